This is an optimization exercise on Yosys and OpenROAD, whose aim is small area, not a production implementation.
The RTL was checked by simulation tests, not by an equivalence proof against the original design.
Runs are listed by start time; runs that overlapped did not see each other's results, and the first one shown may already differ from the original design.
Some runs may be left out. An edit can pass the tests and still lose a function that they never use.
Power figures rest on the tool's default switching activity, not on a simulated workload. The clock port is modelled as an ideal driver; clocking choices that lean on that would not hold on a real chip.

--- design/flow/config.mk ---
export PLATFORM = sky130hd
export DESIGN_NAME = pcSequencer
export DESIGN_NICKNAME = pcSequencer
export VERILOG_FILES = /design/flow/design.v
export SDC_FILE = /design/flow/constraint.sdc
export NUM_CORES = 4
export LEC_CHECK = 0
export CAP_MARGIN = 20
export CORE_MARGIN = 2
export CORE_UTILIZATION = 40
export SLEW_MARGIN = 20
--- design/flow/constraint.sdc ---
create_clock -name core_clock -period 8.0 [get_ports {clk}]
set_input_delay 1.6000 -clock core_clock [delete_from_list [all_inputs] [get_ports {clk}]]
set_output_delay 1.6000 -clock core_clock [all_outputs]
set_load 0.01 [all_outputs]
--- design/flow/design.v ---
package pcSequencerPkg;
	typedef logic [31:0] addrT;
	typedef logic [31:0] wordT;
	typedef logic [4:0] regIdxT;
	typedef logic [23:0] labelT;
	typedef enum logic [2:0] {
		brNone  = 3'b000,
		brReg   = 3'b001,
		brLabel = 3'b010,
		brTest  = 3'b100
	} branchTypeT;
	typedef logic [2:0] funcCodeT;
	localparam funcCodeT fnB    = 3'b000;
	localparam funcCodeT fnBl   = 3'b001;
	localparam funcCodeT fnBcy  = 3'b010;
	localparam funcCodeT fnBcny = 3'b011;
	localparam funcCodeT fnBltz = 3'b000;
	localparam funcCodeT fnBz   = 3'b001;
	localparam funcCodeT fnBnz  = 3'b010;
endpackage
`timescale 1ns/100ps
module branchDecode (
	input  logic                       clk,
	input  logic                       rst,
	input  logic                       instrValid,
	input  pcSequencerPkg::wordT       instr,
	output logic                       decValid,
	output pcSequencerPkg::branchTypeT decType,
	output pcSequencerPkg::funcCodeT   decFunc,
	output pcSequencerPkg::regIdxT     decRs,
	output pcSequencerPkg::labelT      decLabel
);
	pcSequencerPkg::branchTypeT typeNext;
	pcSequencerPkg::funcCodeT funcNext;
	pcSequencerPkg::regIdxT rsNext;
	pcSequencerPkg::labelT labelNext;
	always_comb begin
		case (instr[31:29])
			3'b001: typeNext = pcSequencerPkg::brReg;
			3'b010: typeNext = pcSequencerPkg::brLabel;
			3'b100: typeNext = pcSequencerPkg::brTest;
			default: typeNext = pcSequencerPkg::brNone;
		endcase
	end
	assign funcNext = instr[28:26];
	assign rsNext = instr[23:19];
	always_comb begin
		if (typeNext == pcSequencerPkg::brTest) begin
			labelNext = {5'd0, instr[18:0]};
		end else begin
			labelNext = instr[23:0];
		end
	end
	always_ff @(posedge clk) begin
		if (rst) begin
			decValid <= 1'b0;
		end else begin
			decValid <= instrValid;
		end
	end
	always_ff @(posedge clk) begin
		if (instrValid) begin
			decType  <= typeNext;
			decFunc  <= funcNext;
			decRs    <= rsNext;
			decLabel <= labelNext;
		end
	end
endmodule
`timescale 1ns/100ps
module operandFetch (
	input  logic                       clk,
	input  logic                       rst,
	input  logic                       decValid,
	input  pcSequencerPkg::branchTypeT decType,
	input  pcSequencerPkg::funcCodeT   decFunc,
	input  pcSequencerPkg::regIdxT     decRs,
	input  pcSequencerPkg::labelT      decLabel,
	output logic                       fetValid,
	output pcSequencerPkg::branchTypeT fetType,
	output pcSequencerPkg::funcCodeT   fetFunc,
	output pcSequencerPkg::labelT      fetLabel,
	output pcSequencerPkg::wordT       fetRegData,
	output logic                       fetCarry,
	input  logic                       aluValid,
	input  pcSequencerPkg::regIdxT     aluDest,
	input  pcSequencerPkg::wordT       aluData,
	input  logic                       aluCarry,
	input  logic                       linkValid,
	input  pcSequencerPkg::wordT       linkData
);
	localparam pcSequencerPkg::regIdxT linkIdx = pcSequencerPkg::regIdxT'(31);
	pcSequencerPkg::wordT regFile [0:32-1];
	logic carryFlag;
	pcSequencerPkg::wordT readData;
	always_ff @(posedge clk) begin
		if (rst) begin
			for (int i = 0; i < 32; i++) begin
				regFile[i] <= '0;
			end
			carryFlag <= 1'b0;
		end else begin
			if (aluValid) begin
				regFile[aluDest] <= aluData;
				carryFlag <= aluCarry;
			end
			if (linkValid) begin
				regFile[linkIdx] <= linkData;
			end
		end
	end
	assign readData = regFile[decRs];
	always_ff @(posedge clk) begin
		if (rst) begin
			fetValid <= 1'b0;
		end else begin
			fetValid <= decValid;
		end
	end
	always_ff @(posedge clk) begin
		if (decValid) begin
			fetType    <= decType;
			fetFunc    <= decFunc;
			fetLabel   <= decLabel;
			fetRegData <= readData;
			fetCarry   <= carryFlag;
		end
	end
endmodule
`timescale 1ns/100ps
module branchResolve (
	input  logic                       clk,
	input  logic                       rst,
	input  logic                       fetValid,
	input  pcSequencerPkg::branchTypeT fetType,
	input  pcSequencerPkg::funcCodeT   fetFunc,
	input  pcSequencerPkg::labelT      fetLabel,
	input  pcSequencerPkg::wordT       fetRegData,
	input  logic                       fetCarry,
	output logic                       nextPcValid,
	output pcSequencerPkg::addrT       nextPc,
	output logic                       branchTaken,
	output logic                       linkValid,
	output pcSequencerPkg::wordT       linkData
);
	pcSequencerPkg::addrT pcReg;
	pcSequencerPkg::addrT pcPlusOne;
	pcSequencerPkg::addrT labelAddr;
	pcSequencerPkg::addrT target;
	logic takeBranch;
	logic isLink;
	assign pcPlusOne = pcReg + pcSequencerPkg::addrT'(1);
	assign labelAddr = pcSequencerPkg::addrT'(fetLabel);
	always_comb begin
		takeBranch = 1'b0;
		target     = labelAddr;
		case (fetType)
			pcSequencerPkg::brReg: begin
				takeBranch = 1'b1;
				target     = fetRegData;
			end
			pcSequencerPkg::brLabel: begin
				case (fetFunc)
					pcSequencerPkg::fnB, pcSequencerPkg::fnBl: takeBranch = 1'b1;
					pcSequencerPkg::fnBcy:     takeBranch = fetCarry;
					pcSequencerPkg::fnBcny:    takeBranch = ~fetCarry;
					default:   takeBranch = 1'b0;
				endcase
			end
			pcSequencerPkg::brTest: begin
				case (fetFunc)
					pcSequencerPkg::fnBltz:  takeBranch = fetRegData[31];
					pcSequencerPkg::fnBz:    takeBranch = (fetRegData == '0);
					pcSequencerPkg::fnBnz:   takeBranch = (fetRegData != '0);
					default: takeBranch = 1'b0;
				endcase
			end
			default: takeBranch = 1'b0;
		endcase
	end
	assign isLink = (fetType == pcSequencerPkg::brLabel) && (fetFunc == pcSequencerPkg::fnBl);
	always_ff @(posedge clk) begin
		if (rst) begin
			pcReg       <= pcSequencerPkg::addrT'(32'd0);
			nextPcValid <= 1'b0;
			branchTaken <= 1'b0;
			linkValid   <= 1'b0;
		end else begin
			nextPcValid <= fetValid;
			branchTaken <= fetValid & takeBranch;
			linkValid   <= fetValid & isLink;
			if (fetValid) begin
				pcReg <= takeBranch ? target : pcPlusOne;
			end
		end
	end
	always_ff @(posedge clk) begin
		if (fetValid) begin
			linkData <= pcSequencerPkg::wordT'(pcPlusOne);
		end
	end
	assign nextPc = pcReg;
endmodule
`timescale 1ns/100ps
module pcSequencer (
	input  logic                   clk,
	input  logic                   rst,
	input  logic                   instrValid,
	input  pcSequencerPkg::wordT   instr,
	input  logic                   aluValid,
	input  pcSequencerPkg::regIdxT aluDest,
	input  pcSequencerPkg::wordT   aluData,
	input  logic                   aluCarry,
	output logic                   nextPcValid,
	output pcSequencerPkg::addrT   nextPc,
	output logic                   branchTaken
);
	logic linkValid;
	pcSequencerPkg::wordT linkData;
	logic decValid;
	pcSequencerPkg::branchTypeT decType;
	pcSequencerPkg::funcCodeT decFunc;
	pcSequencerPkg::regIdxT decRs;
	pcSequencerPkg::labelT decLabel;
	logic fetValid;
	pcSequencerPkg::branchTypeT fetType;
	pcSequencerPkg::funcCodeT fetFunc;
	pcSequencerPkg::labelT fetLabel;
	pcSequencerPkg::wordT fetRegData;
	logic fetCarry;
	branchDecode u_branchDecode (
		.clk        (clk),
		.rst        (rst),
		.instrValid (instrValid),
		.instr      (instr),
		.decValid   (decValid),
		.decType    (decType),
		.decFunc    (decFunc),
		.decRs      (decRs),
		.decLabel   (decLabel)
	);
	operandFetch u_operandFetch (
		.clk        (clk),
		.rst        (rst),
		.decValid   (decValid),
		.decType    (decType),
		.decFunc    (decFunc),
		.decRs      (decRs),
		.decLabel   (decLabel),
		.fetValid   (fetValid),
		.fetType    (fetType),
		.fetFunc    (fetFunc),
		.fetLabel   (fetLabel),
		.fetRegData (fetRegData),
		.fetCarry   (fetCarry),
		.aluValid   (aluValid),
		.aluDest    (aluDest),
		.aluData    (aluData),
		.aluCarry   (aluCarry),
		.linkValid  (linkValid),
		.linkData   (linkData)
	);
	branchResolve u_branchResolve (
		.clk         (clk),
		.rst         (rst),
		.fetValid    (fetValid),
		.fetType     (fetType),
		.fetFunc     (fetFunc),
		.fetLabel    (fetLabel),
		.fetRegData  (fetRegData),
		.fetCarry    (fetCarry),
		.nextPcValid (nextPcValid),
		.nextPc      (nextPc),
		.branchTaken (branchTaken),
		.linkValid   (linkValid),
		.linkData    (linkData)
	);
endmodule
--- design/flow/run.sh ---
#!/bin/bash
# synth_recipe.tcl (not shown) runs the flow's synth.tcl, then flattens the netlist and writes it again
# the make line also repeats each setting of config.mk as NAME=value (left out here)
make -C /OpenROAD-flow-scripts/flow DESIGN_CONFIG=/design/flow/config.mk WORK_HOME=/design/flow/orfs CLKGATE_MAP_FILE= SYNTH_SCRIPT=/design/flow/synth_recipe.tcl finish
==> results list, run 1 <==
- The run finished with no timing, DRC or antenna violations.
- By area the synthesized netlist is led by sky130_fd_sc_hd__edfxtp_1 65%, sky130_fd_sc_hd__mux4_2 14%, sky130_fd_sc_hd__and2_1 12%, sky130_fd_sc_hd__clkbuf_1 1.9%, sky130_fd_sc_hd__dfxtp_1 1.4%.
- After synthesis, the share of flip-flops with an asynchronous set or reset is 0%.
- In this run the critical register-to-register path is launched from u_branchDecode.decRs[0].
- Number of warnings printed during yosys synthesis: 3
- In this run, flip-flops and latches consume a little over half of the power.
* Cell-internal power: 10.77 mW
- Standard-cell rows: around 130
- DP HPWL: 83470 um
* Post-route clock period utilization: 55.03%
- The clock drives about 1200 sinks.
* Launch instance of the worst min-delay path: u_branchDecode.decType[2]
- Post-route cell area: around 0.060 mm^2
* Total nets after synthesis: 3315
* Clock-pin slew on the worst setup and hold paths: approximately 0.070 ns
* Final Hold Violating Endpoints: 0
- For the worst setup path, the data required time is roughly 8.4 ns.
- For this block, the initial DRC count from the detailed router was between 3000 and 4000.
- The clock passes through at most 3 buffers.
- Category of the worst setup path launch point: input port
* Number of global-route vias before repair: 28280
- Via count: about 29000
* Final WS setup: approximately 3.6 ns
- Summed over its instances, the top area cell type makes up approximately two thirds of the synthesized netlist area.
* Summed instance area of the synthesized netlist: approximately 0.053 mm^2
- Wire length of the first global-routing pass: 210200 um
- Post-synthesis area per instance: around 16 um^2
- Post-route DRC violation count: 0
- Synth cell types: 52
- For this block, the routed nets add up to roughly 150000 um of wire.
- TritonCTS clock tree: done
- Worst min-delay path category: reg2reg
* Die height: roughly 370 um
- EDFF count, synth: 1154
- Once layout is complete, the utilization of the core stands at a little under half.
* Crit path arrival time: 4.78 ns
- Fraction of the yosys area taken by sequential cells: about two thirds
- Power spread over the standard cell area amounts to roughly 230 mW/mm^2.
- Buffers placed on the I/O ports in this run total approximately 110.
- The net count of the finished layout is around 3300.
- The tree is rooted in a sky130_fd_sc_hd__clkbuf_16.
- Tightest Pin Transition: approximately 1.2 ns
- Net Sw Power: 3.215 mW
- Measured along the x axis, the die boundary spans about 370 um.
- Of the total power, combinational logic draws about 8.3%.
- In this run the static leakage power is 20.30 nW.
- Switching part of the total: 22.99%
- CTS hold repair buffers: 0
- Met2 WL: approximately 66000 um
- Timing analysis after detailed placement gives a worst setup slack of 2.724 ns.
- The clock network is responsible for around 40% of the overall power.
- Counting the buffers created by CTS gives 120.
* Kind of end point of the critical path: flop
* WL met3: 14220 um
- Worst Path Max Fanout: 33
- RSZ-0062 raised after global routing: false
- Measured against its own limit, the worst slew margin works out to between 20 and 25%.
* Area of the core: roughly 0.13 mm^2
* Antenna Nets Post-Route: 0
- In this run the critical register-to-register path is captured at u_operandFetch.fetRegData[23].
- Maximum number of pins on one net before global-route repair: approximately 110
* WHS Path Cells: 0
* Post-cts resize count: 0
- For hold timing, the worst endpoint is u_operandFetch.fetType[2].
- The largest total area in the synthesized netlist belongs to sky130_fd_sc_hd__edfxtp_1.
* Synthesized instance count: between 3000 and 4000
- I/O pin total: 108
- Max-cap violations in this run came to 0.
- Drt via density: 5.587
* Fmax: roughly 0.23 GHz
* Initial cell density of the core: 40.31%
- DR top layer: met5
* Time the worst path needs with I/O delays and setup: approximately 4.4 ns
- Clock insertion delay at the later pin of the skew report: about 0.74 ns
- IR analysis of the VDD net gives a maximum drop of approximately 0.00017 V.
- Overall power: roughly 14 mW
- Setup violations remaining at the end of the flow were counted as 0.
* GRT Overall Usage: a little over a fifth
- Worst reg-to-reg path cell count: 5
- Fraction of final layout cells with drive strength greater than 1: 20.98%
* Placed instance area: around 0.056 mm^2
* Setup Fix Bufs, Post-CTS: 0
- The die covers 0.1354 mm^2.
* Post-synth top flop: sky130_fd_sc_hd__edfxtp_1
- Synth Register Bits: roughly 1200
* Register-to-Register Setup Slack: between 4 and 5 ns
* Wire length on met1: ~64000 um
- The first detailed-routing pass took 5 iterations.
- Leftover overflow at the end of global routing: 0
- TNS Setup: 0 ns
- Number of antenna violations at the first check in global routing: 15
- From synthesis to final layout, the design area changed by 13.20%.
- Between clock sinks in the finished design, the worst skew comes to between 0.02 and 0.03 ns.
- The setup path with the least slack is of type in2reg.
* Wire length per cell: approximately 29 um
- H-tree level count: 3
* Placer Congestion: ~0.85
- The final max-slew violation count was 0.
[metal layers]
layer  vias up  global-route usage (%)
li1      12210                       -
met1     14950                   32.53
met2      1234                   32.58
met3       185                   5.004
met4        12                   4.772
met5         -                       0
[area by class of cell]
type	count	area, um^2
diodes	11	27.53
clock buffers	146	3122
flip-flops and latches	1192	35420
well taps	1755	2196
fillers	11280	71470
multi-input cells	1723	16780
clock inverters	78	661.9
repair buffers	198	1729
inverters	14	53.80
[cell families after synthesis]
kind of cell             after synthesis  share of synthesized area (%)
buffers and inverters                325                          2.392
adder cells (fa/ha/maj)                1                        0.02361
multiplexers                         379                          14.79
flip-flops                          1192                          66.82
AND/OR/NAND/NOR                     1190                          13.75
AO/OA/AOI/OAI                        122                          1.707
XOR/XNOR                              31                         0.5123
[metrics by stage]
| stage | instances | hold WS, ns |
|---|---|---|
| after floorplan | 3240 | 0.4003 |
| after global placement | 4881 | 0.4037 |
| after detailed placement | 4881 | 0.4045 |
| after CTS | 5105 | 0.4148 |
| after global routing | 5106 | 0.4269 |
| final | 5117 | 0.4148 |
[cells in the mapped netlist (7+ instances only)]
cell	count
sky130_fd_sc_hd__dfxtp_1	38
sky130_fd_sc_hd__a22o_1	32
sky130_fd_sc_hd__edfxtp_1	1154
sky130_fd_sc_hd__mux2_2	34
sky130_fd_sc_hd__a211oi_1	7
sky130_fd_sc_hd__nor4_1	15
sky130_fd_sc_hd__nor3_1	19
sky130_fd_sc_hd__o21ai_0	35
sky130_fd_sc_hd__inv_1	12
sky130_fd_sc_hd__o311ai_0	8
sky130_fd_sc_hd__mux4_2	320
sky130_fd_sc_hd__xor2_1	12
sky130_fd_sc_hd__buf_1	32
sky130_fd_sc_hd__nor2_1	56
sky130_fd_sc_hd__a22oi_1	7
sky130_fd_sc_hd__nand2_1	17
sky130_fd_sc_hd__nor2b_1	9
sky130_fd_sc_hd__nand3_1	16
sky130_fd_sc_hd__and2_1	993
sky130_fd_sc_hd__clkbuf_1	271
sky130_fd_sc_hd__nand3b_1	7
sky130_fd_sc_hd__mux2i_1	25
sky130_fd_sc_hd__nor3b_1	10
sky130_fd_sc_hd__and3_1	10
sky130_fd_sc_hd__nand4_1	12
sky130_fd_sc_hd__xnor2_1	19
[worst max-delay path: stages]
cell	delay, ns
sky130_fd_sc_hd__clkdlybuf4s50_1	0.55
sky130_fd_sc_hd__nand3_1	0.58
sky130_fd_sc_hd__o2111ai_2	0.22
sky130_fd_sc_hd__nor2_4	0.82
sky130_fd_sc_hd__or3_2	0.49
sky130_fd_sc_hd__buf_4	0.47
[how the worst max path moves through the flow]
stage          startpoint                              to  cells past startpoint  slack [ns]
6_report       aluDest[4]  u_operandFetch.regFile[31][22]                      6        3.60
5_1_grt               rst  u_operandFetch.regFile[31][17]                      8        3.52
4_1_cts               rst       u_branchResolve.pcReg[16]                      6        3.52
3_5_place_dp          rst       u_branchResolve.pcReg[16]                      6        2.72
3_3_place_gp          rst       u_branchResolve.pcReg[16]                      6        2.74
2_1_floorplan         rst   u_operandFetch.regFile[20][0]                      7        2.59
[placed cells by master (no fill, tap or decap), types with 23 or more instances in the layout]
| master | n |
|---|---|
| sky130_fd_sc_hd__dfxtp_1 | 36 |
| sky130_fd_sc_hd__o21ai_4 | 31 |
| sky130_fd_sc_hd__clkinv_1 | 38 |
| sky130_fd_sc_hd__edfxtp_1 | 1154 |
| sky130_fd_sc_hd__clkinv_2 | 23 |
| sky130_fd_sc_hd__and2_1 | 993 |
| sky130_fd_sc_hd__clkbuf_16 | 121 |
| sky130_fd_sc_hd__mux2_2 | 34 |
| sky130_fd_sc_hd__nor2_1 | 23 |
| sky130_fd_sc_hd__clkbuf_1 | 25 |
| sky130_fd_sc_hd__clkdlybuf4s50_1 | 89 |
| sky130_fd_sc_hd__mux2i_1 | 25 |
| sky130_fd_sc_hd__mux4_2 | 320 |
| sky130_fd_sc_hd__a22o_1 | 32 |
| sky130_fd_sc_hd__nor2_2 | 31 |
| sky130_fd_sc_hd__buf_4 | 89 |
[power groups by stage]
stage          clock, mW  sequential (mW)  combinational [mW]
6_report            5.53             7.29                1.17
5_1_grt             5.86             7.31                1.22
4_1_cts             5.61             7.29                1.18
3_5_place_dp           0             7.42                1.18
3_3_place_gp           0             7.41                1.17
2_1_floorplan          0             7.37               0.723
[state kept, by name (all words and copies together) (netlist names)]
signal / cells
u_branchDecode.decValid: 1
u_operandFetch.fetRegData: 32
u_operandFetch.carryFlag: 1
u_branchDecode.decFunc: 3
u_branchDecode.decType: 3
u_branchResolve.pcReg: 32
u_operandFetch.fetCarry: 1
u_branchResolve.linkValid: 1
u_operandFetch.fetValid: 1
u_operandFetch.regFile: 1024
u_branchDecode.decLabel: 24
u_branchResolve.branchTaken: 1
u_branchResolve.linkData: 32
u_branchDecode.decRs: 5
u_operandFetch.fetType: 3
u_operandFetch.fetFunc: 3
u_operandFetch.fetLabel: 24
u_branchResolve.nextPcValid: 1
==> run 2: changes to the inputs <==
==> design/flow/design.v (replaced) <==
`timescale 1ns/100ps
module pcSequencer (
	input  logic        clk,
	input  logic        rst,
	input  logic        instrValid,
	input  logic [31:0] instr,
	input  logic        aluValid,
	input  logic [4:0]  aluDest,
	input  logic [31:0] aluData,
	input  logic        aluCarry,
	output logic        nextPcValid,
	output logic [31:0] nextPc,
	output logic        branchTaken
);
	logic [1:0] cSrc;
	logic       cPol, cReg, cLink;
	always_comb begin
		cSrc  = 2'd0;
		cPol  = 1'b0;
		cReg  = 1'b0;
		cLink = 1'b0;
		case (instr[31:29])
			3'b001: begin
				cPol = 1'b1;
				cReg = 1'b1;
			end
			3'b010: begin
				case (instr[28:26])
					3'd0: cPol = 1'b1;
					3'd1: begin
						cPol  = 1'b1;
						cLink = 1'b1;
					end
					3'd2: cSrc = 2'd1;
					3'd3: begin
						cSrc = 2'd1;
						cPol = 1'b1;
					end
					default: ;
				endcase
			end
			3'b100: begin
				case (instr[28:26])
					3'd0: cSrc = 2'd2;
					3'd1: cSrc = 2'd3;
					3'd2: begin
						cSrc = 2'd3;
						cPol = 1'b1;
					end
					default: ;
				endcase
			end
			default: ;
		endcase
	end
	logic        dValid;
	logic [1:0]  dSrc;
	logic        dPol, dReg, dLink;
	logic [23:0] dBits;
	always_ff @(posedge clk) begin
		dValid <= instrValid & ~rst;
		dSrc   <= cSrc;
		dPol   <= cPol;
		dReg   <= cReg;
		dLink  <= cLink;
		dBits  <= instr[23:0];
	end
	logic [31:0] regFile [0:31];
	logic        carryFlag;
	logic        linkValid;
	logic [31:0] linkData;
	logic [31:0] wrData;
	logic [31:0] wrData31;
	logic [31:0] wrEn;
	assign wrData   = aluData & {32{~rst}};
	assign wrData31 = (linkValid ? linkData : aluData) & {32{~rst}};
	always_comb begin
		for (int i = 0; i < 31; i++) begin
			wrEn[i] = rst | (aluValid & (aluDest == 5'(i)));
		end
		wrEn[31] = rst | linkValid | (aluValid & (aluDest == 5'd31));
	end
	always_ff @(posedge clk) begin
		for (int i = 0; i < 31; i++) begin
			if (wrEn[i]) regFile[i] <= wrData;
		end
		if (wrEn[31]) regFile[31] <= wrData31;
	end
	always_ff @(posedge clk) begin
		if (rst | aluValid) carryFlag <= aluCarry & ~rst;
	end
	logic [31:0] rdData;
	always_comb begin
		rdData = '0;
		for (int i = 0; i < 32; i++) begin
			rdData = rdData | (regFile[i] & {32{dBits[23:19] == 5'(i)}});
		end
	end
	logic srcVal;
	always_comb begin
		case (dSrc)
			2'd0: srcVal = 1'b0;
			2'd1: srcVal = carryFlag;
			2'd2: srcVal = rdData[31];
			default: srcVal = (rdData == '0);
		endcase
	end
	logic        fValid, fTaken, fLink;
	logic [31:0] fTarget;
	always_ff @(posedge clk) begin
		fValid  <= dValid & ~rst;
		fTaken  <= dPol ^ srcVal;
		fLink   <= dLink;
		fTarget <= dReg ? rdData : {8'd0, dBits[23:19] & {5{~dSrc[1]}}, dBits[18:0]};
	end
	logic [31:0] pcReg;
	logic [31:0] pcPlusOne;
	assign pcPlusOne = pcReg + 32'd1;
	always_ff @(posedge clk) begin
		if (rst) begin
			pcReg <= '0;
		end else if (fValid) begin
			pcReg <= fTaken ? fTarget : pcPlusOne;
		end
		nextPcValid <= fValid & ~rst;
		branchTaken <= fValid & fTaken & ~rst;
		linkValid   <= fValid & fLink & ~rst;
		linkData    <= pcPlusOne;
	end
	assign nextPc = pcReg;
endmodule
==> results list, run 2 <==
- The path class of the tightest hold or removal check is reg2reg.
* Synth Register Bits: 1157 (-2.9%)
- The ratio of routed vias to standard cells came to 6.507 (+16%).
- WHS Path Cells: 0 (unchanged)
- The clock input transition at the sequential cells of the worst setup and hold paths came to 0.06 ns (about the same).
* Endpoint of the most critical register-to-register path: fTaken
* Critical path's largest stage delay: 0.85 ns (+0.03 ns)
* Post-route DRC violation count: 0 (unchanged)
* Post-route cell area: 0.05152 mm^2 (-14%)
- The remaining number of nets flagged by the antenna check after routing was 0 (unchanged).
- The number of buffers inserted by post-CTS setup repair came to 0 (unchanged).
- The flip-flop count of the largest register after layout was 1024 (unchanged).
- The fraction of final layout cells sized beyond drive strength 1 is 14.24% (-6.7 points).
* TNS Setup: 0 ns (unchanged)
- The post-layout minimum cycle time was 5.066 ns (+0.6641 ns).
* Initial cell density of the core: 40.44% (+0.13 points)
- Walking the worst path, the cells encountered are buf_4, or3b_1, nor2_2, buf_4, a2111oi_0, nand3_1, or4_1, nor3_1, and4_1, a21oi_1, xnor2_1.
- The CTS H-tree depth is 3 (unchanged).
- Post-synthesis async set-or-reset flop share: 0% (unchanged)
* Buffer depth of the longest clock path: 3 (unchanged)
- The setup path with the least slack is of type reg2reg.
- The tree is rooted in a sky130_fd_sc_hd__clkbuf_16.
* Final Hold Slack: 0.3482 ns (-0.06656 ns)
* Cell with the largest stage delay on the worst path: sky130_fd_sc_hd__nor3_1
- Clock tree skew after final layout: 0.01870 ns (-0.008649 ns)
- The clock latency on the worst-skew pair was 0.71 ns (-0.03 ns).
* Worst slew margin: 17.59% (-5.1 points)
- The average instance area after synthesis came to 15.98 um^2 (-2.3%).
- The number of DRC markers after the initial detailed-route iteration came to 5378 (+45%).
* Worst setup path end: fTaken
- Counting instances in the post-synthesis netlist gives the leading cell types as 1025 x sky130_fd_sc_hd__edfxtp_1, 248 x sky130_fd_sc_hd__a22oi_1, 167 x sky130_fd_sc_hd__and3_1.
* Wirelength, routed: 163400 um (+10%)
- Fraction of the yosys area taken by sequential cells: 75.71% (+8.9 points)
- GRT Overall Usage: 28.46% (+6.7 points)
* Area of the core: 0.1092 mm^2 (-17%)
- The width of the chip came to 336.2 um (-8.6%).
* TritonCTS clock tree: done
- I/O pin total: 108 (unchanged)
* Largest area contributor in the synthesized netlist: sky130_fd_sc_hd__edfxtp_1
- Most area-consuming cells after synthesis: sky130_fd_sc_hd__edfxtp_1 70%, sky130_fd_sc_hd__dfxtp_1 6.0%, sky130_fd_sc_hd__a22oi_1 4.2%, sky130_fd_sc_hd__and3_1 2.4%, sky130_fd_sc_hd__mux2i_1 2.3%
- The power density normalized to cell area was 265.9 mW/mm^2 (+14%).
- The startpoint identified for the worst register-to-register timing path is dBits[21].
- The number of input and output port buffers inserted is 105 (unchanged).
* Post-synth top flop: sky130_fd_sc_hd__edfxtp_1
- The worst setup path is launched from a flop.
* Tightest Pin Transition: 1.236 ns (+0.08189 ns)
- The cell count of the worst reg-to-reg path was 11 (+6).
- Leaving out fill and tap cells, the most frequent cell in the layout is sky130_fd_sc_hd__edfxtp_1.
- Clock tree sinks: 1157 (-2.9%)
- Kind of end point of the critical path: flop
- Setup repair after global routing left no endpoint under its margin.
- The net count after synthesis came to 2837 (-14%).
- Worst EP required: 8.59 ns (+0.21 ns)
* Leading cell type by number of instances after synthesis: sky130_fd_sc_hd__edfxtp_1
* Worst Path Max Fanout: 47 (+42%)
* Leftover overflow at the end of global routing: 0 (unchanged)
- CTS hold repair buffers: 0 (unchanged)
- Library cell appearing most often on the critical path: sky130_fd_sc_hd__buf_4
- The global-route wire length before repair is 222000 um (+5.6%).
- Final Hold Violating Endpoints: 0 (unchanged)
* Number of max-slew violations in the final report: 0 (unchanged)
* EDFF count, synth: 1025 (-11%)
- regFile holds more flip-flops than any other register.
- Synth cell types: 78 (+50%)
* Overall power: 13.70 mW (-2.1%)
- Register-to-Register Setup Slack: 2.93 ns (-1.43 ns)
- Fmax: 0.1974 GHz (-13%)
- Critical path launch point: dBits[21]
* Setup violations, final: 0 (unchanged)
* DP HPWL: 91140 um (+9.2%)
- The flow ran to the end and the layout has no timing, DRC or antenna violations.
- Count of maximum capacitance violations: 0 (unchanged)
- Layout overhead on the synthesized area: 16.69%
- Number of antenna violations at the first check in global routing: 7 (-8)
- The post-synthesis cell count came to 2762 (-15%).
- Post-route clock period utilization: 63.33% (+8.3 points)
- The final-stage net count is 2989 (-10%).
- Maximum number of pins on one net before global-route repair: 79 (-30%)
- The site row count came to 121 (-9.0%).
* Placer Congestion: 0.8733 (+2.5%)
- Number of warnings printed during yosys synthesis: 2 (-1)
- Post-cts resize count: 0 (unchanged)
- Leakage power of the design: 17.74 nW (-13%)
* Placed instance area: 0.04759 mm^2 (-15%)
- Die height: 336.2 um (-8.6%)
* Crit path arrival time: 5.65 ns (+0.87 ns)
- Number of global-route vias before repair: 27840 (-1.6%)
* Share of the core filled with cells: 47.20% (+1.6 points)
- The total CTS buffers came to 114 (-5.0%).
- Summed instance area of the synthesized netlist: 0.04415 mm^2 (-17%)
- Fraction of synthesized cell area taken by the top area cell type: 69.72% (+4.3 points)
- Wire length per cell: 36.38 um (+26%)
- Die area: 0.1130 mm^2 (-17%)
- The via count came to 29220 (+2.2%).
- Maximum vdd drop: 0.0001787 V (+3.7%)
* Leading cell types in the layout, fill and taps excluded: 1025 x sky130_fd_sc_hd__edfxtp_1, 248 x sky130_fd_sc_hd__a22oi_1, 167 x sky130_fd_sc_hd__and3_1
- The total iterations of the first detailed-routing run was 8 (+3).
==> run 2: cell types whose count changed after synthesis, sizes merged, moves of 49 or more <==
cell / delta
mux4: -317
nand3: +49
a2111oi: +49
nor2: +82
clkbuf: -156
and2: -980
dfxtp: +94
nand2: +51
mux2i: +76
and3: +158
edfxtp: -129
a22oi: +241
==> run 2: per-stage QoR <==
stage          std cells  setup slack [ns]
6_report            4490             2.934
5_1_grt             4488             2.850
4_1_cts             4488             3.182
3_5_place_dp        4274             3.233
3_3_place_gp        4274             3.208
2_1_floorplan       2762             3.243
==> run 2: logic make-up after synthesis <==
kind of cell | Yosys count | synth area share (%)
buffers and inverters | 179 | 1.783
adders and majority gates | 1 | 0.02834
muxes | 140 | 3.361
AOI/OAI and AO/OA | 544 | 9.409
xor gates and xnor gates | 32 | 0.6349
and+or+nand+nor | 709 | 9.078
DFF | 1157 | 75.71
==> run 2: critical path, delay by kind of cell (launching register included) <==
family / cells / cell delay (ns)
AOI/OAI and AO/OA: 2 / 0.66
xor gates and xnor gates: 1 / 0.13
buffers and inverters: 2 / 1.07
DFF: 1 / 0.62
and+or+nand+nor: 6 / 2.40
==> run 2: final cells by class <==
cell class	instances	area [um^2]
well taps	1476	1847
clock inverters	60	654.4
diodes	2	5.005
flip-flops and latches	1157	33440
multi-input cells	1426	10550
inverters	10	37.54
repair buffers	205	1812
fillers	9270	57640
clock buffers	154	3164
==> run 2: routing by layer <==
layer | global-route usage, % | vias to the layer above | wire [um]
li1 | - | 11430 | -
met1 | 37.95 | 14830 | 58050
met2 | 43.31 | 2427 | 73000
met3 | 6.678 | 513 | 22240
met4 | 15.10 | 10 | 10000
met5 | 0 | - | 79
==> run 2: how the worst min path moves through the flow <==
stage,startpoint,endpoint,slack (ns)
after global placement,dLink,fLink,0.31
after CTS,dLink,fLink,0.34
after detailed placement,dLink,fLink,0.32
after global routing,dLink,fLink,0.36
final,dLink,fLink,0.35
after floorplan,dLink,fLink,0.31
==> run 2: where the power goes <==
group | total, mW | leakage (nW) | internal [mW] | switching, mW
logic | 0.941 | 4.88 | 0.230 | 0.711
registers | 7.26 | 11.0 | 7.10 | 0.154
clock network | 5.50 | 1.86 | 3.19 | 2.31
==> run 3: changes to the inputs <==
--- a/design/flow/config.mk
+++ b/design/flow/config.mk
@@ -8,4 +8,5 @@
 export CAP_MARGIN = 20
 export CORE_MARGIN = 2
 export CORE_UTILIZATION = 40
+export CTS_BUF_LIST = sky130_fd_sc_hd__clkbuf_4 sky130_fd_sc_hd__clkbuf_8
 export SLEW_MARGIN = 20
==> results list, run 3 <==
- Tightest Pin Transition: 1.233 ns (-0.003545 ns)
* Crit path max-delay family: simple AND/OR/NAND/NOR gates
- The biggest area contributor in the post-synthesis netlist is sky130_fd_sc_hd__edfxtp_1.
- The width of the chip came to 336.2 um (unchanged).
- Endpoint of the most critical register-to-register path: fTaken
- The number of DRC markers after the initial detailed-route iteration was 5143 (-4.4%).
- Count of maximum capacitance violations: 0 (unchanged)
* Worst slew margin: 17.82% (+0.24 points)
- Final Hold Slack: 0.3540 ns (+0.005733 ns)
- The post-detailed-route DRC marker count is 0 (unchanged).
* TritonCTS clock tree: done
* Register-to-Register Setup Slack: 2.95 ns (about the same)
- Number of buffers inserted during clock tree synthesis: 178 (+56%)
- The count of warnings emitted by yosys was 2 (unchanged).
* Setup Fix Bufs, Post-CTS: 0 (unchanged)
- The buffering stage count on the worst path with inverters included came to 2 (unchanged).
- The total of cells resized after clock tree synthesis was 0 (unchanged).
* Detailed Routing Iterations Pass 1: 6 (-2)
* Crit path arrival time: 5.77 ns (+0.12 ns)
* Wire length of the first global-routing pass: 223000 um (+0.44%)
- For this design, the slowest cell found on the critical path is sky130_fd_sc_hd__nor3_1.
- Type of the worst setup path: reg2reg
- TNS Setup: 0 ns (unchanged)
* Overall power: 12.94 mW (-5.5%)
- The final max-slew violation count was 0 (unchanged).
- Category of the worst setup path launch point: flop
* Leading cell types in the layout, fill and taps excluded: 1025 x sky130_fd_sc_hd__edfxtp_1, 248 x sky130_fd_sc_hd__a22oi_1, 192 x sky130_fd_sc_hd__clkbuf_8
- STA classifies the critical path endpoint as a flop.
* Leading cell type by number of instances after synthesis: sky130_fd_sc_hd__edfxtp_1
- Critical path's largest stage delay: 0.86 ns (about the same)
- Number of antenna violations at the first check in global routing: 8 (+1)
- Fraction of synthesized cell area taken by the top area cell type: 69.72% (unchanged)
- Power per cell area: 253.5 mW/mm^2 (-4.6%)
* Clock tree skew after final layout: 0.04202 ns (+0.02332 ns)
- The overall routed net length came to 164400 um (+0.61%).
* Post-synthesis area per instance: 15.98 um^2 (unchanged)
- Fmax: 0.1979 GHz (+0.24%)
- Wire length per cell: 35.85 um (-1.5%)
* Most area-consuming cells after synthesis: sky130_fd_sc_hd__edfxtp_1 70%, sky130_fd_sc_hd__dfxtp_1 6.0%, sky130_fd_sc_hd__a22oi_1 4.2%, sky130_fd_sc_hd__and3_1 2.4%, sky130_fd_sc_hd__mux2i_1 2.3%
- The static power due to leakage was 17.66 nW (-0.47%).
- For this run, the leading register cell type out of synthesis is sky130_fd_sc_hd__edfxtp_1.
- Area of the core: 0.1092 mm^2 (unchanged)
- Cell Count, Final, Fillers Out: 4584 (+2.1%)
- Antenna Nets Post-Route: 0 (unchanged)
- Fraction of the yosys area taken by sequential cells: 75.71% (unchanged)
* Standard-cell rows: 121 (unchanged)
- Walking the worst path, the cells encountered are buf_4, or3b_1, nor2_2, buf_4, a2111oi_0, nand3_1, or4_1, nor3_1, and4_1, a21oi_1, xnor2_1.
- Placer Congestion: 0.8733 (unchanged)
* Startpoint of the worst register-to-register path: dBits[21]
* Max reg flops: 1024 (unchanged)
- The library cell used most frequently in the layout, excluding fill and tap cells, is sky130_fd_sc_hd__edfxtp_1.
* Post-synthesis async set-or-reset flop share: 0% (unchanged)
- The pin count of the biggest net entering global routing is 79 (unchanged).
* Worst EP required: 8.72 ns (+0.13 ns)
- The post-synthesis cell count came to 2762 (unchanged).
- Fraction of final layout cells with drive strength greater than 1: 17.15% (+2.9 points)
* Summed instance area of the synthesized netlist: 0.04415 mm^2 (unchanged)
* Share of the core filled with cells: 46.76% (-0.44 points)
* Clock tree sinks: 1157 (unchanged)
- Layout overhead on the synthesized area: 15.61%
- Clock-pin slew on the worst setup and hold paths: 0.06 ns (about the same)
- The most critical setup path has its endpoint at fTaken.
- In this run the worst setup path begins at dBits[21].
- The clock latency on the worst-skew pair came to 0.86 ns (+0.15 ns).
- Nets: 3053 (+2.1%)
- Status: complete, no violations
- List of most frequent post-synthesis cells: 1025 x sky130_fd_sc_hd__edfxtp_1, 248 x sky130_fd_sc_hd__a22oi_1, 167 x sky130_fd_sc_hd__and3_1
- H-tree level count: 4 (+1)
- The number of hold-repair buffers added at the cts stage was 0 (unchanged).
- Time the worst path needs with I/O delays and setup: 5.054 ns (-0.01215 ns)
- The half-perimeter wire length after placement came to 91140 um (unchanged).
- The net count after synthesis was 2837 (unchanged).
- Worst Path Max Fanout: 47 (unchanged)
- The via count is 29510 (+1.0%).
* RSZ-0062 raised after global routing: false
- Library cell appearing most often on the critical path: sky130_fd_sc_hd__buf_4
- Cell Count Post-Placement: 4274 (unchanged)
- The initial standard-cell utilization of the core came to 40.44% (unchanged).
- The ratio of routed vias to standard cells was 6.437 (-1.1%).
- The global-route usage over all layers is 28.69% (+0.23 points).
* Die height: 336.2 um (unchanged)
- The number of input and output port buffers inserted was 105 (unchanged).
- CTS placed an instance of sky130_fd_sc_hd__clkbuf_8 at the clock tree root.
- The number of flops mapped to enable cells by yosys was 1025 (unchanged).
- Final Hold Violating Endpoints: 0 (unchanged)
* I/O pin total: 108 (unchanged)
- Leftover overflow at the end of global routing: 0 (unchanged)
- The maximum vdd ir drop came to 0.0001431 V (-20%).
* Synth Register Bits: 1157 (unchanged)
- Synth cell types: 78 (unchanged)
* Worst reg-to-reg path cell count: 11 (unchanged)
* Number of cells on the critical path: 11 (unchanged)
* Worst min-delay path category: reg2reg
- The maximum clock insertion buffer count came to 3 (unchanged).
- More flip-flops sit in one register than any other, and that register is regFile.
* Post-route clock period utilization: 63.17% (-0.15 points)
- Number of global-route vias before repair: 28300 (+1.6%)
* Die area: 0.1130 mm^2 (unchanged)
* Setup violations, final: 0 (unchanged)
==> run 3: through the flow <==
step / setup slack, ns / instance area [um^2]
after floorplan: 3.243 / 44150
after global placement: 3.208 / 47560
after detailed placement: 3.233 / 47590
after CTS: 3.192 / 50920
after global routing: 2.945 / 51030
final: 2.946 / 51040
==> run 3: cells by family after synthesis <==
family	after synthesis	synth area share [%]
AOI/OAI and AO/OA	544	9.409
xor gates and xnor gates	32	0.6349
adders and majority gates	1	0.02834
buffers and inverters	179	1.783
DFF	1157	75.71
muxes	140	3.361
and+or+nand+nor	709	9.078
==> run 3: worst min-delay path by stage <==
stage	startpoint	endpoint	slack, ns	cells after the start
after floorplan	dLink	fLink	0.31	0
after global placement	dLink	fLink	0.31	0
after detailed placement	dLink	fLink	0.32	0
after CTS	dLink	fLink	0.35	0
after global routing	dLink	fLink	0.36	0
final	dLink	fLink	0.35	0
==> run 3: cell type report <==
class,instances,area (um^2)
multi-input combinational,1426,10550
tap,1476,1847
clock buffer,257,3131
timing repair buffer,205,1812
fill,9344,58120
sequential,1157,33440
inverter,10,37.54
antenna,6,15.01
clock inverter,47,206.4
==> run 3: report_power, final <==
part           switching, mW  internal (mW)
clock network           2.25           2.49
logic                  0.713          0.230
registers              0.154           7.11
==> run 3: routing by layer <==
metal	track usage, %	part of all wire [%]	vias up
li1	-	-	11560
met3	7.653	13	546
met1	37.32	36	14990
met4	16.03	6.0	12
met2	43.65	45	2404
met5	0	0.053	-
==> run 4: changes to the inputs <==
--- a/design/flow/design.v
+++ b/design/flow/design.v
@@ -89,11 +89,35 @@
 	always_ff @(posedge clk) begin
 		if (rst | aluValid) carryFlag <= aluCarry & ~rst;
 	end
+	logic [31:0] rdSel;
+	always_comb begin
+		for (int i = 0; i < 32; i++) begin
+			rdSel[i] = (dBits[23:19] == 5'(i));
+		end
+	end
+	logic [31:0] rdGrpN [0:10];
+	for (genvar g = 0; g < 10; g++) begin : gRdGrp
+		for (genvar j = 0; j < 32; j++) begin : gBit
+			aoi222 u_aoi (
+				.a0 (rdSel[3*g]),   .b0 (regFile[3*g][j]),
+				.a1 (rdSel[3*g+1]), .b1 (regFile[3*g+1][j]),
+				.a2 (rdSel[3*g+2]), .b2 (regFile[3*g+2][j]),
+				.y  (rdGrpN[g][j])
+			);
+		end
+	end
+	for (genvar j = 0; j < 32; j++) begin : gRdLast
+		aoi22 u_aoi (
+			.a0 (rdSel[30]), .b0 (regFile[30][j]),
+			.a1 (rdSel[31]), .b1 (regFile[31][j]),
+			.y  (rdGrpN[10][j])
+		);
+	end
 	logic [31:0] rdData;
 	always_comb begin
 		rdData = '0;
-		for (int i = 0; i < 32; i++) begin
-			rdData = rdData | (regFile[i] & {32{dBits[23:19] == 5'(i)}});
+		for (int g = 0; g < 11; g++) begin
+			rdData = rdData | ~rdGrpN[g];
 		end
 	end
 	logic srcVal;
@@ -129,3 +153,15 @@
 	end
 	assign nextPc = pcReg;
 endmodule
+module aoi222 (
+	input  logic a0, b0, a1, b1, a2, b2,
+	output logic y
+);
+	assign y = ~((a0 & b0) | (a1 & b1) | (a2 & b2));
+endmodule
+module aoi22 (
+	input  logic a0, b0, a1, b1,
+	output logic y
+);
+	assign y = ~((a0 & b0) | (a1 & b1));
+endmodule
==> design/flow/flow/run.sh (new file) <==
#!/bin/bash
# Standard ORFS layout with three changes: port buffers use the smallest
# buffer, clock tree sinks are clustered in larger groups without dummy
# loads, and non-critical cells are downsized after global routing.
set -euo pipefail
cd "$(dirname "$0")/.."
bash standard.sh \
	"BUFFER_PORTS_ARGS=-buffer_cell sky130_fd_sc_hd__buf_1" \
	"CTS_ARGS=-sink_clustering_enable -repair_clock_nets -dont_use_dummy_load -sink_clustering_size 25 -sink_clustering_max_diameter 60" \
	"RECOVER_POWER=100" \
	finish > flow_make.log 2>&1
==> design/flow/standard.sh (new file) <==
#!/bin/bash
# synth_recipe.tcl (not shown) runs the flow's synth.tcl, then flattens the netlist and writes it again
# the make line also repeats each setting of config.mk as NAME=value (left out here)
make -C /OpenROAD-flow-scripts/flow DESIGN_CONFIG=/design/flow/config.mk WORK_HOME=/design/flow/orfs CLKGATE_MAP_FILE= SYNTH_SCRIPT=/design/flow/synth_recipe.tcl "${@:-finish}"
--- a/design/flow/config.mk
+++ b/design/flow/config.mk
@@ -8,5 +8,5 @@
 export CAP_MARGIN = 20
 export CORE_MARGIN = 2
 export CORE_UTILIZATION = 40
-export CTS_BUF_LIST = sky130_fd_sc_hd__clkbuf_4 sky130_fd_sc_hd__clkbuf_8
 export SLEW_MARGIN = 20
+export SYNTH_HIERARCHICAL = 1
removed: design/flow/run.sh
==> results list, run 4 <==
- The total iterations of the first detailed-routing run is 9 (+3).
- The post-synthesis cell count was 2258 (-18%).
- Drt via density: 6.251 (-2.9%)
* Die Span X: 325.2 um (-3.3%)
- Post-synthesis area per instance: 18.27 um^2 (+14%)
- Storage element area: 0.03342 mm^2 (about the same)
- Count of buffering cells on the critical path with inverters included: 5 (+3)
- The final max-slew violation count came to 1969 (+1969).
- The signal on the critical path passes through clkbuf_1, inv_1, buf_4, nand2_1, clkbuf_1, clkbuf_1.
- The final sum of negative setup slack was 0 ns (unchanged).
- The total CTS buffers was 81 (-54%).
- The biggest cell delay along the critical path was 1.51 ns (+0.65 ns).
- Area taken by multi-input logic gates: 0.007629 mm^2 (-28%)
- Status: failed layout checks
- Wirelength, routed: 114700 um (-30%)
- Wire length of the first global-routing pass: 161900 um (-27%)
- Wire length per cell: 29.99 um (-16%)
- Most area-consuming cells after synthesis: sky130_fd_sc_hd__edfxtp_1 75%, sky130_fd_sc_hd__a222oi_1 7.8%, sky130_fd_sc_hd__dfxtp_1 6.4%, sky130_fd_sc_hd__nor2_1 1.3%, sky130_fd_sc_hd__nand4_1 1.2%
* Initial cell density of the core: 40.44% (about the same)
- GRT Overall Usage: 21.00% (-7.7 points)
- The count of maximum capacitance violations is 65 (+65).
- For this run, the leading register cell type out of synthesis is sky130_fd_sc_hd__edfxtp_1.
* Time the worst path needs with I/O delays and setup: 6.179 ns (+1.125 ns)
* Final Hold Violating Endpoints: 0 (unchanged)
- The peak clock frequency supported by timing was 0.1618 GHz (-18%).
* First DRT Iteration DRCs: 4124 (-20%)
- The number of buffers inserted by post-CTS setup repair came to 0 (unchanged).
* Clock network fraction of design power: 31.5% (-5.1 points)
- The register area share after synthesis was 81.01% (+5.3 points).
* Largest area contributor in the synthesized netlist: sky130_fd_sc_hd__edfxtp_1
* Worst slew margin: -104.4% (-120 points)
- Layout violations: capacitance limit, slew limit
* Part of the total power dissipated in combinational logic: 5.3% (-2.0 points)
- The post-synthesis sequential element count was 1157 (unchanged).
- EDFF count, synth: 1025 (unchanged)
- The relative contribution of sequential cells to total power was 63.2% (+7.1 points).
* I/O pin total: 108 (unchanged)
* Commonest non-fill, non-tap cell in the layout: sky130_fd_sc_hd__edfxtp_1
- List of most frequent post-synthesis cells: 1025 x sky130_fd_sc_hd__edfxtp_1, 320 x sky130_fd_sc_hd__a222oi_1, 144 x sky130_fd_sc_hd__nor2_1
- Cell-internal power: 9.013 mW (-8.2%)
* Leading cell type by number of instances after synthesis: sky130_fd_sc_hd__edfxtp_1
- The via count is 23910 (-19%).
- The slew at the pin closest to its max-slew limit was 3.033 ns (+1.801 ns).
- In this design, the largest share of critical-path delay is due to buffers and inverters.
* Power per cell area: 251.6 mW/mm^2 (-0.78%)
- Die height: 325.2 um (-3.3%)
* Number of warnings printed during yosys synthesis: 10 (+8)
* Total nets after synthesis: 2333 (-18%)
* Post-synthesis async set-or-reset flop share: 0% (unchanged)
- Nets: 2532 (-17%)
* Clock insertion delay at the later pin of the skew report: 0.66 ns (-0.20 ns)
- The total of cells resized after clock tree synthesis was 0 (unchanged).
- The tree is rooted in a sky130_fd_sc_hd__clkbuf_16.
- The total die area was 0.1057 mm^2 (-6.5%).
- The core region area was 0.1020 mm^2 (-6.5%).
- The utilization after layout came to 44.72% (-2.0 points).
- The site row count was 117 (-3.3%).
- Final Hold Slack: 0.3647 ns (+0.01073 ns)
- Fraction of final layout cells with drive strength greater than 1: 8.269% (-8.9 points)
- The half-perimeter wire length after placement is 67890 um (-26%).
* Crit path arrival time: 6.41 ns (+0.64 ns)
* Cell with the largest stage delay on the worst path: sky130_fd_sc_hd__clkbuf_1
* Number of antenna violations at the first check in global routing: 2 (-6)
* Worst Path Max Fanout: 40 (-15%)
- In the layout the commonest cells are 1025 x sky130_fd_sc_hd__edfxtp_1, 320 x sky130_fd_sc_hd__a222oi_1, 130 x sky130_fd_sc_hd__dfxtp_1.
- Clock-pin slew on the worst setup and hold paths: 0.09 ns (+0.03 ns)
- The worst setup path is launched from an input port.
- Antenna Nets Post-Route: 0 (unchanged)
- Fill cell instance count of the final layout: 8754 (-6.3%)
- Summed instance area of the synthesized netlist: 0.04126 mm^2 (-6.5%)
- The total chip power came to 11.48 mW (-11%).
- Max reg flops: 1024 (unchanged)
- Type of the worst setup path: in2reg
- Clock tree skew after final layout: 0.08979 ns (+0.04777 ns)
- The via count of the first global-routing pass is 23190 (-18%).
- RSZ-0062 raised after global routing: false
* Synth cell types: 61 (-22%)
- Layout overhead on the synthesized area: 10.59%
- The pin count of the biggest net entering global routing came to 87 (+10%).
* Library cell appearing most often on the critical path: sky130_fd_sc_hd__clkbuf_1
- Leftover overflow at the end of global routing: 0 (unchanged)
- The share of the clock period used by the worst path was 77.24% (+14 points).
- The last weighted congestion value of the routability-driven placer is 0.8586 (-1.7%).
- STA classifies the critical path endpoint as a flop.
- The maximum clock insertion buffer count was 3 (unchanged).
- CTS hold repair buffers: 0 (unchanged)
* Worst EP required: 8.23 ns (-0.49 ns)
* Fraction of synthesized cell area taken by the top area cell type: 74.60% (+4.9 points)
- Net Sw Power: 2.465 mW (-21%)
- The CTS H-tree depth came to 3 (-1).
* Clock tree sinks: 1157 (unchanged)
* Maximum vdd drop: 0.0001477 V (+3.2%)
- Reg with most FFs: regFile
* Worst min-delay path category: reg2reg
* Post-route DRC violation count: 0 (unchanged)
- TritonCTS clock tree: done
- The final-report setup violation count is 0 (unchanged).
- The number of input and output port buffers inserted was 105 (unchanged).
- Switching part of the total: 21.48% (-2.6 points)
* Leakage power of the design: 14.42 nW (-18%)
## run 4: changes by cell type in the layout (fill, tap and decap cells not counted), moves of 34 or more
cell                              previous run  this run
sky130_fd_sc_hd__clkbuf_4                   65         0
sky130_fd_sc_hd__clkbuf_16                   0        81
sky130_fd_sc_hd__and3_1                    167        14
sky130_fd_sc_hd__buf_1                       0       104
sky130_fd_sc_hd__clkdlybuf4s50_1           104         0
sky130_fd_sc_hd__clkinv_1                   34         0
sky130_fd_sc_hd__mux2i_1                   101        33
sky130_fd_sc_hd__a22oi_1                   248        16
sky130_fd_sc_hd__a2111oi_0                  43         2
sky130_fd_sc_hd__clkbuf_8                  192         0
sky130_fd_sc_hd__a222oi_1                    8       320
sky130_fd_sc_hd__buf_4                     100        39
## run 4: logic make-up after synthesis
family / share of synthesized area (%)
buffers and inverters: 0.7065
DFF: 81.01
AOI/OAI and AO/OA: 10.97
xor gates and xnor gates: 0.6368
and+or+nand+nor: 5.850
muxes: 0.8006
adders and majority gates: 0.03032
## run 4: worst register-to-register path, delay by kind of cell (launching register included)
family | cells | cell delay, ns
AOI/OAI and AO/OA | 2 | 1.00
buffers and inverters | 1 | 0.84
DFF | 1 | 0.49
and+or+nand+nor | 7 | 2.85
## run 4: path summary, 6_finish.rpt
path / start / to / slack [ns] / cells after the start
setup / recovery: rst / regFile[16][2] / 1.82 / 6
hold / removal: dLink / fLink / 0.36 / 0
setup reg to reg: dBits[19] / fTaken / 2.72 / 10
hold reg to reg: dLink / fLink / 0.36 / 0
## run 4: power groups by stage
| stage | clock, mW | sequential, mW | combinational [mW] |
|---|---|---|---|
| finish | 3.62 | 7.25 | 0.611 |
| global route | 3.88 | 7.29 | 0.636 |
| CTS | 3.68 | 7.23 | 0.631 |
| detailed placement | 0 | 7.37 | 0.629 |
| global placement | 0 | 7.33 | 0.613 |
| floorplan | 0 | 7.32 | 0.302 |
## run 4: final cells by class
type                            instances  share of cell area, %
Inverter                               10                0.08227
Clock buffer                           81                  4.442
Timing Repair Buffer                  172                  1.736
Multi-Input combinational cell       1035                  16.72
Antenna cell                            2                0.01097
Tap cell                             1368                  3.751
Sequential cell                      1157                  73.26
## run 4: Yosys stat by module (local to each module, per instance)
module / times used / flip-flops and latches
aoi222: 320 / 0
aoi22: 32 / 0
pcSequencer: 1 / 1157
## run 4: per-layer routing
layer	vias up	track usage [%]	share of wire [%]
met4	0	8.494	4.2
met1	12330	27.63	39
li1	10090	-	-
met3	220	2.897	8.2
met2	1267	35.20	49
met5	-	0	0
## run 4: per-stage QoR
| stage | instance area [um^2] | cells | worst slack [ns] |
|---|---|---|---|
| after floorplan | 41260 | 2258 | 3.131 |
| after global placement | 43970 | 3739 | 3.689 |
| after detailed placement | 44030 | 3741 | 3.655 |
| after CTS | 46060 | 3822 | 3.635 |
| after global routing | 45620 | 3823 | 1.685 |
| final | 45630 | 3825 | 1.821 |
==> run 5: changes to the inputs <==
==> design/flow/run.sh (new file) <==
#!/bin/bash
# synth_recipe.tcl (not shown) runs the flow's synth.tcl, then flattens the netlist and writes it again
# the make line also repeats each setting of config.mk as NAME=value (left out here)
make -C /OpenROAD-flow-scripts/flow DESIGN_CONFIG=/design/flow/config.mk WORK_HOME=/design/flow/orfs CLKGATE_MAP_FILE= SYNTH_SCRIPT=/design/flow/synth_recipe.tcl finish
--- a/design/flow/config.mk
+++ b/design/flow/config.mk
@@ -8,5 +8,7 @@
 export CAP_MARGIN = 20
 export CORE_MARGIN = 2
 export CORE_UTILIZATION = 40
+export CTS_CLUSTER_DIAMETER = 60
+export CTS_CLUSTER_SIZE = 25
 export SLEW_MARGIN = 20
 export SYNTH_HIERARCHICAL = 1
removed: design/flow/flow/run.sh
removed: design/flow/standard.sh
==> results list, run 5 <==
- Setup Fix Bufs, Post-CTS: 0 (unchanged)
- Worst Path Max Fanout: 32 (-20%)
- The number of endpoints with negative hold slack in the final report came to 0 (unchanged).
- Wirelength, routed: 112100 um (-2.2%)
- The static power due to leakage came to 15.36 nW (+6.6%).
- The commonest cells after synthesis are 1025 x sky130_fd_sc_hd__edfxtp_1, 320 x sky130_fd_sc_hd__a222oi_1, 144 x sky130_fd_sc_hd__nor2_1.
- Die Span X: 325.2 um (unchanged)
- The final sum of negative setup slack is 0 ns (unchanged).
- DP HPWL: 67680 um (-0.31%)
* Drt via density: 6.095 (-2.5%)
- For this run, the leading register cell type out of synthesis is sky130_fd_sc_hd__edfxtp_1.
- The fraction of registers with async set/reset came to 0% (unchanged).
* Fraction of the yosys area taken by sequential cells: 81.01% (unchanged)
* Detailed Routing Iterations Pass 1: 6 (-3)
- The normalized max-slew margin was 21.79% (+130 points).
- The met1 global-route usage came to 26.69% (-0.94 points).
- The worst setup path is captured at a flop.
- Maximum vdd drop: 0.0001477 V (about the same)
* Clock insertion delay at the later pin of the skew report: 0.69 ns (+0.03 ns)
- The number of hold-repair buffers added at the cts stage is 0 (unchanged).
- TritonCTS built the clock tree.
- Leading cell types in the layout, fill and taps excluded: 1025 x sky130_fd_sc_hd__edfxtp_1, 320 x sky130_fd_sc_hd__a222oi_1, 130 x sky130_fd_sc_hd__dfxtp_1
* Standard-cell rows: 117 (unchanged)
* Global Route met2 Usage: 35.86% (+0.66 points)
- Commonest non-fill, non-tap cell in the layout: sky130_fd_sc_hd__edfxtp_1
- Die area: 0.1057 mm^2 (unchanged)
- The slew at the pin closest to its max-slew limit is 1.164 ns (-1.869 ns).
- Wire length of the first global-routing pass: 160200 um (-1.1%)
* Leading cell type by number of instances after synthesis: sky130_fd_sc_hd__edfxtp_1
- I/O pin total: 108 (unchanged)
- The clock input transition at the sequential cells of the worst setup and hold paths is 0.10 ns (about the same).
- The average instance area after synthesis was 18.27 um^2 (unchanged).
- The count of distinct cell types in the synthesized netlist was 61 (unchanged).
- The number of input and output port buffers inserted came to 105 (unchanged).
- The met3 track utilization from global routing came to 2.622% (-0.27 points).
- regFile holds more flip-flops than any other register.
- The post-layout minimum cycle time came to 4.445 ns (-1.734 ns).
* H-tree level count: 3 (unchanged)
- Largest area contributor in the synthesized netlist: sky130_fd_sc_hd__edfxtp_1
- The post-synthesis cell count was 2258 (unchanged).
- The via count came to 23750 (-0.68%).
* Worst EP required: 8.57 ns (+0.34 ns)
- Final Hold Slack: 0.3521 ns (-0.01264 ns)
* Max reg flops: 1024 (unchanged)
* Layout overhead on the synthesized area: 15.54%
* Clock tree sinks: 1157 (unchanged)
- Fill cell instance count of the final layout: 8528 (-2.6%)
- Number of warnings printed during yosys synthesis: 10 (unchanged)
- The arrival time of data at the critical path endpoint was 5.02 ns (-1.39 ns).
- Buffer depth of the longest clock path: 3 (unchanged)
* Number of global-route vias before repair: 23330 (+0.62%)
- GRT Overall Usage: 20.66% (-0.34 points)
- Setup repair after global routing left no endpoint under its margin.
- First DRT Iteration DRCs: 3722 (-9.7%)
* Status: complete, no violations
* Initial cell density of the core: 40.44% (unchanged)
- The netlist area before placement was 0.04126 mm^2 (unchanged).
* Area of the core: 0.1020 mm^2 (unchanged)
- Fraction of final layout cells with drive strength greater than 1: 14.17% (+5.9 points)
- STA classifies the critical path startpoint as a flop.
* Most congested layer reported by global routing: met2
* Number of buffers inserted during clock tree synthesis: 79 (-2.5%)
* Number of antenna violations at the first check in global routing: 1 (-1)
- The last weighted congestion value of the routability-driven placer is 0.8393 (-2.2%).
- The final-report setup violation count is 0 (unchanged).
- Die height: 325.2 um (unchanged)
* Leftover overflow at the end of global routing: 0 (unchanged)
- Number of max-slew violations in the final report: 0 (-100%)
- Count of maximum capacitance violations: 0 (-100%)
- The average detailed-routed wire length per instance was 28.78 um (-4.0%).
- Clock tree skew after final layout: 0.04798 ns (-0.04181 ns)
- The fraction of synthesized cell area taken by the top area cell type was 74.60% (unchanged).
* Synth Register Bits: 1157 (unchanged)
- In this run the clock root is driven by a sky130_fd_sc_hd__clkbuf_16.
* Cell Count, Final, Fillers Out: 3896 (+1.9%)
- The utilization after layout came to 46.72% (+2.0 points).
* Nets: 2537 (+0.20%)
* Post-route DRC violation count: 0 (unchanged)
- The pin count of the biggest net entering global routing was 87 (unchanged).
- Total nets after synthesis: 2333 (unchanged)
* EDFF count, synth: 1025 (unchanged)
* Most area-consuming cells after synthesis: sky130_fd_sc_hd__edfxtp_1 75%, sky130_fd_sc_hd__a222oi_1 7.8%, sky130_fd_sc_hd__dfxtp_1 6.4%, sky130_fd_sc_hd__nor2_1 1.3%, sky130_fd_sc_hd__nand4_1 1.2%
- Type of the worst setup path: reg2reg
- The share of the clock period used by the worst path came to 55.56% (-22 points).
- The remaining number of nets flagged by the antenna check after routing was 0 (unchanged).
- The post-placement cell count came to 3744 (+0.080%).
- The path class of the tightest hold or removal check is reg2reg.
- Post-cts resize count: 0 (unchanged)
* Power per cell area: 256.5 mW/mm^2 (+2.0%)
- The peak clock frequency supported by timing is 0.2250 GHz (+39%).
## run 5: critical path, cell delays in order (launching register included)
cell                        delay, ns
sky130_fd_sc_hd__dfxtp_1         0.54
sky130_fd_sc_hd__nand2b_1        0.56
sky130_fd_sc_hd__nor2_2          0.06
sky130_fd_sc_hd__buf_4           0.31
sky130_fd_sc_hd__a222oi_1        0.49
sky130_fd_sc_hd__nand4_1         0.35
sky130_fd_sc_hd__nor3_1          0.98
sky130_fd_sc_hd__nand4_1         0.37
sky130_fd_sc_hd__nor3_1          0.36
sky130_fd_sc_hd__nor2_1          0.07
sky130_fd_sc_hd__a2111oi_0       0.26
## run 5: final cells by class
cell class                      count  area [um^2]  area share (%)
Multi-Input combinational cell   1035         8008           16.80
Clock inverter                     63        755.7           1.585
Inverter                           10        37.54         0.07874
Tap cell                         1368         1712           3.591
Antenna cell                        1        2.502        0.005249
Sequential cell                  1157        33420           70.12
Clock buffer                       83         2034           4.268
Timing Repair Buffer              179         1695           3.557
## run 5: where the power goes
group,leakage [nW],switching [mW],internal (mW)
registers,11.0,0.136,7.09
clock network,1.35,2.27,2.08
logic,3.01,0.494,0.164
## run 5: logic make-up (layout without fill, tap and decap cells)
logic type	after synthesis	in the layout	share of synthesized area [%]
xor+xnor	30	30	0.6368
mux	33	33	0.8006
flops	1157	1157	81.01
buf+inv	66	335	0.7065
simple gates	476	476	5.850
fa+ha+maj	1	1	0.03032
compound gates	495	495	10.97
other cells	0	1	0
## run 5: worst paths after layout
check,depth (start not counted),slack [ns],start,to
worst min-delay path,0,0.35,dLink,fLink
worst max-delay path,10,3.56,dBits[19],fTaken
worst max register to register,10,3.56,dBits[19],fTaken
worst min register to register,0,0.35,dLink,fLink
## run 5: per-module statistics from Yosys (local to each module, per instance)
module	flip-flops and latches	cell area (um^2)	copies in the design	cells
pcSequencer	1157	37650	1	1906
aoi222	0	10.01	320	1
aoi22	0	12.51	32	1
## run 5: metal layers
layer,vias to the layer above,wire [um]
met1,12160,42660
met2,1219,56570
met4,0,3815
met3,193,9085
li1,10180,-
met5,-,0
## run 5: stage by stage
step	instance area (um^2)	power (mW)	setup slack (ns)
6_report	47670	12.23	3.555
3_5_place_dp	44670	8.013	3.439
2_1_floorplan	41260	7.624	3.131
5_1_grt	47670	12.60	3.531
4_1_cts	47460	12.31	3.664
3_3_place_gp	44640	7.967	3.486
==> run 6: changes to the inputs <==
--- a/design/flow/design.v
+++ b/design/flow/design.v
@@ -73,7 +73,7 @@
 	logic [31:0] wrData31;
 	logic [31:0] wrEn;
 	assign wrData   = aluData & {32{~rst}};
-	assign wrData31 = (linkValid ? linkData : aluData) & {32{~rst}};
+	assign wrData31 = (linkValid & ~rst) ? linkData : wrData;
 	always_comb begin
 		for (int i = 0; i < 31; i++) begin
 			wrEn[i] = rst | (aluValid & (aluDest == 5'(i)));
==> design/flow/flow/run.sh (new file) <==
#!/bin/bash
# Standard ORFS layout with two changes: port buffers use the smallest
# buffer, and clock tree sinks are clustered in larger groups without
# dummy loads.
set -euo pipefail
cd "$(dirname "$0")/.."
bash standard.sh \
	"BUFFER_PORTS_ARGS=-buffer_cell sky130_fd_sc_hd__buf_1" \
	"CTS_ARGS=-sink_clustering_enable -repair_clock_nets -dont_use_dummy_load -sink_clustering_size 28 -sink_clustering_max_diameter 80" \
	finish > flow_make.log 2>&1
==> design/flow/standard.sh (new file) <==
#!/bin/bash
# synth_recipe.tcl (not shown) runs the flow's synth.tcl, then flattens the netlist and writes it again
# the make line also repeats each setting of config.mk as NAME=value (left out here)
make -C /OpenROAD-flow-scripts/flow DESIGN_CONFIG=/design/flow/config.mk WORK_HOME=/design/flow/orfs CLKGATE_MAP_FILE= SYNTH_SCRIPT=/design/flow/synth_recipe.tcl "${@:-finish}"
--- a/design/flow/config.mk
+++ b/design/flow/config.mk
@@ -8,7 +8,5 @@
 export CAP_MARGIN = 20
 export CORE_MARGIN = 2
 export CORE_UTILIZATION = 40
-export CTS_CLUSTER_DIAMETER = 60
-export CTS_CLUSTER_SIZE = 25
 export SLEW_MARGIN = 20
 export SYNTH_HIERARCHICAL = 1
removed: design/flow/run.sh
==> results list, run 6 <==
- Fraction of final layout cells with drive strength greater than 1: 10.60% (-3.6 points)
- The average detailed-routed wire length per instance came to 30.29 um (+5.2%).
- Area of the core: 0.1019 mm^2 (-0.14%)
- The number of flops mapped to enable cells by yosys came to 1025 (unchanged).
- WL met3: 10490 um (+15%)
- The width of the chip is 324.9 um (about the same).
* Cell Count Post-Placement: 3734 (-0.27%)
* Fmax: 0.2105 GHz (-6.4%)
* H-tree level count: 2 (-1)
- The static power due to leakage is 14.35 nW (-6.6%).
- List of most frequent post-synthesis cells: 1025 x sky130_fd_sc_hd__edfxtp_1, 320 x sky130_fd_sc_hd__a222oi_1, 139 x sky130_fd_sc_hd__nor2_1
- The normalized max-slew margin was 17.02% (-4.8 points).
- STA classifies the critical path startpoint as a flop.
- Worst min-delay path category: reg2reg
* Kind of end point of the critical path: flop
- Die area: 0.1056 mm^2 (-0.15%)
* Count of maximum capacitance violations: 0 (unchanged)
- DR top layer: met5
* Final Hold Violating Endpoints: 0 (unchanged)
- The total iterations of the first detailed-routing run is 6 (unchanged).
* TritonCTS clock tree: done
* Initial cell density of the core: 40.43% (about the same)
* Post-route cell area: 0.04543 mm^2 (-4.7%)
- Leaving out fill and tap cells, the most frequent cell in the layout is sky130_fd_sc_hd__edfxtp_1.
- Reg with most FFs: regFile
- Max reg flops: 1024 (unchanged)
- Register-to-Register Setup Slack: 3.25 ns (-0.31 ns)
- The count of distinct cell types in the synthesized netlist is 57 (-6.6%).
* Maximum number of pins on one net before global-route repair: 81 (-6.9%)
* Met2 WL: 55320 um (-2.2%)
- Synth Register Bits: 1157 (unchanged)
- Via count: 23680 (-0.27%)
* Clock insertion delay at the later pin of the skew report: 0.65 ns (-0.04 ns)
* Standard-cell rows: 117 (unchanged)
- Post-synth top flop: sky130_fd_sc_hd__edfxtp_1
- The number of antenna violations at the first check in global routing is 5 (+4).
- Placer Congestion: 0.8261 (-1.6%)
* Wire length of the first global-routing pass: 161600 um (+0.93%)
* Leftover overflow at the end of global routing: 0 (unchanged)
* Worst reg-to-reg path cell count: 10 (unchanged)
- Power per cell area: 235.0 mW/mm^2 (-8.4%)
* Type of the worst setup path: reg2reg
* Total nets after synthesis: 2326 (-0.30%)
- The die boundary height was 324.9 um (about the same).
- The total CTS buffers came to 50 (-37%).
- Setup Fix Bufs, Post-CTS: 0 (unchanged)
* Clock tree sinks: 1157 (unchanged)
* Setup violations, final: 0 (unchanged)
* Time the worst path needs with I/O delays and setup: 4.750 ns (+0.3055 ns)
- Number of global-route vias before repair: 22920 (-1.8%)
- The number of DRC markers after the initial detailed-route iteration was 3810 (+2.4%).
* IO Port Bufs: 105 (unchanged)
* Clock tree skew after final layout: 0.06103 ns (+0.01305 ns)
- The number of top-level pins was 108 (unchanged).
- The post-detailed-route DRC marker count is 0 (unchanged).
- TNS Setup: 0 ns (unchanged)
- The netlist area before placement came to 0.04119 mm^2 (-0.15%).
- Buffer depth of the longest clock path: 3 (unchanged)
* Overall power: 10.68 mW (-13%)
* Clock root buffer: sky130_fd_sc_hd__clkbuf_16
- The fraction of registers with async set/reset is 0% (unchanged).
* Number of warnings printed during yosys synthesis: 10 (unchanged)
* Antenna Nets Post-Route: 0 (unchanged)
- Post-cts resize count: 0 (unchanged)
* Leading cell types in the layout, fill and taps excluded: 1025 x sky130_fd_sc_hd__edfxtp_1, 320 x sky130_fd_sc_hd__a222oi_1, 130 x sky130_fd_sc_hd__dfxtp_1
* Clock-pin slew on the worst setup and hold paths: 0.11 ns (about the same)
- The worst hold path cell count came to 0 (unchanged).
- From synthesis to final layout, the design area changed by 10.29%.
- Post-route clock period utilization: 59.38% (+3.8 points)
* CTS hold repair buffers: 0 (unchanged)
- Wire length on met1: 44440 um (+4.2%)
- Drt via density: 6.257 (+2.7%)
* Post-synthesis area per instance: 18.30 um^2 (+0.16%)
- Wirelength, routed: 114600 um (+2.2%)
* Status: complete, no violations
- Fraction of synthesized cell area taken by the top area cell type: 74.72% (+0.12 points)
- RSZ-0062 raised after global routing: false
* Cell Count, Final, Fillers Out: 3785 (-2.8%)
* Synthesized instance count: 2251 (-0.31%)
- The arrival time of data at the critical path endpoint was 5.28 ns (+0.26 ns).
- Ranked by total cell area, the synthesized netlist is headed by sky130_fd_sc_hd__edfxtp_1 75%, sky130_fd_sc_hd__a222oi_1 7.8%, sky130_fd_sc_hd__dfxtp_1 6.4%, sky130_fd_sc_hd__nor2_1 1.3%, sky130_fd_sc_hd__nand4_1 1.2%.
* Maximum vdd drop: 0.0001499 V (+1.5%)
* Worst Path Max Fanout: 32 (unchanged)
- Fraction of the yosys area taken by sequential cells: 81.13% (+0.13 points)
* DP HPWL: 67300 um (-0.57%)
* Tightest Pin Transition: 1.235 ns (+0.07101 ns)
* Nets: 2493 (-1.7%)
* GRT Overall Usage: 20.96% (+0.30 points)
* Leading cell type by number of instances after synthesis: sky130_fd_sc_hd__edfxtp_1
- The total placed instance area came to 0.04404 mm^2 (-1.4%).
- The final max-slew violation count was 0 (unchanged).
* Largest area contributor in the synthesized netlist: sky130_fd_sc_hd__edfxtp_1
* Worst EP required: 8.53 ns (-0.04 ns)
==> run 6: cell count changes after synthesis, sizes merged, moves of 4 or more <==
cell   before  now
o21ai      48   35
o31ai       6   16
nor2      145  139
nor3       41   36
or3         1    6
nand2      70   74
==> run 6: final cells by class <==
class	instances	area [um^2]
well taps	1368	1712
diodes	1	2.502
fillers	8781	56450
repair buffers	168	870.8
clock buffers	50	1251
flip-flops and latches	1157	33420
multi-input cells	1032	8140
inverters	9	33.78
==> run 6: cells by family after synthesis <==
group / Yosys count / share of synthesized area [%]
simple gates: 470 / 5.771
flops: 1157 / 81.13
mux: 33 / 0.8019
buf+inv: 62 / 0.5710
xor+xnor: 30 / 0.6378
fa+ha+maj: 1 / 0.03037
compound gates: 498 / 11.06
==> run 6: routing by layer <==
layer  up-vias  global-route usage, %
li1       9994                      -
met1     12290                  28.14
met2      1214                  34.62
met3       181                  3.409
met4         2                  7.478
met5         -                      0
==> run 6: final timing paths <==
kind,start,endpoint
max reg2reg,dBits[19],fTaken
min reg2reg,dLink,fLink
max,dBits[19],fTaken
min,dLink,fLink
==> run 6: through the flow <==
step | setup WS, ns | hold slack (ns) | utilization (%)
5_1_grt | 3.122 | 0.3492 | 44.59
2_1_floorplan | 2.135 | 0.3096 | -
3_3_place_gp | 3.488 | 0.3192 | 43.21
3_5_place_dp | 3.455 | 0.3132 | 43.23
4_1_cts | 3.426 | 0.3361 | 44.45
6_report | 3.250 | 0.3347 | 44.59
==> run 6: Yosys stat by module (local to each module, per instance) <==
module / flip-flops and latches / cell area (um^2) / times used
aoi22: 0 / 12.51 / 32
aoi222: 0 / 10.01 / 320
pcSequencer: 1157 / 37590 / 1
==> run 6: critical path: stages, from the launching register on <==
cell                        delay, ns
sky130_fd_sc_hd__dfxtp_1         0.50
sky130_fd_sc_hd__nand2b_1        0.61
sky130_fd_sc_hd__nor2_2          0.09
sky130_fd_sc_hd__buf_4           0.32
sky130_fd_sc_hd__a222oi_1        0.49
sky130_fd_sc_hd__nand4_1         0.38
sky130_fd_sc_hd__nor3_1          1.09
sky130_fd_sc_hd__nand4_1         0.38
sky130_fd_sc_hd__nor3_1          0.42
sky130_fd_sc_hd__nor2_1          0.07
sky130_fd_sc_hd__a2111oi_0       0.26
==> run 6: power by group <==
| part | leakage, nW | internal, mW | switching (mW) |
|---|---|---|---|
| registers | 11.0 | 7.09 | 0.135 |
| clock network | 0.616 | 1.12 | 1.69 |
| logic | 2.74 | 0.136 | 0.511 |
| total | 14.3 | 8.34 | 2.33 |
==> run 7: changes to the inputs <==
==> design/flow/run.sh (new file) <==
#!/bin/bash
# synth_recipe.tcl (not shown) runs the flow's synth.tcl, then flattens the netlist and writes it again
# the make line also repeats each setting of config.mk as NAME=value (left out here)
make -C /OpenROAD-flow-scripts/flow DESIGN_CONFIG=/design/flow/config.mk WORK_HOME=/design/flow/orfs CLKGATE_MAP_FILE= SYNTH_SCRIPT=/design/flow/synth_recipe.tcl finish
--- a/design/flow/config.mk
+++ b/design/flow/config.mk
@@ -7,6 +7,9 @@
 export LEC_CHECK = 0
 export CAP_MARGIN = 20
 export CORE_MARGIN = 2
-export CORE_UTILIZATION = 40
+export CORE_UTILIZATION = 55
+export CTS_CLUSTER_DIAMETER = 60
+export CTS_CLUSTER_SIZE = 25
+export PLACE_DENSITY = 0.7
 export SLEW_MARGIN = 20
 export SYNTH_HIERARCHICAL = 1
removed: design/flow/flow/run.sh
removed: design/flow/standard.sh
==> results list, run 7 <==
- Via count: 24340 (+2.8%)
- Leading cell types in the layout, fill and taps excluded: 1025 x sky130_fd_sc_hd__edfxtp_1, 320 x sky130_fd_sc_hd__a222oi_1, 130 x sky130_fd_sc_hd__dfxtp_1
- The post-synthesis sequential element count is 1157 (unchanged).
* Power per cell area: 244.2 mW/mm^2 (+3.9%)
- Number of antenna violations at the first check in global routing: 4 (-1)
- The share of power burned in the clock network is 29.9% (+3.6 points).
- Post-route DRC violation count: 0 (unchanged)
* Setup Fix Bufs, Post-CTS: 0 (unchanged)
- Maximum number of pins on one net before global-route repair: 81 (unchanged)
- RSZ-0062 raised after global routing: false
- Clock tree skew after final layout: 0.03932 ns (-0.02171 ns)
* Buffer depth of the longest clock path: 3 (unchanged)
* GRT Overall Usage: 29.15% (+8.2 points)
* Fraction of final layout cells with drive strength greater than 1: 12.44% (+1.8 points)
- IO Port Bufs: 105 (unchanged)
- Crit path arrival time: 5.23 ns (-0.05 ns)
- Die Span X: 277.7 um (-15%)
* Type of the worst setup path: reg2reg
- The simple-gate portion of the synthesized area is 5.771% (unchanged).
- Worst EP required: 8.53 ns (about the same)
* Leakage power of the design: 14.97 nW (+4.3%)
- Fmax: 0.2129 GHz (+1.1%)
- Tightest Pin Transition: 1.199 ns (-0.03626 ns)
* Clock root buffer: sky130_fd_sc_hd__clkbuf_16
- The total chip power was 11.30 mW (+5.8%).
- The count of warnings emitted by yosys was 10 (unchanged).
- Xor and xnor area share after synthesis: 0.6378% (unchanged)
- Category of the worst setup path launch point: flop
- Wire length per cell: 33.01 um (+9.0%)
- The worst setup path is captured at a flop.
- The biggest cell delay along the critical path is 0.78 ns (-0.31 ns).
* Wire length of the first global-routing pass: 161700 um (about the same)
- List of most frequent post-synthesis cells: 1025 x sky130_fd_sc_hd__edfxtp_1, 320 x sky130_fd_sc_hd__a222oi_1, 139 x sky130_fd_sc_hd__nor2_1
- Of all cell types, the one taking the most synthesized area is sky130_fd_sc_hd__edfxtp_1.
- The critical path goes through nand2b_1, nor2_2, buf_4, a222oi_1, nand3_1, nor3_1, nand4_1, nor4_1, a21oi_1, a2111oi_0.
- The CTS H-tree depth was 2 (unchanged).
- Layout overhead on the synthesized area: 12.30%
- The count of distinct cell types in the synthesized netlist was 57 (unchanged).
- The register with the most flip-flops in the final layout is regFile.
- Count of buffering cells on the critical path with inverters included: 1 (unchanged)
* Adder and majority gate portion of the synthesized area: 0.03037% (unchanged)
* Number of max-slew violations in the final report: 0 (unchanged)
- The initial standard-cell utilization of the core was 55.43% (+15 points).
* Number of cells on the critical path: 10 (unchanged)
* Leftover overflow at the end of global routing: 0 (unchanged)
* Summed instance area of the synthesized netlist: 0.04119 mm^2 (unchanged)
- Switching part of the total: 22.46% (+0.61 points)
* Number of global-route vias before repair: 23250 (+1.4%)
- Global Route met2 Usage: 45.47% (+11 points)
* Maximum vdd drop: 0.0001819 V (+21%)
- Nets: 2532 (+1.6%)
- Time the worst path needs with I/O delays and setup: 4.697 ns (-0.05299 ns)
* Portion of total power attributed to sequential cells: 64.0% (-3.6 points)
- met2 is the most crowded layer.
- Main combinational cell family by area after synthesis: compound AO/OA/AOI/OAI gates
- Wirelength, routed: 114400 um (-0.21%)
* DP HPWL: 67930 um (+0.94%)
- Final Hold Violating Endpoints: 0 (unchanged)
- Fraction of the yosys area taken by sequential cells: 81.13% (unchanged)
* Post-cts resize count: 0 (unchanged)
- The number of DRC markers after the initial detailed-route iteration is 4534 (+19%).
* Standard-cell rows: 100 (-15%)
- Number of buffers inserted during clock tree synthesis: 58 (+16%)
* GR Layer Usage met1: 39.96% (+12 points)
- Post-place setup slack: 3.411 ns (-0.04340 ns)
- Fraction of synthesized cell area taken by the top area cell type: 74.72% (unchanged)
- Worst reg-to-reg path cell count: 10 (unchanged)
* Share of the synthesized area in compound gates (AO/OA/AOI/OAI): 11.06% (unchanged)
- The worst hold path cell count came to 0 (unchanged).
* Worst Path Max Fanout: 23 (-28%)
- The die boundary height is 277.7 um (-15%).
- The largest individual stage delay along the critical path comes from the cell sky130_fd_sc_hd__nor3_1.
* Clock-pin slew on the worst setup and hold paths: 0.09 ns (-0.02 ns)
- The total die area was 0.07710 mm^2 (-27%).
- Max reg flops: 1024 (unchanged)
- The number of sinks driven by the clock tree is 1157 (unchanged).
* Cell-internal power: 8.760 mW (+5.0%)
- Met3 GRT Util: 7.614% (+4.2 points)
* Worst slew margin: 19.46% (+2.4 points)
* Share of the core filled with cells: 62.24% (+18 points)
* Most area-consuming cells after synthesis: sky130_fd_sc_hd__edfxtp_1 75%, sky130_fd_sc_hd__a222oi_1 7.8%, sky130_fd_sc_hd__dfxtp_1 6.4%, sky130_fd_sc_hd__nor2_1 1.3%, sky130_fd_sc_hd__nand4_1 1.2%
- TNS Setup: 0 ns (unchanged)
* Net Sw Power: 2.538 mW (+8.8%)
* Drt via density: 7.022 (+12%)
- Post-synthesis async set-or-reset flop share: 0% (unchanged)
- The cell family contributing the most delay on the critical path is simple AND/OR/NAND/NOR gates.
- Leaving out fill and tap cells, the most frequent cell in the layout is sky130_fd_sc_hd__edfxtp_1.
- The count of maximum capacitance violations is 0 (unchanged).
- Placer Congestion: 0.9114 (+10%)
- The post-layout worst setup margin is 3.303 ns (+0.05299 ns).
- TritonCTS built the clock tree.
- Clock insertion delay at the later pin of the skew report: 0.67 ns (+0.02 ns)
* Worst min-delay path category: reg2reg
- Among all cell types in the netlist, the one instantiated most often is sky130_fd_sc_hd__edfxtp_1.
* Total nets after synthesis: 2326 (unchanged)
- The core region area was 0.07432 mm^2 (-27%).
- Antenna Nets Post-Route: 0 (unchanged)
- The share of synthesized area spent on multiplexers came to 0.8018% (unchanged).
- For this run, the leading register cell type out of synthesis is sky130_fd_sc_hd__edfxtp_1.
- Status: complete, no violations
- CTS hold repair buffers: 0 (unchanged)
- Synthesized instance count: 2251 (unchanged)
- The final-report setup violation count came to 0 (unchanged).
- The total iterations of the first detailed-routing run came to 8 (+2).
- EDFF count, synth: 1025 (unchanged)
- Part of the total power dissipated in combinational logic: 6.2% (about the same)
* I/O pin total: 108 (unchanged)
* Post-synthesis area per instance: 18.30 um^2 (unchanged)
* Post-route clock period utilization: 58.71% (-0.66 points)
[run 7: cell counts after synthesis]
Identical to the previous run, type by type.
[run 7: final timing paths]
kind              startpoint  slack [ns]  endpoint
hold reg to reg        dLink        0.33     fLink
setup reg to reg   dBits[19]        3.30    fTaken
hold / removal         dLink        0.33     fLink
setup / recovery   dBits[19]        3.30    fTaken
[run 7: area by class of cell]
class / count / area, um^2
inverter: 9 / 33.78
multi-input combinational: 1032 / 7955
clock buffer: 74 / 1607
tap: 969 / 1212
clock inverter: 21 / 254.0
sequential: 1157 / 33420
timing repair buffer: 199 / 1762
antenna: 5 / 12.51
fill: 5223 / 28060
[run 7: worst reg2reg max path, delay by kind of cell (launching register included)]
kind	cells	cell delay [ns]
AOI/OAI and AO/OA	3	0.86
buffers and inverters	1	0.35
DFF	1	0.44
and+or+nand+nor	6	2.92
[run 7: modules after synthesis (local to each module, per instance)]
module,cells,times used
pcSequencer,1899,1
aoi22,1,32
aoi222,1,320
[run 7: metal layers]
| metal | part of all wire, % | vias to the layer above |
|---|---|---|
| met5 | 0 | - |
| met4 | 4.1 | 0 |
| met3 | 13 | 196 |
| met2 | 46 | 1708 |
| met1 | 36 | 12310 |
| li1 | - | 10120 |
[run 7: logic make-up (layout without fill, tap and decap cells)]
kind of cell	count (synthesis)	count (layout)
DFF	1157	1157
AOI/OAI and AO/OA	498	498
and+or+nand+nor	470	470
buffers and inverters	62	303
muxes	33	33
xor gates and xnor gates	30	30
adders and majority gates	1	1
other	0	5
[run 7: metrics by stage]
| stage | hold WS, ns | cell area [um^2] | std cells |
|---|---|---|---|
| 2_1_floorplan | 0.3096 | 41190 | 2251 |
| 3_3_place_gp | 0.3188 | 44350 | 3365 |
| 3_5_place_dp | 0.3249 | 44360 | 3366 |
| 4_1_cts | 0.3390 | 46220 | 3461 |
| 5_1_grt | 0.3457 | 46260 | 3464 |
| 6_report | 0.3336 | 46260 | 3466 |
[run 7: power by group through the flow]
stage,registers (mW),logic [mW],clock network [mW]
after floorplan,7.32,0.302,0
after global placement,7.33,0.659,0
after detailed placement,7.36,0.674,0
after CTS,7.23,0.677,3.40
after global routing,7.26,0.719,3.61
final,7.23,0.697,3.38
==> run 8: changes to the inputs <==
==> design/flow/flow/run.sh (new file) <==
#!/bin/bash
# Standard ORFS layout with two changes: port buffers use the smallest
# buffer, and clock tree sinks are clustered in larger groups without
# dummy loads.
set -euo pipefail
cd "$(dirname "$0")/.."
bash standard.sh \
	"BUFFER_PORTS_ARGS=-buffer_cell sky130_fd_sc_hd__buf_1" \
	"CTS_ARGS=-sink_clustering_enable -repair_clock_nets -dont_use_dummy_load -sink_clustering_size 28 -sink_clustering_max_diameter 80" \
	finish > flow_make.log 2>&1
==> design/flow/standard.sh (new file) <==
#!/bin/bash
# synth_recipe.tcl (not shown) runs the flow's synth.tcl, then flattens the netlist and writes it again
# the make line also repeats each setting of config.mk as NAME=value (left out here)
make -C /OpenROAD-flow-scripts/flow DESIGN_CONFIG=/design/flow/config.mk WORK_HOME=/design/flow/orfs CLKGATE_MAP_FILE= SYNTH_SCRIPT=/design/flow/synth_recipe.tcl "${@:-finish}"
--- a/design/flow/config.mk
+++ b/design/flow/config.mk
@@ -7,9 +7,7 @@
 export LEC_CHECK = 0
 export CAP_MARGIN = 20
 export CORE_MARGIN = 2
-export CORE_UTILIZATION = 55
-export CTS_CLUSTER_DIAMETER = 60
-export CTS_CLUSTER_SIZE = 25
-export PLACE_DENSITY = 0.7
+export CORE_UTILIZATION = 60
+export PLACE_DENSITY = 0.75
 export SLEW_MARGIN = 20
 export SYNTH_HIERARCHICAL = 1
removed: design/flow/run.sh
==> results list, run 8 <==
- Status: complete, no violations
* Standard-cell rows: 96 (-4.0%)
* Fill cell instance count of the final layout: 4451 (-15%)
* Total nets after synthesis: 2326 (unchanged)
- The pin count of the biggest net entering global routing came to 81 (unchanged).
* Post-route DRC violation count: 0 (unchanged)
- The register with the most flip-flops in the final layout is regFile.
* Time the worst path needs with I/O delays and setup: 4.461 ns (-0.2365 ns)
* Summed instance area of the synthesized netlist: 0.04119 mm^2 (unchanged)
- Leftover overflow at the end of global routing: 0 (unchanged)
- The last weighted congestion value of the routability-driven placer came to 0.9012 (-1.1%).
- Power per cell area: 236.6 mW/mm^2 (-3.1%)
- Post-route clock period utilization: 55.76% (-3.0 points)
- Type of the worst setup path: reg2reg
- The clock latency on the worst-skew pair came to 0.65 ns (-0.02 ns).
- The number of buffers inserted by post-CTS setup repair came to 0 (unchanged).
- The total chip power came to 10.59 mW (-6.3%).
- The global-route usage over all layers was 30.64% (+1.5 points).
* Detailed Routing Iterations Pass 1: 8 (unchanged)
* Layout overhead on the synthesized area: 8.659%
* Setup violations, final: 0 (unchanged)
- After synthesis, the cell types taking the most area are sky130_fd_sc_hd__edfxtp_1 75%, sky130_fd_sc_hd__a222oi_1 7.8%, sky130_fd_sc_hd__dfxtp_1 6.4%, sky130_fd_sc_hd__nor2_1 1.3%, sky130_fd_sc_hd__nand4_1 1.2%.
- The signal on the critical path passes through nand2b_1, nor2_2, buf_4, a222oi_1, nand4_1, nor3_1, nand4_1, nor4_1, a21oi_1, a2111oi_0.
- The largest driver fanout on the critical path came to 32 (+39%).
* Maximum vdd drop: 0.0001918 V (+5.4%)
- STA classifies the critical path startpoint as a flop.
* Leading cell type by number of instances after synthesis: sky130_fd_sc_hd__edfxtp_1
- Fraction of synthesized cell area taken by the top area cell type: 74.72% (unchanged)
- The count of maximum capacitance violations was 0 (unchanged).
- The core region area was 0.06823 mm^2 (-8.2%).
- Worst min-delay path category: reg2reg
* CTS hold repair buffers: 0 (unchanged)
- The total of cells resized after clock tree synthesis was 0 (unchanged).
- Library cell appearing most often on the critical path: sky130_fd_sc_hd__nand4_1
* H-tree level count: 2 (unchanged)
* Number of global-route vias before repair: 22800 (-1.9%)
* Clock root buffer: sky130_fd_sc_hd__clkbuf_16
- The normalized max-slew margin is 23.82% (+4.4 points).
- The endpoint required time on the critical path was 8.50 ns (-0.03 ns).
* Crit path max-delay family: simple AND/OR/NAND/NOR gates
* Tightest Pin Transition: 1.138 ns (-0.06129 ns)
* Count of buffering cells on the critical path with inverters included: 1 (unchanged)
- Number of warnings printed during yosys synthesis: 10 (unchanged)
- The average detailed-routed wire length per instance is 33.11 um (+0.32%).
- Synth cell types: 57 (unchanged)
- Post-route cell area: 0.04476 mm^2 (-3.2%)
- The worst-case hold slack was 0.3378 ns (+0.004174 ns).
- The number of top-level pins is 108 (unchanged).
* Final Hold Violating Endpoints: 0 (unchanged)
- Initial cell density of the core: 60.38% (+5.0 points)
- Post-synthesis area per instance: 18.30 um^2 (unchanged)
- Wirelength, routed: 109500 um (-4.3%)
- Die height: 266.0 um (-4.2%)
- The ratio of routed vias to standard cells is 7.319 (+4.2%).
* RSZ-0062 raised after global routing: false
- Number of max-slew violations in the final report: 0 (unchanged)
- The width of the chip was 266.0 um (-4.2%).
- The number of input and output port buffers inserted was 105 (unchanged).
- Critical path's largest stage delay: 0.77 ns (about the same)
- The number of antenna violations at the first check in global routing is 5 (+1).
- Max reg flops: 1024 (unchanged)
* Wire length of the first global-routing pass: 155300 um (-4.0%)
- The post-synthesis sequential element count came to 1157 (unchanged).
- The peak clock frequency supported by timing came to 0.2242 GHz (+5.3%).
- The register area share after synthesis was 81.13% (unchanged).
- The final-stage net count came to 2499 (-1.3%).
- Post-synth top flop: sky130_fd_sc_hd__edfxtp_1
- DP HPWL: 64260 um (-5.4%)
* Commonest non-fill, non-tap cell in the layout: sky130_fd_sc_hd__edfxtp_1
- The number of flops mapped to enable cells by yosys is 1025 (unchanged).
- The maximum clock insertion buffer count is 3 (unchanged).
- Via count: 24200 (-0.55%)
- Clock tree sinks: 1157 (unchanged)
* Kind of end point of the critical path: flop
* Leading cell types in the layout, fill and taps excluded: 1025 x sky130_fd_sc_hd__edfxtp_1, 320 x sky130_fd_sc_hd__a222oi_1, 130 x sky130_fd_sc_hd__dfxtp_1
- The static power due to leakage came to 14.35 nW (-4.1%).
- The total placed instance area was 0.04345 mm^2 (-2.1%).
- TritonCTS built the clock tree.
- The final sum of negative setup slack was 0 ns (unchanged).
- The post-layout worst setup margin came to 3.539 ns (+0.2365 ns).
- The post-synthesis cell count is 2251 (unchanged).
- List of most frequent post-synthesis cells: 1025 x sky130_fd_sc_hd__edfxtp_1, 320 x sky130_fd_sc_hd__a222oi_1, 139 x sky130_fd_sc_hd__nor2_1
- Clock-pin slew on the worst setup and hold paths: 0.10 ns (about the same)
- Clock tree skew after final layout: 0.02963 ns (-0.009689 ns)
* Die area: 0.07077 mm^2 (-8.2%)
* Number of buffers inserted during clock tree synthesis: 47 (-19%)
- Fraction of final layout cells with drive strength greater than 1: 10.49% (-2.0 points)
* First DRT Iteration DRCs: 5059 (+12%)
* Post-synthesis async set-or-reset flop share: 0% (unchanged)
- The remaining number of nets flagged by the antenna check after routing is 0 (unchanged).
- Cell with the largest stage delay on the worst path: sky130_fd_sc_hd__nor3_1
- Post-place setup slack: 3.634 ns (+0.2232 ns)
* Largest area contributor in the synthesized netlist: sky130_fd_sc_hd__edfxtp_1
* Crit path arrival time: 4.96 ns (-0.27 ns)
## run 8: worst paths after layout
kind,end,start,slack [ns],cells after the start
worst min-delay path,fLink,dLink,0.34,0
worst min register to register,fLink,dLink,0.34,0
worst max register to register,fTaken,dBits[19],3.54,10
worst max-delay path,fTaken,dBits[19],3.54,10
## run 8: final cells by class
cell class	count	area [um^2]	share of cell area, %
Inverter	9	33.78	0.07547
Clock buffer	47	1176	2.628
Multi-Input combinational cell	1032	8065	18.02
Timing Repair Buffer	177	950.9	2.124
Antenna cell	3	7.507	0.01677
Sequential cell	1157	33420	74.67
Tap cell	882	1104	2.465
## run 8: layer usage
layer / up-vias / track usage, % / routed length, um
li1: 10010 / - / -
met1: 12110 / 41.94 / 38260
met2: 1823 / 49.37 / 52440
met3: 257 / 5.000 / 13410
met4: 4 / 13.36 / 5373
met5: - / 0 / 23
## run 8: worst reg2reg max path, stage by stage (launching register included)
cell and delay [ns]:
sky130_fd_sc_hd__dfxtp_1 0.49, sky130_fd_sc_hd__nand2b_1 0.56, sky130_fd_sc_hd__nor2_2 0.05, sky130_fd_sc_hd__buf_4 0.29
sky130_fd_sc_hd__a222oi_1 0.56, sky130_fd_sc_hd__nand4_1 0.37, sky130_fd_sc_hd__nor3_1 0.77, sky130_fd_sc_hd__nand4_1 0.23
sky130_fd_sc_hd__nor4_1 0.50, sky130_fd_sc_hd__a21oi_1 0.11, sky130_fd_sc_hd__a2111oi_0 0.39
## run 8: per-module statistics from Yosys, one instance, submodules excluded
module	cells inside	times used	flops+latches
pcSequencer	1899	1	1157
aoi22	1	32	0
aoi222	1	320	0
## run 8: power by group
group,internal [mW],switching [mW]
logic,0.137,0.504
registers,7.09,0.140
clock network,1.06,1.67
total,8.28,2.31
## run 8: cells by family after synthesis
logic type | count (synthesis) | synth area share (%)
DFF | 1157 | 81.13
AOI/OAI and AO/OA | 498 | 11.06
and+or+nand+nor | 470 | 5.771
buffers and inverters | 62 | 0.5710
muxes | 33 | 0.8019
xor gates and xnor gates | 30 | 0.6378
adders and majority gates | 1 | 0.03037
## run 8: through the flow
stage,std cells,utilization (%)
detailed placement,3257,63.68
floorplan,2251,-
finish,3307,65.61
CTS,3304,65.41
global route,3306,65.60
global placement,3256,63.63
==> run 9: changes to the inputs <==
--- a/design/flow/config.mk
+++ b/design/flow/config.mk
@@ -7,7 +7,7 @@
 export LEC_CHECK = 0
 export CAP_MARGIN = 20
 export CORE_MARGIN = 2
-export CORE_UTILIZATION = 60
-export PLACE_DENSITY = 0.75
+export CORE_UTILIZATION = 70
+export PLACE_DENSITY = 0.85
 export SLEW_MARGIN = 20
 export SYNTH_HIERARCHICAL = 1
==> results list, run 9 <==
- Number of antenna violations at the first check in global routing: 12 (+7)
* Commonest non-fill, non-tap cell in the layout: sky130_fd_sc_hd__edfxtp_1
- The number of hold-repair buffers added at the cts stage is 0 (unchanged).
* RSZ-0062 raised after global routing: false
* Clock tree sinks: 1157 (unchanged)
* Leading cell type by number of instances after synthesis: sky130_fd_sc_hd__edfxtp_1
- Status: complete, no violations
- regFile holds more flip-flops than any other register.
- The remaining number of nets flagged by the antenna check after routing was 0 (unchanged).
- GRT Overall Usage: 37.31% (+6.7 points)
- Number of max-slew violations in the final report: 0 (unchanged)
- Adder and majority gate portion of the synthesized area: 0.03037% (unchanged)
- Placer Congestion: 0.9339 (+3.6%)
* Worst Path Max Fanout: 32 (unchanged)
* Time the worst path needs with I/O delays and setup: 4.965 ns (+0.5048 ns)
- TNS Setup: 0 ns (unchanged)
- List of most frequent post-synthesis cells: 1025 x sky130_fd_sc_hd__edfxtp_1, 320 x sky130_fd_sc_hd__a222oi_1, 139 x sky130_fd_sc_hd__nor2_1
* Maximum vdd drop: 0.0002692 V (+40%)
- The worst-case hold slack was 0.3338 ns (-0.004006 ns).
- The number of endpoints with negative hold slack in the final report was 0 (unchanged).
* Post-cts resize count: 0 (unchanged)
- The synthesized design spends more area on one cell type than any other, namely sky130_fd_sc_hd__edfxtp_1.
- The flip-flop count of the largest register after layout came to 1024 (unchanged).
- Synthesized instance count: 2251 (unchanged)
* Basic-gate share of the synthesized area counting and, or, nand and nor cells: 5.771% (unchanged)
- The core region area is 0.05792 mm^2 (-15%).
- The fraction of registers with async set/reset came to 0% (unchanged).
- Clock-pin slew on the worst setup and hold paths: 0.10 ns (about the same)
* Tightest Pin Transition: 1.155 ns (+0.01726 ns)
- Crit path arrival time: 5.46 ns (+0.50 ns)
* Share of the synthesized area in compound gates (AO/OA/AOI/OAI): 11.06% (unchanged)
- The initial standard-cell utilization of the core was 71.13% (+11 points).
* Total nets after synthesis: 2326 (unchanged)
- The netlist area before placement was 0.04119 mm^2 (unchanged).
- TritonCTS clock tree: done
- Number of global-route vias before repair: 24030 (+5.4%)
- Buffer depth of the longest clock path: 3 (unchanged)
- The total chip power came to 10.61 mW (+0.13%).
- Synth cell types: 57 (unchanged)
- Most area-consuming cells after synthesis: sky130_fd_sc_hd__edfxtp_1 75%, sky130_fd_sc_hd__a222oi_1 7.8%, sky130_fd_sc_hd__dfxtp_1 6.4%, sky130_fd_sc_hd__nor2_1 1.3%, sky130_fd_sc_hd__nand4_1 1.2%
* Nets: 2514 (+0.60%)
- In the synthesized netlist the dominant register cell turns out to be sky130_fd_sc_hd__edfxtp_1.
* Worst EP required: 8.50 ns (about the same)
- Number of buffers inserted during clock tree synthesis: 47 (unchanged)
- Wirelength, routed: 112700 um (+3.0%)
* Fraction of final layout cells with drive strength greater than 1: 10.87% (+0.39 points)
- Leakage power of the design: 14.36 nW (+0.11%)
- The critical path is of the reg2reg type.
- Drt via density: 7.851 (+7.3%)
- Standard-cell rows: 88 (-8.3%)
* DP HPWL: 65550 um (+2.0%)
- I/O pin total: 108 (unchanged)
* Fmax: 0.2014 GHz (-10%)
- EDFF count, synth: 1025 (unchanged)
* Clock tree skew after final layout: 0.09391 ns (+0.06429 ns)
- Die height: 246.6 um (-7.3%)
* Placed instance area: 0.04339 mm^2 (-0.13%)
- Leftover overflow at the end of global routing: 0 (unchanged)
- The global-route wire length before repair was 160000 um (+3.0%).
* Kind of end point of the critical path: flop
- The power density normalized to cell area is 237.6 mW/mm^2 (+0.42%).
* Post-synthesis mux area share: 0.8018% (unchanged)
* Main combinational cell family by area after synthesis: compound AO/OA/AOI/OAI gates
- Clock insertion delay at the later pin of the skew report: 0.65 ns (about the same)
* Fraction of synthesized cell area taken by the top area cell type: 74.72% (unchanged)
* Post-route DRC violation count: 0 (unchanged)
- IO Port Bufs: 105 (unchanged)
* Number of warnings printed during yosys synthesis: 10 (unchanged)
- Via count: 25180 (+4.0%)
* Die area: 0.06081 mm^2 (-14%)
- Post-route clock period utilization: 62.07% (+6.3 points)
- The total iterations of the first detailed-routing run came to 10 (+2).
* Layout overhead on the synthesized area: 8.353%
* Worst slew margin: 22.42% (-1.4 points)
* Count of maximum capacitance violations: 0 (unchanged)
* Maximum number of pins on one net before global-route repair: 81 (unchanged)
* H-tree level count: 2 (unchanged)
- STA classifies the critical path startpoint as a flop.
- In this run the clock root is driven by a sky130_fd_sc_hd__clkbuf_16.
* First DRT Iteration DRCs: 5867 (+16%)
- The register area share after synthesis came to 81.13% (unchanged).
- The final-report setup violation count was 0 (unchanged).
* Post-route cell area: 0.04464 mm^2 (-0.28%)
- Post-synthesis area per instance: 18.30 um^2 (unchanged)
* Die Span X: 246.6 um (-7.3%)
* Worst min-delay path category: reg2reg
- Synth Register Bits: 1157 (unchanged)
* Wire length per cell: 35.15 um (+6.2%)
- Setup Fix Bufs, Post-CTS: 0 (unchanged)
- Xor and xnor area share after synthesis: 0.6378% (unchanged)
- Leading cell types in the layout, fill and taps excluded: 1025 x sky130_fd_sc_hd__edfxtp_1, 320 x sky130_fd_sc_hd__a222oi_1, 130 x sky130_fd_sc_hd__dfxtp_1
[run 9: cell counts after synthesis]
No cell type changed its count.
[run 9: worst max-delay path, cell delays in order (launching register included)]
cell	delay, ns
sky130_fd_sc_hd__dfxtp_1	0.47
sky130_fd_sc_hd__nand2b_1	0.52
sky130_fd_sc_hd__nor2_2	0.09
sky130_fd_sc_hd__buf_4	0.29
sky130_fd_sc_hd__a222oi_1	0.52
sky130_fd_sc_hd__nand4_1	0.40
sky130_fd_sc_hd__nor3_1	0.95
sky130_fd_sc_hd__nand4_1	0.36
sky130_fd_sc_hd__nor4_1	0.58
sky130_fd_sc_hd__a21oi_1	0.14
sky130_fd_sc_hd__a2111oi_0	0.47
[run 9: routing by layer]
layer  global-route usage [%]  vias up  wire length, um  share of wire (%)
li1                         -    10030                -                  -
met1                    49.05    12230            34750                 31
met2                    57.04     2523            52050                 46
met3                    12.34      377            19530                 17
met4                    17.86       14             6290                5.6
met5                        0        -              107              0.095
[run 9: where the power goes]
group          switching (mW)  leakage (nW)  internal, mW  total (mW)
Combinational           0.525          2.79         0.138       0.663
Sequential              0.156          11.0          7.09        7.25
Clock                    1.64         0.579          1.06        2.70
[run 9: logic make-up (layout without fill, tap and decap cells)]
| logic type | Yosys count | count (layout) |
|---|---|---|
| flops | 1157 | 1157 |
| mux | 33 | 33 |
| compound gates | 498 | 498 |
| simple gates | 470 | 470 |
| other cells | 0 | 5 |
| fa+ha+maj | 1 | 1 |
| buf+inv | 62 | 248 |
| xor+xnor | 30 | 30 |
[run 9: area by class of cell]
class	instances	area (um^2)
Antenna cell	5	12.51
Clock buffer	47	1176
Fill cell	3042	13280
Inverter	9	33.78
Multi-Input combinational cell	1032	7980
Sequential cell	1157	33420
Tap cell	765	957.2
Timing Repair Buffer	192	1051
[run 9: modules after synthesis, one instance, submodules excluded]
module | cells inside | flip-flops and latches | times used
aoi22 | 1 | 0 | 32
aoi222 | 1 | 0 | 320
pcSequencer | 1899 | 1157 | 1
[run 9: final timing paths]
| path | slack [ns] | cells past startpoint | startpoint | endpoint |
|---|---|---|---|---|
| worst max-delay path | 3.03 | 10 | dBits[19] | fTaken |
| worst min-delay path | 0.33 | 0 | dLink | fLink |
| worst max register to register | 3.03 | 10 | dBits[19] | fTaken |
| worst min register to register | 0.33 | 0 | dLink | fLink |
[run 9: metrics by stage]
| step | worst slack (ns) | cells | util [%] |
|---|---|---|---|
| floorplan | 2.135 | 2251 | - |
| global placement | 3.674 | 3155 | 74.90 |
| detailed placement | 3.603 | 3155 | 74.92 |
| CTS | 3.481 | 3202 | 76.95 |
| global route | 3.217 | 3204 | 77.06 |
| finish | 3.035 | 3207 | 77.07 |
==> run 10: changes to the inputs <==
--- a/design/flow/design.v
+++ b/design/flow/design.v
@@ -137,15 +137,31 @@
 		fLink   <= dLink;
 		fTarget <= dReg ? rdData : {8'd0, dBits[23:19] & {5{~dSrc[1]}}, dBits[18:0]};
 	end
+	logic [31:0] pcRegN;
 	logic [31:0] pcReg;
+	assign pcReg = ~pcRegN;
+	logic [32:0] pcCarry;
 	logic [31:0] pcPlusOne;
-	assign pcPlusOne = pcReg + 32'd1;
+	assign pcCarry[0] = 1'b1;
+	for (genvar j = 0; j < 32; j++) begin : gInc
+		assign pcCarry[j+1] = pcCarry[j] & pcReg[j];
+		assign pcPlusOne[j] = pcCarry[j] ^ pcReg[j];
+	end
+	logic selTarget, selStep, selHold;
+	assign selTarget = ~rst & fValid & fTaken;
+	assign selStep   = ~rst & fValid & ~fTaken;
+	assign selHold   = ~rst & ~fValid;
+	logic [31:0] pcNext;
+	for (genvar j = 0; j < 32; j++) begin : gPcNext
+		aoi222 u_aoi (
+			.a0 (selTarget), .b0 (fTarget[j]),
+			.a1 (selStep),   .b1 (pcPlusOne[j]),
+			.a2 (selHold),   .b2 (pcReg[j]),
+			.y  (pcNext[j])
+		);
+	end
 	always_ff @(posedge clk) begin
-		if (rst) begin
-			pcReg <= '0;
-		end else if (fValid) begin
-			pcReg <= fTaken ? fTarget : pcPlusOne;
-		end
+		pcRegN      <= pcNext;
 		nextPcValid <= fValid & ~rst;
 		branchTaken <= fValid & fTaken & ~rst;
 		linkValid   <= fValid & fLink & ~rst;
--- a/design/flow/config.mk
+++ b/design/flow/config.mk
@@ -7,7 +7,7 @@
 export LEC_CHECK = 0
 export CAP_MARGIN = 20
 export CORE_MARGIN = 2
-export CORE_UTILIZATION = 70
-export PLACE_DENSITY = 0.85
+export CORE_UTILIZATION = 60
+export PLACE_DENSITY = 0.75
 export SLEW_MARGIN = 20
 export SYNTH_HIERARCHICAL = 1
==> results list, run 10 <==
- The flow ran to the end and the layout has no timing, DRC or antenna violations.
- Antenna Nets Post-Route: 0 (unchanged)
* Number of warnings printed during yosys synthesis: 10 (unchanged)
- Worst min-delay path category: reg2reg
- The net count after synthesis is 2158 (-7.2%).
- The total CTS buffers was 48 (+2.1%).
* Detailed Routing Iterations Pass 1: 10 (unchanged)
- The CTS H-tree depth came to 2 (unchanged).
* Placer Congestion: 0.8782 (-6.0%)
- The global-route usage over all layers came to 30.58% (-6.7 points).
- The clock input transition at the sequential cells of the worst setup and hold paths was 0.10 ns (about the same).
- Clock tree sinks: 1157 (unchanged)
- Clock insertion delay at the later pin of the skew report: 0.64 ns (about the same)
* Leftover overflow at the end of global routing: 0 (unchanged)
* Wirelength, routed: 107600 um (-4.5%)
- The pin count of the biggest net entering global routing is 67 (-17%).
* Post-route cell area: 0.04414 mm^2 (-1.1%)
- TritonCTS clock tree: done
- The total of cells resized after clock tree synthesis was 0 (unchanged).
- The post-placement cell count was 3093 (-2.0%).
- Worst Path Max Fanout: 3 (-91%)
- TNS Setup: 0 ns (unchanged)
- Nets: 2375 (-5.5%)
- Standard-cell rows: 95 (+8.0%)
- The worst setup path is captured at a flop.
- The number of input and output port buffers inserted came to 105 (unchanged).
- The number of antenna violations at the first check in global routing came to 2 (-10).
- The worst-case hold slack was 0.3373 ns (+0.003506 ns).
* Type of the worst setup path: reg2reg
- Die Span X: 263.6 um (+6.9%)
- Worst EP required: 8.53 ns (+0.03 ns)
- Reg with most FFs: regFile
- The average instance area after synthesis is 19.69 um^2 (+7.6%).
- The die boundary height came to 263.6 um (+6.9%).
* Post-route clock period utilization: 82.20% (+20 points)
- RSZ-0062 raised after global routing: false
- The biggest cell delay along the critical path is 0.36 ns (-0.59 ns).
- Commonest non-fill, non-tap cell in the layout: sky130_fd_sc_hd__edfxtp_1
* Library cell appearing most often on the critical path: sky130_fd_sc_hd__ha_1
- Cell with the largest stage delay on the worst path: sky130_fd_sc_hd__dfxtp_1
* Initial cell density of the core: 60.43% (-11 points)
- The most used flip-flop cell after synthesis is sky130_fd_sc_hd__edfxtp_1.
- The number of endpoints with negative hold slack in the final report is 0 (unchanged).
- The number of flops mapped to enable cells by yosys came to 1025 (unchanged).
- CTS hold repair buffers: 0 (unchanged)
- Cell Count, Final, Fillers Out: 3143 (-2.0%)
* List of most frequent post-synthesis cells: 1025 x sky130_fd_sc_hd__edfxtp_1, 352 x sky130_fd_sc_hd__a222oi_1, 132 x sky130_fd_sc_hd__dfxtp_1
- Fraction of final layout cells with drive strength greater than 1: 11.77% (+0.89 points)
- The fraction of synthesized cell area taken by the top area cell type came to 76.11% (+1.4 points).
- The number of DRC markers after the initial detailed-route iteration was 5533 (-5.7%).
- The static power due to leakage was 14.65 nW (+2.0%).
- DP HPWL: 63740 um (-2.8%)
- The total die area was 0.06949 mm^2 (+14%).
- The tree is rooted in a sky130_fd_sc_hd__clkbuf_16.
* Worst slew margin: 25.20% (+2.8 points)
- The post-synthesis sequential element count came to 1157 (unchanged).
- The peak clock frequency supported by timing came to 0.1521 GHz (-24%).
- Layout overhead on the synthesized area: 9.149%
* Leading cell types in the layout, fill and taps excluded: 1025 x sky130_fd_sc_hd__edfxtp_1, 352 x sky130_fd_sc_hd__a222oi_1, 131 x sky130_fd_sc_hd__dfxtp_1
* Largest area contributor in the synthesized netlist: sky130_fd_sc_hd__edfxtp_1
- Number of global-route vias before repair: 21740 (-9.5%)
- Yosys instantiated no cell more often than sky130_fd_sc_hd__edfxtp_1.
* Category of the worst setup path launch point: flop
* Post-synthesis async set-or-reset flop share: 0% (unchanged)
- The post-synthesis cell count is 2054 (-8.8%).
- Crit path arrival time: 7.10 ns (+1.64 ns)
- Wire length per cell: 34.25 um (-2.6%)
- Wire length of the first global-routing pass: 152400 um (-4.7%)
- I/O pin total: 108 (unchanged)
- After synthesis, the cell types taking the most area are sky130_fd_sc_hd__edfxtp_1 76%, sky130_fd_sc_hd__a222oi_1 8.7%, sky130_fd_sc_hd__dfxtp_1 6.5%, sky130_fd_sc_hd__nand4_1 1.1%, sky130_fd_sc_hd__a22oi_2 0.99%.
* Number of max-slew violations in the final report: 0 (unchanged)
* Via count: 23150 (-8.1%)
- The power density normalized to cell area came to 240.1 mW/mm^2 (+1.0%).
* Tightest Pin Transition: 1.122 ns (-0.03284 ns)
- The post-layout minimum cycle time came to 6.576 ns (+1.610 ns).
* Summed instance area of the synthesized netlist: 0.04044 mm^2 (-1.8%)
- The maximum vdd ir drop is 0.0001427 V (-47%).
- Post-route DRC violation count: 0 (unchanged)
- Count of maximum capacitance violations: 0 (unchanged)
* Synth cell types: 39 (-32%)
- Area of the core: 0.06692 mm^2 (+16%)
- Drt via density: 7.364 (-6.2%)
- Setup Fix Bufs, Post-CTS: 0 (unchanged)
- Buffer depth of the longest clock path: 3 (unchanged)
- Max reg flops: 1024 (unchanged)
- The register area share after synthesis is 82.65% (+1.5 points).
* Setup violations, final: 0 (unchanged)
- Placed instance area: 0.04287 mm^2 (-1.2%)
- The clock skew came to 0.09227 ns (-0.001646 ns).
[run 10: changes by cell type after synthesis, moves of 16 or more]
| cell | before | now |
|---|---|---|
| sky130_fd_sc_hd__nand2_1 | 73 | 14 |
| sky130_fd_sc_hd__nor2_1 | 139 | 97 |
| sky130_fd_sc_hd__a21oi_1 | 35 | 18 |
| sky130_fd_sc_hd__clkbuf_1 | 47 | 26 |
| sky130_fd_sc_hd__inv_1 | 7 | 32 |
| sky130_fd_sc_hd__o31ai_1 | 16 | 0 |
| sky130_fd_sc_hd__a222oi_1 | 320 | 352 |
| sky130_fd_sc_hd__o21ai_0 | 35 | 1 |
| sky130_fd_sc_hd__ha_1 | 1 | 30 |
[run 10: cell type report]
class	count	area [um^2]
Tap cell	873	1092
Sequential cell	1157	33420
Antenna cell	1	2.502
Fill cell	4264	22780
Clock buffer	48	1201
Inverter	33	123.9
Timing Repair Buffer	196	1101
Multi-Input combinational cell	835	7194
[run 10: logic make-up (layout without fill, tap and decap cells)]
group / count (synthesis) / in the layout / share of synthesized area, %
buf+inv: 62 / 277 / 0.5848
fa+ha+maj: 30 / 30 / 0.9282
other cells: 0 / 1 / 0
flops: 1157 / 1157 / 82.65
mux: 32 / 32 / 0.7921
simple gates: 324 / 324 / 4.261
xor+xnor: 2 / 2 / 0.04332
compound gates: 447 / 447 / 10.74
[run 10: layer usage]
metal | track usage, % | part of all wire (%)
met1 | 43.97 | 35
met2 | 47.91 | 47
met3 | 6.622 | 15
met4 | 8.788 | 3.2
met5 | 0 | 0.011
[run 10: Yosys stat by module, one instance, submodules excluded]
module / flip-flops and latches / cells inside
pcSequencer: 1157 / 1670
aoi222: 0 / 1
aoi22: 0 / 1
[run 10: where the power goes]
group | internal (mW) | total, mW | switching, mW
Clock | 1.08 | 2.72 | 1.65
Sequential | 7.09 | 7.23 | 0.143
Combinational | 0.142 | 0.645 | 0.503
Total | 8.31 | 10.6 | 2.29
[run 10: stage by stage]
| stage | utilization (%) | setup WS [ns] | total power, mW |
|---|---|---|---|
| finish | 65.96 | 1.424 | 10.60 |
| CTS | 65.86 | 1.426 | 10.58 |
| detailed placement | 64.06 | 1.436 | 7.986 |
| global route | 65.95 | 1.148 | 10.85 |
| floorplan | - | 2.013 | 7.610 |
| global placement | 64.03 | 1.647 | 7.929 |
[run 10: worst paths after layout]
path                  start          to  slack (ns)  cells after the start
setup reg to reg  pcRegN[0]  pcRegN[31]        1.42                     33
setup / recovery  pcRegN[0]  pcRegN[31]        1.42                     33
hold / removal        dLink       fLink        0.34                      0
hold reg to reg       dLink       fLink        0.34                      0
[run 10: worst max-delay path, delay by kind of cell (launching register included)]
family / cells / cell delay [ns]
adders and majority gates: 30 / 5.64
DFF: 1 / 0.36
AOI/OAI and AO/OA: 1 / 0.27
xor gates and xnor gates: 1 / 0.14
buffers and inverters: 1 / 0.08
==> run 11: changes to the inputs <==
==> design/flow/flow/run.sh (replaced) <==
#!/bin/bash
# Standard ORFS layout with two changes: port buffers use the smallest
# buffer, and clock tree sinks are clustered in larger groups without
# dummy loads.
set -euo pipefail
cd "$(dirname "$0")/.."
bash standard.sh \
	"BUFFER_PORTS_ARGS=-buffer_cell sky130_fd_sc_hd__buf_1" \
	"CTS_ARGS=-sink_clustering_enable -repair_clock_nets -dont_use_dummy_load -sink_clustering_size 30 -sink_clustering_max_diameter 80" \
	finish > flow_make.log 2>&1
==> results list, run 11 <==
- Launch instance of the worst min-delay path: dLink
- The remaining number of nets flagged by the antenna check after routing is 0 (unchanged).
- Setup violations, final: 0 (unchanged)
* Commonest non-fill, non-tap cell in the layout: sky130_fd_sc_hd__edfxtp_1
- The worst hold path cell count was 0 (unchanged).
* Buffer depth of the longest clock path: 3 (unchanged)
- The number of antenna violations at the first check in global routing was 3 (+1).
- Fraction of the yosys area taken by sequential cells: 82.65% (unchanged)
- The overall routed net length is 107600 um (about the same).
- The number of sinks driven by the clock tree was 1157 (unchanged).
- The overall overflow remaining after global route was 0 (unchanged).
- Overall power: 10.52 mW (-0.71%)
- Total nets after synthesis: 2158 (unchanged)
* Cell with the largest stage delay on the worst path: sky130_fd_sc_hd__dfxtp_1
* Fraction of final layout cells with drive strength greater than 1: 11.65% (-0.12 points)
- The total placed instance area came to 0.04287 mm^2 (unchanged).
* DP HPWL: 63740 um (unchanged)
* Die height: 263.6 um (unchanged)
- Count of buffering cells on the critical path with inverters included: 1 (unchanged)
- Final Hold Violating Endpoints: 0 (unchanged)
* Leakage power of the design: 14.61 nW (-0.25%)
- Placer Congestion: 0.8782 (unchanged)
- The tree is rooted in a sky130_fd_sc_hd__clkbuf_16.
- The core region area is 0.06692 mm^2 (unchanged).
- The netlist area before placement is 0.04044 mm^2 (unchanged).
- The global-route wire length before repair is 152000 um (-0.29%).
* Post-synthesis area per instance: 19.69 um^2 (unchanged)
- Synth Register Bits: 1157 (unchanged)
* Synth cell types: 39 (unchanged)
- Crit path arrival time: 7.11 ns (about the same)
* Leading cell types in the layout, fill and taps excluded: 1025 x sky130_fd_sc_hd__edfxtp_1, 352 x sky130_fd_sc_hd__a222oi_1, 131 x sky130_fd_sc_hd__dfxtp_1
- Type of the worst setup path: reg2reg
* Share of the core filled with cells: 65.84% (-0.11 points)
- The total iterations of the first detailed-routing run is 10 (unchanged).
- Post-route DRC violation count: 0 (unchanged)
- Wire length per cell: 34.26 um (about the same)
- Among cell families on the critical path, the largest total delay comes from adder cells.
- The number of DRC markers after the initial detailed-route iteration is 5325 (-3.8%).
- The width of the chip came to 263.6 um (unchanged).
- The fraction of registers with async set/reset was 0% (unchanged).
- Startpoint of the worst register-to-register path: pcRegN[0]
- The slew at the pin closest to its max-slew limit is 1.163 ns (+0.04138 ns).
- The number of hold-repair buffers added at the cts stage came to 0 (unchanged).
- The total non-filler cell area in the finished layout was 0.04406 mm^2 (-0.17%).
- The site row count was 95 (unchanged).
- The power density normalized to cell area is 238.8 mW/mm^2 (-0.54%).
* I/O pin total: 108 (unchanged)
- The cell count of the worst reg-to-reg path was 33 (unchanged).
- Worst min-delay path category: reg2reg
- List of most frequent post-synthesis cells: 1025 x sky130_fd_sc_hd__edfxtp_1, 352 x sky130_fd_sc_hd__a222oi_1, 132 x sky130_fd_sc_hd__dfxtp_1
- The final max-slew violation count is 0 (unchanged).
* Drt via density: 7.388 (+0.32%)
- The endpoint required time on the critical path was 8.52 ns (about the same).
* Max reg flops: 1024 (unchanged)
* H-tree level count: 2 (unchanged)
- Post-synth top flop: sky130_fd_sc_hd__edfxtp_1
- Fmax: 0.1518 GHz (-0.21%)
- GRT Overall Usage: 30.46% (-0.12 points)
- The initial standard-cell utilization of the core came to 60.43% (unchanged).
- regFile holds more flip-flops than any other register.
- The final sum of negative setup slack was 0 ns (unchanged).
- Endpoint with the worst hold slack: fLink
* Worst Path Max Fanout: 3 (unchanged)
* Most area-consuming cells after synthesis: sky130_fd_sc_hd__edfxtp_1 76%, sky130_fd_sc_hd__a222oi_1 8.7%, sky130_fd_sc_hd__dfxtp_1 6.5%, sky130_fd_sc_hd__nand4_1 1.1%, sky130_fd_sc_hd__a22oi_2 0.99%
- The register-to-register setup slack is 1.41 ns (about the same).
- The fill cell instance count of the final layout is 4266 (+0.047%).
- The total of cells resized after clock tree synthesis is 0 (unchanged).
- Endpoint of the most critical register-to-register path: pcRegN[31]
- The run finished with no timing, DRC or antenna violations.
- The fraction of synthesized cell area taken by the top area cell type is 76.11% (unchanged).
- The count of maximum capacitance violations is 0 (unchanged).
* Clock-pin slew on the worst setup and hold paths: 0.11 ns (about the same)
* Number of global-route vias before repair: 21770 (+0.14%)
- Clock insertion delay at the later pin of the skew report: 0.63 ns (about the same)
- By instance count, the cell type seen most on the critical path is sky130_fd_sc_hd__ha_1.
- Number of warnings printed during yosys synthesis: 10 (unchanged)
- The biggest area contributor in the post-synthesis netlist is sky130_fd_sc_hd__edfxtp_1.
* Maximum number of pins on one net before global-route repair: 67 (unchanged)
* Via count: 23200 (+0.22%)
- Maximum vdd drop: 0.0001388 V (-2.8%)
- The total CTS buffers was 45 (-6.3%).
- Leading cell type by number of instances after synthesis: sky130_fd_sc_hd__edfxtp_1
- The total die area came to 0.06949 mm^2 (unchanged).
- The worst setup path is launched from a flop.
- RSZ-0062 raised after global routing: false
* Critical path's largest stage delay: 0.37 ns (about the same)
- The normalized max-slew margin came to 22.44% (-2.8 points).
* IO Port Bufs: 105 (unchanged)
- The number of flops mapped to enable cells by yosys came to 1025 (unchanged).
- Setup Fix Bufs, Post-CTS: 0 (unchanged)
- The post-synthesis cell count was 2054 (unchanged).
- The clock skew came to 0.06231 ns (-0.02996 ns).
- The final-stage net count was 2372 (-0.13%).
* Layout overhead on the synthesized area: 8.963%
* TritonCTS clock tree: done
- The share of the clock period used by the worst path was 82.37% (+0.17 points).
- Kind of end point of the critical path: flop
- Time the worst path needs with I/O delays and setup: 6.590 ns (+0.01387 ns)
## run 11: cell types whose count changed in the layout (fill, tap and decap cells not counted), sizes merged
cell    previous run  this run
clkbuf            49        46
## run 11: stage by stage
step | setup WS [ns] | instances | hold WS (ns)
3_5_place_dp | 1.436 | 3093 | 0.3165
2_1_floorplan | 2.013 | 2054 | 0.3096
6_report | 1.410 | 3140 | 0.3380
4_1_cts | 1.422 | 3138 | 0.3403
3_3_place_gp | 1.647 | 3092 | 0.3172
5_1_grt | 1.132 | 3139 | 0.3549
## run 11: power by group
group / internal (mW) / total (mW) / switching [mW]
Sequential: 7.09 / 7.23 / 0.143
Clock: 1.02 / 2.65 / 1.63
Combinational: 0.142 / 0.644 / 0.502
Total: 8.24 / 10.5 / 2.28
## run 11: layout make-up
class | count | area, um^2 | share of cell area (%)
sequential | 1157 | 33420 | 75.85
multi-input combinational | 835 | 7194 | 16.33
clock buffer | 45 | 1126 | 2.556
timing repair buffer | 196 | 1101 | 2.499
tap | 873 | 1092 | 2.479
inverter | 33 | 123.9 | 0.2811
antenna | 1 | 2.502 | 0.005679
## run 11: logic make-up (layout without fill, tap and decap cells)
logic type	after synthesis	after routing	synth area share, %
multiplexers	32	32	0.7921
other	0	1	0
AO/OA/AOI/OAI	447	447	10.74
AND/OR/NAND/NOR	324	324	4.261
XOR/XNOR	2	2	0.04332
buffers and inverters	62	274	0.5848
flip-flops	1157	1157	82.65
adder cells (fa/ha/maj)	30	30	0.9282
## run 11: worst reg2reg max path: cells and delay by family, from the launching register on
| kind | cells | cell delay, ns |
|---|---|---|
| fa+ha+maj | 30 | 5.65 |
| flops | 1 | 0.37 |
| compound gates | 1 | 0.27 |
| xor+xnor | 1 | 0.15 |
| buf+inv | 1 | 0.08 |
## run 11: how the worst max path moves through the flow
stage                          from    endpoint  cells past startpoint
final                     pcRegN[0]  pcRegN[31]                     33
after global routing      pcRegN[0]  pcRegN[31]                     33
after CTS                 pcRegN[0]  pcRegN[31]                     33
after detailed placement  pcRegN[0]  pcRegN[31]                     33
after global placement    pcRegN[0]  pcRegN[31]                     33
after floorplan           pcRegN[0]  pcRegN[31]                     33
## run 11: layer usage
layer / global-route usage, % / up-vias / wire length (um)
met3: 6.744 / 197 / 15410
li1: - / 9444 / -
met4: 8.865 / 2 / 3781
met1: 43.38 / 11750 / 38140
met2: 48.00 / 1802 / 50240
met5: 0 / - / 12
## run 11: Yosys stat by module, one instance, submodules excluded
module       area (um^2)  cells inside  times used
aoi22              12.51             1          32
aoi222             10.01             1         352
pcSequencer        36520          1670           1
==> run 12: changes to the inputs <==
--- a/design/flow/design.v
+++ b/design/flow/design.v
@@ -72,14 +72,22 @@
 	logic [31:0] wrData;
 	logic [31:0] wrData31;
 	logic [31:0] wrEn;
-	assign wrData   = aluData & {32{~rst}};
-	assign wrData31 = (linkValid & ~rst) ? linkData : wrData;
-	always_comb begin
-		for (int i = 0; i < 31; i++) begin
-			wrEn[i] = rst | (aluValid & (aluDest == 5'(i)));
-		end
-		wrEn[31] = rst | linkValid | (aluValid & (aluDest == 5'd31));
-	end
+	logic rstN;
+	assign rstN = ~rst;
+	for (genvar j = 0; j < 32; j++) begin : gWrData
+		and2m u_and (.a (aluData[j]), .b (rstN), .y (wrData[j]));
+	end
+	assign wrData31 = (linkValid & rstN) ? linkData : wrData;
+	logic [3:0] wrHi;
+	logic [7:0] wrLo;
+	always_comb begin
+		for (int i = 0; i < 4; i++) wrHi[i] = aluValid & (aluDest[4:3] == 2'(i));
+		for (int i = 0; i < 8; i++) wrLo[i] = (aluDest[2:0] == 3'(i));
+	end
+	for (genvar i = 0; i < 31; i++) begin : gWrEn
+		ao21m u_ao (.a (wrHi[i/8]), .b (wrLo[i%8]), .c (rst), .y (wrEn[i]));
+	end
+	ao21m u_wrEn31 (.a (wrHi[3]), .b (wrLo[7]), .c (rst | linkValid), .y (wrEn[31]));
 	always_ff @(posedge clk) begin
 		for (int i = 0; i < 31; i++) begin
 			if (wrEn[i]) regFile[i] <= wrData;
@@ -89,11 +97,15 @@
 	always_ff @(posedge clk) begin
 		if (rst | aluValid) carryFlag <= aluCarry & ~rst;
 	end
+	logic [3:0] rdHi;
+	logic [7:0] rdLo;
+	always_comb begin
+		for (int i = 0; i < 4; i++) rdHi[i] = (dBits[23:22] == 2'(i));
+		for (int i = 0; i < 8; i++) rdLo[i] = (dBits[21:19] == 3'(i));
+	end
 	logic [31:0] rdSel;
-	always_comb begin
-		for (int i = 0; i < 32; i++) begin
-			rdSel[i] = (dBits[23:19] == 5'(i));
-		end
+	for (genvar i = 0; i < 32; i++) begin : gRdSel
+		and2m u_and (.a (rdHi[i/8]), .b (rdLo[i%8]), .y (rdSel[i]));
 	end
 	logic [31:0] rdGrpN [0:10];
 	for (genvar g = 0; g < 10; g++) begin : gRdGrp
@@ -148,9 +160,9 @@
 		assign pcPlusOne[j] = pcCarry[j] ^ pcReg[j];
 	end
 	logic selTarget, selStep, selHold;
-	assign selTarget = ~rst & fValid & fTaken;
-	assign selStep   = ~rst & fValid & ~fTaken;
-	assign selHold   = ~rst & ~fValid;
+	and3m u_selTarget (.a (rstN), .b (fValid), .c (fTaken),  .y (selTarget));
+	and3m u_selStep   (.a (rstN), .b (fValid), .c (~fTaken), .y (selStep));
+	and2m u_selHold   (.a (rstN), .b (~fValid),              .y (selHold));
 	logic [31:0] pcNext;
 	for (genvar j = 0; j < 32; j++) begin : gPcNext
 		aoi222 u_aoi (
@@ -181,3 +193,21 @@
 );
 	assign y = ~((a0 & b0) | (a1 & b1));
 endmodule
+module and2m (
+	input  logic a, b,
+	output logic y
+);
+	assign y = a & b;
+endmodule
+module and3m (
+	input  logic a, b, c,
+	output logic y
+);
+	assign y = a & b & c;
+endmodule
+module ao21m (
+	input  logic a, b, c,
+	output logic y
+);
+	assign y = (a & b) | c;
+endmodule
==> results list, run 12 <==
- Cell Count Post-Placement: 3055 (-1.2%)
* TritonCTS clock tree: done
- Startpoint of the worst register-to-register path: pcRegN[0]
- Library cell appearing most often on the critical path: sky130_fd_sc_hd__ha_1
* Number of antenna violations at the first check in global routing: 7 (+4)
* Category of the worst setup path launch point: flop
- The normalized max-slew margin was 23.05% (+0.61 points).
- The number of hold-repair buffers added at the cts stage is 0 (unchanged).
- The worst-case setup slack after placement was 1.557 ns (+0.1209 ns).
* Post-synthesis area per instance: 20.15 um^2 (+2.4%)
* Area of the core: 0.06692 mm^2 (unchanged)
- The endpoint required time on the critical path came to 8.54 ns (+0.02 ns).
* Layout overhead on the synthesized area: 8.043%
* Post-route DRC violation count: 0 (unchanged)
- Post-synthesis async set-or-reset flop share: 0% (unchanged)
- Commonest non-fill, non-tap cell in the layout: sky130_fd_sc_hd__edfxtp_1
- Placer Congestion: 0.8883 (+1.2%)
- Critical path launch point: pcRegN[0]
* Switching part of the total: 21.68% (+0.023 points)
* Die height: 263.4 um (about the same)
* Post-cts resize count: 0 (unchanged)
- The share of power burned in the clock network is 25.3% (about the same).
- The count of warnings emitted by yosys was 10 (unchanged).
- The post-synthesis cell count was 2003 (-2.5%).
* Time the worst path needs with I/O delays and setup: 6.517 ns (-0.07239 ns)
* Setup violations, final: 0 (unchanged)
- The number of endpoints with negative hold slack in the final report is 0 (unchanged).
- DP HPWL: 64260 um (+0.82%)
- Wire length per cell: 35.69 um (+4.2%)
- The post-synthesis sequential element count was 1157 (unchanged).
- The most common cell in the synthesized netlist is sky130_fd_sc_hd__edfxtp_1.
- Fraction of synthesized cell area taken by the top area cell type: 76.24% (+0.13 points)
- Die Span X: 263.4 um (about the same)
- The total non-filler cell area in the finished layout is 0.04362 mm^2 (-1.0%).
- The overall routed net length is 110800 um (+3.0%).
- The internal cell power is 8.234 mW (-0.11%).
- Status: complete, no violations
* WHS Path Cells: 0 (unchanged)
- Count of maximum capacitance violations: 0 (unchanged)
* Clock insertion delay at the later pin of the skew report: 0.64 ns (about the same)
* List of most frequent post-synthesis cells: 1025 x sky130_fd_sc_hd__edfxtp_1, 352 x sky130_fd_sc_hd__a222oi_1, 132 x sky130_fd_sc_hd__dfxtp_1
- Antenna Nets Post-Route: 0 (unchanged)
* Nets: 2333 (-1.6%)
- The register area share after synthesis came to 82.79% (+0.14 points).
* Clock root buffer: sky130_fd_sc_hd__clkbuf_16
- The arrival time of data at the critical path endpoint is 7.06 ns (-0.05 ns).
- Cell with the largest stage delay on the worst path: sky130_fd_sc_hd__dfxtp_1
- The depth of the critical timing path with buffers and inverters included came to 33 (unchanged).
* Detailed Routing Iterations Pass 1: 14 (+4)
- The pin count of the biggest net entering global routing came to 40 (-40%).
- The via count of the first global-routing pass was 21880 (+0.50%).
* Tightest Pin Transition: 1.154 ns (-0.009123 ns)
- Broken down by cell family, the worst path's largest delay share belongs to adder cells.
- Leakage power of the design: 14.74 nW (+0.86%)
- RSZ-0062 raised after global routing: false
- I/O pin total: 108 (unchanged)
* Type of the worst setup path: reg2reg
- The maximum clock insertion buffer count was 3 (unchanged).
- Total nets after synthesis: 2107 (-2.4%)
- Worst reg-to-reg path cell count: 33 (unchanged)
- The global-route usage over all layers came to 31.58% (+1.1 points).
- Standard-cell rows: 95 (unchanged)
- The clock skew is 0.04083 ns (-0.02148 ns).
* Placed instance area: 0.04246 mm^2 (-0.96%)
* Final WS setup: 1.483 ns (+0.07239 ns)
* Maximum vdd drop: 0.0001762 V (+27%)
- The fill cell instance count of the final layout came to 4333 (+1.6%).
* Summed instance area of the synthesized netlist: 0.04037 mm^2 (-0.17%)
- Die area: 0.06937 mm^2 (-0.17%)
* Max reg flops: 1024 (unchanged)
- The ratio of routed vias to standard cells is 7.419 (+0.43%).
- Power per cell area: 241.0 mW/mm^2 (+0.94%)
- The buffering stage count on the worst path with inverters included was 1 (unchanged).
- Initial cell density of the core: 60.33% (-0.10 points)
* Wire length of the first global-routing pass: 154500 um (+1.7%)
* Kind of end point of the critical path: flop
* Leading cell types in the layout, fill and taps excluded: 1025 x sky130_fd_sc_hd__edfxtp_1, 352 x sky130_fd_sc_hd__a222oi_1, 132 x sky130_fd_sc_hd__dfxtp_1
* Critical path's largest stage delay: 0.37 ns (about the same)
- Largest area contributor in the synthesized netlist: sky130_fd_sc_hd__edfxtp_1
* Fraction of final layout cells with drive strength greater than 1: 10.24% (-1.4 points)
* Worst min-delay path category: reg2reg
* Setup Fix Bufs, Post-CTS: 0 (unchanged)
- Number of buffers inserted during clock tree synthesis: 45 (unchanged)
* Part of the total power dissipated in combinational logic: 6.0% (about the same)
- TNS Setup: 0 ns (unchanged)
* Post-synth top flop: sky130_fd_sc_hd__edfxtp_1
* Net Sw Power: 2.279 mW (about the same)
- Worst Path Max Fanout: 3 (unchanged)
* Most area-consuming cells after synthesis: sky130_fd_sc_hd__edfxtp_1 76%, sky130_fd_sc_hd__a222oi_1 8.7%, sky130_fd_sc_hd__dfxtp_1 6.5%, sky130_fd_sc_hd__nand4_1 1.1%, sky130_fd_sc_hd__and2_1 1.0%
- The startpoint identified for the worst hold timing path is dLink.
* Portion of total power attributed to sequential cells: 68.8% (about the same)
- Counting flops per register, the top entry is regFile.
- The overall overflow remaining after global route came to 0 (unchanged).
* Synth cell types: 38 (-2.6%)
* IO Port Bufs: 105 (unchanged)
- The via count was 23040 (-0.69%).
- The final max-slew violation count came to 0 (unchanged).
- The number of DRC markers after the initial detailed-route iteration was 5146 (-3.4%).
* Post-route clock period utilization: 81.46% (-0.90 points)
- EDFF count, synth: 1025 (unchanged)
* Clock-pin slew on the worst setup and hold paths: 0.11 ns (about the same)
- The peak clock frequency supported by timing is 0.1534 GHz (+1.1%).
- Cell Count, Final, Fillers Out: 3105 (-1.1%)
* H-tree level count: 2 (unchanged)
- Clock tree sinks: 1157 (unchanged)
## run 12: cell types whose count changed after synthesis, sizes merged, moves of 20 or more
cell,previous run,this run
mux2i,32,0
nor2,97,33
and2,3,66
nor2b,42,7
a21o,12,33
mux2,0,33
clkbuf,26,6
## run 12: through the flow
step	hold WS [ns]	util (%)	power, mW
finish	0.3407	65.18	10.51
global placement	0.3179	63.44	7.917
global route	0.3550	65.16	10.75
detailed placement	0.3164	63.45	7.971
CTS	0.3402	65.13	10.50
floorplan	0.3096	-	7.598
## run 12: power by group through the flow
stage | sequential (mW) | combinational, mW | clock, mW
floorplan | 7.31 | 0.289 | 0
global placement | 7.33 | 0.588 | 0
detailed placement | 7.37 | 0.603 | 0
CTS | 7.23 | 0.605 | 2.66
global route | 7.27 | 0.637 | 2.85
finish | 7.23 | 0.626 | 2.66
## run 12: worst reg2reg max path, delay by kind of cell (launching register included)
kind	cells	cell delay (ns)
AOI/OAI and AO/OA	1	0.22
xor gates and xnor gates	1	0.14
adders and majority gates	30	5.60
buffers and inverters	1	0.08
DFF	1	0.37
## run 12: logic make-up after synthesis
| kind of cell | count (synthesis) | share of synthesized area [%] |
|---|---|---|
| compound gates | 445 | 10.73 |
| simple gates | 289 | 4.138 |
| flops | 1157 | 82.79 |
| fa+ha+maj | 30 | 0.9298 |
| buf+inv | 47 | 0.4463 |
| xor+xnor | 2 | 0.04340 |
| mux | 33 | 0.9205 |
## run 12: final cells by class
cell class | instances | area (um^2) | share of cell area, %
diodes | 5 | 12.51 | 0.02869
clock buffers | 45 | 1126 | 2.582
inverters | 36 | 135.1 | 0.3098
multi-input cells | 799 | 6795 | 15.58
flip-flops and latches | 1157 | 33420 | 76.63
well taps | 873 | 1092 | 2.504
repair buffers | 190 | 1033 | 2.369
## run 12: routing by layer
layer  GRT usage (%)  up-vias  part of all wire, %
met2           49.00     1994                   46
met4           14.21        6                  5.3
met3           7.333      277                   15
met5               0        -                0.038
li1                -     9322                    -
met1           43.30    11440                   34
## run 12: modules after synthesis (local to each module, per instance)
module,times used,area (um^2),cells
aoi222,352,10.01,1
ao21m,32,7.507,1
pcSequencer,1,35790,1520
aoi22,32,12.51,1
and3m,2,6.256,1
and2m,65,6.256,1
## run 12: path summary, 6_finish.rpt
path	to	slack (ns)
hold reg to reg	fLink	0.34
hold / removal	fLink	0.34
setup / recovery	pcRegN[31]	1.48
setup reg to reg	pcRegN[31]	1.48
==> run 13: changes to the inputs <==
--- a/design/flow/config.mk
+++ b/design/flow/config.mk
@@ -5,9 +5,9 @@
 export SDC_FILE = /design/flow/constraint.sdc
 export NUM_CORES = 4
 export LEC_CHECK = 0
-export CAP_MARGIN = 20
+export CAP_MARGIN = 0
 export CORE_MARGIN = 2
 export CORE_UTILIZATION = 60
 export PLACE_DENSITY = 0.75
-export SLEW_MARGIN = 20
+export SLEW_MARGIN = 0
 export SYNTH_HIERARCHICAL = 1
==> results list, run 13 <==
- The run finished with no timing, DRC or antenna violations.
- The number of sinks driven by the clock tree was 1157 (unchanged).
- Launch instance of the worst min-delay path: dLink
* Endpoint of the most critical register-to-register path: pcRegN[30]
- Yosys attributes the largest share of cell area to sky130_fd_sc_hd__edfxtp_1 76%, sky130_fd_sc_hd__a222oi_1 8.7%, sky130_fd_sc_hd__dfxtp_1 6.5%, sky130_fd_sc_hd__nand4_1 1.1%, sky130_fd_sc_hd__and2_1 1.0%.
- First DRT Iteration DRCs: 5174 (+0.54%)
- Fraction of the yosys area taken by sequential cells: 82.79% (unchanged)
- The number of endpoints with negative hold slack in the final report came to 0 (unchanged).
- Number of warnings printed during yosys synthesis: 10 (unchanged)
- Part of the total power dissipated in combinational logic: 5.9% (about the same)
* Critical path launch point: pcRegN[0]
* Post-cts resize count: 0 (unchanged)
- Tightest Pin Transition: 1.391 ns (+0.2363 ns)
* DP HPWL: 64310 um (about the same)
* Leading cell types in the layout, fill and taps excluded: 1025 x sky130_fd_sc_hd__edfxtp_1, 352 x sky130_fd_sc_hd__a222oi_1, 132 x sky130_fd_sc_hd__dfxtp_1
- Post-route DRC violation count: 0 (unchanged)
* Library cell appearing most often on the critical path: sky130_fd_sc_hd__ha_1
* Clock insertion delay at the later pin of the skew report: 0.65 ns (about the same)
* Setup violations, final: 0 (unchanged)
* TNS Setup: 0 ns (unchanged)
* Number of buffers inserted during clock tree synthesis: 46 (+2.2%)
- Critical path's largest stage delay: 0.37 ns (about the same)
* Placer Congestion: 0.8883 (unchanged)
- The internal cell power came to 8.255 mW (+0.25%).
* Crit path arrival time: 6.99 ns (-0.07 ns)
* Wire length of the first global-routing pass: 154600 um (about the same)
- The cell count of the worst reg-to-reg path is 32 (-3.0%).
- Post-route clock period utilization: 80.84% (-0.63 points)
- The remaining number of nets flagged by the antenna check after routing is 0 (unchanged).
- The worst setup path is captured at a flop.
- Synthesized instance count: 2003 (unchanged)
- Total nets after synthesis: 2107 (unchanged)
* Post-synth top flop: sky130_fd_sc_hd__edfxtp_1
* Leftover overflow at the end of global routing: 0 (unchanged)
- Wire length per cell: 35.76 um (+0.20%)
- Counting flops per register, the top entry is regFile.
- The clock skew came to 0.03997 ns (-0.0008543 ns).
* Type of the worst setup path: reg2reg
- List of most frequent post-synthesis cells: 1025 x sky130_fd_sc_hd__edfxtp_1, 352 x sky130_fd_sc_hd__a222oi_1, 132 x sky130_fd_sc_hd__dfxtp_1
* Maximum vdd drop: 0.0001673 V (-5.1%)
* Switching part of the total: 21.68% (about the same)
* Worst Path Max Fanout: 3 (unchanged)
- The normalized max-slew margin came to 7.297% (-16 points).
* Maximum number of pins on one net before global-route repair: 40 (unchanged)
* Category of the worst setup path launch point: flop
* Buffer depth of the longest clock path: 3 (unchanged)
- The number of buffers inserted by post-CTS setup repair was 0 (unchanged).
- Fmax: 0.1546 GHz (+0.78%)
- EDFF count, synth: 1025 (unchanged)
* H-tree level count: 2 (unchanged)
- The most critical setup path has its endpoint at pcRegN[30].
* Leading cell type by number of instances after synthesis: sky130_fd_sc_hd__edfxtp_1
- Commonest non-fill, non-tap cell in the layout: sky130_fd_sc_hd__edfxtp_1
- Number of global-route vias before repair: 21940 (+0.27%)
- IO Port Bufs: 105 (unchanged)
- The total iterations of the first detailed-routing run is 10 (-4).
- The count of distinct cell types in the synthesized netlist is 38 (unchanged).
- The overall routed net length is 111000 um (+0.17%).
- Net Sw Power: 2.286 mW (+0.29%)
- The initial standard-cell utilization of the core was 60.33% (unchanged).
* Die height: 263.4 um (unchanged)
- The share of power burned in the clock network was 25.5% (+0.2 points).
* Post-synthesis async set-or-reset flop share: 0% (unchanged)
- The via count was 23250 (+0.93%).
* Die area: 0.06937 mm^2 (unchanged)
- The core region area was 0.06692 mm^2 (unchanged).
- Count of maximum capacitance violations: 0 (unchanged)
* Cell with the largest stage delay on the worst path: sky130_fd_sc_hd__dfxtp_1
* Number of antenna violations at the first check in global routing: 5 (-2)
- GRT Overall Usage: 31.57% (about the same)
- The area growth from synthesis to layout was 8.040% (about the same).
- The post-synthesis sequential element count is 1157 (unchanged).
* Time the worst path needs with I/O delays and setup: 6.467 ns (-0.05030 ns)
- The site row count was 95 (unchanged).
- The root buffer cell chosen for the clock tree is sky130_fd_sc_hd__clkbuf_16.
* RSZ-0062 raised after global routing: false
- Summed instance area of the synthesized netlist: 0.04037 mm^2 (unchanged)
* Startpoint of the worst register-to-register path: pcRegN[0]
* Portion of total power attributed to sequential cells: 68.6% (-0.2 points)
* Largest area contributor in the synthesized netlist: sky130_fd_sc_hd__edfxtp_1
- Nets: 2334 (+0.043%)
* Post-synthesis area per instance: 20.15 um^2 (unchanged)
- Fraction of final layout cells with drive strength greater than 1: 9.515% (-0.72 points)
* Leakage power of the design: 14.74 nW (about the same)
- Drt via density: 7.491 (+0.96%)
- The number of hold-repair buffers added at the cts stage is 0 (unchanged).
- Register-to-Register Setup Slack: 1.53 ns (+0.05 ns)
* I/O pin total: 108 (unchanged)
- The width of the chip came to 263.4 um (unchanged).
- The endpoint required time on the critical path is 8.53 ns (about the same).
- The final max-slew violation count came to 0 (unchanged).
- The total placed instance area was 0.04246 mm^2 (about the same).
- TritonCTS clock tree: done
- Fraction of synthesized cell area taken by the top area cell type: 76.24% (unchanged)
- Worst min-delay path category: reg2reg
- The total non-filler cell area in the finished layout is 0.04362 mm^2 (about the same).
- The clock input transition at the sequential cells of the worst setup and hold paths is 0.11 ns (about the same).
- Max reg flops: 1024 (unchanged)
- The power density normalized to cell area was 241.7 mW/mm^2 (+0.26%).
run 13: area by class of cell:
cell class | instances | area, um^2
Tap cell | 873 | 1092
Inverter | 36 | 135.1
Antenna cell | 3 | 7.507
Sequential cell | 1157 | 33420
Timing Repair Buffer | 190 | 1033
Multi-Input combinational cell | 799 | 6774
Fill cell | 4311 | 23300
Clock buffer | 46 | 1151
run 13: cells by family (layout without fill, tap and decap cells):
kind of cell    count (synthesis)  in the layout  synth area share [%]
fa+ha+maj                      30             30                0.9298
xor+xnor                        2              2               0.04340
compound gates                445            445                 10.73
simple gates                  289            289                 4.138
buf+inv                        47            272                0.4463
flops                        1157           1157                 82.79
mux                            33             33                0.9205
other cells                     0              3                     0
run 13: worst min path at each step:
stage | slack (ns) | depth (start not counted) | end
final | 0.35 | 0 | fLink
after global routing | 0.36 | 0 | fLink
after CTS | 0.35 | 0 | fLink
after detailed placement | 0.33 | 0 | fLink
after global placement | 0.32 | 0 | fLink
after floorplan | 0.31 | 0 | fLink
run 13: metrics by stage:
step / worst slack [ns] / std cells / power [mW] / hold slack, ns / util [%]
floorplan: 2.024 / 2003 / 7.598 / 0.3096 / -
global route: 1.138 / 3101 / 10.79 / 0.3581 / 65.16
global placement: 1.715 / 3055 / 7.917 / 0.3179 / 63.44
finish: 1.533 / 3104 / 10.54 / 0.3521 / 65.18
detailed placement: 1.562 / 3055 / 7.972 / 0.3295 / 63.44
CTS: 1.531 / 3101 / 10.52 / 0.3512 / 65.16
run 13: layer usage:
layer  vias to the layer above  share of wire, %  GRT usage (%)
li1                       9330                 -              -
met1                     11590                34          42.92
met2                      2051                46          49.70
met3                       280                15          7.333
met4                         4               4.8          13.50
met5                         -             0.028              0
run 13: power groups by stage:
| stage | Sequential, mW | Clock (mW) | Combinational, mW |
|---|---|---|---|
| finish | 7.23 | 2.68 | 0.625 |
| floorplan | 7.31 | 0 | 0.289 |
| global placement | 7.33 | 0 | 0.588 |
| CTS | 7.23 | 2.69 | 0.605 |
| global route | 7.27 | 2.88 | 0.636 |
| detailed placement | 7.37 | 0 | 0.604 |
run 13: Yosys stat by module, one instance, submodules excluded:
module / area, um^2 / cells / flip-flops and latches / times used
aoi222: 10.01 / 1 / 0 / 352
and2m: 6.256 / 1 / 0 / 65
ao21m: 7.507 / 1 / 0 / 32
pcSequencer: 35790 / 1520 / 1157 / 1
aoi22: 12.51 / 1 / 0 / 32
and3m: 6.256 / 1 / 0 / 2
run 13: worst max-delay path, delay by kind of cell (launching register included):
family | cells | cell delay [ns]
buf+inv | 1 | 0.07
compound gates | 1 | 0.25
flops | 1 | 0.37
fa+ha+maj | 30 | 5.65
==> run 14: changes to the inputs <==
--- a/design/flow/design.v
+++ b/design/flow/design.v
@@ -84,15 +84,20 @@
 		for (int i = 0; i < 4; i++) wrHi[i] = aluValid & (aluDest[4:3] == 2'(i));
 		for (int i = 0; i < 8; i++) wrLo[i] = (aluDest[2:0] == 3'(i));
 	end
+	logic [31:0] wrEnHi;
 	for (genvar i = 0; i < 31; i++) begin : gWrEn
-		ao21m u_ao (.a (wrHi[i/8]), .b (wrLo[i%8]), .c (rst), .y (wrEn[i]));
-	end
-	ao21m u_wrEn31 (.a (wrHi[3]), .b (wrLo[7]), .c (rst | linkValid), .y (wrEn[31]));
+		ao21m u_ao   (.a (wrHi[i/8]), .b (wrLo[i%8]), .c (rst), .y (wrEn[i]));
+		ao21m u_aoHi (.a (wrHi[i/8]), .b (wrLo[i%8]), .c (rst), .y (wrEnHi[i]));
+	end
+	ao21m u_wrEn31   (.a (wrHi[3]), .b (wrLo[7]), .c (rst | linkValid), .y (wrEn[31]));
+	ao21m u_wrEn31Hi (.a (wrHi[3]), .b (wrLo[7]), .c (rst | linkValid), .y (wrEnHi[31]));
 	always_ff @(posedge clk) begin
 		for (int i = 0; i < 31; i++) begin
-			if (wrEn[i]) regFile[i] <= wrData;
+			if (wrEn[i])   regFile[i][15:0]  <= wrData[15:0];
+			if (wrEnHi[i]) regFile[i][31:16] <= wrData[31:16];
 		end
-		if (wrEn[31]) regFile[31] <= wrData31;
+		if (wrEn[31])   regFile[31][15:0]  <= wrData31[15:0];
+		if (wrEnHi[31]) regFile[31][31:16] <= wrData31[31:16];
 	end
 	always_ff @(posedge clk) begin
 		if (rst | aluValid) carryFlag <= aluCarry & ~rst;
@@ -103,25 +108,26 @@
 		for (int i = 0; i < 4; i++) rdHi[i] = (dBits[23:22] == 2'(i));
 		for (int i = 0; i < 8; i++) rdLo[i] = (dBits[21:19] == 3'(i));
 	end
-	logic [31:0] rdSel;
+	logic [31:0] rdSelLo, rdSelHi;
 	for (genvar i = 0; i < 32; i++) begin : gRdSel
-		and2m u_and (.a (rdHi[i/8]), .b (rdLo[i%8]), .y (rdSel[i]));
+		and2m u_and   (.a (rdHi[i/8]), .b (rdLo[i%8]), .y (rdSelLo[i]));
+		and2m u_andHi (.a (rdHi[i/8]), .b (rdLo[i%8]), .y (rdSelHi[i]));
 	end
 	logic [31:0] rdGrpN [0:10];
 	for (genvar g = 0; g < 10; g++) begin : gRdGrp
 		for (genvar j = 0; j < 32; j++) begin : gBit
 			aoi222 u_aoi (
-				.a0 (rdSel[3*g]),   .b0 (regFile[3*g][j]),
-				.a1 (rdSel[3*g+1]), .b1 (regFile[3*g+1][j]),
-				.a2 (rdSel[3*g+2]), .b2 (regFile[3*g+2][j]),
+				.a0 (j < 16 ? rdSelLo[3*g]   : rdSelHi[3*g]),   .b0 (regFile[3*g][j]),
+				.a1 (j < 16 ? rdSelLo[3*g+1] : rdSelHi[3*g+1]), .b1 (regFile[3*g+1][j]),
+				.a2 (j < 16 ? rdSelLo[3*g+2] : rdSelHi[3*g+2]), .b2 (regFile[3*g+2][j]),
 				.y  (rdGrpN[g][j])
 			);
 		end
 	end
 	for (genvar j = 0; j < 32; j++) begin : gRdLast
 		aoi22 u_aoi (
-			.a0 (rdSel[30]), .b0 (regFile[30][j]),
-			.a1 (rdSel[31]), .b1 (regFile[31][j]),
+			.a0 (j < 16 ? rdSelLo[30] : rdSelHi[30]), .b0 (regFile[30][j]),
+			.a1 (j < 16 ? rdSelLo[31] : rdSelHi[31]), .b1 (regFile[31][j]),
 			.y  (rdGrpN[10][j])
 		);
 	end
--- a/design/flow/config.mk
+++ b/design/flow/config.mk
@@ -5,9 +5,9 @@
 export SDC_FILE = /design/flow/constraint.sdc
 export NUM_CORES = 4
 export LEC_CHECK = 0
-export CAP_MARGIN = 0
+export CAP_MARGIN = 20
 export CORE_MARGIN = 2
 export CORE_UTILIZATION = 60
 export PLACE_DENSITY = 0.75
-export SLEW_MARGIN = 0
+export SLEW_MARGIN = 20
 export SYNTH_HIERARCHICAL = 1
==> results list, run 14 <==
- Placed instance area: 0.04241 mm^2 (-0.11%)
* Wire length of the first global-routing pass: 143900 um (-6.9%)
* Library cell appearing most often on the critical path: sky130_fd_sc_hd__ha_1
- The power density normalized to cell area is 239.9 mW/mm^2 (-0.72%).
- Placer Congestion: 0.8750 (-1.5%)
- Worst Path Max Fanout: 3 (unchanged)
- GRT Overall Usage: 28.17% (-3.4 points)
* Leading cell types in the layout, fill and taps excluded: 1025 x sky130_fd_sc_hd__edfxtp_1, 352 x sky130_fd_sc_hd__a222oi_1, 132 x sky130_fd_sc_hd__dfxtp_1
- Fmax: 0.1512 GHz (-2.2%)
- Setup Fix Bufs, Post-CTS: 0 (unchanged)
* Worst min-delay path category: reg2reg
- Kind of end point of the critical path: flop
* Overall power: 10.45 mW (-0.82%)
- The most critical setup path has its startpoint at pcRegN[0].
- Drt via density: 7.328 (-2.2%)
- TNS Setup: 0 ns (unchanged)
* Die height: 264.8 um (+0.54%)
- In this run the critical register-to-register path is captured at pcRegN[31].
- The biggest cell delay along the critical path came to 0.37 ns (about the same).
* IO Port Bufs: 105 (unchanged)
- The storage element area came to 0.03342 mm^2 (unchanged).
- Setup repair after global routing left no endpoint under its margin.
- The net count after synthesis came to 2171 (+3.0%).
* Post-route DRC violation count: 0 (unchanged)
* Number of global-route vias before repair: 21840 (-0.45%)
- Time the worst path needs with I/O delays and setup: 6.614 ns (+0.1473 ns)
- Layout overhead on the synthesized area: 6.769%
- The fraction of final layout cells sized beyond drive strength 1 was 7.188% (-2.3 points).
* Maximum vdd drop: 0.0002328 V (+39%)
- Cell Count, Final, Fillers Out: 3104 (unchanged)
- Worst slew margin: 21.64% (+14 points)
- The site row count came to 95 (unchanged).
* Synth cell types: 38 (unchanged)
* Wire length per cell: 32.20 um (-10%)
- The flip-flop count of the largest register after layout came to 1024 (unchanged).
* Die area: 0.07012 mm^2 (+1.1%)
* EDFF count, synth: 1025 (unchanged)
- Setup violations, final: 0 (unchanged)
- The combined area of the multi-input logic cells came to 0.007239 mm^2 (+6.9%).
* Post-synth top flop: sky130_fd_sc_hd__edfxtp_1
- DP HPWL: 61640 um (-4.2%)
- The netlist area before placement was 0.04081 mm^2 (+1.1%).
* Largest area contributor in the synthesized netlist: sky130_fd_sc_hd__edfxtp_1
- TritonCTS built the clock tree.
* Post-place setup slack: 1.439 ns (-0.1228 ns)
* First DRT Iteration DRCs: 4952 (-4.3%)
- The number of top-level pins is 108 (unchanged).
- Crit path arrival time: 7.15 ns (+0.16 ns)
- Synth Register Bits: 1157 (unchanged)
- The number of sinks driven by the clock tree was 1157 (unchanged).
- The overall overflow remaining after global route was 0 (unchanged).
* Fraction of synthesized cell area taken by the top area cell type: 75.42% (-0.82 points)
* Post-route cell area: 0.04357 mm^2 (about the same)
- The count of maximum capacitance violations is 0 (unchanged).
- The remaining number of nets flagged by the antenna check after routing is 0 (unchanged).
* Startpoint of the worst register-to-register path: pcRegN[0]
* Leading cell type by number of instances after synthesis: sky130_fd_sc_hd__edfxtp_1
- The slew at the pin closest to its max-slew limit was 1.175 ns (-0.2152 ns).
- The static power due to leakage came to 14.73 nW (about the same).
* Most area-consuming cells after synthesis: sky130_fd_sc_hd__edfxtp_1 75%, sky130_fd_sc_hd__a222oi_1 8.6%, sky130_fd_sc_hd__dfxtp_1 6.5%, sky130_fd_sc_hd__and2_1 1.5%, sky130_fd_sc_hd__a21o_1 1.2%
* Detailed Routing Iterations Pass 1: 8 (-2)
* Synthesized instance count: 2067 (+3.2%)
* Type of the worst setup path: reg2reg
- Post-cts resize count: 0 (unchanged)
- The library cell used most frequently in the layout, excluding fill and tap cells, is sky130_fd_sc_hd__edfxtp_1.
* Post-synthesis async set-or-reset flop share: 0% (unchanged)
- Area of the core: 0.06728 mm^2 (+0.53%)
* Fraction of the yosys area taken by sequential cells: 81.90% (-0.89 points)
- Wirelength, routed: 99940 um (-10%)
- CTS hold repair buffers: 0 (unchanged)
- Worst EP required: 8.54 ns (about the same)
- The most critical setup path has its endpoint at pcRegN[31].
* Number of antenna violations at the first check in global routing: 6 (+1)
- The flow ran to the end and the layout has no timing, DRC or antenna violations.
* Reg with most FFs: regFile
* Post-route clock period utilization: 82.68% (+1.8 points)
- The final-stage net count was 2332 (-0.086%).
- The cell count of the worst reg-to-reg path is 33 (+3.1%).
* Register-to-Register Setup Slack: 1.39 ns (-0.15 ns)
* Category of the worst setup path launch point: flop
- Number of warnings printed during yosys synthesis: 10 (unchanged)
* Number of buffers inserted during clock tree synthesis: 45 (-2.2%)
* Cell Count Post-Placement: 3054 (-0.033%)
- Clock-pin slew on the worst setup and hold paths: 0.11 ns (about the same)
- The post-layout worst setup margin is 1.386 ns (-0.1473 ns).
* Clock insertion delay at the later pin of the skew report: 0.63 ns (-0.02 ns)
* Cell with the largest stage delay on the worst path: sky130_fd_sc_hd__dfxtp_1
* Buffer depth of the longest clock path: 3 (unchanged)
- Final Hold Violating Endpoints: 0 (unchanged)
- Clock root buffer: sky130_fd_sc_hd__clkbuf_16
- Maximum number of pins on one net before global-route repair: 71 (+78%)
- The CTS H-tree depth came to 2 (unchanged).
- Number of max-slew violations in the final report: 0 (unchanged)
* List of most frequent post-synthesis cells: 1025 x sky130_fd_sc_hd__edfxtp_1, 352 x sky130_fd_sc_hd__a222oi_1, 132 x sky130_fd_sc_hd__dfxtp_1
* Clock tree skew after final layout: 0.03534 ns (-0.004635 ns)
* Initial cell density of the core: 60.66% (+0.33 points)
* Die Span X: 264.8 um (+0.54%)
- The average instance area after synthesis is 19.74 um^2 (-2.0%).
- The via count came to 22750 (-2.2%).
- Fill cell instance count of the final layout: 4473 (+3.8%)
==> run 14: cell types whose count changed after synthesis, sizes merged <==
cell	before	now
a21o	33	65
and2	66	98
==> run 14: per-module statistics from Yosys, one instance, submodules excluded <==
module | area (um^2) | flops+latches
aoi222 | 10.01 | 0
and2m | 6.256 | 0
aoi22 | 12.51 | 0
ao21m | 7.507 | 0
pcSequencer | 35790 | 1157
and3m | 6.256 | 0
==> run 14: metrics by stage <==
| step | utilization [%] | hold WS [ns] |
|---|---|---|
| floorplan | - | 0.3096 |
| global placement | 63.04 | 0.3153 |
| detailed placement | 63.04 | 0.3295 |
| CTS | 64.71 | 0.3482 |
| global route | 64.76 | 0.3501 |
| finish | 64.77 | 0.3426 |
==> run 14: cell type report <==
class | count | share of cell area [%]
multi-input cells | 863 | 16.61
clock buffers | 45 | 2.584
diodes | 5 | 0.02872
repair buffers | 125 | 1.252
inverters | 36 | 0.3101
flip-flops and latches | 1157 | 76.70
well taps | 873 | 2.507
==> run 14: critical path, delay by kind of cell, from the launching register on <==
family | cells | cell delay (ns)
buf+inv | 1 | 0.08
xor+xnor | 1 | 0.14
flops | 1 | 0.37
fa+ha+maj | 30 | 5.71
compound gates | 1 | 0.21
==> run 14: metal layers <==
layer	vias to the layer above	wire (um)	global-route usage (%)
met5	-	12	0
met4	2	4566	12.20
met3	192	11710	4.180
met2	1682	48180	45.90
met1	11450	35470	38.41
li1	9422	-	-
==> run 14: how the worst min path moves through the flow <==
stage                       end  depth (start not counted)  slack, ns  startpoint
after floorplan           fLink                          0       0.31       dLink
after global placement    fLink                          0       0.32       dLink
after detailed placement  fLink                          0       0.33       dLink
after CTS                 fLink                          0       0.35       dLink
after global routing      fLink                          0       0.35       dLink
final                     fLink                          0       0.34       dLink
==> run 14: power by group <==
part	internal [mW]	switching, mW
clock network	1.02	1.64
registers	7.09	0.143
logic	0.122	0.442
==> run 14: kinds of logic after synthesis <==
group                      synth area share [%]
DFF                                       81.90
AOI/OAI and AO/OA                         11.21
and+or+nand+nor                           4.583
buffers and inverters                    0.4415
muxes                                    0.9106
adders and majority gates                0.9198
xor gates and xnor gates                0.04293

re-timing with driven ports:
The results above use ideal ports. As a check the final layouts listed here were re-extracted and re-timed, cells and wires unchanged. Step 1 assumes that a clkbuf_16 drives the clock port and a buf_2 every other input. Step 2 also shifts input and output timing later by t, the mid clock arrival at the registers, as if the neighbouring blocks saw the same clock. Slacks: ideal ports / drivers / drivers and shift; pairs: ideal ports / drivers.
| run | shift t [ns] | slack for setup (ns) | clock arrival spread, ns | worst register clock-pin slew, ns |
|---|---|---|---|---|
| run 1 | 0.793 | 3.598 / 3.574 / 2.781 | 0.028 / 0.028 | 0.07 / 0.07 |
| run 2 | 0.770 | 2.934 / 2.934 / 2.934 | 0.030 / 0.029 | 0.07 / 0.07 |
| run 3 | 0.908 | 2.946 / 2.946 / 2.946 | 0.046 / 0.046 | 0.07 / 0.07 |
| run 4 | 0.695 | 1.821 / 1.836 / 1.141 | 0.113 / 0.113 | 0.10 / 0.10 |
| run 5 | 0.728 | 3.555 / 3.555 / 3.455 | 0.052 / 0.051 | 0.10 / 0.10 |
| run 6 | 0.683 | 3.250 / 3.250 / 3.250 | 0.063 / 0.063 | 0.11 / 0.11 |
| run 7 | 0.715 | 3.303 / 3.303 / 3.303 | 0.044 / 0.044 | 0.10 / 0.10 |
| run 8 | 0.706 | 3.539 / 3.539 / 3.507 | 0.037 / 0.037 | 0.11 / 0.11 |
| run 9 | 0.667 | 3.035 / 3.035 / 3.035 | 0.095 / 0.095 | 0.11 / 0.11 |
| run 10 | 0.664 | 1.424 / 1.424 / 1.424 | 0.096 / 0.096 | 0.11 / 0.11 |
| run 11 | 0.675 | 1.410 / 1.410 / 1.410 | 0.076 / 0.076 | 0.11 / 0.11 |
| run 12 | 0.681 | 1.483 / 1.483 / 1.483 | 0.044 / 0.044 | 0.12 / 0.12 |
| run 13 | 0.679 | 1.533 / 1.533 / 1.533 | 0.063 / 0.063 | 0.12 / 0.12 |
| run 14 | 0.677 | 1.386 / 1.386 / 1.386 | 0.037 / 0.037 | 0.12 / 0.12 |
The setup slack of run 1, which loses most, moves by -0.024 ns with the drivers and by -0.817 ns with both steps.
